Background: an optimization exercise with open tools, aiming at small area, a short achievable clock period and few clock cycles. Do not read the settings as production practice.
Function was checked by simulation only, so behaviour that the tests miss may differ from the original.
The runs stand in the order in which they began. Some may have run side by side, so a run need not build on the results above it, and the first need not be the original design.
Some runs may be left out. An edit can pass the tests and still lose a function that they never use.
No activity file was given, so power comes from the tool's default toggle rates.

## run.sh

```bash
#!/bin/bash
# synth_recipe.tcl (not shown) runs the flow's synth.tcl, then flattens the netlist and writes it again
# the make line also repeats each setting of config.mk as NAME=value (left out here)
make -C /OpenROAD-flow-scripts/flow DESIGN_CONFIG=/design/flow/config.mk WORK_HOME=/design/flow/orfs CLKGATE_MAP_FILE= SYNTH_SCRIPT=/design/flow/synth_recipe.tcl finish
```

## config.mk

```make
export PLATFORM = sky130hd
export DESIGN_NAME = calc_top
export DESIGN_NICKNAME = calc_top
export VERILOG_FILES = /design/flow/design.v
export SDC_FILE = /design/flow/constraint.sdc
export NUM_CORES = 4
export LEC_CHECK = 0
export CAP_MARGIN = 20
export CORE_MARGIN = 2
export CORE_UTILIZATION = 40
export SLEW_MARGIN = 20
```

## constraint.sdc

```tcl
create_clock -name core_clock -period 4.4 [get_ports {c_clk}]
set_input_delay 0.8800 -clock core_clock [delete_from_list [all_inputs] [get_ports {c_clk}]]
set_output_delay 0.8800 -clock core_clock [all_outputs]
set_load 0.01 [all_outputs]
```

## design.v

```verilog
`default_nettype none
package calc_pkg;
	localparam int DATA_W    = 32;
	localparam int CMD_W     = 4;
	localparam int RESP_W    = 2;
	localparam int NUM_PORTS = 4;
	localparam int PORT_ID_W = 2;
	localparam int SHAMT_W   = 5;
	typedef enum logic [CMD_W-1:0] {
		CMD_NOP = 4'd0,
		CMD_ADD = 4'd1,
		CMD_SUB = 4'd2,
		CMD_SHL = 4'd5,
		CMD_SHR = 4'd6
	} cmd_e;
	typedef enum logic [RESP_W-1:0] {
		RESP_NONE    = 2'd0,
		RESP_OK      = 2'd1,
		RESP_OVFL    = 2'd2,	 
		RESP_BAD_CMD = 2'd3
	} resp_e;
	typedef enum logic [1:0] {
		OP_ADD,
		OP_SUB,
		OP_SHL,
		OP_SHR
	} op_kind_e;
	typedef struct packed {
		logic [DATA_W-SHAMT_W-1:0] pad;	 
		logic [SHAMT_W-1:0]        shamt;
	} shift_op_t;
	typedef union packed {
		logic [DATA_W-1:0] word;
		shift_op_t         sh;
	} operand2_u;
endpackage
`default_nettype wire
`timescale 1ns/1ps
`default_nettype none
module port_front #(
	parameter logic [calc_pkg::PORT_ID_W-1:0] PORT_ID = '0
) (
	input  logic                           c_clk,
	input  logic                           rst_n,
	input  logic [calc_pkg::CMD_W-1:0]     cmd,
	input  logic [calc_pkg::DATA_W-1:0]    data,
	output logic                           req_pending,
	output calc_pkg::op_kind_e             req_op_kind,
	output logic [calc_pkg::DATA_W-1:0]    req_op1,
	output logic [calc_pkg::DATA_W-1:0]            req_op2,
	input  logic                           req_grant,
	input  logic                           as_valid,
	input  logic [calc_pkg::PORT_ID_W-1:0] as_port_id,
	input  calc_pkg::resp_e                as_resp,
	input  logic [calc_pkg::DATA_W-1:0]    as_data,
	input  logic                           sh_valid,
	input  logic [calc_pkg::PORT_ID_W-1:0] sh_port_id,
	input  calc_pkg::resp_e                sh_resp,
	input  logic [calc_pkg::DATA_W-1:0]    sh_data,
	output calc_pkg::resp_e                resp,
	output logic [calc_pkg::DATA_W-1:0]    resp_data
);
	localparam logic [1:0] S_IDLE = 2'd0;
	localparam logic [1:0] S_OP2  = 2'd1;	 
	localparam logic [1:0] S_PEND = 2'd2;	 
	localparam logic [1:0] S_WAIT = 2'd3;	 
	logic [1:0]                        state;
	logic [calc_pkg::CMD_W-1:0]        cmd_q;
	logic [calc_pkg::DATA_W-1:0]       op1_q;
	logic [calc_pkg::DATA_W-1:0]               op2_q;
	calc_pkg::op_kind_e                kind_q;
	calc_pkg::op_kind_e                kind_d;
	logic                              bad_cmd;
	logic                              hit_as;
	logic                              hit_sh;
	always_comb begin
		bad_cmd = 1'b0;
		kind_d  = calc_pkg::OP_ADD;
		case (cmd_q)
			calc_pkg::CMD_ADD: kind_d = calc_pkg::OP_ADD;
			calc_pkg::CMD_SUB: kind_d = calc_pkg::OP_SUB;
			calc_pkg::CMD_SHL: kind_d = calc_pkg::OP_SHL;
			calc_pkg::CMD_SHR: kind_d = calc_pkg::OP_SHR;
			default: bad_cmd = 1'b1;
		endcase
	end
	assign hit_as = as_valid && (as_port_id == PORT_ID);
	assign hit_sh = sh_valid && (sh_port_id == PORT_ID);
	always_ff @(posedge c_clk or negedge rst_n) begin
		if (!rst_n) begin
			state     <= S_IDLE;
			resp      <= calc_pkg::RESP_NONE;
			resp_data <= '0;
		end else begin
			resp      <= calc_pkg::RESP_NONE;	 
			resp_data <= '0;
			case (state)
				S_IDLE: begin
					if (cmd != calc_pkg::CMD_NOP)
						state <= S_OP2;
				end
				S_OP2: begin
					if (bad_cmd) begin
						state <= S_IDLE;
						resp  <= calc_pkg::RESP_BAD_CMD;	 
					end else begin
						state <= S_PEND;
					end
				end
				S_PEND: begin
					if (req_grant)
						state <= S_WAIT;
				end
				default: begin
					if (hit_as) begin
						state     <= S_IDLE;
						resp      <= as_resp;
						resp_data <= as_data;
					end else if (hit_sh) begin
						state     <= S_IDLE;
						resp      <= sh_resp;
						resp_data <= sh_data;
					end
				end
			endcase
		end
	end
	always_ff @(posedge c_clk) begin
		if (state == S_IDLE) begin
			cmd_q <= cmd;
			op1_q <= data;
		end
		if (state == S_OP2) begin
			op2_q  <= data;
			kind_q <= kind_d;
		end
	end
	assign req_pending = (state == S_PEND);
	assign req_op_kind = kind_q;
	assign req_op1     = op1_q;
	assign req_op2     = op2_q;
endmodule
`default_nettype wire
`timescale 1ns/1ps
`default_nettype none
module dispatch_arbiter #(
	parameter int QUEUE_DEPTH = 2
) (
	input  logic                                              c_clk,
	input  logic                                              rst_n,
	input  logic [calc_pkg::NUM_PORTS-1:0]                    port_pending,
	input  logic [calc_pkg::NUM_PORTS-1:0][1:0]               port_op_kind,
	input  logic [calc_pkg::NUM_PORTS-1:0][calc_pkg::DATA_W-1:0] port_op1,
	input  logic [calc_pkg::NUM_PORTS-1:0][calc_pkg::DATA_W-1:0] port_op2,
	output logic [calc_pkg::NUM_PORTS-1:0]                    port_grant,
	output logic                                              as_valid,
	output logic [calc_pkg::PORT_ID_W-1:0]                    as_port_id,
	output calc_pkg::op_kind_e                                as_op_kind,
	output logic [calc_pkg::DATA_W-1:0]                       as_op1,
	output logic [calc_pkg::DATA_W-1:0]                               as_op2,
	input  logic                                              as_credit,
	output logic                                              sh_valid,
	output logic [calc_pkg::PORT_ID_W-1:0]                    sh_port_id,
	output calc_pkg::op_kind_e                                sh_op_kind,
	output logic [calc_pkg::DATA_W-1:0]                       sh_op1,
	output logic [calc_pkg::DATA_W-1:0]                               sh_op2,
	input  logic                                              sh_credit
);
	localparam int NUM_PORTS = calc_pkg::NUM_PORTS;
	localparam int PORT_ID_W = calc_pkg::PORT_ID_W;
	localparam int DATA_W    = calc_pkg::DATA_W;
	localparam int NUM_UNITS = 2;	 
	localparam int CNT_W     = $clog2(QUEUE_DEPTH + 1);
	logic [NUM_PORTS-1:0] pend;
	logic [NUM_PORTS-1:0] for_sh;
	logic [NUM_PORTS-1:0] grant_d;
	logic [NUM_PORTS-1:0] grant_q;
	logic [NUM_UNITS-1:0] hit;
	logic [NUM_UNITS-1:0] go;
	logic [NUM_UNITS-1:0] vld_q;
	logic [NUM_UNITS-1:0] credit;
	logic [CNT_W-1:0]     credit_cnt [NUM_UNITS];
	logic [PORT_ID_W-1:0] sel [NUM_UNITS];
	logic [PORT_ID_W-1:0] pid_q [NUM_UNITS];
	logic [1:0]           kind_q [NUM_UNITS];
	logic [DATA_W-1:0]    op1_q [NUM_UNITS];
	logic [DATA_W-1:0]    op2_q [NUM_UNITS];
	for (genvar i = 0; i < NUM_PORTS; i++) begin : g_port
		assign pend[i]   = port_pending[i];
		assign for_sh[i] = (port_op_kind[i] == calc_pkg::OP_SHL) || (port_op_kind[i] == calc_pkg::OP_SHR);
	end
	assign port_grant = grant_q;
	always_comb begin
		for (int u = 0; u < NUM_UNITS; u++) begin
			hit[u] = 1'b0;
			sel[u] = '0;
			for (int i = NUM_PORTS - 1; i >= 0; i--) begin
				if (pend[i] && !grant_q[i] && (for_sh[i] == (u == 1))) begin
					hit[u] = 1'b1;
					sel[u] = PORT_ID_W'(i);
				end
			end
			go[u] = hit[u] && (credit_cnt[u] > CNT_W'(vld_q[u]));	 
		end
		for (int i = 0; i < NUM_PORTS; i++) begin
			grant_d[i] = (go[0] && (sel[0] == PORT_ID_W'(i))) ||
			             (go[1] && (sel[1] == PORT_ID_W'(i)));
		end
	end
	always_ff @(posedge c_clk or negedge rst_n) begin
		if (!rst_n) begin
			grant_q <= '0;
			vld_q   <= '0;
			for (int u = 0; u < NUM_UNITS; u++)
				credit_cnt[u] <= CNT_W'(QUEUE_DEPTH);
		end else begin
			grant_q <= grant_d;
			vld_q   <= go;
			for (int u = 0; u < NUM_UNITS; u++)
				credit_cnt[u] <= credit_cnt[u] - CNT_W'(vld_q[u]) + CNT_W'(credit[u]);
		end
	end
	always_ff @(posedge c_clk) begin
		for (int u = 0; u < NUM_UNITS; u++) begin
			if (go[u]) begin
				pid_q[u]  <= sel[u];
				kind_q[u] <= port_op_kind[sel[u]];
				op1_q[u]  <= port_op1[sel[u]];
				op2_q[u]  <= port_op2[sel[u]];
			end
		end
	end
	assign credit[0]  = as_credit;
	assign credit[1]  = sh_credit;
	assign as_valid   = vld_q[0];
	assign as_port_id = pid_q[0];
	assign as_op_kind = calc_pkg::op_kind_e'(kind_q[0]);
	assign as_op1     = op1_q[0];
	assign as_op2     = op2_q[0];
	assign sh_valid   = vld_q[1];
	assign sh_port_id = pid_q[1];
	assign sh_op_kind = calc_pkg::op_kind_e'(kind_q[1]);
	assign sh_op1     = op1_q[1];
	assign sh_op2     = op2_q[1];
endmodule
`default_nettype wire
`timescale 1ns/1ps
`default_nettype none
module add_sub_unit #(
	parameter int QUEUE_DEPTH = 2
) (
	input  logic                           c_clk,
	input  logic                           rst_n,
	input  logic                           cmd_valid,
	input  logic [calc_pkg::PORT_ID_W-1:0] cmd_port_id,
	input  calc_pkg::op_kind_e             cmd_op_kind,
	input  logic [calc_pkg::DATA_W-1:0]    cmd_op1,
	input  logic [calc_pkg::DATA_W-1:0]            cmd_op2,
	output logic                           cmd_credit,
	output logic                           res_valid,
	output logic [calc_pkg::PORT_ID_W-1:0] res_port_id,
	output calc_pkg::resp_e                res_resp,
	output logic [calc_pkg::DATA_W-1:0]    res_data
);
	localparam int PORT_ID_W = calc_pkg::PORT_ID_W;
	localparam int DATA_W    = calc_pkg::DATA_W;
	localparam int SHAMT_W   = calc_pkg::SHAMT_W;
	localparam int PTR_W = (QUEUE_DEPTH > 1) ? $clog2(QUEUE_DEPTH) : 1;
	localparam int CNT_W = $clog2(QUEUE_DEPTH + 1);
	logic [PORT_ID_W-1:0] q_pid [QUEUE_DEPTH];
	calc_pkg::op_kind_e             q_kind [QUEUE_DEPTH];
	logic [DATA_W-1:0]    q_op1 [QUEUE_DEPTH];
	logic [calc_pkg::DATA_W-1:0]            q_op2 [QUEUE_DEPTH];
	logic [PTR_W-1:0]     wr_ptr;
	logic [PTR_W-1:0]     rd_ptr;
	logic [CNT_W-1:0]     count;
	logic                 pop;
	logic [calc_pkg::DATA_W-1:0]  op2_head;
	logic [DATA_W-1:0]    a;
	logic [DATA_W-1:0]    b;
	logic [DATA_W:0]      sum;
	logic                 ovfl;
	logic [DATA_W-1:0]    result;
	function automatic logic [PTR_W-1:0] next_ptr(input logic [PTR_W-1:0] p);
		next_ptr = (p == PTR_W'(QUEUE_DEPTH - 1)) ? '0 : p + 1'b1;
	endfunction
	assign pop           = (count != '0);	 
	assign cmd_credit = pop;
	always_ff @(posedge c_clk or negedge rst_n) begin
		if (!rst_n) begin
			wr_ptr <= '0;
			rd_ptr <= '0;
			count  <= '0;
		end else begin
			if (cmd_valid)
				wr_ptr <= next_ptr(wr_ptr);
			if (pop)
				rd_ptr <= next_ptr(rd_ptr);
			count <= count + CNT_W'(cmd_valid) - CNT_W'(pop);
		end
	end
	always_ff @(posedge c_clk) begin
		if (cmd_valid) begin
			q_pid[wr_ptr]  <= cmd_port_id;
			q_kind[wr_ptr] <= cmd_op_kind;
			q_op1[wr_ptr]  <= cmd_op1;
			q_op2[wr_ptr]  <= cmd_op2;
		end
	end
	assign a   = q_op1[rd_ptr];
	assign op2_head = q_op2[rd_ptr];
	assign b   = op2_head;
	assign sum = {1'b0, a} + {1'b0, b};
	always_comb begin
		if (q_kind[rd_ptr] == calc_pkg::OP_SUB) begin
			ovfl   = (a < b);	 
			result = a - b;
		end else begin
			ovfl   = sum[DATA_W];	 
			result = sum[DATA_W-1:0];
		end
	end
	always_ff @(posedge c_clk or negedge rst_n) begin
		if (!rst_n)
			res_valid <= 1'b0;
		else
			res_valid <= pop;
	end
	always_ff @(posedge c_clk) begin
		if (pop) begin
			res_port_id <= q_pid[rd_ptr];
			res_resp    <= ovfl ? calc_pkg::RESP_OVFL : calc_pkg::RESP_OK;
			res_data    <= ovfl ? '0 : result;
		end
	end
endmodule
`default_nettype wire
`timescale 1ns/1ps
`default_nettype none
module shift_unit #(
	parameter int QUEUE_DEPTH = 2
) (
	input  logic                           c_clk,
	input  logic                           rst_n,
	input  logic                           cmd_valid,
	input  logic [calc_pkg::PORT_ID_W-1:0] cmd_port_id,
	input  calc_pkg::op_kind_e             cmd_op_kind,
	input  logic [calc_pkg::DATA_W-1:0]    cmd_op1,
	input  logic [calc_pkg::DATA_W-1:0]            cmd_op2,
	output logic                           cmd_credit,
	output logic                           res_valid,
	output logic [calc_pkg::PORT_ID_W-1:0] res_port_id,
	output calc_pkg::resp_e                res_resp,
	output logic [calc_pkg::DATA_W-1:0]    res_data
);
	localparam int PORT_ID_W = calc_pkg::PORT_ID_W;
	localparam int DATA_W    = calc_pkg::DATA_W;
	localparam int SHAMT_W   = calc_pkg::SHAMT_W;
	localparam int PTR_W = (QUEUE_DEPTH > 1) ? $clog2(QUEUE_DEPTH) : 1;
	localparam int CNT_W = $clog2(QUEUE_DEPTH + 1);
	logic [PORT_ID_W-1:0] q_pid [QUEUE_DEPTH];
	calc_pkg::op_kind_e             q_kind [QUEUE_DEPTH];
	logic [DATA_W-1:0]    q_op1 [QUEUE_DEPTH];
	logic [calc_pkg::DATA_W-1:0]            q_op2 [QUEUE_DEPTH];
	logic [PTR_W-1:0]     wr_ptr;
	logic [PTR_W-1:0]     rd_ptr;
	logic [CNT_W-1:0]     count;
	logic                 pop;
	logic [calc_pkg::DATA_W-1:0]  op2_head;
	logic [SHAMT_W-1:0]   shamt;
	function automatic logic [PTR_W-1:0] next_ptr(input logic [PTR_W-1:0] p);
		next_ptr = (p == PTR_W'(QUEUE_DEPTH - 1)) ? '0 : p + 1'b1;
	endfunction
	assign pop           = (count != '0);
	assign cmd_credit = pop;
	always_ff @(posedge c_clk or negedge rst_n) begin
		if (!rst_n) begin
			wr_ptr <= '0;
			rd_ptr <= '0;
			count  <= '0;
		end else begin
			if (cmd_valid)
				wr_ptr <= next_ptr(wr_ptr);
			if (pop)
				rd_ptr <= next_ptr(rd_ptr);
			count <= count + CNT_W'(cmd_valid) - CNT_W'(pop);
		end
	end
	always_ff @(posedge c_clk) begin
		if (cmd_valid) begin
			q_pid[wr_ptr]  <= cmd_port_id;
			q_kind[wr_ptr] <= cmd_op_kind;
			q_op1[wr_ptr]  <= cmd_op1;
			q_op2[wr_ptr]  <= cmd_op2;
		end
	end
	assign op2_head = q_op2[rd_ptr];
	assign shamt = op2_head[SHAMT_W-1:0];	 
	always_ff @(posedge c_clk or negedge rst_n) begin
		if (!rst_n)
			res_valid <= 1'b0;
		else
			res_valid <= pop;
	end
	always_ff @(posedge c_clk) begin
		if (pop) begin
			res_port_id <= q_pid[rd_ptr];
			res_resp    <= calc_pkg::RESP_OK;
			if (q_kind[rd_ptr] == calc_pkg::OP_SHL)
				res_data <= q_op1[rd_ptr] << shamt;
			else
				res_data <= q_op1[rd_ptr] >> shamt;
		end
	end
endmodule
`default_nettype wire
`timescale 1ns/1ps
`default_nettype none
module calc_top #(
	parameter int QUEUE_DEPTH = 2
) (
	input  logic                        c_clk,
	input  logic                        rst_n,
	input  logic [calc_pkg::CMD_W-1:0]  req1_cmd,
	input  logic [calc_pkg::DATA_W-1:0] req1_data,
	input  logic [calc_pkg::CMD_W-1:0]  req2_cmd,
	input  logic [calc_pkg::DATA_W-1:0] req2_data,
	input  logic [calc_pkg::CMD_W-1:0]  req3_cmd,
	input  logic [calc_pkg::DATA_W-1:0] req3_data,
	input  logic [calc_pkg::CMD_W-1:0]  req4_cmd,
	input  logic [calc_pkg::DATA_W-1:0] req4_data,
	output logic [calc_pkg::RESP_W-1:0] resp1,
	output logic [calc_pkg::DATA_W-1:0] data1,
	output logic [calc_pkg::RESP_W-1:0] resp2,
	output logic [calc_pkg::DATA_W-1:0] data2,
	output logic [calc_pkg::RESP_W-1:0] resp3,
	output logic [calc_pkg::DATA_W-1:0] data3,
	output logic [calc_pkg::RESP_W-1:0] resp4,
	output logic [calc_pkg::DATA_W-1:0] data4
);
	localparam int NUM_PORTS = calc_pkg::NUM_PORTS;
	localparam int PORT_ID_W = calc_pkg::PORT_ID_W;
	localparam int DATA_W    = calc_pkg::DATA_W;
	localparam int CMD_W     = calc_pkg::CMD_W;
	localparam int RESP_W    = calc_pkg::RESP_W;
	logic [NUM_PORTS-1:0]             req_pending;
	logic [NUM_PORTS-1:0][1:0]        req_op_kind;
	logic [NUM_PORTS-1:0][DATA_W-1:0] req_op1;
	logic [NUM_PORTS-1:0][DATA_W-1:0] req_op2;
	logic [NUM_PORTS-1:0]             req_grant;
	logic                 as_d_valid,   sh_d_valid;
	logic [PORT_ID_W-1:0] as_d_port_id, sh_d_port_id;
	calc_pkg::op_kind_e   as_d_op_kind, sh_d_op_kind;
	logic [DATA_W-1:0]    as_d_op1,     sh_d_op1;
	logic [calc_pkg::DATA_W-1:0]  as_d_op2,     sh_d_op2;
	logic                 as_d_credit,  sh_d_credit;
	logic                 as_r_valid,   sh_r_valid;
	logic [PORT_ID_W-1:0] as_r_port_id, sh_r_port_id;
	calc_pkg::resp_e      as_r_resp,    sh_r_resp;
	logic [DATA_W-1:0]    as_r_data,    sh_r_data;
	logic [CMD_W-1:0]     cmd_in   [NUM_PORTS];
	logic [DATA_W-1:0]    data_in  [NUM_PORTS];
	calc_pkg::resp_e      resp_out [NUM_PORTS];
	logic [DATA_W-1:0]    data_out [NUM_PORTS];
	calc_pkg::op_kind_e   kind_w   [NUM_PORTS];
	logic [calc_pkg::DATA_W-1:0]  op2_w    [NUM_PORTS];
	assign cmd_in[0] = req1_cmd;  assign data_in[0] = req1_data;
	assign cmd_in[1] = req2_cmd;  assign data_in[1] = req2_data;
	assign cmd_in[2] = req3_cmd;  assign data_in[2] = req3_data;
	assign cmd_in[3] = req4_cmd;  assign data_in[3] = req4_data;
	assign resp1 = resp_out[0];   assign data1 = data_out[0];
	assign resp2 = resp_out[1];   assign data2 = data_out[1];
	assign resp3 = resp_out[2];   assign data3 = data_out[2];
	assign resp4 = resp_out[3];   assign data4 = data_out[3];
	for (genvar i = 0; i < NUM_PORTS; i++) begin : g_port
		port_front #(.PORT_ID(PORT_ID_W'(i))) u_port (
			.c_clk, .rst_n, .cmd(cmd_in[i]), .data(data_in[i]),
			.req_pending(req_pending[i]), .req_op_kind(kind_w[i]),
			.req_op1(req_op1[i]), .req_op2(op2_w[i]), .req_grant(req_grant[i]),
			.as_valid(as_r_valid), .as_port_id(as_r_port_id), .as_resp(as_r_resp), .as_data(as_r_data),
			.sh_valid(sh_r_valid), .sh_port_id(sh_r_port_id), .sh_resp(sh_r_resp), .sh_data(sh_r_data),
			.resp(resp_out[i]), .resp_data(data_out[i]));
		assign req_op_kind[i] = kind_w[i];
		assign req_op2[i]     = op2_w[i];
	end
	dispatch_arbiter #(.QUEUE_DEPTH(QUEUE_DEPTH)) u_arb (
		.c_clk, .rst_n,
		.port_pending(req_pending), .port_op_kind(req_op_kind),
		.port_op1(req_op1), .port_op2(req_op2), .port_grant(req_grant),
		.as_valid(as_d_valid), .as_port_id(as_d_port_id), .as_op_kind(as_d_op_kind),
		.as_op1(as_d_op1), .as_op2(as_d_op2), .as_credit(as_d_credit),
		.sh_valid(sh_d_valid), .sh_port_id(sh_d_port_id), .sh_op_kind(sh_d_op_kind),
		.sh_op1(sh_d_op1), .sh_op2(sh_d_op2), .sh_credit(sh_d_credit));
	add_sub_unit #(.QUEUE_DEPTH(QUEUE_DEPTH)) u_add_sub (
		.c_clk, .rst_n,
		.cmd_valid(as_d_valid), .cmd_port_id(as_d_port_id), .cmd_op_kind(as_d_op_kind),
		.cmd_op1(as_d_op1), .cmd_op2(as_d_op2), .cmd_credit(as_d_credit),
		.res_valid(as_r_valid), .res_port_id(as_r_port_id), .res_resp(as_r_resp), .res_data(as_r_data));
	shift_unit #(.QUEUE_DEPTH(QUEUE_DEPTH)) u_shift (
		.c_clk, .rst_n,
		.cmd_valid(sh_d_valid), .cmd_port_id(sh_d_port_id), .cmd_op_kind(sh_d_op_kind),
		.cmd_op1(sh_d_op1), .cmd_op2(sh_d_op2), .cmd_credit(sh_d_credit),
		.res_valid(sh_r_valid), .res_port_id(sh_r_port_id), .res_resp(sh_r_resp), .res_data(sh_r_data));
endmodule
`default_nettype wire
```

==> results by group, run 1 <==
Cells and area
  • Synthesis-to-finish area growth: 20.0%
  • N_diodes: 0
  • Nets: 3,460
  • Cell area after layout: roughly 45,000 sq um
  • Filler cells: 8,224
  • Share of cells above drive strength 1: 10.8%
  • Layout Cells excl Fill: 4,567

STA
  • Worst Tran Pin Value: between 1 and 1.5 ns
  • Max Slew Vio Count: 0
  • Max_slew headroom: ~22%
  • Crit path time final: 4.11 ns
  • Fin Hold WS: ~0.22 ns
  • Clk_skew: 0.0403 ns
  • RSZ-0062 raised after global routing: no
  • Setup-failing EPs final: 0
  • FMAX: roughly 0.24 GHz
  • Fin Setup TNS: 0 ns
  • Final hold violations: 0
  • Final period utilization: 93.3%

Clocking
  • H-tree Lvls: 3
  • Post-CTS setup buffers: 0
  • Clock-pin slew on the worst setup and hold paths: 0.07 ns
  • Cts hold-fix bufs: 0
  • Clock Latency Late Sink: 0.67 ns
  • Root Driver: clkbuf_16
  • Total CTS buffers: 88
  • Clk sinks: 841
  • Clk buf depth: 3
  • CTS tree: done
  • Post-CTS Resized: 0

Die
  • Die H: a little over 300 microns
  • Initial core utilization: 40.2%
  • Die footprint: 95,900 sq um
  • Ports: 282
  • Die Width: just over 300 microns
  • Core area: 93,000 sq um
  • Rows: 112

Synthesis
  • Main synth FF type: edfxtp_1
  • Synth area leaders: edfxtp_1 (54%), dfrtp_1 (11%), nand2_1 (3.7%)
  • Syn_area_per_cell: 12.6 sq um
  • Post-synth design cell area: 37,400 sq um
  • Post-synth top area cell: edfxtp_1
  • Post-synthesis simple-gate area fraction: approximately a tenth
  • Post-synth cell types: 90
  • Post-synthesis adder-cell area fraction: 2.52%
  • Ys async rst share: 19.5%
  • Post-synth EDFFs: between 600 and 700
  • Sequential share of the synthesized area: 65.3%
  • Most numerous cell in the Yosys netlist: edfxtp_1
  • Synthesized Nets: roughly 3,200
  • Cells after Synth: 2,965
  • Share of the synthesized area in the top cell type: between 50% and 60%
  • Multiplexer area fraction after synthesis: 4.69%
  • Post-synth top cells: edfxtp_1 (677), nand2_1 (373), nor2_1 (322)
  • Yosys warns: 22
  • Compound-cell area share of the yosys netlist: 13.5%
  • Largest family of logic cells by synthesized area: compound AO/OA/AOI/OAI gates
  • FF+latch count, synth: between 800 and 900
  • Xor and xnor fraction of the mapped netlist area: 0.960%

Route
  • Final ANT Viol Nets: 0
  • Drt pass-1 iters: 9
  • Routed length on met1: 49,500 microns
  • Metal2 WL: between 50,000 and 60,000 microns
  • DR iter-0 viols: 3,165
  • WL final: 113,000 microns
  • Highest routed layer: met4
  • Total number of vias: 25,696
  • Metal3 WL: 8740 microns
  • Drt via density: 5.63
  • Wire per inst: around 25 microns
  • # DRC: 0

Critical path
  • CP arrival: between 4 and 5 ns
  • Crit path launch: u_add_sub.rd_ptr
  • Setup CP Type: register to register
  • CP Launch Type: register
  • FF-to-FF Start: u_add_sub.rd_ptr
  • Crit-path cells: mux2i_1 -> inv_1 -> ha_1 -> fa_1 -> nand2b_1 -> a21oi_1 -> o21ai_1 -> a211oi_2 -> o2111ai_2 -> nand2_1 -> o41ai_4 -> o211ai_2 -> buf_12 -> buf_12 -> nor2_1
  • Max stage delay on crit path: just under 0.6 ns
  • CP Max Fanout: 23
  • Cell family with most CP delay: compound AO/OA/AOI/OAI gates
  • Slowest stage cell, crit path: dfrtp_4
  • CP required: 4.89 ns
  • CP Capture Type: register
  • Most frequent CP cell: buf_12
  • WP buf/inv: 3

Power
  • P_leak: 16.2 nW
  • Gate power share: around an eighth
  • Clk pwr share: slightly below 40%
  • Pint: 13.9 mW
  • Switching fraction of total power: 26.6%
  • Power per cell area: 421 nW/um^2
  • Pwr Total: 18.9 mW
  • Share of power burned in registers: between 40% and 50%
  • Psw: 5.03 mW
  • Max rail drop VDD: roughly 0.00034 V

Place
  • Final HPWL from detailed placement: 81,600 microns
  • Final GP Congestion: about 1.0
  • I/O Buffers: 281
  • Area after DPL: 42,000 sq um
  • Post-placement cell count: ~4,400

Global routing
  • Largest net degree at the start of global routing: 68
  • GRT overflow: 0
  • Overall Global Routing Usage: 23.6%
  • Initial antenna violation count: 0
  • Global-route wire length before repair: 167,000 microns
  • Vias in the first global route: 25,033

Hold path
  • Min-delay worst type: input pin to async pin

Job
  • Number of max-cap violations: 0

Outcome
  • Status: no timing/DRC/antenna violations
sequential cells by signal (all words and copies together), names as in the netlist, 8 cells and up:
register,cells
g_port.u_port.cmd_q,16
u_shift.q_op2,10
g_port.u_port.op2_q,128
u_add_sub.res_data,32
u_add_sub.q_op1,64
u_shift.q_op1,64
g_port.u_port.op1_q,128
g_port.u_port.state,8
u_shift.res_data,32
g_port.u_port.kind_q,8
u_add_sub.q_op2,64
g_port.u_port.resp,8
u_arb.op1_q,64
u_arb.op2_q,37
g_port.u_port.resp_data,128
layout by cell type, fill, tap and decap left out, types with 10 or more instances in the layout:
master,count
and3_1,10
nand2b_1,17
clkinv_1,12
a22oi_1,133
mux2_2,55
nor2b_1,14
nor3_1,26
clkbuf_8,10
mux2i_1,90
a21oi_1,141
a222oi_1,103
nor2_1,306
o21ai_0,112
clkbuf_16,90
ha_1,72
nand2_1,372
o22ai_1,18
nand3_1,34
buf_4,83
inv_1,76
xnor2_1,36
nor4_1,10
o31ai_1,14
a211oi_1,29
a21o_1,18
o211ai_1,18
clkinv_2,11
clkdlybuf4s50_1,280
a31oi_1,20
dfrtp_1,160
edfxtp_1,677
clkbuf_1,24
metal layers:
metal	up-vias	GRT usage, %
met4	0	7.26
met3	145	3.77
met1	12680	33.6
li1	11732	-
met2	1139	37.1
met5	-	0
metrics by stage:
stage / worst slack [ns] / util (%)
final: 0.293 / 48.2
after global routing: 0.0295 / 48.2
after CTS: 0.280 / 48.2
after detailed placement: 0.361 / 45.1
after global placement: 0.389 / 45.1
after floorplan: 0.286 / -
worst paths after layout:
path	slack, ns	to	cells after the start
setup / recovery	0.29	u_add_sub.res_data[24]	15
hold / removal	0.22	g_port[2].u_port.resp_data[1]	1
setup reg to reg	0.29	u_add_sub.res_data[24]	15
hold reg to reg	0.43	u_add_sub.q_kind[1][1]	0
max in group asynchronous	3.23	g_port[3].u_port.resp_data[25]	2
min in group core_clock	0.43	u_add_sub.q_kind[1][1]	0
cells by family (layout without fill, tap and decap cells):
family,Yosys count,count (layout)
muxes,158,158
DFF,841,841
adders and majority gates,74,74
xor gates and xnor gates,41,41
AOI/OAI and AO/OA,708,708
buffers and inverters,270,618
and+or+nand+nor,873,873
cell type report:
class / instances / area [sq um] / share of cell area [%]
Sequential cell: 841 / 24400 / 54.5
Multi-Input combinational cell: 1854 / 12100 / 26.9
Timing Repair Buffer: 373 / 3620 / 8.06
Clock buffer: 124 / 2480 / 5.53
Tap cell: 1254 / 1570 / 3.50
Clock inverter: 39 / 372 / 0.828
Inverter: 82 / 308 / 0.686
power groups by stage:
| stage | clock, mW | combinational [mW] | sequential [mW] |
|---|---|---|---|
| after CTS | 7.46 | 2.50 | 9.08 |
| after global routing | 7.76 | 2.71 | 9.11 |
| after floorplan | 0 | 1.37 | 9.17 |
| after detailed placement | 0 | 2.49 | 9.25 |
| final | 7.30 | 2.51 | 9.09 |
| after global placement | 0 | 2.48 | 9.24 |
Testbench counts, summed over its fixed seeds: cycles 7,162.
==> run 2, diff against run 1 <==
==> design.v (replaced) <==
`default_nettype none
package calc_pkg;
	localparam int DATA_W    = 32;
	localparam int CMD_W     = 4;
	localparam int RESP_W    = 2;
	localparam int NUM_PORTS = 4;
	localparam int PORT_ID_W = 2;
	localparam int SHAMT_W   = 5;
	typedef enum logic [CMD_W-1:0] {
		CMD_NOP = 4'd0,
		CMD_ADD = 4'd1,
		CMD_SUB = 4'd2,
		CMD_SHL = 4'd5,
		CMD_SHR = 4'd6
	} cmd_e;
	typedef enum logic [RESP_W-1:0] {
		RESP_NONE    = 2'd0,
		RESP_OK      = 2'd1,
		RESP_OVFL    = 2'd2,	 
		RESP_BAD_CMD = 2'd3
	} resp_e;
	typedef enum logic [1:0] {
		OP_ADD,
		OP_SUB,
		OP_SHL,
		OP_SHR
	} op_kind_e;
	typedef struct packed {
		logic [DATA_W-SHAMT_W-1:0] pad;	 
		logic [SHAMT_W-1:0]        shamt;
	} shift_op_t;
	typedef union packed {
		logic [DATA_W-1:0] word;
		shift_op_t         sh;
	} operand2_u;
endpackage
`default_nettype wire
`timescale 1ns/1ps
`default_nettype none
module port_front (
	input  logic                        c_clk,
	input  logic                        rst_n,
	input  logic [calc_pkg::CMD_W-1:0]  cmd,
	input  logic [calc_pkg::DATA_W-1:0] data,
	output logic [calc_pkg::RESP_W-1:0] resp,
	output logic [calc_pkg::DATA_W-1:0] resp_data
);
	localparam int DATA_W = calc_pkg::DATA_W;
	logic              opc;	 
	logic              k_sub, k_shl, k_shift, k_bad;	 
	logic              o_rev;	 
	logic [1:0]        rq;	 
	logic [DATA_W-1:0] acc;	 
	logic [DATA_W-1:0] sum;
	logic              cout;
	logic [DATA_W-1:0] shr;
	logic [DATA_W-1:0] sh_in;
	add_sub_unit u_as (.a(acc), .b(data), .sub(k_sub), .res(sum), .cout(cout));
	for (genvar i = 0; i < DATA_W; i++) begin : g_rev
		assign sh_in[i] = k_shl ? acc[DATA_W-1-i] : acc[i];
	end
	shift_unit u_sh (.a(sh_in), .shamt(data[calc_pkg::SHAMT_W-1:0]), .res(shr));
	always_ff @(posedge c_clk or negedge rst_n) begin
		if (!rst_n) begin
			opc <= 1'b0;
			rq  <= calc_pkg::RESP_NONE;
		end else begin
			opc <= !opc && (cmd != calc_pkg::CMD_NOP);
			if (!opc)
				rq <= calc_pkg::RESP_NONE;
			else if (k_bad)
				rq <= calc_pkg::RESP_BAD_CMD;
			else if (!k_shift && cout)
				rq <= calc_pkg::RESP_OVFL;
			else
				rq <= calc_pkg::RESP_OK;
		end
	end
	always_ff @(posedge c_clk) begin
		k_sub   <= (cmd == calc_pkg::CMD_SUB);
		k_shl   <= (cmd == calc_pkg::CMD_SHL);
		k_shift <= (cmd == calc_pkg::CMD_SHL) || (cmd == calc_pkg::CMD_SHR);
		k_bad   <= (cmd != calc_pkg::CMD_ADD) && (cmd != calc_pkg::CMD_SUB) &&
		           (cmd != calc_pkg::CMD_SHL) && (cmd != calc_pkg::CMD_SHR);
		o_rev   <= k_shl;
		if (!opc)
			acc <= data;
		else if (k_shift)
			acc <= shr;
		else
			acc <= sum;
	end
	logic ok;
	assign ok   = (rq == calc_pkg::RESP_OK);
	assign resp = rq;
	for (genvar i = 0; i < DATA_W; i++) begin : g_out
		assign resp_data[i] = ok && (o_rev ? acc[DATA_W-1-i] : acc[i]);
	end
endmodule
`default_nettype wire
`timescale 1ns/1ps
`default_nettype none
module add_sub_unit (
	input  logic [calc_pkg::DATA_W-1:0] a,
	input  logic [calc_pkg::DATA_W-1:0] b,
	input  logic                        sub,
	output logic [calc_pkg::DATA_W-1:0] res,
	output logic                        cout
);
	localparam int DATA_W = calc_pkg::DATA_W;
	logic [DATA_W:0] s;
	assign s    = {1'b0, a ^ {DATA_W{sub}}} + {1'b0, b};
	assign cout = s[DATA_W];
	assign res  = s[DATA_W-1:0] ^ {DATA_W{sub}};
endmodule
`default_nettype wire
`timescale 1ns/1ps
`default_nettype none
module shift_unit (
	input  logic [calc_pkg::DATA_W-1:0]  a,
	input  logic [calc_pkg::SHAMT_W-1:0] shamt,
	output logic [calc_pkg::DATA_W-1:0]  res
);
	assign res = a >> shamt;
endmodule
`default_nettype wire
`timescale 1ns/1ps
`default_nettype none
module calc_top (
	input  logic                        c_clk,
	input  logic                        rst_n,
	input  logic [calc_pkg::CMD_W-1:0]  req1_cmd,
	input  logic [calc_pkg::DATA_W-1:0] req1_data,
	input  logic [calc_pkg::CMD_W-1:0]  req2_cmd,
	input  logic [calc_pkg::DATA_W-1:0] req2_data,
	input  logic [calc_pkg::CMD_W-1:0]  req3_cmd,
	input  logic [calc_pkg::DATA_W-1:0] req3_data,
	input  logic [calc_pkg::CMD_W-1:0]  req4_cmd,
	input  logic [calc_pkg::DATA_W-1:0] req4_data,
	output logic [calc_pkg::RESP_W-1:0] resp1,
	output logic [calc_pkg::DATA_W-1:0] data1,
	output logic [calc_pkg::RESP_W-1:0] resp2,
	output logic [calc_pkg::DATA_W-1:0] data2,
	output logic [calc_pkg::RESP_W-1:0] resp3,
	output logic [calc_pkg::DATA_W-1:0] data3,
	output logic [calc_pkg::RESP_W-1:0] resp4,
	output logic [calc_pkg::DATA_W-1:0] data4
);
	port_front u_p1 (.c_clk, .rst_n, .cmd(req1_cmd), .data(req1_data), .resp(resp1), .resp_data(data1));
	port_front u_p2 (.c_clk, .rst_n, .cmd(req2_cmd), .data(req2_data), .resp(resp2), .resp_data(data2));
	port_front u_p3 (.c_clk, .rst_n, .cmd(req3_cmd), .data(req3_data), .resp(resp3), .resp_data(data3));
	port_front u_p4 (.c_clk, .rst_n, .cmd(req4_cmd), .data(req4_data), .resp(resp4), .resp_data(data4));
endmodule
`default_nettype wire
==> results by group, run 2 <==
Job
  • Number of max-cap violations: 0 (unchanged)

Clocking
  • Clk buf depth: 2 (-1)
  • Clock-pin slew on the worst setup and hold paths: 0.07 ns (about the same)
  • Root Driver: clkbuf_16
  • H-tree Lvls: 4 (+1)
  • Clock Latency Late Sink: 0.51 ns (-0.16 ns)
  • Cts hold-fix bufs: 0 (unchanged)
  • Post-CTS Resized: 0 (unchanged)
  • Total CTS buffers: 17 (-81%)
  • Post-CTS setup buffers: 0 (unchanged)
  • CTS tree: done
  • Clk sinks: 160 (-81%)

Power
  • Max rail drop VDD: 0.000359 V (+4.6%)
  • Share of power burned in registers: 19.9% (-28 points)
  • Power per cell area: 687 nW/um^2 (+63%)
  • Pint: 9.56 mW (-31%)
  • Gate power share: 71.4% (+58 points)
  • P_leak: 11.5 nW (-29%)
  • Switching fraction of total power: 51.3% (+25 points)
  • Clk pwr share: 8.7% (-30 points)
  • Psw: 10.1 mW (+100%)

Cells and area
  • Most frequent cells in the layout: nor2_1 (403), mux2i_1 (280), a21oi_1 (277), clkdlybuf4s50_1 (277), nand2_1 (250)
  • Flip-flop and latch area: 3330 sq um (-86%)
  • Synthesis-to-finish area growth: 16.5%
  • Cell area after layout: 28,600 sq um (-36%)
  • N_diodes: 0 (unchanged)
  • Multi-input gate area: 20,100 sq um (+66%)
  • Filler cells: 5,983 (-27%)
  • Nets: 3,572 (+3.2%)
  • Share of cells above drive strength 1: 8.79% (-2.0 points)
  • Commonest non-fill, non-tap cell in the layout: nor2_1

Global routing
  • Initial antenna violation count: 0 (unchanged)
  • Largest net degree at the start of global routing: 54 (-21%)
  • Overall Global Routing Usage: 27.6% (+4.0 points)
  • Vias in the first global route: 23,387 (-6.6%)
  • Global-route wire length before repair: 138,000 microns (-17%)
  • GRT overflow: 0 (unchanged)

STA
  • FMAX: 0.261 GHz (+7.4%)
  • RSZ-0062 raised after global routing: no
  • Final hold violations: 0 (unchanged)
  • Max Slew Vio Count: 0 (unchanged)
  • Final period utilization: 86.9% (-6.4 points)
  • Crit path time final: 3.82 ns (-0.282 ns)
  • Fin Setup TNS: 0 ns (unchanged)
  • Clk_skew: 0.0194 ns (-0.0209 ns)
  • Max_slew headroom: 30.6% (+8.3 points)
  • Worst Tran Pin Value: 1.04 ns (-0.122 ns)
  • Setup-failing EPs final: 0 (unchanged)
  • Final worst setup slack: 0.575 ns (+0.282 ns)

Route
  • WL final: 89,800 microns (-21%)
  • Drt pass-1 iters: 8 (-1)
  • DR iter-0 viols: 2,422 (-23%)
  • Total number of vias: 24,896 (-3.1%)
  • Drt via density: 6.14 (+9.1%)
  • # DRC: 0 (unchanged)
  • Wire per inst: 22.1 microns (-11%)
  • Final ANT Viol Nets: 0 (unchanged)

Synthesis
  • Largest family of logic cells by synthesized area: multiplexers
  • Post-synthesis simple-gate area fraction: 15.1% (+5.1 points)
  • Multiplexer area fraction after synthesis: 23.6% (+19 points)
  • Post-synth cell types: 78 (-13%)
  • Syn_area_per_cell: 7.85 sq um (-38%)
  • Post-synth top area cell: dfxtp_1
  • Post-synthesis adder-cell area fraction: 8.49% (+6.0 points)
  • FF+latch count, synth: 160 (-81%)
  • Main synth FF type: dfxtp_1
  • Post-synth top cells: nor2_1 (403), mux2i_1 (280), a21oi_1 (277)
  • Post-synth EDFFs: 4 (-99%)
  • Cells after Synth: 3,126 (+5.4%)
  • Share of the synthesized area in the top cell type: 11.8% (-43 points)
  • Yosys warns: 1 (-95%)
  • Compound-cell area share of the yosys netlist: 21.2% (+7.7 points)
  • Ys async rst share: 7.50% (-12 points)
  • Synthesized Nets: 3,436 (+7.9%)
  • Sequential share of the synthesized area: 13.5% (-52 points)
  • Most numerous cell in the Yosys netlist: nor2_1
  • Synth area leaders: dfxtp_1 (12%), mux2i_1 (11%), mux4_2 (10%)
  • Xor and xnor fraction of the mapped netlist area: 13.4% (+12 points)
  • Post-synth design cell area: 24,500 sq um (-34%)

Die
  • Rows: 90 (-20%)
  • Die H: 252 microns (-19%)
  • Core area: 60,500 sq um (-35%)
  • Ports: 282 (unchanged)
  • Initial core utilization: 40.6% (+0.38 points)
  • Die Width: 252 microns (-19%)
  • Die footprint: 63,300 sq um (-34%)

Outcome
  • Status: no timing/DRC/antenna violations

Hold path
  • Min-delay worst type: register to register

Place
  • Area after DPL: 27,900 sq um (-34%)
  • Pre-CTS setup slack: 0.189 ns (-0.172 ns)
  • Final HPWL from detailed placement: 70,900 microns (-13%)
  • Final GP Congestion: 0.963 (-3.5%)
  • I/O Buffers: 281 (unchanged)

Critical path
  • CP Launch Type: register
  • CP Capture Type: register
  • CP required: 4.79 ns (-0.10 ns)
  • CP arrival: 4.22 ns (-0.38 ns)
  • Setup CP Type: register to register
  • CP Max Fanout: 20 (-13%)
==> run 2: stage by stage <==
step	instances	hold WS, ns	power, mW	utilization [%]
finish	4057	0.499	19.6	47.3
global route	4057	0.525	21.1	47.3
CTS	4057	0.499	19.5	47.2
detailed placement	4025	0.476	17.6	46.2
global placement	4025	0.461	17.5	46.2
floorplan	3126	0.326	13.2	-
==> run 2: logic make-up (layout without fill, tap and decap cells) <==
logic type	count (synthesis)	in the layout
buffers and inverters	299	448
adder cells (fa/ha/maj)	164	164
AO/OA/AOI/OAI	834	834
flip-flops	160	160
multiplexers	435	435
AND/OR/NAND/NOR	860	860
XOR/XNOR	374	374
==> run 2: layout make-up <==
class / instances / share of cell area [%]
Sequential cell: 160 / 11.7
Timing Repair Buffer: 344 / 11.5
Multi-Input combinational cell: 2667 / 70.2
Clock inverter: 13 / 0.600
Clock buffer: 19 / 1.62
Tap cell: 782 / 3.42
Inverter: 72 / 0.946
==> run 2: critical path, cell delays in order, from the launching register on <==
cell,delay [ns]
dfxtp_4,0.48
buf_4,0.38
xor2_1,0.28
ha_1,0.30
a21oi_1,0.17
o21ai_0,0.10
nor3_1,0.60
a31oi_1,0.21
o21ai_1,0.30
a311oi_2,0.22
a221o_1,0.35
a211oi_1,0.24
nor2_1,0.07
==> run 2: power groups by stage <==
| stage | Clock [mW] | Combinational [mW] | Sequential, mW |
|---|---|---|---|
| global route | 1.78 | 15.4 | 3.95 |
| detailed placement | 0 | 13.8 | 3.84 |
| floorplan | 0 | 10.2 | 2.93 |
| CTS | 1.75 | 13.9 | 3.81 |
| global placement | 0 | 13.7 | 3.78 |
| finish | 1.71 | 14.0 | 3.90 |
==> run 2: final timing paths <==
check,startpoint,end,slack (ns),depth (start not counted)
worst max-delay path,u_p3.k_sub,u_p3.rq[1],0.58,12
worst min-delay path,u_p1.k_bad,u_p1.rq[1],0.50,2
worst max register to register,u_p3.k_sub,u_p3.rq[1],0.58,12
worst min register to register,u_p1.k_bad,u_p1.rq[1],0.50,2
max in group asynchronous,rst_n,u_p4.opc,3.12,1
min in group asynchronous,rst_n,u_p2.opc,0.79,1
==> run 2: per-layer routing <==
metal  global-route usage [%]  up-vias  wire length [microns]  share of wire [%]
met3                     3.60      125                   6260                7.0
met2                     42.5     1072                  39800                 44
met1                     39.9    12022                  41400                 46
met5                        0        -                      0                  0
li1                         -    11677                      -                  -
met4                     8.49        0                   2350                2.6
Testbench counts for the RTL of run 2, summed over its fixed seeds: cycles 2,408.
==> run 3, diff against run 2 <==
--- a/design.v
+++ b/design.v
@@ -49,5 +49,6 @@
 	logic              opc;	 
 	logic              k_sub, k_shl, k_shift, k_bad;	 
-	logic              o_rev;	 
+	logic              g_fwd;	 
+	logic              g_rev;	 
 	logic [1:0]        rq;	 
 	logic [DATA_W-1:0] acc;	 
@@ -55,14 +56,19 @@
 	logic              cout;
 	logic [DATA_W-1:0] shr;
-	logic [DATA_W-1:0] sh_in;
+	logic [DATA_W-1:0] prep;
+	for (genvar i = 0; i < DATA_W; i++) begin : g_prep
+		assign prep[i] = (cmd == calc_pkg::CMD_SHL) ? data[DATA_W-1-i] :
+		                 (cmd == calc_pkg::CMD_SUB) ? !data[i] : data[i];
+	end
 	add_sub_unit u_as (.a(acc), .b(data), .sub(k_sub), .res(sum), .cout(cout));
-	for (genvar i = 0; i < DATA_W; i++) begin : g_rev
-		assign sh_in[i] = k_shl ? acc[DATA_W-1-i] : acc[i];
-	end
-	shift_unit u_sh (.a(sh_in), .shamt(data[calc_pkg::SHAMT_W-1:0]), .res(shr));
+	shift_unit u_sh (.a(acc), .shamt(data[calc_pkg::SHAMT_W-1:0]), .res(shr));
+	logic ovfl;
+	assign ovfl = !k_shift && cout;
 	always_ff @(posedge c_clk or negedge rst_n) begin
 		if (!rst_n) begin
-			opc <= 1'b0;
-			rq  <= calc_pkg::RESP_NONE;
+			opc   <= 1'b0;
+			rq    <= calc_pkg::RESP_NONE;
+			g_fwd <= 1'b0;
+			g_rev <= 1'b0;
 		end else begin
 			opc <= !opc && (cmd != calc_pkg::CMD_NOP);
@@ -71,8 +77,10 @@
 			else if (k_bad)
 				rq <= calc_pkg::RESP_BAD_CMD;
-			else if (!k_shift && cout)
+			else if (ovfl)
 				rq <= calc_pkg::RESP_OVFL;
 			else
 				rq <= calc_pkg::RESP_OK;
+			g_fwd <= opc && !k_bad && !ovfl && !k_shl;
+			g_rev <= opc && !k_bad && k_shl;
 		end
 	end
@@ -83,7 +91,6 @@
 		k_bad   <= (cmd != calc_pkg::CMD_ADD) && (cmd != calc_pkg::CMD_SUB) &&
 		           (cmd != calc_pkg::CMD_SHL) && (cmd != calc_pkg::CMD_SHR);
-		o_rev   <= k_shl;
 		if (!opc)
-			acc <= data;
+			acc <= prep;
 		else if (k_shift)
 			acc <= shr;
@@ -91,15 +98,15 @@
 			acc <= sum;
 	end
-	logic ok;
-	assign ok   = (rq == calc_pkg::RESP_OK);
 	assign resp = rq;
 	for (genvar i = 0; i < DATA_W; i++) begin : g_out
-		assign resp_data[i] = ok && (o_rev ? acc[DATA_W-1-i] : acc[i]);
-	end
-endmodule
-`default_nettype wire
-`timescale 1ns/1ps
-`default_nettype none
-module add_sub_unit (
+		assign resp_data[i] = (g_fwd && acc[i]) || (g_rev && acc[DATA_W-1-i]);
+	end
+endmodule
+`default_nettype wire
+`timescale 1ns/1ps
+`default_nettype none
+module add_sub_unit #(
+	parameter int ARCH = 1
+) (
 	input  logic [calc_pkg::DATA_W-1:0] a,
 	input  logic [calc_pkg::DATA_W-1:0] b,
@@ -108,9 +115,49 @@
 	output logic                        cout
 );
-	localparam int DATA_W = calc_pkg::DATA_W;
-	logic [DATA_W:0] s;
-	assign s    = {1'b0, a ^ {DATA_W{sub}}} + {1'b0, b};
-	assign cout = s[DATA_W];
-	assign res  = s[DATA_W-1:0] ^ {DATA_W{sub}};
+	localparam int N  = calc_pkg::DATA_W;
+	localparam int LV = $clog2(N);
+	logic [N-1:0] g [LV+1];
+	logic [N-1:0] p [LV+1];
+	assign g[0] = a & b;
+	assign p[0] = a ^ b;
+	for (genvar l = 0; l < LV; l++) begin : g_lv
+		for (genvar i = 0; i < N; i++) begin : g_bit
+			localparam int D = 1 << l;
+			localparam bit KS = (i >= D);
+			localparam bit SK = ((i >> l) & 1) == 1;
+			localparam int SKJ = ((i >> l) << l) - 1;
+			localparam bit BKU = ((i + 1) % (2 * D)) == 0;
+			localparam bit USE = (ARCH == 0) ? KS : (ARCH == 1) ? SK : BKU;
+			localparam int J = (ARCH == 0) ? i - D : (ARCH == 1) ? SKJ : i - D;
+			if (USE) begin : g_op
+				assign g[l+1][i] = g[l][i] | (p[l][i] & g[l][J]);
+				assign p[l+1][i] = p[l][i] & p[l][J];
+			end else begin : g_pass
+				assign g[l+1][i] = g[l][i];
+				assign p[l+1][i] = p[l][i];
+			end
+		end
+	end
+	logic [N-1:0] c;
+	if (ARCH == 2) begin : g_bk_down
+		logic [N-1:0] gd [LV];
+		assign gd[LV-1] = g[LV];
+		for (genvar l = LV - 2; l >= 0; l--) begin : g_dn
+			for (genvar i = 0; i < N; i++) begin : g_bit
+				localparam int D = 1 << l;
+				localparam bit USE = ((i + 1) % (2 * D)) == D && i >= 2 * D;
+				if (USE) begin : g_op
+					assign gd[l][i] = gd[l+1][i] | (p[l][i] & gd[l+1][i-D]);
+				end else begin : g_pass
+					assign gd[l][i] = gd[l+1][i];
+				end
+			end
+		end
+		assign c = gd[0];
+	end else begin : g_direct
+		assign c = g[LV];
+	end
+	assign cout = c[N-1];
+	assign res  = p[0] ^ {c[N-2:0], 1'b0} ^ {N{sub}};
 endmodule
 `default_nettype wire
==> flow/run.sh (new file) <==
#!/bin/bash
# The standard layout, with the ports buffered by buf_1 instead of the
# default clkdlybuf4s50_1 delay cell. Every port still gets its own buffer.
set -e
cp standard.sh standard.sh.log
echo "export BUFFER_PORTS_ARGS = -buffer_cell sky130_fd_sc_hd__buf_1" >> config.mk
export BUFFER_PORTS_ARGS="-buffer_cell sky130_fd_sc_hd__buf_1"
bash standard.sh > standard.log 2>&1
==> standard.sh (new file) <==
#!/bin/bash
# synth_recipe.tcl (not shown) runs the flow's synth.tcl, then flattens the netlist and writes it again
# the make line also repeats each setting of config.mk as NAME=value (left out here)
make -C /OpenROAD-flow-scripts/flow DESIGN_CONFIG=/design/flow/config.mk WORK_HOME=/design/flow/orfs CLKGATE_MAP_FILE= SYNTH_SCRIPT=/design/flow/synth_recipe.tcl "${@:-finish}"
--- a/config.mk
+++ b/config.mk
@@ -9,3 +9,5 @@
 export CORE_MARGIN = 2
 export CORE_UTILIZATION = 40
+export SETUP_SLACK_MARGIN = 1.5
 export SLEW_MARGIN = 20
+export BUFFER_PORTS_ARGS = -buffer_cell sky130_fd_sc_hd__buf_1
removed: run.sh
==> results by group, run 3 <==
Synthesis
  • Largest family of logic cells by synthesized area: compound AO/OA/AOI/OAI gates
  • Synth area leaders: dfxtp_1 (12%), xnor2_1 (11%), mux4_2 (8.6%)
  • Xor and xnor fraction of the mapped netlist area: 14.1% (+0.72 points)
  • Share of the synthesized area in the top cell type: 12.5% (+0.75 points)
  • Post-synth cell types: 88 (+13%)
  • Post-synthesis simple-gate area fraction: 14.1% (-1.0 points)
  • Compound-cell area share of the yosys netlist: 28.7% (+7.4 points)
  • Multiplexer area fraction after synthesis: 13.1% (-10 points)
  • Sequential share of the synthesized area: 15.9% (+2.4 points)
  • Post-synth top area cell: dfxtp_1
  • Most numerous cell in the Yosys netlist: nand2_1
  • Main synth FF type: dfxtp_1
  • Post-synthesis adder-cell area fraction: 8.96% (+0.47 points)
  • Post-synth top cells: nand2_1 (384), xnor2_1 (280), o21ai_0 (220)
  • FF+latch count, synth: 164 (+2.5%)
  • Post-synth EDFFs: 8 (+4)
  • Synthesized Nets: 3,033 (-12%)
  • Post-synth design cell area: 21,800 sq um (-11%)
  • Yosys warns: 4 (+3)
  • Cells after Synth: 2,743 (-12%)
  • Syn_area_per_cell: 7.94 sq um (+1.2%)
  • Ys async rst share: 12.2% (+4.7 points)

Die
  • Die Width: 237 microns (-5.7%)
  • Ports: 282 (unchanged)
  • Die footprint: 56,300 sq um (-11%)
  • Core area: 53,800 sq um (-11%)
  • Die H: 237 microns (-5.7%)
  • Initial core utilization: 40.5% (-0.090 points)
  • Rows: 85 (-5.6%)

Route
  • Wire per inst: 22.5 microns (+1.6%)
  • Final ANT Viol Nets: 0 (unchanged)
  • Highest routed layer: met5
  • Total number of vias: 22,388 (-10%)
  • # DRC: 0 (unchanged)
  • Drt pass-1 iters: 6 (-2)
  • Metal3 WL: 6260 microns (about the same)
  • Metal2 WL: 37,500 microns (-5.7%)
  • Routed length on met1: 35,800 microns (-14%)
  • WL final: 81,500 microns (-9.2%)
  • DR iter-0 viols: 1,971 (-19%)
  • Drt via density: 6.17 (+0.56%)

Hold path
  • Min-delay worst type: register to register

Global routing
  • Overall Global Routing Usage: 28.3% (+0.66 points)
  • Initial antenna violation count: 7 (+7)
  • GRT overflow: 0 (unchanged)
  • Global-route wire length before repair: 125,000 microns (-9.3%)
  • Vias in the first global route: 21,191 (-9.4%)
  • Largest net degree at the start of global routing: 66 (+22%)

Cells and area
  • Synthesis-to-finish area growth: 14.8%
  • Most frequent cells in the layout: nand2_1 (382), xnor2_1 (273), buf_1 (257)
  • Layout Utilization: 46.5% (-0.79 points)
  • Commonest non-fill, non-tap cell in the layout: nand2_1
  • Cell area after layout: 25,000 sq um (-12%)
  • Share of cells above drive strength 1: 14.1% (+5.3 points)
  • Nets: 3,207 (-10%)
  • Layout Cells excl Fill: 3,628 (-11%)

Clocking
  • Total CTS buffers: 17 (unchanged)
  • CTS tree: done
  • Clock Latency Late Sink: 0.51 ns (about the same)
  • Clock-pin slew on the worst setup and hold paths: 0.08 ns (about the same)
  • Clk sinks: 164 (+2.5%)
  • Root Driver: clkbuf_16
  • Clk buf depth: 2 (unchanged)
  • H-tree Lvls: 4 (unchanged)

Critical path
  • CP Launch Type: input pin
  • Setup CP Type: input pin to register
  • CP arrival: 3.34 ns (-0.88 ns)
  • CP required: 4.77 ns (-0.02 ns)
  • CP Capture Type: register
  • CP Max Fanout: 4 (-80%)

STA
  • Worst Tran Pin Value: 1.17 ns (+0.127 ns)
  • RSZ-0062 raised after global routing: yes
  • Setup-failing EPs final: 0 (unchanged)
  • FMAX: 0.337 GHz (+29%)
  • Clk_skew: 0.0185 ns (-0.000849 ns)
  • Final period utilization: 67.4% (-19 points)
  • Crit path time final: 2.97 ns (-0.857 ns)
  • Max_slew headroom: 22.1% (-8.5 points)
  • Fin Setup TNS: 0 ns (unchanged)
  • Final hold violations: 0 (unchanged)
  • Max Slew Vio Count: 0 (unchanged)

Job
  • Number of max-cap violations: 0 (unchanged)

Power
  • Pwr Total: 15.8 mW (-20%)
  • Max rail drop VDD: 0.000379 V (+5.8%)
  • P_leak: 9.70 nW (-15%)
  • Power per cell area: 632 nW/um^2 (-8.0%)

Place
  • I/O Buffers: 281 (unchanged)
  • Post-placement cell count: 3,549 (-12%)
  • Final GP Congestion: 0.947 (-1.7%)
  • Final HPWL from detailed placement: 59,600 microns (-16%)
  • Area after DPL: 23,600 sq um (-16%)

Outcome
  • Status: no timing/DRC/antenna violations
run 3: final timing paths:
| check | slack (ns) | endpoint | from | depth (start not counted) |
|---|---|---|---|---|
| max in group asynchronous | 3.41 | u_p4.g_rev | rst_n | 1 |
| setup reg to reg | 1.46 | u_p1.acc[16] | u_p1.acc[5] | 10 |
| setup / recovery | 1.43 | u_p1.acc[16] | req1_data[0] | 14 |
| hold / removal | 0.40 | u_p2.g_fwd | u_p2.k_shl | 1 |
| min in group asynchronous | 0.45 | u_p3.opc | rst_n | 1 |
| hold reg to reg | 0.40 | u_p2.g_fwd | u_p2.k_shl | 1 |
run 3: cell type report:
type                    count  area [sq um]
well taps                 696           871
clock buffers              17           425
fillers                  5434         28800
repair buffers            372          1870
inverters                  73           302
diodes                      2          5.00
flip-flops and latches    164          3500
multi-input cells        2289         17900
clock inverters            15           153
run 3: per-layer routing:
layer	vias up	global-route usage, %
met2	893	45.2
li1	10452	-
met1	10898	38.8
met5	-	0
met3	135	4.95
met4	10	8.65
run 3: kinds of logic (layout without fill, tap and decap cells):
logic type      Yosys count  in the layout
compound gates          903            903
simple gates            711            711
xor+xnor                350            350
buf+inv                 290            477
mux                     181            181
flops                   164            164
fa+ha+maj               144            144
other cells               0              2
run 3: critical path: stages:
cell and delay, ns:
clkbuf_16 0.13, ha_4 0.14, inv_2 0.05, fa_2 0.19, nor2b_1 0.05, o21a_1 0.20, a311o_2 0.39, a21oi_4 0.25
o31ai_4 0.11, fa_2 0.57, xnor2_1 0.12, o22ai_1 0.09, nand2_1 0.10, o21ai_1 0.06
run 3: repair_timing:
action,4_1_cts,5_1_grt
setup buffers,23,21
setup endpoints to repair,162,114
gates cloned,0,0
pin swaps,38,50
resized for setup,48,82
hold buffers,0,0
run 3: through the flow:
step / hold slack, ns / worst slack, ns
2_1_floorplan: 0.385 / 1.14
3_3_place_gp: 0.394 / 0.701
3_5_place_dp: 0.413 / 0.632
4_1_cts: 0.419 / 1.43
5_1_grt: 0.435 / 1.35
6_report: 0.405 / 1.43
run 3: power by group:
| group | leakage [nW] | internal (mW) | total, mW | switching [mW] |
|---|---|---|---|---|
| Sequential | 1.47 | 2.20 | 3.92 | 1.72 |
| Combinational | 7.95 | 4.96 | 10.3 | 5.34 |
| Clock | 0.283 | 0.756 | 1.58 | 0.828 |
| Total | 9.70 | 7.91 | 15.8 | 7.89 |
Testbench counts for the RTL of run 3, summed over its fixed seeds: cycles 2,408.
==> run 4, diff against run 3 <==
==> design.v (replaced) <==
`default_nettype none
package calc_pkg;
	localparam int DATA_W    = 32;
	localparam int CMD_W     = 4;
	localparam int RESP_W    = 2;
	localparam int NUM_PORTS = 4;
	localparam int PORT_ID_W = 2;
	localparam int SHAMT_W   = 5;
	typedef enum logic [CMD_W-1:0] {
		CMD_NOP = 4'd0,
		CMD_ADD = 4'd1,
		CMD_SUB = 4'd2,
		CMD_SHL = 4'd5,
		CMD_SHR = 4'd6
	} cmd_e;
	typedef enum logic [RESP_W-1:0] {
		RESP_NONE    = 2'd0,
		RESP_OK      = 2'd1,
		RESP_OVFL    = 2'd2,	 
		RESP_BAD_CMD = 2'd3
	} resp_e;
	typedef enum logic [1:0] {
		OP_ADD,
		OP_SUB,
		OP_SHL,
		OP_SHR
	} op_kind_e;
	typedef struct packed {
		logic [DATA_W-SHAMT_W-1:0] pad;	 
		logic [SHAMT_W-1:0]        shamt;
	} shift_op_t;
	typedef union packed {
		logic [DATA_W-1:0] word;
		shift_op_t         sh;
	} operand2_u;
endpackage
`default_nettype wire
`timescale 1ns/1ps
`default_nettype none
module port_front (
	input  logic                        c_clk,
	input  logic                        rst_n,
	input  logic [calc_pkg::CMD_W-1:0]  cmd,
	input  logic [calc_pkg::DATA_W-1:0] data,
	output logic [calc_pkg::RESP_W-1:0] resp,
	output logic [calc_pkg::DATA_W-1:0] resp_data
);
	localparam int DATA_W = calc_pkg::DATA_W;
	logic              opc;	 
	logic              k_sub, k_shl, k_shift, k_bad;	 
	logic [1:0]        rq;	 
	logic [DATA_W-1:0] acc;	 
	logic [DATA_W-1:0] acc_d;
	logic [DATA_W-1:0] sum;
	logic              cout;
	logic [DATA_W-1:0] shr_n;
	logic [DATA_W-1:0] xa;
	logic [DATA_W-1:0] xs;
	logic              in_shl, in_sub, fwd_in, rev_in;
	logic [DATA_W-1:0] xd;
	logic [DATA_W-1:0] prep_n;	 
	assign in_shl = (cmd == calc_pkg::CMD_SHL);
	assign in_sub = (cmd == calc_pkg::CMD_SUB);
	assign fwd_in = !opc && !in_shl;
	assign rev_in = !opc && in_shl;
	for (genvar i = 0; i < DATA_W; i++) begin : g_prep
		cell_xor2 u_x (.a(data[i]), .b(in_sub), .y(xd[i]));
		cell_a22oi u_p (.a1(xd[i]), .a2(fwd_in), .b1(data[DATA_W-1-i]), .b2(rev_in), .y(prep_n[i]));
	end
	for (genvar i = 0; i < DATA_W; i++) begin : g_xs
		cell_xor2 u_xa (.a(acc[i]), .b(k_sub), .y(xa[i]));
		cell_xor2 u_xs (.a(xa[i]), .b(data[i]), .y(xs[i]));
	end
	assign sum[0] = xs[0];
	add_sub_unit u_as (.a(acc), .b(data), .xs(xs), .res(sum[DATA_W-1:1]), .cout(cout));
	shift_unit u_sh (.a(acc), .sh(data[calc_pkg::SHAMT_W-1:0]), .res_n(shr_n));
	logic e_sum, e_shr_n;
	assign e_sum   = opc && !k_shift;
	assign e_shr_n = !(opc && k_shift);
	for (genvar i = 0; i < DATA_W; i++) begin : g_acc
		logic t;
		cell_a2bb2oi u_t (.a1_n(shr_n[i]), .a2_n(e_shr_n), .b1(sum[i]), .b2(e_sum), .y(t));
		cell_nand2 u_d (.a(t), .b(prep_n[i]), .y(acc_d[i]));
	end
	logic ovfl;
	assign ovfl = !k_shift && cout;
	always_ff @(posedge c_clk or negedge rst_n) begin
		if (!rst_n) begin
			opc   <= 1'b0;
			rq    <= calc_pkg::RESP_NONE;
		end else begin
			opc <= !opc && (cmd != calc_pkg::CMD_NOP);
			if (!opc)
				rq <= calc_pkg::RESP_NONE;
			else if (k_bad)
				rq <= calc_pkg::RESP_BAD_CMD;
			else if (ovfl)
				rq <= calc_pkg::RESP_OVFL;
			else
				rq <= calc_pkg::RESP_OK;
		end
	end
	always_ff @(posedge c_clk) begin
		k_sub   <= (cmd == calc_pkg::CMD_SUB);
		k_shl   <= (cmd == calc_pkg::CMD_SHL);
		k_shift <= (cmd == calc_pkg::CMD_SHL) || (cmd == calc_pkg::CMD_SHR);
		k_bad   <= (cmd != calc_pkg::CMD_ADD) && (cmd != calc_pkg::CMD_SUB) &&
		           (cmd != calc_pkg::CMD_SHL) && (cmd != calc_pkg::CMD_SHR);
		acc     <= acc_d;
	end
	logic g_fwd_d, g_rev_d;
	assign g_fwd_d = opc && !k_bad && !ovfl && !k_shl;
	assign g_rev_d = opc && !k_bad && k_shl;
	assign resp = rq;
	for (genvar s = 0; s < DATA_W / 8; s++) begin : g_out
		out_slice u_o (.c_clk, .rst_n, .fwd_d(g_fwd_d), .rev_d(g_rev_d),
			.acc(acc[8*s +: 8]), .acc_rev(acc[DATA_W-1-8*s -: 8]), .y(resp_data[8*s +: 8]));
	end
endmodule
module out_slice (
	input  logic       c_clk,
	input  logic       rst_n,
	input  logic       fwd_d,
	input  logic       rev_d,
	input  logic [7:0] acc,
	input  logic [0:7] acc_rev,
	output logic [7:0] y
);
	logic fwd, rev;
	always_ff @(posedge c_clk or negedge rst_n) begin
		if (!rst_n) begin
			fwd <= 1'b0;
			rev <= 1'b0;
		end else begin
			fwd <= fwd_d;
			rev <= rev_d;
		end
	end
	for (genvar i = 0; i < 8; i++) begin : g_bit
		cell_a22o u_o (.a1(fwd), .a2(acc[i]), .b1(rev), .b2(acc_rev[i]), .y(y[i]));
	end
endmodule
`default_nettype wire
`timescale 1ns/1ps
`default_nettype none
module cell_inv (input logic a, output logic y);
	assign y = ~a;
endmodule
module cell_nand2 (input logic a, input logic b, output logic y);
	assign y = ~(a & b);
endmodule
module cell_nor2 (input logic a, input logic b, output logic y);
	assign y = ~(a | b);
endmodule
module cell_nand2b (input logic a_n, input logic b, output logic y);
	assign y = ~(~a_n & b);
endmodule
module cell_xor2 (input logic a, input logic b, output logic y);
	assign y = a ^ b;
endmodule
module cell_xnor2 (input logic a, input logic b, output logic y);
	assign y = ~(a ^ b);
endmodule
module cell_aoi21 (input logic a1, input logic a2, input logic b1, output logic y);
	assign y = ~((a1 & a2) | b1);
endmodule
module cell_oai21 (input logic a1, input logic a2, input logic b1, output logic y);
	assign y = ~((a1 | a2) & b1);
endmodule
module cell_mux2i (input logic a0, input logic a1, input logic s, output logic y);
	assign y = ~(s ? a1 : a0);
endmodule
module cell_a22o (input logic a1, input logic a2, input logic b1, input logic b2, output logic y);
	assign y = (a1 & a2) | (b1 & b2);
endmodule
module cell_a22oi (input logic a1, input logic a2, input logic b1, input logic b2, output logic y);
	assign y = ~((a1 & a2) | (b1 & b2));
endmodule
module cell_a2bb2oi (input logic a1_n, input logic a2_n, input logic b1, input logic b2, output logic y);
	assign y = ~((~a1_n & ~a2_n) | (b1 & b2));
endmodule
`default_nettype wire
`timescale 1ns/1ps
`default_nettype none
module add_sub_unit (
	input  logic [31:0] a,
	input  logic [31:0] b,
	input  logic [31:0] xs,
	output logic [31:1] res,
	output logic        cout
);
	logic n1;
	cell_nand2 u1 (.a(a[0]), .b(b[0]), .y(n1));
	logic n2;
	cell_nor2 u2 (.a(a[0]), .b(b[0]), .y(n2));
	logic n3;
	cell_nand2 u3 (.a(a[1]), .b(b[1]), .y(n3));
	logic n4;
	cell_nor2 u4 (.a(a[1]), .b(b[1]), .y(n4));
	logic n5;
	cell_nand2 u5 (.a(a[2]), .b(b[2]), .y(n5));
	logic n6;
	cell_nor2 u6 (.a(a[2]), .b(b[2]), .y(n6));
	logic n7;
	cell_nand2 u7 (.a(a[3]), .b(b[3]), .y(n7));
	logic n8;
	cell_nor2 u8 (.a(a[3]), .b(b[3]), .y(n8));
	logic n9;
	cell_nand2 u9 (.a(a[4]), .b(b[4]), .y(n9));
	logic n10;
	cell_nor2 u10 (.a(a[4]), .b(b[4]), .y(n10));
	logic n11;
	cell_nand2 u11 (.a(a[5]), .b(b[5]), .y(n11));
	logic n12;
	cell_nor2 u12 (.a(a[5]), .b(b[5]), .y(n12));
	logic n13;
	cell_nand2 u13 (.a(a[6]), .b(b[6]), .y(n13));
	logic n14;
	cell_nor2 u14 (.a(a[6]), .b(b[6]), .y(n14));
	logic n15;
	cell_nand2 u15 (.a(a[7]), .b(b[7]), .y(n15));
	logic n16;
	cell_nor2 u16 (.a(a[7]), .b(b[7]), .y(n16));
	logic n17;
	cell_nand2 u17 (.a(a[8]), .b(b[8]), .y(n17));
	logic n18;
	cell_nor2 u18 (.a(a[8]), .b(b[8]), .y(n18));
	logic n19;
	cell_nand2 u19 (.a(a[9]), .b(b[9]), .y(n19));
	logic n20;
	cell_nor2 u20 (.a(a[9]), .b(b[9]), .y(n20));
	logic n21;
	cell_nand2 u21 (.a(a[10]), .b(b[10]), .y(n21));
	logic n22;
	cell_nor2 u22 (.a(a[10]), .b(b[10]), .y(n22));
	logic n23;
	cell_nand2 u23 (.a(a[11]), .b(b[11]), .y(n23));
	logic n24;
	cell_nor2 u24 (.a(a[11]), .b(b[11]), .y(n24));
	logic n25;
	cell_nand2 u25 (.a(a[12]), .b(b[12]), .y(n25));
	logic n26;
	cell_nor2 u26 (.a(a[12]), .b(b[12]), .y(n26));
	logic n27;
	cell_nand2 u27 (.a(a[13]), .b(b[13]), .y(n27));
	logic n28;
	cell_nor2 u28 (.a(a[13]), .b(b[13]), .y(n28));
	logic n29;
	cell_nand2 u29 (.a(a[14]), .b(b[14]), .y(n29));
	logic n30;
	cell_nor2 u30 (.a(a[14]), .b(b[14]), .y(n30));
	logic n31;
	cell_nand2 u31 (.a(a[15]), .b(b[15]), .y(n31));
	logic n32;
	cell_nor2 u32 (.a(a[15]), .b(b[15]), .y(n32));
	logic n33;
	cell_nand2 u33 (.a(a[16]), .b(b[16]), .y(n33));
	logic n34;
	cell_nor2 u34 (.a(a[16]), .b(b[16]), .y(n34));
	logic n35;
	cell_nand2 u35 (.a(a[17]), .b(b[17]), .y(n35));
	logic n36;
	cell_nor2 u36 (.a(a[17]), .b(b[17]), .y(n36));
	logic n37;
	cell_nand2 u37 (.a(a[18]), .b(b[18]), .y(n37));
	logic n38;
	cell_nor2 u38 (.a(a[18]), .b(b[18]), .y(n38));
	logic n39;
	cell_nand2 u39 (.a(a[19]), .b(b[19]), .y(n39));
	logic n40;
	cell_nor2 u40 (.a(a[19]), .b(b[19]), .y(n40));
	logic n41;
	cell_nand2 u41 (.a(a[20]), .b(b[20]), .y(n41));
	logic n42;
	cell_nor2 u42 (.a(a[20]), .b(b[20]), .y(n42));
	logic n43;
	cell_nand2 u43 (.a(a[21]), .b(b[21]), .y(n43));
	logic n44;
	cell_nor2 u44 (.a(a[21]), .b(b[21]), .y(n44));
	logic n45;
	cell_nand2 u45 (.a(a[22]), .b(b[22]), .y(n45));
	logic n46;
	cell_nor2 u46 (.a(a[22]), .b(b[22]), .y(n46));
	logic n47;
	cell_nand2 u47 (.a(a[23]), .b(b[23]), .y(n47));
	logic n48;
	cell_nor2 u48 (.a(a[23]), .b(b[23]), .y(n48));
	logic n49;
	cell_nand2 u49 (.a(a[24]), .b(b[24]), .y(n49));
	logic n50;
	cell_nor2 u50 (.a(a[24]), .b(b[24]), .y(n50));
	logic n51;
	cell_nand2 u51 (.a(a[25]), .b(b[25]), .y(n51));
	logic n52;
	cell_nor2 u52 (.a(a[25]), .b(b[25]), .y(n52));
	logic n53;
	cell_nand2 u53 (.a(a[26]), .b(b[26]), .y(n53));
	logic n54;
	cell_nor2 u54 (.a(a[26]), .b(b[26]), .y(n54));
	logic n55;
	cell_nand2 u55 (.a(a[27]), .b(b[27]), .y(n55));
	logic n56;
	cell_nor2 u56 (.a(a[27]), .b(b[27]), .y(n56));
	logic n57;
	cell_nand2 u57 (.a(a[28]), .b(b[28]), .y(n57));
	logic n58;
	cell_nor2 u58 (.a(a[28]), .b(b[28]), .y(n58));
	logic n59;
	cell_nand2 u59 (.a(a[29]), .b(b[29]), .y(n59));
	logic n60;
	cell_nor2 u60 (.a(a[29]), .b(b[29]), .y(n60));
	logic n61;
	cell_nand2 u61 (.a(a[30]), .b(b[30]), .y(n61));
	logic n62;
	cell_nor2 u62 (.a(a[30]), .b(b[30]), .y(n62));
	logic n63;
	cell_nand2 u63 (.a(a[31]), .b(b[31]), .y(n63));
	logic n64;
	cell_nor2 u64 (.a(a[31]), .b(b[31]), .y(n64));
	logic n65;
	cell_oai21 u65 (.a1(n4), .a2(n1), .b1(n3), .y(n65));
	logic n66;
	cell_oai21 u66 (.a1(n8), .a2(n5), .b1(n7), .y(n66));
	logic n67;
	cell_nor2 u67 (.a(n8), .b(n6), .y(n67));
	logic n68;
	cell_oai21 u68 (.a1(n12), .a2(n9), .b1(n11), .y(n68));
	logic n69;
	cell_nor2 u69 (.a(n12), .b(n10), .y(n69));
	logic n70;
	cell_oai21 u70 (.a1(n16), .a2(n13), .b1(n15), .y(n70));
	logic n71;
	cell_nor2 u71 (.a(n16), .b(n14), .y(n71));
	logic n72;
	cell_oai21 u72 (.a1(n20), .a2(n17), .b1(n19), .y(n72));
	logic n73;
	cell_nor2 u73 (.a(n20), .b(n18), .y(n73));
	logic n74;
	cell_oai21 u74 (.a1(n24), .a2(n21), .b1(n23), .y(n74));
	logic n75;
	cell_nor2 u75 (.a(n24), .b(n22), .y(n75));
	logic n76;
	cell_oai21 u76 (.a1(n28), .a2(n25), .b1(n27), .y(n76));
	logic n77;
	cell_nor2 u77 (.a(n28), .b(n26), .y(n77));
	logic n78;
	cell_oai21 u78 (.a1(n32), .a2(n29), .b1(n31), .y(n78));
	logic n79;
	cell_nor2 u79 (.a(n32), .b(n30), .y(n79));
	logic n80;
	cell_oai21 u80 (.a1(n36), .a2(n33), .b1(n35), .y(n80));
	logic n81;
	cell_nor2 u81 (.a(n36), .b(n34), .y(n81));
	logic n82;
	cell_oai21 u82 (.a1(n40), .a2(n37), .b1(n39), .y(n82));
	logic n83;
	cell_nor2 u83 (.a(n40), .b(n38), .y(n83));
	logic n84;
	cell_oai21 u84 (.a1(n44), .a2(n41), .b1(n43), .y(n84));
	logic n85;
	cell_nor2 u85 (.a(n44), .b(n42), .y(n85));
	logic n86;
	cell_oai21 u86 (.a1(n48), .a2(n45), .b1(n47), .y(n86));
	logic n87;
	cell_nor2 u87 (.a(n48), .b(n46), .y(n87));
	logic n88;
	cell_oai21 u88 (.a1(n52), .a2(n49), .b1(n51), .y(n88));
	logic n89;
	cell_nor2 u89 (.a(n52), .b(n50), .y(n89));
	logic n90;
	cell_oai21 u90 (.a1(n56), .a2(n53), .b1(n55), .y(n90));
	logic n91;
	cell_nor2 u91 (.a(n56), .b(n54), .y(n91));
	logic n92;
	cell_oai21 u92 (.a1(n60), .a2(n57), .b1(n59), .y(n92));
	logic n93;
	cell_nor2 u93 (.a(n60), .b(n58), .y(n93));
	logic n94;
	cell_oai21 u94 (.a1(n64), .a2(n61), .b1(n63), .y(n94));
	logic n95;
	cell_nor2 u95 (.a(n64), .b(n62), .y(n95));
	logic n96;
	cell_inv u96 (.a(n5), .y(n96));
	logic n97;
	cell_inv u97 (.a(n6), .y(n97));
	logic n98;
	cell_aoi21 u98 (.a1(n97), .a2(n65), .b1(n96), .y(n98));
	logic n99;
	cell_aoi21 u99 (.a1(n67), .a2(n65), .b1(n66), .y(n99));
	logic n100;
	cell_inv u100 (.a(n13), .y(n100));
	logic n101;
	cell_inv u101 (.a(n14), .y(n101));
	logic n102;
	cell_aoi21 u102 (.a1(n101), .a2(n68), .b1(n100), .y(n102));
	logic n103;
	cell_nand2 u103 (.a(n101), .b(n69), .y(n103));
	logic n104;
	cell_aoi21 u104 (.a1(n71), .a2(n68), .b1(n70), .y(n104));
	logic n105;
	cell_nand2 u105 (.a(n71), .b(n69), .y(n105));
	logic n106;
	cell_inv u106 (.a(n21), .y(n106));
	logic n107;
	cell_inv u107 (.a(n22), .y(n107));
	logic n108;
	cell_aoi21 u108 (.a1(n107), .a2(n72), .b1(n106), .y(n108));
	logic n109;
	cell_nand2 u109 (.a(n107), .b(n73), .y(n109));
	logic n110;
	cell_aoi21 u110 (.a1(n75), .a2(n72), .b1(n74), .y(n110));
	logic n111;
	cell_nand2 u111 (.a(n75), .b(n73), .y(n111));
	logic n112;
	cell_inv u112 (.a(n29), .y(n112));
	logic n113;
	cell_inv u113 (.a(n30), .y(n113));
	logic n114;
	cell_aoi21 u114 (.a1(n113), .a2(n76), .b1(n112), .y(n114));
	logic n115;
	cell_nand2 u115 (.a(n113), .b(n77), .y(n115));
	logic n116;
	cell_aoi21 u116 (.a1(n79), .a2(n76), .b1(n78), .y(n116));
	logic n117;
	cell_nand2 u117 (.a(n79), .b(n77), .y(n117));
	logic n118;
	cell_inv u118 (.a(n37), .y(n118));
	logic n119;
	cell_inv u119 (.a(n38), .y(n119));
	logic n120;
	cell_aoi21 u120 (.a1(n119), .a2(n80), .b1(n118), .y(n120));
	logic n121;
	cell_nand2 u121 (.a(n119), .b(n81), .y(n121));
	logic n122;
	cell_aoi21 u122 (.a1(n83), .a2(n80), .b1(n82), .y(n122));
	logic n123;
	cell_nand2 u123 (.a(n83), .b(n81), .y(n123));
	logic n124;
	cell_inv u124 (.a(n45), .y(n124));
	logic n125;
	cell_inv u125 (.a(n46), .y(n125));
	logic n126;
	cell_aoi21 u126 (.a1(n125), .a2(n84), .b1(n124), .y(n126));
	logic n127;
	cell_nand2 u127 (.a(n125), .b(n85), .y(n127));
	logic n128;
	cell_aoi21 u128 (.a1(n87), .a2(n84), .b1(n86), .y(n128));
	logic n129;
	cell_nand2 u129 (.a(n87), .b(n85), .y(n129));
	logic n130;
	cell_inv u130 (.a(n53), .y(n130));
	logic n131;
	cell_inv u131 (.a(n54), .y(n131));
	logic n132;
	cell_aoi21 u132 (.a1(n131), .a2(n88), .b1(n130), .y(n132));
	logic n133;
	cell_nand2 u133 (.a(n131), .b(n89), .y(n133));
	logic n134;
	cell_aoi21 u134 (.a1(n91), .a2(n88), .b1(n90), .y(n134));
	logic n135;
	cell_nand2 u135 (.a(n91), .b(n89), .y(n135));
	logic n136;
	cell_inv u136 (.a(n61), .y(n136));
	logic n137;
	cell_inv u137 (.a(n62), .y(n137));
	logic n138;
	cell_aoi21 u138 (.a1(n137), .a2(n92), .b1(n136), .y(n138));
	logic n139;
	cell_nand2 u139 (.a(n137), .b(n93), .y(n139));
	logic n140;
	cell_aoi21 u140 (.a1(n95), .a2(n92), .b1(n94), .y(n140));
	logic n141;
	cell_nand2 u141 (.a(n95), .b(n93), .y(n141));
	logic n142;
	cell_oai21 u142 (.a1(n10), .a2(n99), .b1(n9), .y(n142));
	logic n143;
	cell_inv u143 (.a(n68), .y(n143));
	logic n144;
	cell_inv u144 (.a(n69), .y(n144));
	logic n145;
	cell_oai21 u145 (.a1(n144), .a2(n99), .b1(n143), .y(n145));
	logic n146;
	cell_oai21 u146 (.a1(n103), .a2(n99), .b1(n102), .y(n146));
	logic n147;
	cell_oai21 u147 (.a1(n105), .a2(n99), .b1(n104), .y(n147));
	logic n148;
	cell_oai21 u148 (.a1(n26), .a2(n110), .b1(n25), .y(n148));
	logic n149;
	cell_nor2 u149 (.a(n26), .b(n111), .y(n149));
	logic n150;
	cell_inv u150 (.a(n76), .y(n150));
	logic n151;
	cell_inv u151 (.a(n77), .y(n151));
	logic n152;
	cell_oai21 u152 (.a1(n151), .a2(n110), .b1(n150), .y(n152));
	logic n153;
	cell_nor2 u153 (.a(n151), .b(n111), .y(n153));
	logic n154;
	cell_oai21 u154 (.a1(n115), .a2(n110), .b1(n114), .y(n154));
	logic n155;
	cell_nor2 u155 (.a(n115), .b(n111), .y(n155));
	logic n156;
	cell_oai21 u156 (.a1(n117), .a2(n110), .b1(n116), .y(n156));
	logic n157;
	cell_nor2 u157 (.a(n117), .b(n111), .y(n157));
	logic n158;
	cell_oai21 u158 (.a1(n42), .a2(n122), .b1(n41), .y(n158));
	logic n159;
	cell_nor2 u159 (.a(n42), .b(n123), .y(n159));
	logic n160;
	cell_inv u160 (.a(n84), .y(n160));
	logic n161;
	cell_inv u161 (.a(n85), .y(n161));
	logic n162;
	cell_oai21 u162 (.a1(n161), .a2(n122), .b1(n160), .y(n162));
	logic n163;
	cell_nor2 u163 (.a(n161), .b(n123), .y(n163));
	logic n164;
	cell_oai21 u164 (.a1(n127), .a2(n122), .b1(n126), .y(n164));
	logic n165;
	cell_nor2 u165 (.a(n127), .b(n123), .y(n165));
	logic n166;
	cell_oai21 u166 (.a1(n129), .a2(n122), .b1(n128), .y(n166));
	logic n167;
	cell_nor2 u167 (.a(n129), .b(n123), .y(n167));
	logic n168;
	cell_oai21 u168 (.a1(n58), .a2(n134), .b1(n57), .y(n168));
	logic n169;
	cell_nor2 u169 (.a(n58), .b(n135), .y(n169));
	logic n170;
	cell_inv u170 (.a(n92), .y(n170));
	logic n171;
	cell_inv u171 (.a(n93), .y(n171));
	logic n172;
	cell_oai21 u172 (.a1(n171), .a2(n134), .b1(n170), .y(n172));
	logic n173;
	cell_nor2 u173 (.a(n171), .b(n135), .y(n173));
	logic n174;
	cell_oai21 u174 (.a1(n139), .a2(n134), .b1(n138), .y(n174));
	logic n175;
	cell_nor2 u175 (.a(n139), .b(n135), .y(n175));
	logic n176;
	cell_oai21 u176 (.a1(n141), .a2(n134), .b1(n140), .y(n176));
	logic n177;
	cell_nor2 u177 (.a(n141), .b(n135), .y(n177));
	logic n178;
	cell_inv u178 (.a(n17), .y(n178));
	logic n179;
	cell_inv u179 (.a(n18), .y(n179));
	logic n180;
	cell_aoi21 u180 (.a1(n179), .a2(n147), .b1(n178), .y(n180));
	logic n181;
	cell_aoi21 u181 (.a1(n73), .a2(n147), .b1(n72), .y(n181));
	logic n182;
	cell_inv u182 (.a(n108), .y(n182));
	logic n183;
	cell_inv u183 (.a(n109), .y(n183));
	logic n184;
	cell_aoi21 u184 (.a1(n183), .a2(n147), .b1(n182), .y(n184));
	logic n185;
	cell_inv u185 (.a(n110), .y(n185));
	logic n186;
	cell_inv u186 (.a(n111), .y(n186));
	logic n187;
	cell_aoi21 u187 (.a1(n186), .a2(n147), .b1(n185), .y(n187));
	logic n188;
	cell_aoi21 u188 (.a1(n149), .a2(n147), .b1(n148), .y(n188));
	logic n189;
	cell_aoi21 u189 (.a1(n153), .a2(n147), .b1(n152), .y(n189));
	logic n190;
	cell_aoi21 u190 (.a1(n155), .a2(n147), .b1(n154), .y(n190));
	logic n191;
	cell_aoi21 u191 (.a1(n157), .a2(n147), .b1(n156), .y(n191));
	logic n192;
	cell_inv u192 (.a(n49), .y(n192));
	logic n193;
	cell_inv u193 (.a(n50), .y(n193));
	logic n194;
	cell_aoi21 u194 (.a1(n193), .a2(n166), .b1(n192), .y(n194));
	logic n195;
	cell_nand2 u195 (.a(n193), .b(n167), .y(n195));
	logic n196;
	cell_aoi21 u196 (.a1(n89), .a2(n166), .b1(n88), .y(n196));
	logic n197;
	cell_nand2 u197 (.a(n89), .b(n167), .y(n197));
	logic n198;
	cell_inv u198 (.a(n132), .y(n198));
	logic n199;
	cell_inv u199 (.a(n133), .y(n199));
	logic n200;
	cell_aoi21 u200 (.a1(n199), .a2(n166), .b1(n198), .y(n200));
	logic n201;
	cell_nand2 u201 (.a(n199), .b(n167), .y(n201));
	logic n202;
	cell_inv u202 (.a(n134), .y(n202));
	logic n203;
	cell_inv u203 (.a(n135), .y(n203));
	logic n204;
	cell_aoi21 u204 (.a1(n203), .a2(n166), .b1(n202), .y(n204));
	logic n205;
	cell_nand2 u205 (.a(n203), .b(n167), .y(n205));
	logic n206;
	cell_aoi21 u206 (.a1(n169), .a2(n166), .b1(n168), .y(n206));
	logic n207;
	cell_nand2 u207 (.a(n169), .b(n167), .y(n207));
	logic n208;
	cell_aoi21 u208 (.a1(n173), .a2(n166), .b1(n172), .y(n208));
	logic n209;
	cell_nand2 u209 (.a(n173), .b(n167), .y(n209));
	logic n210;
	cell_aoi21 u210 (.a1(n175), .a2(n166), .b1(n174), .y(n210));
	logic n211;
	cell_nand2 u211 (.a(n175), .b(n167), .y(n211));
	logic n212;
	cell_aoi21 u212 (.a1(n177), .a2(n166), .b1(n176), .y(n212));
	logic n213;
	cell_nand2 u213 (.a(n177), .b(n167), .y(n213));
	logic n214;
	cell_oai21 u214 (.a1(n34), .a2(n191), .b1(n33), .y(n214));
	logic n215;
	cell_inv u215 (.a(n80), .y(n215));
	logic n216;
	cell_inv u216 (.a(n81), .y(n216));
	logic n217;
	cell_oai21 u217 (.a1(n216), .a2(n191), .b1(n215), .y(n217));
	logic n218;
	cell_oai21 u218 (.a1(n121), .a2(n191), .b1(n120), .y(n218));
	logic n219;
	cell_oai21 u219 (.a1(n123), .a2(n191), .b1(n122), .y(n219));
	logic n220;
	cell_inv u220 (.a(n158), .y(n220));
	logic n221;
	cell_inv u221 (.a(n159), .y(n221));
	logic n222;
	cell_oai21 u222 (.a1(n221), .a2(n191), .b1(n220), .y(n222));
	logic n223;
	cell_inv u223 (.a(n162), .y(n223));
	logic n224;
	cell_inv u224 (.a(n163), .y(n224));
	logic n225;
	cell_oai21 u225 (.a1(n224), .a2(n191), .b1(n223), .y(n225));
	logic n226;
	cell_inv u226 (.a(n164), .y(n226));
	logic n227;
	cell_inv u227 (.a(n165), .y(n227));
	logic n228;
	cell_oai21 u228 (.a1(n227), .a2(n191), .b1(n226), .y(n228));
	logic n229;
	cell_inv u229 (.a(n166), .y(n229));
	logic n230;
	cell_inv u230 (.a(n167), .y(n230));
	logic n231;
	cell_oai21 u231 (.a1(n230), .a2(n191), .b1(n229), .y(n231));
	logic n232;
	cell_oai21 u232 (.a1(n195), .a2(n191), .b1(n194), .y(n232));
	logic n233;
	cell_oai21 u233 (.a1(n197), .a2(n191), .b1(n196), .y(n233));
	logic n234;
	cell_oai21 u234 (.a1(n201), .a2(n191), .b1(n200), .y(n234));
	logic n235;
	cell_oai21 u235 (.a1(n205), .a2(n191), .b1(n204), .y(n235));
	logic n236;
	cell_oai21 u236 (.a1(n207), .a2(n191), .b1(n206), .y(n236));
	logic n237;
	cell_oai21 u237 (.a1(n209), .a2(n191), .b1(n208), .y(n237));
	logic n238;
	cell_oai21 u238 (.a1(n211), .a2(n191), .b1(n210), .y(n238));
	logic n239;
	cell_oai21 u239 (.a1(n213), .a2(n191), .b1(n212), .y(cout));
	cell_xnor2 u240 (.a(xs[1]), .b(n1), .y(res[1]));
	cell_xor2 u241 (.a(xs[2]), .b(n65), .y(res[2]));
	cell_xnor2 u242 (.a(xs[3]), .b(n98), .y(res[3]));
	cell_xnor2 u243 (.a(xs[4]), .b(n99), .y(res[4]));
	cell_xor2 u244 (.a(xs[5]), .b(n142), .y(res[5]));
	cell_xor2 u245 (.a(xs[6]), .b(n145), .y(res[6]));
	cell_xor2 u246 (.a(xs[7]), .b(n146), .y(res[7]));
	cell_xor2 u247 (.a(xs[8]), .b(n147), .y(res[8]));
	cell_xnor2 u248 (.a(xs[9]), .b(n180), .y(res[9]));
	cell_xnor2 u249 (.a(xs[10]), .b(n181), .y(res[10]));
	cell_xnor2 u250 (.a(xs[11]), .b(n184), .y(res[11]));
	cell_xnor2 u251 (.a(xs[12]), .b(n187), .y(res[12]));
	cell_xnor2 u252 (.a(xs[13]), .b(n188), .y(res[13]));
	cell_xnor2 u253 (.a(xs[14]), .b(n189), .y(res[14]));
	cell_xnor2 u254 (.a(xs[15]), .b(n190), .y(res[15]));
	cell_xnor2 u255 (.a(xs[16]), .b(n191), .y(res[16]));
	cell_xor2 u256 (.a(xs[17]), .b(n214), .y(res[17]));
	cell_xor2 u257 (.a(xs[18]), .b(n217), .y(res[18]));
	cell_xor2 u258 (.a(xs[19]), .b(n218), .y(res[19]));
	cell_xor2 u259 (.a(xs[20]), .b(n219), .y(res[20]));
	cell_xor2 u260 (.a(xs[21]), .b(n222), .y(res[21]));
	cell_xor2 u261 (.a(xs[22]), .b(n225), .y(res[22]));
	cell_xor2 u262 (.a(xs[23]), .b(n228), .y(res[23]));
	cell_xor2 u263 (.a(xs[24]), .b(n231), .y(res[24]));
	cell_xor2 u264 (.a(xs[25]), .b(n232), .y(res[25]));
	cell_xor2 u265 (.a(xs[26]), .b(n233), .y(res[26]));
	cell_xor2 u266 (.a(xs[27]), .b(n234), .y(res[27]));
	cell_xor2 u267 (.a(xs[28]), .b(n235), .y(res[28]));
	cell_xor2 u268 (.a(xs[29]), .b(n236), .y(res[29]));
	cell_xor2 u269 (.a(xs[30]), .b(n237), .y(res[30]));
	cell_xor2 u270 (.a(xs[31]), .b(n238), .y(res[31]));
endmodule
`default_nettype wire
`timescale 1ns/1ps
`default_nettype none
module shift_unit (
	input  logic [31:0] a,
	input  logic [4:0]  sh,
	output logic [31:0] res_n
);
	logic n1;
	cell_mux2i u1 (.a0(a[0]), .a1(a[1]), .s(sh[0]), .y(n1));
	logic n2;
	cell_mux2i u2 (.a0(a[1]), .a1(a[2]), .s(sh[0]), .y(n2));
	logic n3;
	cell_mux2i u3 (.a0(a[2]), .a1(a[3]), .s(sh[0]), .y(n3));
	logic n4;
	cell_mux2i u4 (.a0(a[3]), .a1(a[4]), .s(sh[0]), .y(n4));
	logic n5;
	cell_mux2i u5 (.a0(a[4]), .a1(a[5]), .s(sh[0]), .y(n5));
	logic n6;
	cell_mux2i u6 (.a0(a[5]), .a1(a[6]), .s(sh[0]), .y(n6));
	logic n7;
	cell_mux2i u7 (.a0(a[6]), .a1(a[7]), .s(sh[0]), .y(n7));
	logic n8;
	cell_mux2i u8 (.a0(a[7]), .a1(a[8]), .s(sh[0]), .y(n8));
	logic n9;
	cell_mux2i u9 (.a0(a[8]), .a1(a[9]), .s(sh[0]), .y(n9));
	logic n10;
	cell_mux2i u10 (.a0(a[9]), .a1(a[10]), .s(sh[0]), .y(n10));
	logic n11;
	cell_mux2i u11 (.a0(a[10]), .a1(a[11]), .s(sh[0]), .y(n11));
	logic n12;
	cell_mux2i u12 (.a0(a[11]), .a1(a[12]), .s(sh[0]), .y(n12));
	logic n13;
	cell_mux2i u13 (.a0(a[12]), .a1(a[13]), .s(sh[0]), .y(n13));
	logic n14;
	cell_mux2i u14 (.a0(a[13]), .a1(a[14]), .s(sh[0]), .y(n14));
	logic n15;
	cell_mux2i u15 (.a0(a[14]), .a1(a[15]), .s(sh[0]), .y(n15));
	logic n16;
	cell_mux2i u16 (.a0(a[15]), .a1(a[16]), .s(sh[0]), .y(n16));
	logic n17;
	cell_mux2i u17 (.a0(a[16]), .a1(a[17]), .s(sh[0]), .y(n17));
	logic n18;
	cell_mux2i u18 (.a0(a[17]), .a1(a[18]), .s(sh[0]), .y(n18));
	logic n19;
	cell_mux2i u19 (.a0(a[18]), .a1(a[19]), .s(sh[0]), .y(n19));
	logic n20;
	cell_mux2i u20 (.a0(a[19]), .a1(a[20]), .s(sh[0]), .y(n20));
	logic n21;
	cell_mux2i u21 (.a0(a[20]), .a1(a[21]), .s(sh[0]), .y(n21));
	logic n22;
	cell_mux2i u22 (.a0(a[21]), .a1(a[22]), .s(sh[0]), .y(n22));
	logic n23;
	cell_mux2i u23 (.a0(a[22]), .a1(a[23]), .s(sh[0]), .y(n23));
	logic n24;
	cell_mux2i u24 (.a0(a[23]), .a1(a[24]), .s(sh[0]), .y(n24));
	logic n25;
	cell_mux2i u25 (.a0(a[24]), .a1(a[25]), .s(sh[0]), .y(n25));
	logic n26;
	cell_mux2i u26 (.a0(a[25]), .a1(a[26]), .s(sh[0]), .y(n26));
	logic n27;
	cell_mux2i u27 (.a0(a[26]), .a1(a[27]), .s(sh[0]), .y(n27));
	logic n28;
	cell_mux2i u28 (.a0(a[27]), .a1(a[28]), .s(sh[0]), .y(n28));
	logic n29;
	cell_mux2i u29 (.a0(a[28]), .a1(a[29]), .s(sh[0]), .y(n29));
	logic n30;
	cell_mux2i u30 (.a0(a[29]), .a1(a[30]), .s(sh[0]), .y(n30));
	logic n31;
	cell_mux2i u31 (.a0(a[30]), .a1(a[31]), .s(sh[0]), .y(n31));
	logic n32;
	cell_nand2b u32 (.a_n(sh[0]), .b(a[31]), .y(n32));
	logic n33;
	cell_mux2i u33 (.a0(n1), .a1(n3), .s(sh[1]), .y(n33));
	logic n34;
	cell_mux2i u34 (.a0(n2), .a1(n4), .s(sh[1]), .y(n34));
	logic n35;
	cell_mux2i u35 (.a0(n3), .a1(n5), .s(sh[1]), .y(n35));
	logic n36;
	cell_mux2i u36 (.a0(n4), .a1(n6), .s(sh[1]), .y(n36));
	logic n37;
	cell_mux2i u37 (.a0(n5), .a1(n7), .s(sh[1]), .y(n37));
	logic n38;
	cell_mux2i u38 (.a0(n6), .a1(n8), .s(sh[1]), .y(n38));
	logic n39;
	cell_mux2i u39 (.a0(n7), .a1(n9), .s(sh[1]), .y(n39));
	logic n40;
	cell_mux2i u40 (.a0(n8), .a1(n10), .s(sh[1]), .y(n40));
	logic n41;
	cell_mux2i u41 (.a0(n9), .a1(n11), .s(sh[1]), .y(n41));
	logic n42;
	cell_mux2i u42 (.a0(n10), .a1(n12), .s(sh[1]), .y(n42));
	logic n43;
	cell_mux2i u43 (.a0(n11), .a1(n13), .s(sh[1]), .y(n43));
	logic n44;
	cell_mux2i u44 (.a0(n12), .a1(n14), .s(sh[1]), .y(n44));
	logic n45;
	cell_mux2i u45 (.a0(n13), .a1(n15), .s(sh[1]), .y(n45));
	logic n46;
	cell_mux2i u46 (.a0(n14), .a1(n16), .s(sh[1]), .y(n46));
	logic n47;
	cell_mux2i u47 (.a0(n15), .a1(n17), .s(sh[1]), .y(n47));
	logic n48;
	cell_mux2i u48 (.a0(n16), .a1(n18), .s(sh[1]), .y(n48));
	logic n49;
	cell_mux2i u49 (.a0(n17), .a1(n19), .s(sh[1]), .y(n49));
	logic n50;
	cell_mux2i u50 (.a0(n18), .a1(n20), .s(sh[1]), .y(n50));
	logic n51;
	cell_mux2i u51 (.a0(n19), .a1(n21), .s(sh[1]), .y(n51));
	logic n52;
	cell_mux2i u52 (.a0(n20), .a1(n22), .s(sh[1]), .y(n52));
	logic n53;
	cell_mux2i u53 (.a0(n21), .a1(n23), .s(sh[1]), .y(n53));
	logic n54;
	cell_mux2i u54 (.a0(n22), .a1(n24), .s(sh[1]), .y(n54));
	logic n55;
	cell_mux2i u55 (.a0(n23), .a1(n25), .s(sh[1]), .y(n55));
	logic n56;
	cell_mux2i u56 (.a0(n24), .a1(n26), .s(sh[1]), .y(n56));
	logic n57;
	cell_mux2i u57 (.a0(n25), .a1(n27), .s(sh[1]), .y(n57));
	logic n58;
	cell_mux2i u58 (.a0(n26), .a1(n28), .s(sh[1]), .y(n58));
	logic n59;
	cell_mux2i u59 (.a0(n27), .a1(n29), .s(sh[1]), .y(n59));
	logic n60;
	cell_mux2i u60 (.a0(n28), .a1(n30), .s(sh[1]), .y(n60));
	logic n61;
	cell_mux2i u61 (.a0(n29), .a1(n31), .s(sh[1]), .y(n61));
	logic n62;
	cell_mux2i u62 (.a0(n30), .a1(n32), .s(sh[1]), .y(n62));
	logic n63;
	cell_nor2 u63 (.a(sh[1]), .b(n31), .y(n63));
	logic n64;
	cell_nor2 u64 (.a(sh[1]), .b(n32), .y(n64));
	logic n65;
	cell_mux2i u65 (.a0(n33), .a1(n37), .s(sh[2]), .y(n65));
	logic n66;
	cell_mux2i u66 (.a0(n34), .a1(n38), .s(sh[2]), .y(n66));
	logic n67;
	cell_mux2i u67 (.a0(n35), .a1(n39), .s(sh[2]), .y(n67));
	logic n68;
	cell_mux2i u68 (.a0(n36), .a1(n40), .s(sh[2]), .y(n68));
	logic n69;
	cell_mux2i u69 (.a0(n37), .a1(n41), .s(sh[2]), .y(n69));
	logic n70;
	cell_mux2i u70 (.a0(n38), .a1(n42), .s(sh[2]), .y(n70));
	logic n71;
	cell_mux2i u71 (.a0(n39), .a1(n43), .s(sh[2]), .y(n71));
	logic n72;
	cell_mux2i u72 (.a0(n40), .a1(n44), .s(sh[2]), .y(n72));
	logic n73;
	cell_mux2i u73 (.a0(n41), .a1(n45), .s(sh[2]), .y(n73));
	logic n74;
	cell_mux2i u74 (.a0(n42), .a1(n46), .s(sh[2]), .y(n74));
	logic n75;
	cell_mux2i u75 (.a0(n43), .a1(n47), .s(sh[2]), .y(n75));
	logic n76;
	cell_mux2i u76 (.a0(n44), .a1(n48), .s(sh[2]), .y(n76));
	logic n77;
	cell_mux2i u77 (.a0(n45), .a1(n49), .s(sh[2]), .y(n77));
	logic n78;
	cell_mux2i u78 (.a0(n46), .a1(n50), .s(sh[2]), .y(n78));
	logic n79;
	cell_mux2i u79 (.a0(n47), .a1(n51), .s(sh[2]), .y(n79));
	logic n80;
	cell_mux2i u80 (.a0(n48), .a1(n52), .s(sh[2]), .y(n80));
	logic n81;
	cell_mux2i u81 (.a0(n49), .a1(n53), .s(sh[2]), .y(n81));
	logic n82;
	cell_mux2i u82 (.a0(n50), .a1(n54), .s(sh[2]), .y(n82));
	logic n83;
	cell_mux2i u83 (.a0(n51), .a1(n55), .s(sh[2]), .y(n83));
	logic n84;
	cell_mux2i u84 (.a0(n52), .a1(n56), .s(sh[2]), .y(n84));
	logic n85;
	cell_mux2i u85 (.a0(n53), .a1(n57), .s(sh[2]), .y(n85));
	logic n86;
	cell_mux2i u86 (.a0(n54), .a1(n58), .s(sh[2]), .y(n86));
	logic n87;
	cell_mux2i u87 (.a0(n55), .a1(n59), .s(sh[2]), .y(n87));
	logic n88;
	cell_mux2i u88 (.a0(n56), .a1(n60), .s(sh[2]), .y(n88));
	logic n89;
	cell_mux2i u89 (.a0(n57), .a1(n61), .s(sh[2]), .y(n89));
	logic n90;
	cell_mux2i u90 (.a0(n58), .a1(n62), .s(sh[2]), .y(n90));
	logic n91;
	cell_mux2i u91 (.a0(n59), .a1(n63), .s(sh[2]), .y(n91));
	logic n92;
	cell_mux2i u92 (.a0(n60), .a1(n64), .s(sh[2]), .y(n92));
	logic n93;
	cell_nand2b u93 (.a_n(sh[2]), .b(n61), .y(n93));
	logic n94;
	cell_nand2b u94 (.a_n(sh[2]), .b(n62), .y(n94));
	logic n95;
	cell_nand2b u95 (.a_n(sh[2]), .b(n63), .y(n95));
	logic n96;
	cell_nand2b u96 (.a_n(sh[2]), .b(n64), .y(n96));
	logic n97;
	cell_mux2i u97 (.a0(n65), .a1(n73), .s(sh[3]), .y(n97));
	logic n98;
	cell_mux2i u98 (.a0(n66), .a1(n74), .s(sh[3]), .y(n98));
	logic n99;
	cell_mux2i u99 (.a0(n67), .a1(n75), .s(sh[3]), .y(n99));
	logic n100;
	cell_mux2i u100 (.a0(n68), .a1(n76), .s(sh[3]), .y(n100));
	logic n101;
	cell_mux2i u101 (.a0(n69), .a1(n77), .s(sh[3]), .y(n101));
	logic n102;
	cell_mux2i u102 (.a0(n70), .a1(n78), .s(sh[3]), .y(n102));
	logic n103;
	cell_mux2i u103 (.a0(n71), .a1(n79), .s(sh[3]), .y(n103));
	logic n104;
	cell_mux2i u104 (.a0(n72), .a1(n80), .s(sh[3]), .y(n104));
	logic n105;
	cell_mux2i u105 (.a0(n73), .a1(n81), .s(sh[3]), .y(n105));
	logic n106;
	cell_mux2i u106 (.a0(n74), .a1(n82), .s(sh[3]), .y(n106));
	logic n107;
	cell_mux2i u107 (.a0(n75), .a1(n83), .s(sh[3]), .y(n107));
	logic n108;
	cell_mux2i u108 (.a0(n76), .a1(n84), .s(sh[3]), .y(n108));
	logic n109;
	cell_mux2i u109 (.a0(n77), .a1(n85), .s(sh[3]), .y(n109));
	logic n110;
	cell_mux2i u110 (.a0(n78), .a1(n86), .s(sh[3]), .y(n110));
	logic n111;
	cell_mux2i u111 (.a0(n79), .a1(n87), .s(sh[3]), .y(n111));
	logic n112;
	cell_mux2i u112 (.a0(n80), .a1(n88), .s(sh[3]), .y(n112));
	logic n113;
	cell_mux2i u113 (.a0(n81), .a1(n89), .s(sh[3]), .y(n113));
	logic n114;
	cell_mux2i u114 (.a0(n82), .a1(n90), .s(sh[3]), .y(n114));
	logic n115;
	cell_mux2i u115 (.a0(n83), .a1(n91), .s(sh[3]), .y(n115));
	logic n116;
	cell_mux2i u116 (.a0(n84), .a1(n92), .s(sh[3]), .y(n116));
	logic n117;
	cell_mux2i u117 (.a0(n85), .a1(n93), .s(sh[3]), .y(n117));
	logic n118;
	cell_mux2i u118 (.a0(n86), .a1(n94), .s(sh[3]), .y(n118));
	logic n119;
	cell_mux2i u119 (.a0(n87), .a1(n95), .s(sh[3]), .y(n119));
	logic n120;
	cell_mux2i u120 (.a0(n88), .a1(n96), .s(sh[3]), .y(n120));
	logic n121;
	cell_nor2 u121 (.a(sh[3]), .b(n89), .y(n121));
	logic n122;
	cell_nor2 u122 (.a(sh[3]), .b(n90), .y(n122));
	logic n123;
	cell_nor2 u123 (.a(sh[3]), .b(n91), .y(n123));
	logic n124;
	cell_nor2 u124 (.a(sh[3]), .b(n92), .y(n124));
	logic n125;
	cell_nor2 u125 (.a(sh[3]), .b(n93), .y(n125));
	logic n126;
	cell_nor2 u126 (.a(sh[3]), .b(n94), .y(n126));
	logic n127;
	cell_nor2 u127 (.a(sh[3]), .b(n95), .y(n127));
	logic n128;
	cell_nor2 u128 (.a(sh[3]), .b(n96), .y(n128));
	cell_mux2i u129 (.a0(n97), .a1(n113), .s(sh[4]), .y(res_n[0]));
	cell_mux2i u130 (.a0(n98), .a1(n114), .s(sh[4]), .y(res_n[1]));
	cell_mux2i u131 (.a0(n99), .a1(n115), .s(sh[4]), .y(res_n[2]));
	cell_mux2i u132 (.a0(n100), .a1(n116), .s(sh[4]), .y(res_n[3]));
	cell_mux2i u133 (.a0(n101), .a1(n117), .s(sh[4]), .y(res_n[4]));
	cell_mux2i u134 (.a0(n102), .a1(n118), .s(sh[4]), .y(res_n[5]));
	cell_mux2i u135 (.a0(n103), .a1(n119), .s(sh[4]), .y(res_n[6]));
	cell_mux2i u136 (.a0(n104), .a1(n120), .s(sh[4]), .y(res_n[7]));
	cell_mux2i u137 (.a0(n105), .a1(n121), .s(sh[4]), .y(res_n[8]));
	cell_mux2i u138 (.a0(n106), .a1(n122), .s(sh[4]), .y(res_n[9]));
	cell_mux2i u139 (.a0(n107), .a1(n123), .s(sh[4]), .y(res_n[10]));
	cell_mux2i u140 (.a0(n108), .a1(n124), .s(sh[4]), .y(res_n[11]));
	cell_mux2i u141 (.a0(n109), .a1(n125), .s(sh[4]), .y(res_n[12]));
	cell_mux2i u142 (.a0(n110), .a1(n126), .s(sh[4]), .y(res_n[13]));
	cell_mux2i u143 (.a0(n111), .a1(n127), .s(sh[4]), .y(res_n[14]));
	cell_mux2i u144 (.a0(n112), .a1(n128), .s(sh[4]), .y(res_n[15]));
	cell_nand2b u145 (.a_n(sh[4]), .b(n113), .y(res_n[16]));
	cell_nand2b u146 (.a_n(sh[4]), .b(n114), .y(res_n[17]));
	cell_nand2b u147 (.a_n(sh[4]), .b(n115), .y(res_n[18]));
	cell_nand2b u148 (.a_n(sh[4]), .b(n116), .y(res_n[19]));
	cell_nand2b u149 (.a_n(sh[4]), .b(n117), .y(res_n[20]));
	cell_nand2b u150 (.a_n(sh[4]), .b(n118), .y(res_n[21]));
	cell_nand2b u151 (.a_n(sh[4]), .b(n119), .y(res_n[22]));
	cell_nand2b u152 (.a_n(sh[4]), .b(n120), .y(res_n[23]));
	cell_nand2b u153 (.a_n(sh[4]), .b(n121), .y(res_n[24]));
	cell_nand2b u154 (.a_n(sh[4]), .b(n122), .y(res_n[25]));
	cell_nand2b u155 (.a_n(sh[4]), .b(n123), .y(res_n[26]));
	cell_nand2b u156 (.a_n(sh[4]), .b(n124), .y(res_n[27]));
	cell_nand2b u157 (.a_n(sh[4]), .b(n125), .y(res_n[28]));
	cell_nand2b u158 (.a_n(sh[4]), .b(n126), .y(res_n[29]));
	cell_nand2b u159 (.a_n(sh[4]), .b(n127), .y(res_n[30]));
	cell_nand2b u160 (.a_n(sh[4]), .b(n128), .y(res_n[31]));
endmodule
`default_nettype wire
`timescale 1ns/1ps
`default_nettype none
module calc_top (
	input  logic                        c_clk,
	input  logic                        rst_n,
	input  logic [calc_pkg::CMD_W-1:0]  req1_cmd,
	input  logic [calc_pkg::DATA_W-1:0] req1_data,
	input  logic [calc_pkg::CMD_W-1:0]  req2_cmd,
	input  logic [calc_pkg::DATA_W-1:0] req2_data,
	input  logic [calc_pkg::CMD_W-1:0]  req3_cmd,
	input  logic [calc_pkg::DATA_W-1:0] req3_data,
	input  logic [calc_pkg::CMD_W-1:0]  req4_cmd,
	input  logic [calc_pkg::DATA_W-1:0] req4_data,
	output logic [calc_pkg::RESP_W-1:0] resp1,
	output logic [calc_pkg::DATA_W-1:0] data1,
	output logic [calc_pkg::RESP_W-1:0] resp2,
	output logic [calc_pkg::DATA_W-1:0] data2,
	output logic [calc_pkg::RESP_W-1:0] resp3,
	output logic [calc_pkg::DATA_W-1:0] data3,
	output logic [calc_pkg::RESP_W-1:0] resp4,
	output logic [calc_pkg::DATA_W-1:0] data4
);
	port_front u_p1 (.c_clk, .rst_n, .cmd(req1_cmd), .data(req1_data), .resp(resp1), .resp_data(data1));
	port_front u_p2 (.c_clk, .rst_n, .cmd(req2_cmd), .data(req2_data), .resp(resp2), .resp_data(data2));
	port_front u_p3 (.c_clk, .rst_n, .cmd(req3_cmd), .data(req3_data), .resp(resp3), .resp_data(data3));
	port_front u_p4 (.c_clk, .rst_n, .cmd(req4_cmd), .data(req4_data), .resp(resp4), .resp_data(data4));
endmodule
`default_nettype wire
==> flow/run.sh (replaced) <==
#!/bin/bash
# The standard layout with two changes to how it is made:
# - the ports are buffered by buf_1 instead of the default clkdlybuf4s50_1
#   delay cell (every port still gets its own buffer);
# - before floorplanning, combinational cells that synthesis sized up are set
#   back to their smallest size (flow/downsize.tcl); the resizer sizes up
#   again where timing needs it.
set -e
cp standard.sh standard.sh.log
{
	echo "export BUFFER_PORTS_ARGS = -buffer_cell sky130_fd_sc_hd__buf_1"
	echo "export PRE_FLOORPLAN_TCL = $(pwd)/flow/downsize.tcl"
} >> config.mk
export BUFFER_PORTS_ARGS="-buffer_cell sky130_fd_sc_hd__buf_1"
export PRE_FLOORPLAN_TCL="$(pwd)/flow/downsize.tcl"
bash standard.sh > standard.log 2>&1
==> flow/downsize.tcl (new file) <==
# Before floorplanning: set every combinational cell that synthesis sized up
# back to the smallest cell of its kind. The resizer sizes up again where
# timing needs it. Flip-flops, buffers and tie cells are left as they are.
set db [ord::get_db]
set lib_masters {}
foreach lib [$db getLibs] {
  foreach m [$lib getMasters] {
    dict set lib_masters [$m getName] $m
  }
}
set n 0
foreach inst [[ord::get_db_block] getInsts] {
  set name [[$inst getMaster] getName]
  if { ![regexp {^(sky130_fd_sc_hd__)([a-z0-9]+)_([0-9]+)$} $name -> pre base size] } { continue }
  if { [regexp {^(df|edf|sdf|dl|buf|clkbuf|clkdly|dlygate|conb|tap|fill|decap|inv|clkinv)} $base] } { continue }
  set best ""
  set best_area 1e9
  foreach s {0 1 2 4} {
    set cand "${pre}${base}_$s"
    if { [dict exists $lib_masters $cand] } {
      set m [dict get $lib_masters $cand]
      set a [expr {[$m getWidth] * [$m getHeight]}]
      if { $a < $best_area } { set best $cand; set best_area $a }
    }
  }
  if { $best ne "" && $best ne $name } {
    replace_cell [$inst getName] $best
    incr n
  }
}
puts "downsize: $n cells set to their smallest size"
--- a/config.mk
+++ b/config.mk
@@ -9,5 +9,7 @@
 export CORE_MARGIN = 2
 export CORE_UTILIZATION = 40
-export SETUP_SLACK_MARGIN = 1.5
+export SETUP_SLACK_MARGIN = 2.0
 export SLEW_MARGIN = 20
+export SYNTH_HIERARCHICAL = 1
 export BUFFER_PORTS_ARGS = -buffer_cell sky130_fd_sc_hd__buf_1
+export PRE_FLOORPLAN_TCL = /design/flow/flow/downsize.tcl
==> results by group, run 4 <==
Outcome
  • Status: no timing/DRC/antenna violations

Power
  • Power per cell area: 605 nW/um^2 (-4.3%)
  • P_leak: 12.6 nW (+30%)
  • Max rail drop VDD: 0.000335 V (-12%)

Global routing
  • Initial antenna violation count: 5 (-2)
  • Vias in the first global route: 20,517 (-3.2%)
  • GRT overflow: 0 (unchanged)
  • Global-route wire length before repair: 119,000 microns (-4.8%)
  • Largest net degree at the start of global routing: 36 (-45%)
  • Overall Global Routing Usage: 26.3% (-2.0 points)

Route
  • # DRC: 0 (unchanged)
  • Drt pass-1 iters: 6 (unchanged)
  • Wire per inst: 19.8 microns (-12%)
  • Drt via density: 5.67 (-8.1%)
  • Total number of vias: 22,619 (+1.0%)
  • DR iter-0 viols: 1,981 (+0.51%)
  • WL final: 79,000 microns (-3.1%)
  • Final ANT Viol Nets: 0 (unchanged)

Clocking
  • Clk sinks: 188 (+15%)
  • Root Driver: clkbuf_16
  • Clk buf depth: 2 (unchanged)
  • Clock Latency Late Sink: 0.52 ns (about the same)
  • Cts hold-fix bufs: 0 (unchanged)
  • Clock-pin slew on the worst setup and hold paths: 0.08 ns (about the same)
  • H-tree Lvls: 4 (unchanged)
  • CTS tree: done
  • Total CTS buffers: 17 (unchanged)

Critical path
  • CP required: 3.52 ns (-1.25 ns)
  • FF-to-FF Start: u_p1.acc[0]
  • CP Max Fanout: 8 (+4)
  • Setup CP Type: register to output pin
  • Worst R2R End: u_p1.acc[22]
  • CP Capture Type: output pin
  • R2r setup slk: 2.11 ns (+0.65 ns)
  • Reg2Reg Depth: 10 (unchanged)
  • CP arrival: 1.51 ns (-1.83 ns)
  • CP Launch Type: register

Cells and area
  • Most frequent cells in the layout: mux2i_1 (504), xor2_1 (468), nand2_1 (346)
  • Layout Utilization: 47.6% (+1.2 points)
  • Filler cells: 5,601 (+3.1%)
  • Commonest non-fill, non-tap cell in the layout: mux2i_1
  • Nets: 3,373 (+5.2%)
  • Share of cells above drive strength 1: 7.53% (-6.5 points)

STA
  • FMAX: 0.419 GHz (+24%)
  • Crit path time final: 2.39 ns (-0.582 ns)
  • Final hold violations: 0 (unchanged)
  • Worst Tran Pin Value: 1.12 ns (-0.0517 ns)
  • Max Slew Vio Count: 0 (unchanged)
  • Fin Setup TNS: 0 ns (unchanged)
  • Setup-failing EPs final: 0 (unchanged)
  • RSZ-0062 raised after global routing: yes
  • Max_slew headroom: 25.6% (+3.4 points)
  • Final period utilization: 54.2% (-13 points)
  • Clk_skew: 0.0123 ns (-0.00616 ns)

Synthesis
  • Synthesized Nets: 3,014 (-0.63%)
  • Yosys warns: 8 (+4)
  • Cells after Synth: 2,868 (+4.6%)

Place
  • I/O Buffers: 281 (unchanged)
  • Final GP Congestion: 0.922 (-2.6%)
  • Final HPWL from detailed placement: 56,800 microns (-4.7%)

Hold path
  • Min-delay worst type: input pin to async pin

Die
  • Rows: 86 (+1.2%)
  • Die H: 241 microns (+1.4%)
  • Die Width: 241 microns (+1.4%)
  • Initial core utilization: 40.6% (+0.087 points)
  • Ports: 282 (unchanged)
  • Core area: 55,200 sq um (+2.6%)
  • Die footprint: 57,900 sq um (+2.8%)

Job
  • Number of max-cap violations: 0 (unchanged)
-- run 4: worst max-delay path by stage --
stage,startpoint,to,slack (ns),depth (start not counted)
after floorplan,req1_cmd[0],u_p1.acc[0],1.48,4
after global placement,req1_data[17],u_p1.g_out[0].u_o.fwd,1.08,9
after detailed placement,req1_data[17],u_p1.g_out[1].u_o.fwd,1.09,9
after CTS,u_p1.g_out[3].u_o.fwd,data1[25],2.01,2
after global routing,req2_data[0],u_p2.acc[12],1.97,9
final,u_p2.g_out[2].u_o.rev,data2[23],2.01,2
-- run 4: where the power goes --
part	total (mW)	leakage [nW]	switching, mW	internal [mW]
combinational	10.1	10.6	5.85	4.27
clock	1.65	0.286	0.853	0.800
sequential	4.13	1.78	1.73	2.40
-- run 4: cell type report --
cell class / count / area (sq um) / area share [%]
Clock inverter: 15 / 154 / 0.585
Timing Repair Buffer: 339 / 1700 / 6.46
Antenna cell: 1 / 2.50 / 0.00952
Tap cell: 748 / 936 / 3.56
Clock buffer: 17 / 425 / 1.62
Multi-Input combinational cell: 2493 / 18300 / 69.8
Sequential cell: 188 / 4020 / 15.3
Inverter: 188 / 706 / 2.68
-- run 4: critical path, stage by stage (launching register included) --
cell and delay (ns):
dfrtp_1 0.61, a22o_1 0.20, buf_1 0.17
-- run 4: metrics by stage --
step	total power, mW	area [sq um]	setup WS, ns	cells	hold WS, ns
finish	15.9	26300	2.01	3989	0.403
detailed placement	13.4	25000	1.09	3929	0.443
global placement	13.3	25000	1.08	3929	0.437
global route	17.1	26300	1.97	3989	0.422
floorplan	10.6	22700	1.48	2868	0.418
CTS	15.4	25800	2.01	3974	0.393
-- run 4: timing repair --
item,4_1_cts,5_1_grt
endpoints found under the setup margin,148,135
gates cloned,0,3
pin swaps,3,14
setup buffers,13,11
gates resized for setup,40,90
-- run 4: layer usage --
| metal | GRT usage, % | vias to the layer above | routed length, microns |
|---|---|---|---|
| met2 | 42.4 | 733 | 36800 |
| met4 | 8.90 | 8 | 1700 |
| li1 | - | 10902 | - |
| met5 | 0 | - | 49 |
| met3 | 3.21 | 94 | 4450 |
| met1 | 36.2 | 10882 | 36000 |
Testbench counts for the RTL of run 4, summed over its fixed seeds: cycles 2,408.
==> run 5, diff against run 4 <==
--- a/design.v
+++ b/design.v
@@ -55,23 +55,20 @@
 	logic              cout;
 	logic [DATA_W-1:0] shr_n;
-	logic [DATA_W-1:0] xa;
+	logic [DATA_W-1:0] xa;	 
 	logic [DATA_W-1:0] xs;
-	logic              in_shl, in_sub, fwd_in, rev_in;
-	logic [DATA_W-1:0] xd;
+	logic              in_shl, fwd_in, rev_in;
 	logic [DATA_W-1:0] prep_n;	 
 	assign in_shl = (cmd == calc_pkg::CMD_SHL);
-	assign in_sub = (cmd == calc_pkg::CMD_SUB);
 	assign fwd_in = !opc && !in_shl;
 	assign rev_in = !opc && in_shl;
 	for (genvar i = 0; i < DATA_W; i++) begin : g_prep
-		cell_xor2 u_x (.a(data[i]), .b(in_sub), .y(xd[i]));
-		cell_a22oi u_p (.a1(xd[i]), .a2(fwd_in), .b1(data[DATA_W-1-i]), .b2(rev_in), .y(prep_n[i]));
+		cell_a22oi u_p (.a1(data[i]), .a2(fwd_in), .b1(data[DATA_W-1-i]), .b2(rev_in), .y(prep_n[i]));
 	end
 	for (genvar i = 0; i < DATA_W; i++) begin : g_xs
 		cell_xor2 u_xa (.a(acc[i]), .b(k_sub), .y(xa[i]));
-		cell_xor2 u_xs (.a(xa[i]), .b(data[i]), .y(xs[i]));
+		cell_xor2 u_xs (.a(acc[i]), .b(data[i]), .y(xs[i]));
 	end
 	assign sum[0] = xs[0];
-	add_sub_unit u_as (.a(acc), .b(data), .xs(xs), .res(sum[DATA_W-1:1]), .cout(cout));
+	add_sub_unit u_as (.a(xa), .b(data), .xs(xs), .res(sum[DATA_W-1:1]), .cout(cout));
 	shift_unit u_sh (.a(acc), .sh(data[calc_pkg::SHAMT_W-1:0]), .res_n(shr_n));
 	logic e_sum, e_shr_n;
==> results by group, run 5 <==
Hold path
  • Min-delay worst type: input pin to async pin

Critical path
  • R2r setup slk: 1.89 ns (-0.22 ns)
  • CP Launch Type: register
  • WP depth: 14 (+12)
  • Crit-path cells: buf_6 -> buf_16 -> xor2_2 -> nor2_2 -> o21ai_2 -> a21oi_2 -> o21ai_4 -> a21oi_4 -> buf_12 -> buf_12 -> o21ai_2 -> xor2_1 -> a2bb2oi_1 -> nand2_1
  • Reg2Reg Depth: 14 (+4)
  • Slowest stage cell, crit path: dfxtp_4
  • CP required: 4.79 ns (+1.27 ns)
  • CP arrival: 2.89 ns (+1.38 ns)
  • WP buf/inv: 4 (+3)
  • Cell family with most CP delay: compound AO/OA/AOI/OAI gates
  • CP Capture Type: register
  • Setup CP Type: register to register
  • CP Max Fanout: 8 (unchanged)
  • Max stage delay on crit path: 0.39 ns (-0.22 ns)

Clocking
  • H-tree Lvls: 4 (unchanged)
  • CTS tree: done
  • Clock-pin slew on the worst setup and hold paths: 0.08 ns (about the same)
  • Root Driver: clkbuf_16
  • Clk buf depth: 2 (unchanged)
  • Clk sinks: 188 (unchanged)
  • Clock Latency Late Sink: 0.50 ns (-0.02 ns)
  • Total CTS buffers: 17 (unchanged)
  • Cts hold-fix bufs: 0 (unchanged)

Route
  • Total number of vias: 22,667 (+0.21%)
  • WL final: 82,900 microns (+5.0%)
  • Metal2 WL: 39,000 microns (+6.0%)
  • Metal3 WL: 6120 microns (+38%)
  • Drt pass-1 iters: 6 (unchanged)
  • # DRC: 0 (unchanged)
  • Highest routed layer: met5
  • DR iter-0 viols: 1,952 (-1.5%)
  • Routed length on met1: 35,300 microns (-2.1%)
  • Drt via density: 5.86 (+3.4%)
  • Wire per inst: 21.4 microns (+8.3%)
  • Final ANT Viol Nets: 0 (unchanged)

Synthesis
  • Cells after Synth: 2,740 (-4.5%)
  • Yosys warns: 8 (unchanged)
  • Synthesized Nets: 2,886 (-4.2%)

STA
  • Max Slew Vio Count: 0 (unchanged)
  • Max_slew headroom: 34.9% (+9.3 points)
  • FMAX: 0.399 GHz (-4.9%)
  • Fin Setup TNS: 0 ns (unchanged)
  • RSZ-0062 raised after global routing: yes
  • Final hold violations: 0 (unchanged)
  • Setup-failing EPs final: 0 (unchanged)
  • Worst Tran Pin Value: 0.974 ns (-0.142 ns)
  • Fin Hold WS: 0.455 ns (+0.0520 ns)
  • Final period utilization: 57.0% (+2.8 points)
  • Clk_skew: 0.0107 ns (-0.00162 ns)
  • Crit path time final: 2.51 ns (+0.122 ns)

Die
  • Initial core utilization: 40.5% (-0.088 points)
  • Rows: 84 (-2.3%)
  • Core area: 52,600 sq um (-4.8%)
  • Die footprint: 55,000 sq um (-4.9%)
  • Die Width: 235 microns (-2.5%)
  • Die H: 235 microns (-2.5%)
  • Ports: 282 (unchanged)

Cells and area
  • Flip-flop and latch area: 4040 sq um (+0.53%)
  • Cell area after layout: 26,800 sq um (+2.0%)
  • Commonest non-fill, non-tap cell in the layout: mux2i_1
  • Most frequent cells in the layout: mux2i_1 (500), nand2_1 (330), xor2_1 (298)
  • Nets: 3,305 (-2.0%)
  • Filler cells: 5,077 (-9.4%)
  • Share of cells above drive strength 1: 15.1% (+7.6 points)
  • Multi-input gate area: 18,200 sq um (-0.95%)

Global routing
  • GRT overflow: 0 (unchanged)
  • Initial antenna violation count: 12 (+7)
  • Largest net degree at the start of global routing: 45 (+25%)
  • Vias in the first global route: 21,350 (+4.1%)
  • Overall Global Routing Usage: 27.8% (+1.5 points)
  • Global-route wire length before repair: 123,000 microns (+3.0%)

Power
  • P_leak: 12.4 nW (-1.8%)
  • Power per cell area: 653 nW/um^2 (+7.9%)
  • Max rail drop VDD: 0.000304 V (-9.3%)

Place
  • I/O Buffers: 281 (unchanged)
  • Area after DPL: 23,700 sq um (-5.1%)
  • Final HPWL from detailed placement: 57,700 microns (+1.5%)
  • Final GP Congestion: 0.920 (-0.20%)

Outcome
  • Status: no timing/DRC/antenna violations

Job
  • Number of max-cap violations: 0 (unchanged)
==> run 5: cell types whose count changed in the layout (fill, tap and decap cells not counted), moves of 14 or more <==
cell      previous run  this run
nand2_1            346       330
xor2_1             468       298
o21ai_2              5        36
xor2_2               0        37
o21ai_1             22        47
nor2_1             263       203
buf_4               44        76
clkbuf_2            32        18
nor2_2              10        64
o21ai_0            155        90
==> run 5: metrics by stage <==
stage               utilization (%)  std cells  power (mW)  worst slack (ns)
floorplan                         -       2740        10.6              2.00
global placement               45.2       3744        13.3              1.10
detailed placement             45.2       3744        13.5              1.00
CTS                            48.1       3820        16.1              1.96
global route                   51.0       3863        18.7              1.82
finish                         51.0       3866        17.5              1.89
==> run 5: path summary, 6_finish.rpt <==
check                                start               endpoint
worst max-delay path            u_p1.k_sub           u_p1.acc[20]
max in group asynchronous            rst_n  u_p1.g_out[0].u_o.fwd
worst min register to register  u_p4.k_shl  u_p4.g_out[3].u_o.fwd
worst max register to register  u_p1.k_sub           u_p1.acc[20]
worst min-delay path                 rst_n               u_p2.opc
min in group core_clock         u_p4.k_shl  u_p4.g_out[3].u_o.fwd
==> run 5: where the power goes <==
| part | total, mW | internal, mW | switching [mW] | leakage, nW |
|---|---|---|---|---|
| clock | 1.75 | 0.871 | 0.874 | 0.305 |
| combinational | 11.7 | 4.94 | 6.74 | 10.3 |
| sequential | 4.09 | 2.39 | 1.69 | 1.76 |
==> run 5: metal layers <==
layer	global-route usage, %	vias to the layer above
met2	45.5	959
met5	0	-
met3	5.70	153
li1	-	10620
met4	9.93	12
met1	36.0	10923
==> run 5: what timing repair did <==
| action | CTS | global route |
|---|---|---|
| gates cloned | 0 | 10 |
| resized for setup | 130 | 287 |
| setup buffers | 44 | 30 |
| pin swaps | 22 | 78 |
| endpoints found under the setup margin | 164 | 158 |
==> run 5: cell type report <==
cell class / count / share of cell area (%)
Clock buffer: 17 / 1.59
Multi-Input combinational cell: 2367 / 67.8
Antenna cell: 6 / 0.0560
Timing Repair Buffer: 397 / 8.98
Clock inverter: 15 / 0.714
Sequential cell: 188 / 15.1
Tap cell: 688 / 3.21
Inverter: 188 / 2.63
Testbench counts for the RTL of run 5, summed over its fixed seeds: cycles 2,408.
==> run 6, diff against run 5 <==
--- a/design.v
+++ b/design.v
@@ -135,5 +135,8 @@
 	end
 	for (genvar i = 0; i < 8; i++) begin : g_bit
-		cell_a22o u_o (.a1(fwd), .a2(acc[i]), .b1(rev), .b2(acc_rev[i]), .y(y[i]));
+		logic f_n, r_n;
+		cell_nand2 u_f (.a(fwd), .b(acc[i]), .y(f_n));
+		cell_nand2 u_r (.a(rev), .b(acc_rev[i]), .y(r_n));
+		cell_nand2 u_o (.a(f_n), .b(r_n), .y(y[i]));
 	end
 endmodule
==> results by group, run 6 <==
Place
  • Area after DPL: 24,100 sq um (+1.4%)
  • Final GP Congestion: 0.927 (+0.76%)
  • Pre-CTS setup slack: 1.04 ns (+0.0388 ns)
  • Final HPWL from detailed placement: 54,800 microns (-4.9%)
  • I/O Buffers: 281 (unchanged)

Critical path
  • CP required: 4.78 ns (about the same)
  • Setup CP Type: register to register
  • R2r setup slk: 1.92 ns (+0.02 ns)
  • CP Launch Type: register
  • Reg2Reg Depth: 13 (-1)
  • CP Max Fanout: 7 (-1)
  • CP Capture Type: register
  • FF-to-FF Start: u_p1.k_sub
  • CP arrival: 2.86 ns (-0.03 ns)
  • Worst R2R End: u_p1.acc[31]

Route
  • DR iter-0 viols: 1,998 (+2.4%)
  • Wire per inst: 19.0 microns (-11%)
  • WL final: 78,600 microns (-5.2%)
  • Drt via density: 5.52 (-5.8%)
  • Final ANT Viol Nets: 0 (unchanged)
  • # DRC: 0 (unchanged)
  • Total number of vias: 22,825 (+0.70%)
  • Drt pass-1 iters: 6 (unchanged)

Power
  • Psw: 8.95 mW (-3.9%)
  • Pint: 7.86 mW (-4.1%)
  • Max rail drop VDD: 0.000324 V (+6.8%)
  • Clk pwr share: 9.3% (-0.7 points)
  • Share of power burned in registers: 24.1% (+0.8 points)
  • Power per cell area: 623 nW/um^2 (-4.7%)
  • P_leak: 13.1 nW (+5.2%)
  • Switching fraction of total power: 53.2% (+0.067 points)
  • Gate power share: 66.7% (about the same)

Die
  • Rows: 85 (+1.2%)
  • Die footprint: 55,900 sq um (+1.5%)
  • Die Width: 236 microns (+0.74%)
  • Ports: 282 (unchanged)
  • Initial core utilization: 40.3% (-0.20 points)
  • Die H: 236 microns (+0.74%)
  • Core area: 53,600 sq um (+2.0%)

Clocking
  • Clock Latency Late Sink: 0.50 ns (about the same)
  • H-tree Lvls: 4 (unchanged)
  • Total CTS buffers: 17 (unchanged)
  • Clk buf depth: 2 (unchanged)
  • Clock-pin slew on the worst setup and hold paths: 0.08 ns (about the same)
  • Root Driver: clkbuf_16
  • CTS tree: done
  • Clk sinks: 188 (unchanged)

STA
  • Max Slew Vio Count: 0 (unchanged)
  • Clk_skew: 0.0130 ns (+0.00228 ns)
  • Fin Setup TNS: 0 ns (unchanged)
  • Crit path time final: 2.48 ns (-0.0247 ns)
  • Max_slew headroom: 27.9% (-7.0 points)
  • Setup-failing EPs final: 0 (unchanged)
  • Final period utilization: 56.4% (-0.56 points)
  • RSZ-0062 raised after global routing: yes
  • FMAX: 0.403 GHz (+1.0%)
  • Final hold violations: 0 (unchanged)
  • Worst Tran Pin Value: 1.08 ns (+0.103 ns)
  • Final worst setup slack: 1.92 ns (+0.0247 ns)

Cells and area
  • Share of cells above drive strength 1: 13.5% (-1.6 points)
  • Commonest non-fill, non-tap cell in the layout: nand2_1
  • Multi-input gate area: 18,400 sq um (+1.0%)
  • Flip-flop and latch area: 4020 sq um (-0.46%)
  • Filler cells: 5,459 (+7.5%)
  • Nets: 3,568 (+8.0%)
  • Cell area after layout: 27,000 sq um (+0.68%)
  • Most frequent cells in the layout: nand2_1 (714), mux2i_1 (506), xor2_1 (302)

Global routing
  • Initial antenna violation count: 3 (-9)
  • Largest net degree at the start of global routing: 45 (unchanged)
  • Vias in the first global route: 20,580 (-3.6%)
  • Global-route wire length before repair: 117,000 microns (-4.7%)
  • GRT overflow: 0 (unchanged)
  • Overall Global Routing Usage: 26.1% (-1.6 points)

Synthesis
  • Cells after Synth: 2,996 (+9.3%)
  • Yosys warns: 8 (unchanged)
  • Synthesized Nets: 3,142 (+8.9%)

Hold path
  • Min-delay worst type: input pin to async pin

Job
  • Number of max-cap violations: 0 (unchanged)

Outcome
  • Status: no timing/DRC/antenna violations
## run 6: worst max-delay path by stage
stage / from / endpoint / slack, ns
after floorplan: req1_data[1] / u_p1.g_out[0].u_o.fwd / 2.00
after global placement: req3_data[1] / u_p3.g_out[1].u_o.fwd / 1.09
after detailed placement: req3_data[1] / u_p3.g_out[2].u_o.fwd / 1.04
after CTS: u_p1.k_sub / u_p1.acc[31] / 1.95
after global routing: u_p4.k_sub / u_p4.g_out[2].u_o.fwd / 1.83
final: u_p1.k_sub / u_p1.acc[31] / 1.92
## run 6: power by group through the flow
stage,logic [mW],registers (mW),clock network (mW)
floorplan,7.24,3.34,0
global placement,9.23,4.00,0
detailed placement,9.31,3.98,0
CTS,9.87,3.94,1.61
global route,12.3,4.14,1.66
finish,11.2,4.04,1.56
## run 6: critical path, cell delays in order, from the launching register on
cell and delay [ns]:
dfxtp_4 0.36, buf_12 0.15, buf_4 0.14, xor2_1 0.21
nor2_1 0.10, nor2_1 0.27, nand2_2 0.24, nor2_4 0.23
buf_4 0.15, nand2_1 0.04, o21ai_1 0.15, xor2_1 0.09
a2bb2oi_1 0.14, nand2_1 0.08
## run 6: cell type report
class	count	share of cell area, %
antenna	2	0.0185
timing repair buffer	402	9.23
inverter	188	2.61
clock inverter	14	0.454
tap	696	3.23
clock buffer	18	1.59
sequential	188	14.9
multi-input combinational	2625	68.0
## run 6: timing repair
item,CTS,global route
hold endpoints to repair,0,0
setup endpoints to repair,153,156
resized for setup,76,338
pin swaps,12,84
hold buffers,0,0
cloned,0,9
setup buffers,36,43
## run 6: stage by stage
step	utilization [%]	cells	hold slack (ns)	power, mW
2_1_floorplan	-	2996	0.418	10.6
3_3_place_gp	44.9	4011	0.438	13.2
3_5_place_dp	44.9	4011	0.436	13.3
4_1_cts	47.4	4079	0.451	15.4
5_1_grt	50.4	4131	0.495	18.0
6_report	50.4	4133	0.457	16.8
## run 6: layer usage
layer	GRT usage (%)	up-vias	wire length (microns)
li1	-	11150	-
met1	36.0	10837	35700
met2	41.9	734	36400
met3	3.74	98	4840
met4	8.19	6	1680
met5	0	-	34
Testbench counts for the RTL of run 6, summed over its fixed seeds: cycles 2,408.
==> run 7, diff against run 6 <==
--- a/design.v
+++ b/design.v
@@ -48,35 +48,37 @@
 	localparam int DATA_W = calc_pkg::DATA_W;
 	logic              opc;	 
-	logic              k_sub, k_shl, k_shift, k_bad;	 
+	logic              k_shl, k_shift, k_bad;	 
 	logic [1:0]        rq;	 
-	logic [DATA_W-1:0] acc;	 
-	logic [DATA_W-1:0] acc_d;
+	logic [DATA_W-1:0] acc_n;	 
+	logic [DATA_W-1:0] acc_n_d;
 	logic [DATA_W-1:0] sum;
 	logic              cout;
-	logic [DATA_W-1:0] shr_n;
+	logic [DATA_W-1:0] shr;
 	logic [DATA_W-1:0] xa;	 
 	logic [DATA_W-1:0] xs;
 	logic              in_shl, fwd_in, rev_in;
-	logic [DATA_W-1:0] prep_n;	 
+	logic [DATA_W-1:0] prep;	 
 	assign in_shl = (cmd == calc_pkg::CMD_SHL);
 	assign fwd_in = !opc && !in_shl;
 	assign rev_in = !opc && in_shl;
 	for (genvar i = 0; i < DATA_W; i++) begin : g_prep
-		cell_a22oi u_p (.a1(data[i]), .a2(fwd_in), .b1(data[DATA_W-1-i]), .b2(rev_in), .y(prep_n[i]));
+		cell_a22o u_p (.a1(data[i]), .a2(fwd_in), .b1(data[DATA_W-1-i]), .b2(rev_in), .y(prep[i]));
+	end
+	logic sub_d;
+	assign sub_d = (cmd == calc_pkg::CMD_SUB);
+	for (genvar s = 0; s < DATA_W / 8; s++) begin : g_xa
+		xa_slice u_xa (.c_clk, .sub_d, .acc_n(acc_n[8*s +: 8]), .xa(xa[8*s +: 8]));
 	end
 	for (genvar i = 0; i < DATA_W; i++) begin : g_xs
-		cell_xor2 u_xa (.a(acc[i]), .b(k_sub), .y(xa[i]));
-		cell_xor2 u_xs (.a(acc[i]), .b(data[i]), .y(xs[i]));
+		cell_xnor2 u_xs (.a(acc_n[i]), .b(data[i]), .y(xs[i]));
 	end
 	assign sum[0] = xs[0];
 	add_sub_unit u_as (.a(xa), .b(data), .xs(xs), .res(sum[DATA_W-1:1]), .cout(cout));
-	shift_unit u_sh (.a(acc), .sh(data[calc_pkg::SHAMT_W-1:0]), .res_n(shr_n));
-	logic e_sum, e_shr_n;
-	assign e_sum   = opc && !k_shift;
-	assign e_shr_n = !(opc && k_shift);
+	shift_unit u_sh (.a_n(acc_n), .sh(data[calc_pkg::SHAMT_W-1:0]), .res(shr));
+	logic e_sum, e_shr;
+	assign e_sum = opc && !k_shift;
+	assign e_shr = opc && k_shift;
 	for (genvar i = 0; i < DATA_W; i++) begin : g_acc
-		logic t;
-		cell_a2bb2oi u_t (.a1_n(shr_n[i]), .a2_n(e_shr_n), .b1(sum[i]), .b2(e_sum), .y(t));
-		cell_nand2 u_d (.a(t), .b(prep_n[i]), .y(acc_d[i]));
+		cell_a221oi u_d (.a1(sum[i]), .a2(e_sum), .b1(shr[i]), .b2(e_shr), .c1(prep[i]), .y(acc_n_d[i]));
 	end
 	logic ovfl;
@@ -99,10 +101,9 @@
 	end
 	always_ff @(posedge c_clk) begin
-		k_sub   <= (cmd == calc_pkg::CMD_SUB);
 		k_shl   <= (cmd == calc_pkg::CMD_SHL);
 		k_shift <= (cmd == calc_pkg::CMD_SHL) || (cmd == calc_pkg::CMD_SHR);
 		k_bad   <= (cmd != calc_pkg::CMD_ADD) && (cmd != calc_pkg::CMD_SUB) &&
 		           (cmd != calc_pkg::CMD_SHL) && (cmd != calc_pkg::CMD_SHR);
-		acc     <= acc_d;
+		acc_n   <= acc_n_d;
 	end
 	logic g_fwd_d, g_rev_d;
@@ -112,5 +113,5 @@
 	for (genvar s = 0; s < DATA_W / 8; s++) begin : g_out
 		out_slice u_o (.c_clk, .rst_n, .fwd_d(g_fwd_d), .rev_d(g_rev_d),
-			.acc(acc[8*s +: 8]), .acc_rev(acc[DATA_W-1-8*s -: 8]), .y(resp_data[8*s +: 8]));
+			.acc_n(acc_n[8*s +: 8]), .acc_n_rev(acc_n[DATA_W-1-8*s -: 8]), .y(resp_data[8*s +: 8]));
 	end
 endmodule
@@ -120,23 +121,33 @@
 	input  logic       fwd_d,
 	input  logic       rev_d,
-	input  logic [7:0] acc,
-	input  logic [0:7] acc_rev,
+	input  logic [7:0] acc_n,
+	input  logic [0:7] acc_n_rev,
 	output logic [7:0] y
 );
-	logic fwd, rev;
+	logic fwd_n, rev_n;
 	always_ff @(posedge c_clk or negedge rst_n) begin
 		if (!rst_n) begin
-			fwd <= 1'b0;
-			rev <= 1'b0;
+			fwd_n <= 1'b1;
+			rev_n <= 1'b1;
 		end else begin
-			fwd <= fwd_d;
-			rev <= rev_d;
+			fwd_n <= !fwd_d;
+			rev_n <= !rev_d;
 		end
 	end
 	for (genvar i = 0; i < 8; i++) begin : g_bit
-		logic f_n, r_n;
-		cell_nand2 u_f (.a(fwd), .b(acc[i]), .y(f_n));
-		cell_nand2 u_r (.a(rev), .b(acc_rev[i]), .y(r_n));
-		cell_nand2 u_o (.a(f_n), .b(r_n), .y(y[i]));
+		cell_o22ai u_o (.a1(fwd_n), .a2(acc_n[i]), .b1(rev_n), .b2(acc_n_rev[i]), .y(y[i]));
+	end
+endmodule
+module xa_slice (
+	input  logic       c_clk,
+	input  logic       sub_d,
+	input  logic [7:0] acc_n,
+	output logic [7:0] xa
+);
+	logic sub;
+	always_ff @(posedge c_clk)
+		sub <= sub_d;
+	for (genvar i = 0; i < 8; i++) begin : g_bit
+		cell_xnor2 u_x (.a(acc_n[i]), .b(sub), .y(xa[i]));
 	end
 endmodule
@@ -180,4 +191,10 @@
 	assign y = ~((~a1_n & ~a2_n) | (b1 & b2));
 endmodule
+module cell_a221oi (input logic a1, input logic a2, input logic b1, input logic b2, input logic c1, output logic y);
+	assign y = ~((a1 & a2) | (b1 & b2) | c1);
+endmodule
+module cell_o22ai (input logic a1, input logic a2, input logic b1, input logic b2, output logic y);
+	assign y = ~((a1 | a2) & (b1 | b2));
+endmodule
 `default_nettype wire
 `timescale 1ns/1ps
@@ -704,72 +721,72 @@
 `default_nettype none
 module shift_unit (
-	input  logic [31:0] a,
+	input  logic [31:0] a_n,
 	input  logic [4:0]  sh,
-	output logic [31:0] res_n
+	output logic [31:0] res
 );
 	logic n1;
-	cell_mux2i u1 (.a0(a[0]), .a1(a[1]), .s(sh[0]), .y(n1));
+	cell_mux2i u1 (.a0(a_n[0]), .a1(a_n[1]), .s(sh[0]), .y(n1));
 	logic n2;
-	cell_mux2i u2 (.a0(a[1]), .a1(a[2]), .s(sh[0]), .y(n2));
+	cell_mux2i u2 (.a0(a_n[1]), .a1(a_n[2]), .s(sh[0]), .y(n2));
 	logic n3;
-	cell_mux2i u3 (.a0(a[2]), .a1(a[3]), .s(sh[0]), .y(n3));
+	cell_mux2i u3 (.a0(a_n[2]), .a1(a_n[3]), .s(sh[0]), .y(n3));
 	logic n4;
-	cell_mux2i u4 (.a0(a[3]), .a1(a[4]), .s(sh[0]), .y(n4));
+	cell_mux2i u4 (.a0(a_n[3]), .a1(a_n[4]), .s(sh[0]), .y(n4));
 	logic n5;
-	cell_mux2i u5 (.a0(a[4]), .a1(a[5]), .s(sh[0]), .y(n5));
+	cell_mux2i u5 (.a0(a_n[4]), .a1(a_n[5]), .s(sh[0]), .y(n5));
 	logic n6;
-	cell_mux2i u6 (.a0(a[5]), .a1(a[6]), .s(sh[0]), .y(n6));
+	cell_mux2i u6 (.a0(a_n[5]), .a1(a_n[6]), .s(sh[0]), .y(n6));
 	logic n7;
-	cell_mux2i u7 (.a0(a[6]), .a1(a[7]), .s(sh[0]), .y(n7));
+	cell_mux2i u7 (.a0(a_n[6]), .a1(a_n[7]), .s(sh[0]), .y(n7));
 	logic n8;
-	cell_mux2i u8 (.a0(a[7]), .a1(a[8]), .s(sh[0]), .y(n8));
+	cell_mux2i u8 (.a0(a_n[7]), .a1(a_n[8]), .s(sh[0]), .y(n8));
 	logic n9;
-	cell_mux2i u9 (.a0(a[8]), .a1(a[9]), .s(sh[0]), .y(n9));
+	cell_mux2i u9 (.a0(a_n[8]), .a1(a_n[9]), .s(sh[0]), .y(n9));
 	logic n10;
-	cell_mux2i u10 (.a0(a[9]), .a1(a[10]), .s(sh[0]), .y(n10));
+	cell_mux2i u10 (.a0(a_n[9]), .a1(a_n[10]), .s(sh[0]), .y(n10));
 	logic n11;
-	cell_mux2i u11 (.a0(a[10]), .a1(a[11]), .s(sh[0]), .y(n11));
+	cell_mux2i u11 (.a0(a_n[10]), .a1(a_n[11]), .s(sh[0]), .y(n11));
 	logic n12;
-	cell_mux2i u12 (.a0(a[11]), .a1(a[12]), .s(sh[0]), .y(n12));
+	cell_mux2i u12 (.a0(a_n[11]), .a1(a_n[12]), .s(sh[0]), .y(n12));
 	logic n13;
-	cell_mux2i u13 (.a0(a[12]), .a1(a[13]), .s(sh[0]), .y(n13));
+	cell_mux2i u13 (.a0(a_n[12]), .a1(a_n[13]), .s(sh[0]), .y(n13));
 	logic n14;
-	cell_mux2i u14 (.a0(a[13]), .a1(a[14]), .s(sh[0]), .y(n14));
+	cell_mux2i u14 (.a0(a_n[13]), .a1(a_n[14]), .s(sh[0]), .y(n14));
 	logic n15;
-	cell_mux2i u15 (.a0(a[14]), .a1(a[15]), .s(sh[0]), .y(n15));
+	cell_mux2i u15 (.a0(a_n[14]), .a1(a_n[15]), .s(sh[0]), .y(n15));
 	logic n16;
-	cell_mux2i u16 (.a0(a[15]), .a1(a[16]), .s(sh[0]), .y(n16));
+	cell_mux2i u16 (.a0(a_n[15]), .a1(a_n[16]), .s(sh[0]), .y(n16));
 	logic n17;
-	cell_mux2i u17 (.a0(a[16]), .a1(a[17]), .s(sh[0]), .y(n17));
+	cell_mux2i u17 (.a0(a_n[16]), .a1(a_n[17]), .s(sh[0]), .y(n17));
 	logic n18;
-	cell_mux2i u18 (.a0(a[17]), .a1(a[18]), .s(sh[0]), .y(n18));
+	cell_mux2i u18 (.a0(a_n[17]), .a1(a_n[18]), .s(sh[0]), .y(n18));
 	logic n19;
-	cell_mux2i u19 (.a0(a[18]), .a1(a[19]), .s(sh[0]), .y(n19));
+	cell_mux2i u19 (.a0(a_n[18]), .a1(a_n[19]), .s(sh[0]), .y(n19));
 	logic n20;
-	cell_mux2i u20 (.a0(a[19]), .a1(a[20]), .s(sh[0]), .y(n20));
+	cell_mux2i u20 (.a0(a_n[19]), .a1(a_n[20]), .s(sh[0]), .y(n20));
 	logic n21;
-	cell_mux2i u21 (.a0(a[20]), .a1(a[21]), .s(sh[0]), .y(n21));
+	cell_mux2i u21 (.a0(a_n[20]), .a1(a_n[21]), .s(sh[0]), .y(n21));
 	logic n22;
-	cell_mux2i u22 (.a0(a[21]), .a1(a[22]), .s(sh[0]), .y(n22));
+	cell_mux2i u22 (.a0(a_n[21]), .a1(a_n[22]), .s(sh[0]), .y(n22));
 	logic n23;
-	cell_mux2i u23 (.a0(a[22]), .a1(a[23]), .s(sh[0]), .y(n23));
+	cell_mux2i u23 (.a0(a_n[22]), .a1(a_n[23]), .s(sh[0]), .y(n23));
 	logic n24;
-	cell_mux2i u24 (.a0(a[23]), .a1(a[24]), .s(sh[0]), .y(n24));
+	cell_mux2i u24 (.a0(a_n[23]), .a1(a_n[24]), .s(sh[0]), .y(n24));
 	logic n25;
-	cell_mux2i u25 (.a0(a[24]), .a1(a[25]), .s(sh[0]), .y(n25));
+	cell_mux2i u25 (.a0(a_n[24]), .a1(a_n[25]), .s(sh[0]), .y(n25));
 	logic n26;
-	cell_mux2i u26 (.a0(a[25]), .a1(a[26]), .s(sh[0]), .y(n26));
+	cell_mux2i u26 (.a0(a_n[25]), .a1(a_n[26]), .s(sh[0]), .y(n26));
 	logic n27;
-	cell_mux2i u27 (.a0(a[26]), .a1(a[27]), .s(sh[0]), .y(n27));
+	cell_mux2i u27 (.a0(a_n[26]), .a1(a_n[27]), .s(sh[0]), .y(n27));
 	logic n28;
-	cell_mux2i u28 (.a0(a[27]), .a1(a[28]), .s(sh[0]), .y(n28));
+	cell_mux2i u28 (.a0(a_n[27]), .a1(a_n[28]), .s(sh[0]), .y(n28));
 	logic n29;
-	cell_mux2i u29 (.a0(a[28]), .a1(a[29]), .s(sh[0]), .y(n29));
+	cell_mux2i u29 (.a0(a_n[28]), .a1(a_n[29]), .s(sh[0]), .y(n29));
 	logic n30;
-	cell_mux2i u30 (.a0(a[29]), .a1(a[30]), .s(sh[0]), .y(n30));
+	cell_mux2i u30 (.a0(a_n[29]), .a1(a_n[30]), .s(sh[0]), .y(n30));
 	logic n31;
-	cell_mux2i u31 (.a0(a[30]), .a1(a[31]), .s(sh[0]), .y(n31));
+	cell_mux2i u31 (.a0(a_n[30]), .a1(a_n[31]), .s(sh[0]), .y(n31));
 	logic n32;
-	cell_nand2b u32 (.a_n(sh[0]), .b(a[31]), .y(n32));
+	cell_nor2 u32 (.a(sh[0]), .b(a_n[31]), .y(n32));
 	logic n33;
 	cell_mux2i u33 (.a0(n1), .a1(n3), .s(sh[1]), .y(n33));
@@ -833,7 +850,7 @@
 	cell_mux2i u62 (.a0(n30), .a1(n32), .s(sh[1]), .y(n62));
 	logic n63;
-	cell_nor2 u63 (.a(sh[1]), .b(n31), .y(n63));
+	cell_nand2b u63 (.a_n(sh[1]), .b(n31), .y(n63));
 	logic n64;
-	cell_nor2 u64 (.a(sh[1]), .b(n32), .y(n64));
+	cell_nand2b u64 (.a_n(sh[1]), .b(n32), .y(n64));
 	logic n65;
 	cell_mux2i u65 (.a0(n33), .a1(n37), .s(sh[2]), .y(n65));
@@ -893,11 +910,11 @@
 	cell_mux2i u92 (.a0(n60), .a1(n64), .s(sh[2]), .y(n92));
 	logic n93;
-	cell_nand2b u93 (.a_n(sh[2]), .b(n61), .y(n93));
+	cell_nor2 u93 (.a(sh[2]), .b(n61), .y(n93));
 	logic n94;
-	cell_nand2b u94 (.a_n(sh[2]), .b(n62), .y(n94));
+	cell_nor2 u94 (.a(sh[2]), .b(n62), .y(n94));
 	logic n95;
-	cell_nand2b u95 (.a_n(sh[2]), .b(n63), .y(n95));
+	cell_nor2 u95 (.a(sh[2]), .b(n63), .y(n95));
 	logic n96;
-	cell_nand2b u96 (.a_n(sh[2]), .b(n64), .y(n96));
+	cell_nor2 u96 (.a(sh[2]), .b(n64), .y(n96));
 	logic n97;
 	cell_mux2i u97 (.a0(n65), .a1(n73), .s(sh[3]), .y(n97));
@@ -949,51 +966,51 @@
 	cell_mux2i u120 (.a0(n88), .a1(n96), .s(sh[3]), .y(n120));
 	logic n121;
-	cell_nor2 u121 (.a(sh[3]), .b(n89), .y(n121));
+	cell_nand2b u121 (.a_n(sh[3]), .b(n89), .y(n121));
 	logic n122;
-	cell_nor2 u122 (.a(sh[3]), .b(n90), .y(n122));
+	cell_nand2b u122 (.a_n(sh[3]), .b(n90), .y(n122));
 	logic n123;
-	cell_nor2 u123 (.a(sh[3]), .b(n91), .y(n123));
+	cell_nand2b u123 (.a_n(sh[3]), .b(n91), .y(n123));
 	logic n124;
-	cell_nor2 u124 (.a(sh[3]), .b(n92), .y(n124));
+	cell_nand2b u124 (.a_n(sh[3]), .b(n92), .y(n124));
 	logic n125;
-	cell_nor2 u125 (.a(sh[3]), .b(n93), .y(n125));
+	cell_nand2b u125 (.a_n(sh[3]), .b(n93), .y(n125));
 	logic n126;
-	cell_nor2 u126 (.a(sh[3]), .b(n94), .y(n126));
+	cell_nand2b u126 (.a_n(sh[3]), .b(n94), .y(n126));
 	logic n127;
-	cell_nor2 u127 (.a(sh[3]), .b(n95), .y(n127));
+	cell_nand2b u127 (.a_n(sh[3]), .b(n95), .y(n127));
 	logic n128;
-	cell_nor2 u128 (.a(sh[3]), .b(n96), .y(n128));
-	cell_mux2i u129 (.a0(n97), .a1(n113), .s(sh[4]), .y(res_n[0]));
-	cell_mux2i u130 (.a0(n98), .a1(n114), .s(sh[4]), .y(res_n[1]));
-	cell_mux2i u131 (.a0(n99), .a1(n115), .s(sh[4]), .y(res_n[2]));
-	cell_mux2i u132 (.a0(n100), .a1(n116), .s(sh[4]), .y(res_n[3]));
-	cell_mux2i u133 (.a0(n101), .a1(n117), .s(sh[4]), .y(res_n[4]));
-	cell_mux2i u134 (.a0(n102), .a1(n118), .s(sh[4]), .y(res_n[5]));
-	cell_mux2i u135 (.a0(n103), .a1(n119), .s(sh[4]), .y(res_n[6]));
-	cell_mux2i u136 (.a0(n104), .a1(n120), .s(sh[4]), .y(res_n[7]));
-	cell_mux2i u137 (.a0(n105), .a1(n121), .s(sh[4]), .y(res_n[8]));
-	cell_mux2i u138 (.a0(n106), .a1(n122), .s(sh[4]), .y(res_n[9]));
-	cell_mux2i u139 (.a0(n107), .a1(n123), .s(sh[4]), .y(res_n[10]));
-	cell_mux2i u140 (.a0(n108), .a1(n124), .s(sh[4]), .y(res_n[11]));
-	cell_mux2i u141 (.a0(n109), .a1(n125), .s(sh[4]), .y(res_n[12]));
-	cell_mux2i u142 (.a0(n110), .a1(n126), .s(sh[4]), .y(res_n[13]));
-	cell_mux2i u143 (.a0(n111), .a1(n127), .s(sh[4]), .y(res_n[14]));
-	cell_mux2i u144 (.a0(n112), .a1(n128), .s(sh[4]), .y(res_n[15]));
-	cell_nand2b u145 (.a_n(sh[4]), .b(n113), .y(res_n[16]));
-	cell_nand2b u146 (.a_n(sh[4]), .b(n114), .y(res_n[17]));
-	cell_nand2b u147 (.a_n(sh[4]), .b(n115), .y(res_n[18]));
-	cell_nand2b u148 (.a_n(sh[4]), .b(n116), .y(res_n[19]));
-	cell_nand2b u149 (.a_n(sh[4]), .b(n117), .y(res_n[20]));
-	cell_nand2b u150 (.a_n(sh[4]), .b(n118), .y(res_n[21]));
-	cell_nand2b u151 (.a_n(sh[4]), .b(n119), .y(res_n[22]));
-	cell_nand2b u152 (.a_n(sh[4]), .b(n120), .y(res_n[23]));
-	cell_nand2b u153 (.a_n(sh[4]), .b(n121), .y(res_n[24]));
-	cell_nand2b u154 (.a_n(sh[4]), .b(n122), .y(res_n[25]));
-	cell_nand2b u155 (.a_n(sh[4]), .b(n123), .y(res_n[26]));
-	cell_nand2b u156 (.a_n(sh[4]), .b(n124), .y(res_n[27]));
-	cell_nand2b u157 (.a_n(sh[4]), .b(n125), .y(res_n[28]));
-	cell_nand2b u158 (.a_n(sh[4]), .b(n126), .y(res_n[29]));
-	cell_nand2b u159 (.a_n(sh[4]), .b(n127), .y(res_n[30]));
-	cell_nand2b u160 (.a_n(sh[4]), .b(n128), .y(res_n[31]));
+	cell_nand2b u128 (.a_n(sh[3]), .b(n96), .y(n128));
+	cell_mux2i u129 (.a0(n97), .a1(n113), .s(sh[4]), .y(res[0]));
+	cell_mux2i u130 (.a0(n98), .a1(n114), .s(sh[4]), .y(res[1]));
+	cell_mux2i u131 (.a0(n99), .a1(n115), .s(sh[4]), .y(res[2]));
+	cell_mux2i u132 (.a0(n100), .a1(n116), .s(sh[4]), .y(res[3]));
+	cell_mux2i u133 (.a0(n101), .a1(n117), .s(sh[4]), .y(res[4]));
+	cell_mux2i u134 (.a0(n102), .a1(n118), .s(sh[4]), .y(res[5]));
+	cell_mux2i u135 (.a0(n103), .a1(n119), .s(sh[4]), .y(res[6]));
+	cell_mux2i u136 (.a0(n104), .a1(n120), .s(sh[4]), .y(res[7]));
+	cell_mux2i u137 (.a0(n105), .a1(n121), .s(sh[4]), .y(res[8]));
+	cell_mux2i u138 (.a0(n106), .a1(n122), .s(sh[4]), .y(res[9]));
+	cell_mux2i u139 (.a0(n107), .a1(n123), .s(sh[4]), .y(res[10]));
+	cell_mux2i u140 (.a0(n108), .a1(n124), .s(sh[4]), .y(res[11]));
+	cell_mux2i u141 (.a0(n109), .a1(n125), .s(sh[4]), .y(res[12]));
+	cell_mux2i u142 (.a0(n110), .a1(n126), .s(sh[4]), .y(res[13]));
+	cell_mux2i u143 (.a0(n111), .a1(n127), .s(sh[4]), .y(res[14]));
+	cell_mux2i u144 (.a0(n112), .a1(n128), .s(sh[4]), .y(res[15]));
+	cell_nor2 u145 (.a(sh[4]), .b(n113), .y(res[16]));
+	cell_nor2 u146 (.a(sh[4]), .b(n114), .y(res[17]));
+	cell_nor2 u147 (.a(sh[4]), .b(n115), .y(res[18]));
+	cell_nor2 u148 (.a(sh[4]), .b(n116), .y(res[19]));
+	cell_nor2 u149 (.a(sh[4]), .b(n117), .y(res[20]));
+	cell_nor2 u150 (.a(sh[4]), .b(n118), .y(res[21]));
+	cell_nor2 u151 (.a(sh[4]), .b(n119), .y(res[22]));
+	cell_nor2 u152 (.a(sh[4]), .b(n120), .y(res[23]));
+	cell_nor2 u153 (.a(sh[4]), .b(n121), .y(res[24]));
+	cell_nor2 u154 (.a(sh[4]), .b(n122), .y(res[25]));
+	cell_nor2 u155 (.a(sh[4]), .b(n123), .y(res[26]));
+	cell_nor2 u156 (.a(sh[4]), .b(n124), .y(res[27]));
+	cell_nor2 u157 (.a(sh[4]), .b(n125), .y(res[28]));
+	cell_nor2 u158 (.a(sh[4]), .b(n126), .y(res[29]));
+	cell_nor2 u159 (.a(sh[4]), .b(n127), .y(res[30]));
+	cell_nor2 u160 (.a(sh[4]), .b(n128), .y(res[31]));
 endmodule
 `default_nettype wire
--- a/config.mk
+++ b/config.mk
@@ -9,7 +9,8 @@
 export CORE_MARGIN = 2
 export CORE_UTILIZATION = 40
-export SETUP_SLACK_MARGIN = 2.0
+export SETUP_SLACK_MARGIN = 2.2
 export SLEW_MARGIN = 20
 export SYNTH_HIERARCHICAL = 1
+export TNS_END_PERCENT = 0
 export BUFFER_PORTS_ARGS = -buffer_cell sky130_fd_sc_hd__buf_1
 export PRE_FLOORPLAN_TCL = /design/flow/flow/downsize.tcl
==> results by group, run 7 <==
Critical path
  • CP required: 4.78 ns (about the same)
  • CP Launch Type: register
  • CP Capture Type: register
  • Setup CP Type: register to register
  • CP arrival: 2.84 ns (-0.02 ns)
  • CP Max Fanout: 11 (+4)

Global routing
  • GRT overflow: 0 (unchanged)
  • Largest net degree at the start of global routing: 40 (-11%)
  • Overall Global Routing Usage: 28.0% (+1.9 points)
  • Vias in the first global route: 21,279 (+3.4%)
  • Initial antenna violation count: 5 (+2)
  • Global-route wire length before repair: 120,000 microns (+2.4%)

Die
  • Ports: 282 (unchanged)
  • Die Width: 233 microns (-1.5%)
  • Die H: 233 microns (-1.5%)
  • Rows: 83 (-2.4%)
  • Initial core utilization: 40.6% (+0.35 points)
  • Die footprint: 54,200 sq um (-3.0%)
  • Core area: 51,500 sq um (-3.9%)

STA
  • Fin Setup TNS: 0 ns (unchanged)
  • Crit path time final: 2.46 ns (-0.0245 ns)
  • Max Slew Vio Count: 0 (unchanged)
  • RSZ-0062 raised after global routing: yes
  • Worst Tran Pin Value: 0.986 ns (-0.0911 ns)
  • Clk_skew: 0.0225 ns (+0.00954 ns)
  • Final period utilization: 55.9% (-0.56 points)
  • Final hold violations: 0 (unchanged)
  • FMAX: 0.407 GHz (+1.0%)
  • Setup-failing EPs final: 0 (unchanged)
  • Max_slew headroom: 34.1% (+6.2 points)

Cells and area
  • N_diodes: 0 (-2)
  • Commonest non-fill, non-tap cell in the layout: mux2i_1
  • Nets: 3,172 (-11%)
  • Share of cells above drive strength 1: 12.5% (-0.97 points)
  • Most frequent cells in the layout: mux2i_1 (510), nor2_1 (295), xnor2_1 (293)

Job
  • Number of max-cap violations: 0 (unchanged)

Place
  • Final HPWL from detailed placement: 57,100 microns (+4.0%)
  • Final GP Congestion: 0.982 (+5.9%)
  • I/O Buffers: 281 (unchanged)

Synthesis
  • Yosys warns: 9 (+1)
  • Cells after Synth: 2,656 (-11%)
  • Synthesized Nets: 2,802 (-11%)

Route
  • WL final: 78,800 microns (+0.20%)
  • Drt via density: 6.07 (+9.9%)
  • # DRC: 0 (unchanged)
  • Wire per inst: 21.2 microns (+11%)
  • Drt pass-1 iters: 6 (unchanged)
  • Total number of vias: 22,575 (-1.1%)
  • Final ANT Viol Nets: 0 (unchanged)
  • DR iter-0 viols: 2,241 (+12%)

Clocking
  • CTS tree: done
  • Clk buf depth: 2 (unchanged)
  • Total CTS buffers: 17 (unchanged)
  • H-tree Lvls: 4 (unchanged)
  • Clock Latency Late Sink: 0.49 ns (about the same)
  • Clk sinks: 200 (+6.4%)
  • Root Driver: clkbuf_16
  • Clock-pin slew on the worst setup and hold paths: 0.08 ns (about the same)

Power
  • Max rail drop VDD: 0.000355 V (+9.6%)
  • P_leak: 10.5 nW (-19%)
  • Pwr Total: 17.0 mW (+1.1%)
  • Power per cell area: 676 nW/um^2 (+8.6%)

Outcome
  • Status: no timing/DRC/antenna violations

Hold path
  • Min-delay worst type: input pin to async pin
-- run 7: worst max-delay path, stage by stage (launching register included) --
cell and delay, ns:
dfxtp_4 0.43, xnor2_1 0.27, nand2_1 0.17, o21ai_4 0.21, a21oi_4 0.11, o21ai_4 0.23, a21oi_4 0.13, buf_12 0.15
o21ai_0 0.24, xor2_1 0.11, a221oi_1 0.29
-- run 7: final cells by class --
class                      instances  area, sq um
fill                            5085        26400
multi-input combinational       2242        16700
sequential                       200         4420
timing repair buffer             345         1720
tap                              680          851
inverter                         220          826
clock buffer                      21          460
clock inverter                    11          216
-- run 7: layer usage --
| layer | share of wire, % | GRT usage (%) |
|---|---|---|
| met2 | 46 | 45.3 |
| met4 | 3.5 | 12.6 |
| met1 | 43 | 36.7 |
| met5 | 0.061 | 0 |
| met3 | 7.3 | 4.17 |
-- run 7: report_power, final --
part	leakage [nW]	switching (mW)	internal [mW]
clock	0.332	0.783	1.10
sequential	1.79	1.78	2.61
combinational	8.39	6.08	4.65
total	10.5	8.64	8.36
-- run 7: path summary, 6_finish.rpt --
check / startpoint / depth (start not counted) / to / slack, ns
min: rst_n / 1 / u_p4.opc / 0.22
max reg2reg: u_p4.g_xa[0].u_xa.sub / 10 / u_p4.acc_n[22] / 1.94
min in group core_clock: u_p3.k_shl / 2 / u_p3.g_out[3].u_o.fwd_n / 0.52
max in group asynchronous: rst_n / 2 / u_p3.rq[1] / 3.34
max: u_p4.g_xa[0].u_xa.sub / 10 / u_p4.acc_n[22] / 1.94
min reg2reg: u_p3.k_shl / 2 / u_p3.g_out[3].u_o.fwd_n / 0.52
-- run 7: through the flow --
step | hold slack (ns) | setup WS (ns) | util, % | instances | area [sq um]
after floorplan | 0.476 | 1.98 | - | 2656 | 21200
after global placement | 0.493 | 1.12 | 45.5 | 3653 | 23400
after detailed placement | 0.498 | 1.01 | 45.5 | 3653 | 23400
after CTS | 0.165 | 2.02 | 47.7 | 3701 | 24600
after global routing | 0.194 | 1.93 | 48.8 | 3719 | 25100
final | 0.218 | 1.94 | 48.8 | 3719 | 25100
-- run 7: timing repair --
item / 4_1_cts / 5_1_grt
gates cloned: 2 / 4
hold buffers: 0 / 0
resized for setup: 105 / 164
pin swaps: 10 / 31
hold endpoints to repair: 0 / 0
setup buffers: 14 / 14
setup endpoints to repair: 278 / 280
Testbench counts for the RTL of run 7, summed over its fixed seeds: cycles 2,408.
==> run 8, diff against run 7 <==
--- a/design.v
+++ b/design.v
@@ -125,14 +125,16 @@
 	output logic [7:0] y
 );
-	logic fwd_n, rev_n;
+	logic fwd, rev, fwd_n, rev_n;
 	always_ff @(posedge c_clk or negedge rst_n) begin
 		if (!rst_n) begin
-			fwd_n <= 1'b1;
-			rev_n <= 1'b1;
+			fwd <= 1'b0;
+			rev <= 1'b0;
 		end else begin
-			fwd_n <= !fwd_d;
-			rev_n <= !rev_d;
+			fwd <= fwd_d;
+			rev <= rev_d;
 		end
 	end
+	cell_inv u_fn (.a(fwd), .y(fwd_n));
+	cell_inv u_rn (.a(rev), .y(rev_n));
 	for (genvar i = 0; i < 8; i++) begin : g_bit
 		cell_o22ai u_o (.a1(fwd_n), .a2(acc_n[i]), .b1(rev_n), .b2(acc_n_rev[i]), .y(y[i]));
==> results by group, run 8 <==
Outcome
  • Status: no timing/DRC/antenna violations

Place
  • Final HPWL from detailed placement: 56,300 microns (-1.4%)
  • Post-placement cell count: 3,654 (+0.027%)
  • I/O Buffers: 281 (unchanged)
  • Final GP Congestion: 0.952 (-3.0%)

Clocking
  • Root Driver: clkbuf_16
  • Clk sinks: 200 (unchanged)
  • Cts hold-fix bufs: 0 (unchanged)
  • Clock-pin slew on the worst setup and hold paths: 0.08 ns (about the same)
  • Clk buf depth: 2 (unchanged)
  • H-tree Lvls: 4 (unchanged)
  • Total CTS buffers: 17 (unchanged)
  • CTS tree: done
  • Clock Latency Late Sink: 0.52 ns (+0.03 ns)

Global routing
  • Global-route wire length before repair: 115,000 microns (-3.5%)
  • GRT overflow: 0 (unchanged)
  • Initial antenna violation count: 10 (+5)
  • Vias in the first global route: 20,697 (-2.7%)
  • Overall Global Routing Usage: 27.1% (-0.88 points)
  • Largest net degree at the start of global routing: 45 (+13%)

Critical path
  • FF-to-FF Start: u_p1.acc_n[22]
  • Slowest stage cell, crit path: dfrtp_1
  • Max stage delay on crit path: 0.36 ns (-0.07 ns)
  • CP arrival: 1.59 ns (-1.25 ns)
  • CP Max Fanout: 8 (-3)
  • Setup CP Type: register to output pin
  • CP required: 3.52 ns (-1.26 ns)
  • CP Capture Type: output pin
  • Reg2Reg Depth: 9 (-1)
  • CP Launch Type: register
  • Crit-path cells: inv_1 -> o22ai_1 -> buf_1
  • Crit path launch: u_p3.g_out[0].u_o.rev

Die
  • Die Width: 233 microns (about the same)
  • Ports: 282 (unchanged)
  • Die H: 233 microns (about the same)
  • Rows: 83 (unchanged)
  • Initial core utilization: 40.6% (-0.078 points)
  • Core area: 51,500 sq um (unchanged)
  • Die footprint: 54,100 sq um (-0.18%)

Cells and area
  • Commonest non-fill, non-tap cell in the layout: mux2i_1
  • Most frequent cells in the layout: mux2i_1 (516), nor2_1 (309), xnor2_1 (299)
  • Share of cells above drive strength 1: 8.52% (-4.0 points)
  • Filler cells: 5,183 (+1.9%)
  • Nets: 3,160 (-0.38%)
  • Layout Cells excl Fill: 3,708 (-0.30%)

STA
  • Final period utilization: 56.1% (+0.20 points)
  • FMAX: 0.405 GHz (-0.36%)
  • Crit path time final: 2.47 ns (+0.00889 ns)
  • Clk_skew: 0.0152 ns (-0.00729 ns)
  • RSZ-0062 raised after global routing: yes
  • Max_slew headroom: 23.7% (-10 points)
  • Worst Tran Pin Value: 1.14 ns (+0.155 ns)
  • Final hold violations: 0 (unchanged)
  • Max Slew Vio Count: 0 (unchanged)
  • Fin Setup TNS: 0 ns (unchanged)
  • Setup-failing EPs final: 0 (unchanged)

Route
  • WL final: 77,000 microns (-2.3%)
  • Drt via density: 6.01 (-1.0%)
  • DR iter-0 viols: 2,020 (-9.9%)
  • Final ANT Viol Nets: 0 (unchanged)
  • Total number of vias: 22,280 (-1.3%)
  • Wire per inst: 20.8 microns (-2.0%)
  • # DRC: 0 (unchanged)
  • Drt pass-1 iters: 8 (+2)

Power
  • Power per cell area: 661 nW/um^2 (-2.2%)
  • P_leak: 10.4 nW (-0.91%)
  • Max rail drop VDD: 0.000449 V (+26%)

Job
  • Number of max-cap violations: 0 (unchanged)

Synthesis
  • Cells after Synth: 2,656 (unchanged)
  • Yosys warns: 9 (unchanged)
  • Synthesized Nets: 2,802 (unchanged)

Hold path
  • Min-delay worst type: input pin to async pin
==> run 8: through the flow <==
stage	area (sq um)	hold slack [ns]	util [%]	setup slack [ns]	power, mW
final	24600	0.465	47.7	1.93	16.2
after global routing	24600	0.499	47.7	1.89	17.3
after CTS	24200	0.447	47.0	1.93	15.7
after detailed placement	23300	0.436	45.3	1.03	13.6
after global placement	23300	0.431	45.3	1.17	13.3
after floorplan	21100	0.418	-	1.97	10.8
==> run 8: metal layers <==
metal | global-route usage, % | wire length, microns
met1 | 35.2 | 33200
met2 | 43.0 | 35200
met3 | 5.31 | 5250
met4 | 12.9 | 3240
met5 | 0 | 98
==> run 8: path summary, 6_finish.rpt <==
check	to	slack, ns
max	data3[0]	1.93
min	u_p4.g_out[0].u_o.rev	0.47
max reg2reg	u_p1.acc_n[27]	2.00
min reg2reg	u_p1.g_out[1].u_o.fwd	0.49
max in group asynchronous	u_p1.g_out[3].u_o.rev	3.49
min in group core_clock	u_p1.g_out[1].u_o.fwd	0.49
==> run 8: cell type report <==
cell class	count	area, sq um	area share, %
Sequential cell	200	4330	17.6
Multi-Input combinational cell	2238	16400	66.6
Antenna cell	1	2.50	0.0102
Clock inverter	13	158	0.642
Clock buffer	19	443	1.80
Timing Repair Buffer	337	1580	6.44
Inverter	220	830	3.38
Tap cell	680	851	3.46
==> run 8: repair_timing <==
item / 4_1_cts / 5_1_grt
setup endpoints to repair: 279 / 280
gates resized for setup: 53 / 116
pin swaps: 7 / 11
gates cloned: 0 / 2
setup buffers: 13 / 6
==> run 8: worst max-delay path, delay by kind of cell, from the launching register on <==
family / cells / cell delay (ns)
buffers and inverters: 2 / 0.53
DFF: 1 / 0.36
AOI/OAI and AO/OA: 1 / 0.19
==> run 8: report_power, final <==
part / internal (mW) / switching [mW]
combinational: 4.44 / 5.88
clock: 0.870 / 0.862
sequential: 2.56 / 1.63
total: 7.87 / 8.37
Testbench counts for the RTL of run 8, summed over its fixed seeds: cycles 2,408.
==> run 9, diff against run 8 <==
--- a/design.v
+++ b/design.v
@@ -125,5 +125,5 @@
 	output logic [7:0] y
 );
-	logic fwd, rev, fwd_n, rev_n;
+	logic fwd, rev;
 	always_ff @(posedge c_clk or negedge rst_n) begin
 		if (!rst_n) begin
@@ -135,8 +135,11 @@
 		end
 	end
-	cell_inv u_fn (.a(fwd), .y(fwd_n));
-	cell_inv u_rn (.a(rev), .y(rev_n));
-	for (genvar i = 0; i < 8; i++) begin : g_bit
-		cell_o22ai u_o (.a1(fwd_n), .a2(acc_n[i]), .b1(rev_n), .b2(acc_n_rev[i]), .y(y[i]));
+	for (genvar h = 0; h < 2; h++) begin : g_half
+		logic fwd_n, rev_n;
+		cell_inv u_fn (.a(fwd), .y(fwd_n));
+		cell_inv u_rn (.a(rev), .y(rev_n));
+		for (genvar i = 4 * h; i < 4 * h + 4; i++) begin : g_bit
+			cell_o22ai u_o (.a1(fwd_n), .a2(acc_n[i]), .b1(rev_n), .b2(acc_n_rev[i]), .y(y[i]));
+		end
 	end
 endmodule
--- a/config.mk
+++ b/config.mk
@@ -8,5 +8,5 @@
 export CAP_MARGIN = 20
 export CORE_MARGIN = 2
-export CORE_UTILIZATION = 40
+export CORE_UTILIZATION = 60
 export SETUP_SLACK_MARGIN = 2.2
 export SLEW_MARGIN = 20
==> results by group, run 9 <==
Outcome
  • Status: no timing/DRC/antenna violations

Clocking
  • Cts hold-fix bufs: 0 (unchanged)
  • Clk buf depth: 2 (unchanged)
  • Root Driver: clkbuf_16
  • Total CTS buffers: 17 (unchanged)
  • Clock Latency Late Sink: 0.47 ns (-0.05 ns)
  • Clk sinks: 200 (unchanged)
  • Clock-pin slew on the worst setup and hold paths: 0.09 ns (about the same)
  • H-tree Lvls: 4 (unchanged)
  • CTS tree: done

Power
  • Share of power burned in registers: 24.8% (-1.0 points)
  • Power per cell area: 673 nW/um^2 (+1.8%)
  • Max rail drop VDD: 0.000513 V (+14%)
  • Switching fraction of total power: 51.9% (+0.35 points)
  • Psw: 8.82 mW (+5.4%)
  • Clk pwr share: 10.1% (-0.6 points)
  • P_leak: 10.8 nW (+3.8%)
  • Pint: 8.18 mW (+3.9%)
  • Gate power share: 65.1% (+1.5 points)

Global routing
  • Initial antenna violation count: 4 (-6)
  • GRT overflow: 0 (unchanged)
  • Largest net degree at the start of global routing: 45 (unchanged)
  • Vias in the first global route: 20,825 (+0.62%)
  • Overall Global Routing Usage: 38.6% (+12 points)
  • Global-route wire length before repair: 113,000 microns (-2.4%)

Place
  • I/O Buffers: 281 (unchanged)
  • Pre-CTS setup slack: 0.995 ns (-0.0351 ns)
  • Final HPWL from detailed placement: 52,100 microns (-7.5%)
  • Final GP Congestion: 0.978 (+2.7%)

Route
  • Final ANT Viol Nets: 0 (unchanged)
  • Wire per inst: 21.1 microns (+1.4%)
  • Drt via density: 6.49 (+7.9%)
  • DR iter-0 viols: 2,509 (+24%)
  • Drt pass-1 iters: 7 (-1)
  • Total number of vias: 23,043 (+3.4%)
  • # DRC: 0 (unchanged)
  • WL final: 74,800 microns (-2.8%)

Cells and area
  • Most frequent cells in the layout: mux2i_1 (513), xnor2_1 (287), nor2_1 (281)
  • Share of cells above drive strength 1: 13.7% (+5.2 points)
  • Nets: 3,226 (+2.1%)
  • Layout Utilization: 73.1% (+25 points)
  • Commonest non-fill, non-tap cell in the layout: mux2i_1
  • Filler cells: 2,814 (-46%)

STA
  • FMAX: 0.421 GHz (+4.0%)
  • Final worst setup slack: 2.03 ns (+0.0940 ns)
  • Worst Tran Pin Value: 0.913 ns (-0.228 ns)
  • Crit path time final: 2.37 ns (-0.0940 ns)
  • Fin Setup TNS: 0 ns (unchanged)
  • Clk_skew: 0.0172 ns (+0.00196 ns)
  • Setup-failing EPs final: 0 (unchanged)
  • Max_slew headroom: 38.3% (+15 points)
  • RSZ-0062 raised after global routing: yes
  • Final period utilization: 53.9% (-2.1 points)
  • Max Slew Vio Count: 0 (unchanged)
  • Final hold violations: 0 (unchanged)

Die
  • Die H: 191 microns (-18%)
  • Die Width: 191 microns (-18%)
  • Ports: 282 (unchanged)
  • Initial core utilization: 60.8% (+20 points)
  • Core area: 34,500 sq um (-33%)
  • Rows: 68 (-18%)
  • Die footprint: 36,500 sq um (-32%)

Critical path
  • Setup CP Type: input pin to register
  • Reg2Reg Depth: 10 (+1)
  • CP arrival: 2.70 ns (+1.11 ns)
  • CP Capture Type: register
  • CP Max Fanout: 35 (+27)
  • CP required: 4.73 ns (+1.21 ns)
  • CP Launch Type: input pin

Hold path
  • Min-delay worst type: register to register
  • WHS Path Cells: 1

Synthesis
  • Yosys warns: 9 (unchanged)
  • Cells after Synth: 2,688 (+1.2%)
  • Synthesized Nets: 2,834 (+1.1%)

Job
  • Number of max-cap violations: 0 (unchanged)
-- run 9: metal layers --
layer | vias to the layer above | GRT usage [%] | routed length [microns] | share of wire, %
met4 | 0 | 19.3 | 3580 | 4.8
met5 | - | 0 | 0 | 0
met2 | 1340 | 62.5 | 34400 | 46
li1 | 10512 | - | - | -
met3 | 237 | 5.76 | 6890 | 9.2
met1 | 10954 | 50.1 | 30000 | 40
-- run 9: timing repair --
item / in CTS / in global routing
pin swaps: 32 / 42
resized for setup: 212 / 162
cloned: 7 / 1
setup buffers: 34 / 13
setup endpoints to repair: 261 / 280
-- run 9: through the flow --
stage	hold slack [ns]	power, mW	instance area, sq um	std cells
2_1_floorplan	0.418	10.8	21200	2688
4_1_cts	0.489	16.1	24700	3534
6_report	0.483	17.0	25300	3553
5_1_grt	0.497	18.0	25300	3552
3_3_place_gp	0.430	13.1	23100	3461
3_5_place_dp	0.456	13.4	23100	3461
-- run 9: layout make-up --
type	instances	area [sq um]	area share, %
Timing Repair Buffer	366	1970	7.79
Antenna cell	5	12.5	0.0495
Inverter	252	946	3.75
Multi-Input combinational cell	2243	16700	66.3
Sequential cell	200	4380	17.3
Tap cell	455	569	2.25
Clock buffer	17	425	1.68
Clock inverter	15	205	0.812
-- run 9: final timing paths --
path	start	end	slack (ns)
min in group asynchronous	rst_n	u_p2.g_out[2].u_o.rev	0.50
hold / removal	u_p4.k_shl	u_p4.g_out[2].u_o.fwd	0.48
hold reg to reg	u_p4.k_shl	u_p4.g_out[2].u_o.fwd	0.48
setup / recovery	req1_data[0]	u_p1.acc_n[6]	2.03
setup reg to reg	u_p3.g_xa[0].u_xa.sub	u_p3.acc_n[22]	2.08
max in group asynchronous	rst_n	u_p4.g_out[2].u_o.fwd	3.42
-- run 9: power groups by stage --
stage | Clock, mW | Sequential [mW] | Combinational, mW
final | 1.71 | 4.22 | 11.1
after global routing | 1.80 | 4.28 | 11.9
after CTS | 1.72 | 4.07 | 10.3
after detailed placement | 0 | 4.05 | 9.36
after global placement | 0 | 4.04 | 9.08
after floorplan | 0 | 3.45 | 7.34
-- run 9: worst max-delay path, cell delays in order --
cell and delay, ns:
clkbuf_2 0.11, buf_8 0.29, mux2i_1 0.40, mux2i_1 0.19, mux2i_1 0.21, mux2i_1 0.17, mux2i_1 0.30, a221oi_1 0.12
Testbench counts for the RTL of run 9, summed over its fixed seeds: cycles 2,408.
==> run 10, diff against run 9 <==
--- a/design.v
+++ b/design.v
@@ -202,4 +202,10 @@
 	assign y = ~((a1 | a2) & (b1 | b2));
 endmodule
+module cell_and2 (input logic a, input logic b, output logic y);
+	assign y = a & b;
+endmodule
+module cell_nor2b (input logic a, input logic b_n, output logic y);
+	assign y = ~(a | ~b_n);
+endmodule
 `default_nettype wire
 `timescale 1ns/1ps
@@ -731,291 +737,415 @@
 );
 	logic n1;
-	cell_mux2i u1 (.a0(a_n[0]), .a1(a_n[1]), .s(sh[0]), .y(n1));
+	cell_nor2 u1 (.a(sh[1]), .b(sh[0]), .y(n1));
 	logic n2;
-	cell_mux2i u2 (.a0(a_n[1]), .a1(a_n[2]), .s(sh[0]), .y(n2));
+	cell_nor2b u2 (.a(sh[1]), .b_n(sh[0]), .y(n2));
 	logic n3;
-	cell_mux2i u3 (.a0(a_n[2]), .a1(a_n[3]), .s(sh[0]), .y(n3));
+	cell_nor2b u3 (.a(sh[0]), .b_n(sh[1]), .y(n3));
 	logic n4;
-	cell_mux2i u4 (.a0(a_n[3]), .a1(a_n[4]), .s(sh[0]), .y(n4));
+	cell_and2 u4 (.a(sh[1]), .b(sh[0]), .y(n4));
 	logic n5;
-	cell_mux2i u5 (.a0(a_n[4]), .a1(a_n[5]), .s(sh[0]), .y(n5));
+	cell_a22oi u5 (.a1(n1), .a2(a_n[0]), .b1(n2), .b2(a_n[1]), .y(n5));
 	logic n6;
-	cell_mux2i u6 (.a0(a_n[5]), .a1(a_n[6]), .s(sh[0]), .y(n6));
+	cell_a22oi u6 (.a1(n3), .a2(a_n[2]), .b1(n4), .b2(a_n[3]), .y(n6));
 	logic n7;
-	cell_mux2i u7 (.a0(a_n[6]), .a1(a_n[7]), .s(sh[0]), .y(n7));
+	cell_nand2 u7 (.a(n5), .b(n6), .y(n7));
 	logic n8;
-	cell_mux2i u8 (.a0(a_n[7]), .a1(a_n[8]), .s(sh[0]), .y(n8));
+	cell_a22oi u8 (.a1(n1), .a2(a_n[1]), .b1(n2), .b2(a_n[2]), .y(n8));
 	logic n9;
-	cell_mux2i u9 (.a0(a_n[8]), .a1(a_n[9]), .s(sh[0]), .y(n9));
+	cell_a22oi u9 (.a1(n3), .a2(a_n[3]), .b1(n4), .b2(a_n[4]), .y(n9));
 	logic n10;
-	cell_mux2i u10 (.a0(a_n[9]), .a1(a_n[10]), .s(sh[0]), .y(n10));
+	cell_nand2 u10 (.a(n8), .b(n9), .y(n10));
 	logic n11;
-	cell_mux2i u11 (.a0(a_n[10]), .a1(a_n[11]), .s(sh[0]), .y(n11));
+	cell_a22oi u11 (.a1(n1), .a2(a_n[2]), .b1(n2), .b2(a_n[3]), .y(n11));
 	logic n12;
-	cell_mux2i u12 (.a0(a_n[11]), .a1(a_n[12]), .s(sh[0]), .y(n12));
+	cell_a22oi u12 (.a1(n3), .a2(a_n[4]), .b1(n4), .b2(a_n[5]), .y(n12));
 	logic n13;
-	cell_mux2i u13 (.a0(a_n[12]), .a1(a_n[13]), .s(sh[0]), .y(n13));
+	cell_nand2 u13 (.a(n11), .b(n12), .y(n13));
 	logic n14;
-	cell_mux2i u14 (.a0(a_n[13]), .a1(a_n[14]), .s(sh[0]), .y(n14));
+	cell_a22oi u14 (.a1(n1), .a2(a_n[3]), .b1(n2), .b2(a_n[4]), .y(n14));
 	logic n15;
-	cell_mux2i u15 (.a0(a_n[14]), .a1(a_n[15]), .s(sh[0]), .y(n15));
+	cell_a22oi u15 (.a1(n3), .a2(a_n[5]), .b1(n4), .b2(a_n[6]), .y(n15));
 	logic n16;
-	cell_mux2i u16 (.a0(a_n[15]), .a1(a_n[16]), .s(sh[0]), .y(n16));
+	cell_nand2 u16 (.a(n14), .b(n15), .y(n16));
 	logic n17;
-	cell_mux2i u17 (.a0(a_n[16]), .a1(a_n[17]), .s(sh[0]), .y(n17));
+	cell_a22oi u17 (.a1(n1), .a2(a_n[4]), .b1(n2), .b2(a_n[5]), .y(n17));
 	logic n18;
-	cell_mux2i u18 (.a0(a_n[17]), .a1(a_n[18]), .s(sh[0]), .y(n18));
+	cell_a22oi u18 (.a1(n3), .a2(a_n[6]), .b1(n4), .b2(a_n[7]), .y(n18));
 	logic n19;
-	cell_mux2i u19 (.a0(a_n[18]), .a1(a_n[19]), .s(sh[0]), .y(n19));
+	cell_nand2 u19 (.a(n17), .b(n18), .y(n19));
 	logic n20;
-	cell_mux2i u20 (.a0(a_n[19]), .a1(a_n[20]), .s(sh[0]), .y(n20));
+	cell_a22oi u20 (.a1(n1), .a2(a_n[5]), .b1(n2), .b2(a_n[6]), .y(n20));
 	logic n21;
-	cell_mux2i u21 (.a0(a_n[20]), .a1(a_n[21]), .s(sh[0]), .y(n21));
+	cell_a22oi u21 (.a1(n3), .a2(a_n[7]), .b1(n4), .b2(a_n[8]), .y(n21));
 	logic n22;
-	cell_mux2i u22 (.a0(a_n[21]), .a1(a_n[22]), .s(sh[0]), .y(n22));
+	cell_nand2 u22 (.a(n20), .b(n21), .y(n22));
 	logic n23;
-	cell_mux2i u23 (.a0(a_n[22]), .a1(a_n[23]), .s(sh[0]), .y(n23));
+	cell_a22oi u23 (.a1(n1), .a2(a_n[6]), .b1(n2), .b2(a_n[7]), .y(n23));
 	logic n24;
-	cell_mux2i u24 (.a0(a_n[23]), .a1(a_n[24]), .s(sh[0]), .y(n24));
+	cell_a22oi u24 (.a1(n3), .a2(a_n[8]), .b1(n4), .b2(a_n[9]), .y(n24));
 	logic n25;
-	cell_mux2i u25 (.a0(a_n[24]), .a1(a_n[25]), .s(sh[0]), .y(n25));
+	cell_nand2 u25 (.a(n23), .b(n24), .y(n25));
 	logic n26;
-	cell_mux2i u26 (.a0(a_n[25]), .a1(a_n[26]), .s(sh[0]), .y(n26));
+	cell_a22oi u26 (.a1(n1), .a2(a_n[7]), .b1(n2), .b2(a_n[8]), .y(n26));
 	logic n27;
-	cell_mux2i u27 (.a0(a_n[26]), .a1(a_n[27]), .s(sh[0]), .y(n27));
+	cell_a22oi u27 (.a1(n3), .a2(a_n[9]), .b1(n4), .b2(a_n[10]), .y(n27));
 	logic n28;
-	cell_mux2i u28 (.a0(a_n[27]), .a1(a_n[28]), .s(sh[0]), .y(n28));
+	cell_nand2 u28 (.a(n26), .b(n27), .y(n28));
 	logic n29;
-	cell_mux2i u29 (.a0(a_n[28]), .a1(a_n[29]), .s(sh[0]), .y(n29));
+	cell_a22oi u29 (.a1(n1), .a2(a_n[8]), .b1(n2), .b2(a_n[9]), .y(n29));
 	logic n30;
-	cell_mux2i u30 (.a0(a_n[29]), .a1(a_n[30]), .s(sh[0]), .y(n30));
+	cell_a22oi u30 (.a1(n3), .a2(a_n[10]), .b1(n4), .b2(a_n[11]), .y(n30));
 	logic n31;
-	cell_mux2i u31 (.a0(a_n[30]), .a1(a_n[31]), .s(sh[0]), .y(n31));
+	cell_nand2 u31 (.a(n29), .b(n30), .y(n31));
 	logic n32;
-	cell_nor2 u32 (.a(sh[0]), .b(a_n[31]), .y(n32));
+	cell_a22oi u32 (.a1(n1), .a2(a_n[9]), .b1(n2), .b2(a_n[10]), .y(n32));
 	logic n33;
-	cell_mux2i u33 (.a0(n1), .a1(n3), .s(sh[1]), .y(n33));
+	cell_a22oi u33 (.a1(n3), .a2(a_n[11]), .b1(n4), .b2(a_n[12]), .y(n33));
 	logic n34;
-	cell_mux2i u34 (.a0(n2), .a1(n4), .s(sh[1]), .y(n34));
+	cell_nand2 u34 (.a(n32), .b(n33), .y(n34));
 	logic n35;
-	cell_mux2i u35 (.a0(n3), .a1(n5), .s(sh[1]), .y(n35));
+	cell_a22oi u35 (.a1(n1), .a2(a_n[10]), .b1(n2), .b2(a_n[11]), .y(n35));
 	logic n36;
-	cell_mux2i u36 (.a0(n4), .a1(n6), .s(sh[1]), .y(n36));
+	cell_a22oi u36 (.a1(n3), .a2(a_n[12]), .b1(n4), .b2(a_n[13]), .y(n36));
 	logic n37;
-	cell_mux2i u37 (.a0(n5), .a1(n7), .s(sh[1]), .y(n37));
+	cell_nand2 u37 (.a(n35), .b(n36), .y(n37));
 	logic n38;
-	cell_mux2i u38 (.a0(n6), .a1(n8), .s(sh[1]), .y(n38));
+	cell_a22oi u38 (.a1(n1), .a2(a_n[11]), .b1(n2), .b2(a_n[12]), .y(n38));
 	logic n39;
-	cell_mux2i u39 (.a0(n7), .a1(n9), .s(sh[1]), .y(n39));
+	cell_a22oi u39 (.a1(n3), .a2(a_n[13]), .b1(n4), .b2(a_n[14]), .y(n39));
 	logic n40;
-	cell_mux2i u40 (.a0(n8), .a1(n10), .s(sh[1]), .y(n40));
+	cell_nand2 u40 (.a(n38), .b(n39), .y(n40));
 	logic n41;
-	cell_mux2i u41 (.a0(n9), .a1(n11), .s(sh[1]), .y(n41));
+	cell_a22oi u41 (.a1(n1), .a2(a_n[12]), .b1(n2), .b2(a_n[13]), .y(n41));
 	logic n42;
-	cell_mux2i u42 (.a0(n10), .a1(n12), .s(sh[1]), .y(n42));
+	cell_a22oi u42 (.a1(n3), .a2(a_n[14]), .b1(n4), .b2(a_n[15]), .y(n42));
 	logic n43;
-	cell_mux2i u43 (.a0(n11), .a1(n13), .s(sh[1]), .y(n43));
+	cell_nand2 u43 (.a(n41), .b(n42), .y(n43));
 	logic n44;
-	cell_mux2i u44 (.a0(n12), .a1(n14), .s(sh[1]), .y(n44));
+	cell_a22oi u44 (.a1(n1), .a2(a_n[13]), .b1(n2), .b2(a_n[14]), .y(n44));
 	logic n45;
-	cell_mux2i u45 (.a0(n13), .a1(n15), .s(sh[1]), .y(n45));
+	cell_a22oi u45 (.a1(n3), .a2(a_n[15]), .b1(n4), .b2(a_n[16]), .y(n45));
 	logic n46;
-	cell_mux2i u46 (.a0(n14), .a1(n16), .s(sh[1]), .y(n46));
+	cell_nand2 u46 (.a(n44), .b(n45), .y(n46));
 	logic n47;
-	cell_mux2i u47 (.a0(n15), .a1(n17), .s(sh[1]), .y(n47));
+	cell_a22oi u47 (.a1(n1), .a2(a_n[14]), .b1(n2), .b2(a_n[15]), .y(n47));
 	logic n48;
-	cell_mux2i u48 (.a0(n16), .a1(n18), .s(sh[1]), .y(n48));
+	cell_a22oi u48 (.a1(n3), .a2(a_n[16]), .b1(n4), .b2(a_n[17]), .y(n48));
 	logic n49;
-	cell_mux2i u49 (.a0(n17), .a1(n19), .s(sh[1]), .y(n49));
+	cell_nand2 u49 (.a(n47), .b(n48), .y(n49));
 	logic n50;
-	cell_mux2i u50 (.a0(n18), .a1(n20), .s(sh[1]), .y(n50));
+	cell_a22oi u50 (.a1(n1), .a2(a_n[15]), .b1(n2), .b2(a_n[16]), .y(n50));
 	logic n51;
-	cell_mux2i u51 (.a0(n19), .a1(n21), .s(sh[1]), .y(n51));
+	cell_a22oi u51 (.a1(n3), .a2(a_n[17]), .b1(n4), .b2(a_n[18]), .y(n51));
 	logic n52;
-	cell_mux2i u52 (.a0(n20), .a1(n22), .s(sh[1]), .y(n52));
+	cell_nand2 u52 (.a(n50), .b(n51), .y(n52));
 	logic n53;
-	cell_mux2i u53 (.a0(n21), .a1(n23), .s(sh[1]), .y(n53));
+	cell_a22oi u53 (.a1(n1), .a2(a_n[16]), .b1(n2), .b2(a_n[17]), .y(n53));
 	logic n54;
-	cell_mux2i u54 (.a0(n22), .a1(n24), .s(sh[1]), .y(n54));
+	cell_a22oi u54 (.a1(n3), .a2(a_n[18]), .b1(n4), .b2(a_n[19]), .y(n54));
 	logic n55;
-	cell_mux2i u55 (.a0(n23), .a1(n25), .s(sh[1]), .y(n55));
+	cell_nand2 u55 (.a(n53), .b(n54), .y(n55));
 	logic n56;
-	cell_mux2i u56 (.a0(n24), .a1(n26), .s(sh[1]), .y(n56));
+	cell_a22oi u56 (.a1(n1), .a2(a_n[17]), .b1(n2), .b2(a_n[18]), .y(n56));
 	logic n57;
-	cell_mux2i u57 (.a0(n25), .a1(n27), .s(sh[1]), .y(n57));
+	cell_a22oi u57 (.a1(n3), .a2(a_n[19]), .b1(n4), .b2(a_n[20]), .y(n57));
 	logic n58;
-	cell_mux2i u58 (.a0(n26), .a1(n28), .s(sh[1]), .y(n58));
+	cell_nand2 u58 (.a(n56), .b(n57), .y(n58));
 	logic n59;
-	cell_mux2i u59 (.a0(n27), .a1(n29), .s(sh[1]), .y(n59));
+	cell_a22oi u59 (.a1(n1), .a2(a_n[18]), .b1(n2), .b2(a_n[19]), .y(n59));
 	logic n60;
-	cell_mux2i u60 (.a0(n28), .a1(n30), .s(sh[1]), .y(n60));
+	cell_a22oi u60 (.a1(n3), .a2(a_n[20]), .b1(n4), .b2(a_n[21]), .y(n60));
 	logic n61;
-	cell_mux2i u61 (.a0(n29), .a1(n31), .s(sh[1]), .y(n61));
+	cell_nand2 u61 (.a(n59), .b(n60), .y(n61));
 	logic n62;
-	cell_mux2i u62 (.a0(n30), .a1(n32), .s(sh[1]), .y(n62));
+	cell_a22oi u62 (.a1(n1), .a2(a_n[19]), .b1(n2), .b2(a_n[20]), .y(n62));
 	logic n63;
-	cell_nand2b u63 (.a_n(sh[1]), .b(n31), .y(n63));
+	cell_a22oi u63 (.a1(n3), .a2(a_n[21]), .b1(n4), .b2(a_n[22]), .y(n63));
 	logic n64;
-	cell_nand2b u64 (.a_n(sh[1]), .b(n32), .y(n64));
+	cell_nand2 u64 (.a(n62), .b(n63), .y(n64));
 	logic n65;
-	cell_mux2i u65 (.a0(n33), .a1(n37), .s(sh[2]), .y(n65));
+	cell_a22oi u65 (.a1(n1), .a2(a_n[20]), .b1(n2), .b2(a_n[21]), .y(n65));
 	logic n66;
-	cell_mux2i u66 (.a0(n34), .a1(n38), .s(sh[2]), .y(n66));
+	cell_a22oi u66 (.a1(n3), .a2(a_n[22]), .b1(n4), .b2(a_n[23]), .y(n66));
 	logic n67;
-	cell_mux2i u67 (.a0(n35), .a1(n39), .s(sh[2]), .y(n67));
+	cell_nand2 u67 (.a(n65), .b(n66), .y(n67));
 	logic n68;
-	cell_mux2i u68 (.a0(n36), .a1(n40), .s(sh[2]), .y(n68));
+	cell_a22oi u68 (.a1(n1), .a2(a_n[21]), .b1(n2), .b2(a_n[22]), .y(n68));
 	logic n69;
-	cell_mux2i u69 (.a0(n37), .a1(n41), .s(sh[2]), .y(n69));
+	cell_a22oi u69 (.a1(n3), .a2(a_n[23]), .b1(n4), .b2(a_n[24]), .y(n69));
 	logic n70;
-	cell_mux2i u70 (.a0(n38), .a1(n42), .s(sh[2]), .y(n70));
+	cell_nand2 u70 (.a(n68), .b(n69), .y(n70));
 	logic n71;
-	cell_mux2i u71 (.a0(n39), .a1(n43), .s(sh[2]), .y(n71));
+	cell_a22oi u71 (.a1(n1), .a2(a_n[22]), .b1(n2), .b2(a_n[23]), .y(n71));
 	logic n72;
-	cell_mux2i u72 (.a0(n40), .a1(n44), .s(sh[2]), .y(n72));
+	cell_a22oi u72 (.a1(n3), .a2(a_n[24]), .b1(n4), .b2(a_n[25]), .y(n72));
 	logic n73;
-	cell_mux2i u73 (.a0(n41), .a1(n45), .s(sh[2]), .y(n73));
+	cell_nand2 u73 (.a(n71), .b(n72), .y(n73));
 	logic n74;
-	cell_mux2i u74 (.a0(n42), .a1(n46), .s(sh[2]), .y(n74));
+	cell_a22oi u74 (.a1(n1), .a2(a_n[23]), .b1(n2), .b2(a_n[24]), .y(n74));
 	logic n75;
-	cell_mux2i u75 (.a0(n43), .a1(n47), .s(sh[2]), .y(n75));
+	cell_a22oi u75 (.a1(n3), .a2(a_n[25]), .b1(n4), .b2(a_n[26]), .y(n75));
 	logic n76;
-	cell_mux2i u76 (.a0(n44), .a1(n48), .s(sh[2]), .y(n76));
+	cell_nand2 u76 (.a(n74), .b(n75), .y(n76));
 	logic n77;
-	cell_mux2i u77 (.a0(n45), .a1(n49), .s(sh[2]), .y(n77));
+	cell_a22oi u77 (.a1(n1), .a2(a_n[24]), .b1(n2), .b2(a_n[25]), .y(n77));
 	logic n78;
-	cell_mux2i u78 (.a0(n46), .a1(n50), .s(sh[2]), .y(n78));
+	cell_a22oi u78 (.a1(n3), .a2(a_n[26]), .b1(n4), .b2(a_n[27]), .y(n78));
 	logic n79;
-	cell_mux2i u79 (.a0(n47), .a1(n51), .s(sh[2]), .y(n79));
+	cell_nand2 u79 (.a(n77), .b(n78), .y(n79));
 	logic n80;
-	cell_mux2i u80 (.a0(n48), .a1(n52), .s(sh[2]), .y(n80));
+	cell_a22oi u80 (.a1(n1), .a2(a_n[25]), .b1(n2), .b2(a_n[26]), .y(n80));
 	logic n81;
-	cell_mux2i u81 (.a0(n49), .a1(n53), .s(sh[2]), .y(n81));
+	cell_a22oi u81 (.a1(n3), .a2(a_n[27]), .b1(n4), .b2(a_n[28]), .y(n81));
 	logic n82;
-	cell_mux2i u82 (.a0(n50), .a1(n54), .s(sh[2]), .y(n82));
+	cell_nand2 u82 (.a(n80), .b(n81), .y(n82));
 	logic n83;
-	cell_mux2i u83 (.a0(n51), .a1(n55), .s(sh[2]), .y(n83));
+	cell_a22oi u83 (.a1(n1), .a2(a_n[26]), .b1(n2), .b2(a_n[27]), .y(n83));
 	logic n84;
-	cell_mux2i u84 (.a0(n52), .a1(n56), .s(sh[2]), .y(n84));
+	cell_a22oi u84 (.a1(n3), .a2(a_n[28]), .b1(n4), .b2(a_n[29]), .y(n84));
 	logic n85;
-	cell_mux2i u85 (.a0(n53), .a1(n57), .s(sh[2]), .y(n85));
+	cell_nand2 u85 (.a(n83), .b(n84), .y(n85));
 	logic n86;
-	cell_mux2i u86 (.a0(n54), .a1(n58), .s(sh[2]), .y(n86));
+	cell_a22oi u86 (.a1(n1), .a2(a_n[27]), .b1(n2), .b2(a_n[28]), .y(n86));
 	logic n87;
-	cell_mux2i u87 (.a0(n55), .a1(n59), .s(sh[2]), .y(n87));
+	cell_a22oi u87 (.a1(n3), .a2(a_n[29]), .b1(n4), .b2(a_n[30]), .y(n87));
 	logic n88;
-	cell_mux2i u88 (.a0(n56), .a1(n60), .s(sh[2]), .y(n88));
+	cell_nand2 u88 (.a(n86), .b(n87), .y(n88));
 	logic n89;
-	cell_mux2i u89 (.a0(n57), .a1(n61), .s(sh[2]), .y(n89));
+	cell_a22oi u89 (.a1(n1), .a2(a_n[28]), .b1(n2), .b2(a_n[29]), .y(n89));
 	logic n90;
-	cell_mux2i u90 (.a0(n58), .a1(n62), .s(sh[2]), .y(n90));
+	cell_a22oi u90 (.a1(n3), .a2(a_n[30]), .b1(n4), .b2(a_n[31]), .y(n90));
 	logic n91;
-	cell_mux2i u91 (.a0(n59), .a1(n63), .s(sh[2]), .y(n91));
+	cell_nand2 u91 (.a(n89), .b(n90), .y(n91));
 	logic n92;
-	cell_mux2i u92 (.a0(n60), .a1(n64), .s(sh[2]), .y(n92));
+	cell_a22oi u92 (.a1(n1), .a2(a_n[29]), .b1(n2), .b2(a_n[30]), .y(n92));
 	logic n93;
-	cell_nor2 u93 (.a(sh[2]), .b(n61), .y(n93));
+	cell_aoi21 u93 (.a1(n3), .a2(a_n[31]), .b1(n4), .y(n93));
 	logic n94;
-	cell_nor2 u94 (.a(sh[2]), .b(n62), .y(n94));
+	cell_nand2 u94 (.a(n92), .b(n93), .y(n94));
 	logic n95;
-	cell_nor2 u95 (.a(sh[2]), .b(n63), .y(n95));
+	cell_a22oi u95 (.a1(n1), .a2(a_n[30]), .b1(n2), .b2(a_n[31]), .y(n95));
 	logic n96;
-	cell_nor2 u96 (.a(sh[2]), .b(n64), .y(n96));
+	cell_nor2 u96 (.a(n3), .b(n4), .y(n96));
 	logic n97;
-	cell_mux2i u97 (.a0(n65), .a1(n73), .s(sh[3]), .y(n97));
+	cell_nand2 u97 (.a(n95), .b(n96), .y(n97));
 	logic n98;
-	cell_mux2i u98 (.a0(n66), .a1(n74), .s(sh[3]), .y(n98));
+	cell_nand2b u98 (.a_n(a_n[31]), .b(n1), .y(n98));
 	logic n99;
-	cell_mux2i u99 (.a0(n67), .a1(n75), .s(sh[3]), .y(n99));
+	cell_nor2 u99 (.a(sh[3]), .b(sh[2]), .y(n99));
 	logic n100;
-	cell_mux2i u100 (.a0(n68), .a1(n76), .s(sh[3]), .y(n100));
+	cell_nor2b u100 (.a(sh[3]), .b_n(sh[2]), .y(n100));
 	logic n101;
-	cell_mux2i u101 (.a0(n69), .a1(n77), .s(sh[3]), .y(n101));
+	cell_nor2b u101 (.a(sh[2]), .b_n(sh[3]), .y(n101));
 	logic n102;
-	cell_mux2i u102 (.a0(n70), .a1(n78), .s(sh[3]), .y(n102));
+	cell_and2 u102 (.a(sh[3]), .b(sh[2]), .y(n102));
 	logic n103;
-	cell_mux2i u103 (.a0(n71), .a1(n79), .s(sh[3]), .y(n103));
+	cell_a22oi u103 (.a1(n99), .a2(n7), .b1(n100), .b2(n19), .y(n103));
 	logic n104;
-	cell_mux2i u104 (.a0(n72), .a1(n80), .s(sh[3]), .y(n104));
+	cell_a22oi u104 (.a1(n101), .a2(n31), .b1(n102), .b2(n43), .y(n104));
 	logic n105;
-	cell_mux2i u105 (.a0(n73), .a1(n81), .s(sh[3]), .y(n105));
+	cell_nand2 u105 (.a(n103), .b(n104), .y(n105));
 	logic n106;
-	cell_mux2i u106 (.a0(n74), .a1(n82), .s(sh[3]), .y(n106));
+	cell_a22oi u106 (.a1(n99), .a2(n10), .b1(n100), .b2(n22), .y(n106));
 	logic n107;
-	cell_mux2i u107 (.a0(n75), .a1(n83), .s(sh[3]), .y(n107));
+	cell_a22oi u107 (.a1(n101), .a2(n34), .b1(n102), .b2(n46), .y(n107));
 	logic n108;
-	cell_mux2i u108 (.a0(n76), .a1(n84), .s(sh[3]), .y(n108));
+	cell_nand2 u108 (.a(n106), .b(n107), .y(n108));
 	logic n109;
-	cell_mux2i u109 (.a0(n77), .a1(n85), .s(sh[3]), .y(n109));
+	cell_a22oi u109 (.a1(n99), .a2(n13), .b1(n100), .b2(n25), .y(n109));
 	logic n110;
-	cell_mux2i u110 (.a0(n78), .a1(n86), .s(sh[3]), .y(n110));
+	cell_a22oi u110 (.a1(n101), .a2(n37), .b1(n102), .b2(n49), .y(n110));
 	logic n111;
-	cell_mux2i u111 (.a0(n79), .a1(n87), .s(sh[3]), .y(n111));
+	cell_nand2 u111 (.a(n109), .b(n110), .y(n111));
 	logic n112;
-	cell_mux2i u112 (.a0(n80), .a1(n88), .s(sh[3]), .y(n112));
+	cell_a22oi u112 (.a1(n99), .a2(n16), .b1(n100), .b2(n28), .y(n112));
 	logic n113;
-	cell_mux2i u113 (.a0(n81), .a1(n89), .s(sh[3]), .y(n113));
+	cell_a22oi u113 (.a1(n101), .a2(n40), .b1(n102), .b2(n52), .y(n113));
 	logic n114;
-	cell_mux2i u114 (.a0(n82), .a1(n90), .s(sh[3]), .y(n114));
+	cell_nand2 u114 (.a(n112), .b(n113), .y(n114));
 	logic n115;
-	cell_mux2i u115 (.a0(n83), .a1(n91), .s(sh[3]), .y(n115));
+	cell_a22oi u115 (.a1(n99), .a2(n19), .b1(n100), .b2(n31), .y(n115));
 	logic n116;
-	cell_mux2i u116 (.a0(n84), .a1(n92), .s(sh[3]), .y(n116));
+	cell_a22oi u116 (.a1(n101), .a2(n43), .b1(n102), .b2(n55), .y(n116));
 	logic n117;
-	cell_mux2i u117 (.a0(n85), .a1(n93), .s(sh[3]), .y(n117));
+	cell_nand2 u117 (.a(n115), .b(n116), .y(n117));
 	logic n118;
-	cell_mux2i u118 (.a0(n86), .a1(n94), .s(sh[3]), .y(n118));
+	cell_a22oi u118 (.a1(n99), .a2(n22), .b1(n100), .b2(n34), .y(n118));
 	logic n119;
-	cell_mux2i u119 (.a0(n87), .a1(n95), .s(sh[3]), .y(n119));
+	cell_a22oi u119 (.a1(n101), .a2(n46), .b1(n102), .b2(n58), .y(n119));
 	logic n120;
-	cell_mux2i u120 (.a0(n88), .a1(n96), .s(sh[3]), .y(n120));
+	cell_nand2 u120 (.a(n118), .b(n119), .y(n120));
 	logic n121;
-	cell_nand2b u121 (.a_n(sh[3]), .b(n89), .y(n121));
+	cell_a22oi u121 (.a1(n99), .a2(n25), .b1(n100), .b2(n37), .y(n121));
 	logic n122;
-	cell_nand2b u122 (.a_n(sh[3]), .b(n90), .y(n122));
+	cell_a22oi u122 (.a1(n101), .a2(n49), .b1(n102), .b2(n61), .y(n122));
 	logic n123;
-	cell_nand2b u123 (.a_n(sh[3]), .b(n91), .y(n123));
+	cell_nand2 u123 (.a(n121), .b(n122), .y(n123));
 	logic n124;
-	cell_nand2b u124 (.a_n(sh[3]), .b(n92), .y(n124));
+	cell_a22oi u124 (.a1(n99), .a2(n28), .b1(n100), .b2(n40), .y(n124));
 	logic n125;
-	cell_nand2b u125 (.a_n(sh[3]), .b(n93), .y(n125));
+	cell_a22oi u125 (.a1(n101), .a2(n52), .b1(n102), .b2(n64), .y(n125));
 	logic n126;
-	cell_nand2b u126 (.a_n(sh[3]), .b(n94), .y(n126));
+	cell_nand2 u126 (.a(n124), .b(n125), .y(n126));
 	logic n127;
-	cell_nand2b u127 (.a_n(sh[3]), .b(n95), .y(n127));
+	cell_a22oi u127 (.a1(n99), .a2(n31), .b1(n100), .b2(n43), .y(n127));
 	logic n128;
-	cell_nand2b u128 (.a_n(sh[3]), .b(n96), .y(n128));
-	cell_mux2i u129 (.a0(n97), .a1(n113), .s(sh[4]), .y(res[0]));
-	cell_mux2i u130 (.a0(n98), .a1(n114), .s(sh[4]), .y(res[1]));
-	cell_mux2i u131 (.a0(n99), .a1(n115), .s(sh[4]), .y(res[2]));
-	cell_mux2i u132 (.a0(n100), .a1(n116), .s(sh[4]), .y(res[3]));
-	cell_mux2i u133 (.a0(n101), .a1(n117), .s(sh[4]), .y(res[4]));
-	cell_mux2i u134 (.a0(n102), .a1(n118), .s(sh[4]), .y(res[5]));
-	cell_mux2i u135 (.a0(n103), .a1(n119), .s(sh[4]), .y(res[6]));
-	cell_mux2i u136 (.a0(n104), .a1(n120), .s(sh[4]), .y(res[7]));
-	cell_mux2i u137 (.a0(n105), .a1(n121), .s(sh[4]), .y(res[8]));
-	cell_mux2i u138 (.a0(n106), .a1(n122), .s(sh[4]), .y(res[9]));
-	cell_mux2i u139 (.a0(n107), .a1(n123), .s(sh[4]), .y(res[10]));
-	cell_mux2i u140 (.a0(n108), .a1(n124), .s(sh[4]), .y(res[11]));
-	cell_mux2i u141 (.a0(n109), .a1(n125), .s(sh[4]), .y(res[12]));
-	cell_mux2i u142 (.a0(n110), .a1(n126), .s(sh[4]), .y(res[13]));
-	cell_mux2i u143 (.a0(n111), .a1(n127), .s(sh[4]), .y(res[14]));
-	cell_mux2i u144 (.a0(n112), .a1(n128), .s(sh[4]), .y(res[15]));
-	cell_nor2 u145 (.a(sh[4]), .b(n113), .y(res[16]));
-	cell_nor2 u146 (.a(sh[4]), .b(n114), .y(res[17]));
-	cell_nor2 u147 (.a(sh[4]), .b(n115), .y(res[18]));
-	cell_nor2 u148 (.a(sh[4]), .b(n116), .y(res[19]));
-	cell_nor2 u149 (.a(sh[4]), .b(n117), .y(res[20]));
-	cell_nor2 u150 (.a(sh[4]), .b(n118), .y(res[21]));
-	cell_nor2 u151 (.a(sh[4]), .b(n119), .y(res[22]));
-	cell_nor2 u152 (.a(sh[4]), .b(n120), .y(res[23]));
-	cell_nor2 u153 (.a(sh[4]), .b(n121), .y(res[24]));
-	cell_nor2 u154 (.a(sh[4]), .b(n122), .y(res[25]));
-	cell_nor2 u155 (.a(sh[4]), .b(n123), .y(res[26]));
-	cell_nor2 u156 (.a(sh[4]), .b(n124), .y(res[27]));
-	cell_nor2 u157 (.a(sh[4]), .b(n125), .y(res[28]));
-	cell_nor2 u158 (.a(sh[4]), .b(n126), .y(res[29]));
-	cell_nor2 u159 (.a(sh[4]), .b(n127), .y(res[30]));
-	cell_nor2 u160 (.a(sh[4]), .b(n128), .y(res[31]));
+	cell_a22oi u128 (.a1(n101), .a2(n55), .b1(n102), .b2(n67), .y(n128));
+	logic n129;
+	cell_nand2 u129 (.a(n127), .b(n128), .y(n129));
+	logic n130;
+	cell_a22oi u130 (.a1(n99), .a2(n34), .b1(n100), .b2(n46), .y(n130));
+	logic n131;
+	cell_a22oi u131 (.a1(n101), .a2(n58), .b1(n102), .b2(n70), .y(n131));
+	logic n132;
+	cell_nand2 u132 (.a(n130), .b(n131), .y(n132));
+	logic n133;
+	cell_a22oi u133 (.a1(n99), .a2(n37), .b1(n100), .b2(n49), .y(n133));
+	logic n134;
+	cell_a22oi u134 (.a1(n101), .a2(n61), .b1(n102), .b2(n73), .y(n134));
+	logic n135;
+	cell_nand2 u135 (.a(n133), .b(n134), .y(n135));
+	logic n136;
+	cell_a22oi u136 (.a1(n99), .a2(n40), .b1(n100), .b2(n52), .y(n136));
+	logic n137;
+	cell_a22oi u137 (.a1(n101), .a2(n64), .b1(n102), .b2(n76), .y(n137));
+	logic n138;
+	cell_nand2 u138 (.a(n136), .b(n137), .y(n138));
+	logic n139;
+	cell_a22oi u139 (.a1(n99), .a2(n43), .b1(n100), .b2(n55), .y(n139));
+	logic n140;
+	cell_a22oi u140 (.a1(n101), .a2(n67), .b1(n102), .b2(n79), .y(n140));
+	logic n141;
+	cell_nand2 u141 (.a(n139), .b(n140), .y(n141));
+	logic n142;
+	cell_a22oi u142 (.a1(n99), .a2(n46), .b1(n100), .b2(n58), .y(n142));
+	logic n143;
+	cell_a22oi u143 (.a1(n101), .a2(n70), .b1(n102), .b2(n82), .y(n143));
+	logic n144;
+	cell_nand2 u144 (.a(n142), .b(n143), .y(n144));
+	logic n145;
+	cell_a22oi u145 (.a1(n99), .a2(n49), .b1(n100), .b2(n61), .y(n145));
+	logic n146;
+	cell_a22oi u146 (.a1(n101), .a2(n73), .b1(n102), .b2(n85), .y(n146));
+	logic n147;
+	cell_nand2 u147 (.a(n145), .b(n146), .y(n147));
+	logic n148;
+	cell_a22oi u148 (.a1(n99), .a2(n52), .b1(n100), .b2(n64), .y(n148));
+	logic n149;
+	cell_a22oi u149 (.a1(n101), .a2(n76), .b1(n102), .b2(n88), .y(n149));
+	logic n150;
+	cell_nand2 u150 (.a(n148), .b(n149), .y(n150));
+	logic n151;
+	cell_a22oi u151 (.a1(n99), .a2(n55), .b1(n100), .b2(n67), .y(n151));
+	logic n152;
+	cell_a22oi u152 (.a1(n101), .a2(n79), .b1(n102), .b2(n91), .y(n152));
+	logic n153;
+	cell_nand2 u153 (.a(n151), .b(n152), .y(n153));
+	logic n154;
+	cell_a22oi u154 (.a1(n99), .a2(n58), .b1(n100), .b2(n70), .y(n154));
+	logic n155;
+	cell_a22oi u155 (.a1(n101), .a2(n82), .b1(n102), .b2(n94), .y(n155));
+	logic n156;
+	cell_nand2 u156 (.a(n154), .b(n155), .y(n156));
+	logic n157;
+	cell_a22oi u157 (.a1(n99), .a2(n61), .b1(n100), .b2(n73), .y(n157));
+	logic n158;
+	cell_a22oi u158 (.a1(n101), .a2(n85), .b1(n102), .b2(n97), .y(n158));
+	logic n159;
+	cell_nand2 u159 (.a(n157), .b(n158), .y(n159));
+	logic n160;
+	cell_a22oi u160 (.a1(n99), .a2(n64), .b1(n100), .b2(n76), .y(n160));
+	logic n161;
+	cell_a22oi u161 (.a1(n101), .a2(n88), .b1(n102), .b2(n98), .y(n161));
+	logic n162;
+	cell_nand2 u162 (.a(n160), .b(n161), .y(n162));
+	logic n163;
+	cell_a22oi u163 (.a1(n99), .a2(n67), .b1(n100), .b2(n79), .y(n163));
+	logic n164;
+	cell_aoi21 u164 (.a1(n101), .a2(n91), .b1(n102), .y(n164));
+	logic n165;
+	cell_nand2 u165 (.a(n163), .b(n164), .y(n165));
+	logic n166;
+	cell_a22oi u166 (.a1(n99), .a2(n70), .b1(n100), .b2(n82), .y(n166));
+	logic n167;
+	cell_aoi21 u167 (.a1(n101), .a2(n94), .b1(n102), .y(n167));
+	logic n168;
+	cell_nand2 u168 (.a(n166), .b(n167), .y(n168));
+	logic n169;
+	cell_a22oi u169 (.a1(n99), .a2(n73), .b1(n100), .b2(n85), .y(n169));
+	logic n170;
+	cell_aoi21 u170 (.a1(n101), .a2(n97), .b1(n102), .y(n170));
+	logic n171;
+	cell_nand2 u171 (.a(n169), .b(n170), .y(n171));
+	logic n172;
+	cell_a22oi u172 (.a1(n99), .a2(n76), .b1(n100), .b2(n88), .y(n172));
+	logic n173;
+	cell_aoi21 u173 (.a1(n101), .a2(n98), .b1(n102), .y(n173));
+	logic n174;
+	cell_nand2 u174 (.a(n172), .b(n173), .y(n174));
+	logic n175;
+	cell_a22oi u175 (.a1(n99), .a2(n79), .b1(n100), .b2(n91), .y(n175));
+	logic n176;
+	cell_nor2 u176 (.a(n101), .b(n102), .y(n176));
+	logic n177;
+	cell_nand2 u177 (.a(n175), .b(n176), .y(n177));
+	logic n178;
+	cell_a22oi u178 (.a1(n99), .a2(n82), .b1(n100), .b2(n94), .y(n178));
+	logic n179;
+	cell_nor2 u179 (.a(n101), .b(n102), .y(n179));
+	logic n180;
+	cell_nand2 u180 (.a(n178), .b(n179), .y(n180));
+	logic n181;
+	cell_a22oi u181 (.a1(n99), .a2(n85), .b1(n100), .b2(n97), .y(n181));
+	logic n182;
+	cell_nor2 u182 (.a(n101), .b(n102), .y(n182));
+	logic n183;
+	cell_nand2 u183 (.a(n181), .b(n182), .y(n183));
+	logic n184;
+	cell_a22oi u184 (.a1(n99), .a2(n88), .b1(n100), .b2(n98), .y(n184));
+	logic n185;
+	cell_nor2 u185 (.a(n101), .b(n102), .y(n185));
+	logic n186;
+	cell_nand2 u186 (.a(n184), .b(n185), .y(n186));
+	logic n187;
+	cell_nand2b u187 (.a_n(n91), .b(n99), .y(n187));
+	logic n188;
+	cell_nand2b u188 (.a_n(n94), .b(n99), .y(n188));
+	logic n189;
+	cell_nand2b u189 (.a_n(n97), .b(n99), .y(n189));
+	logic n190;
+	cell_nand2b u190 (.a_n(n98), .b(n99), .y(n190));
+	cell_mux2i u191 (.a0(n105), .a1(n153), .s(sh[4]), .y(res[0]));
+	cell_mux2i u192 (.a0(n108), .a1(n156), .s(sh[4]), .y(res[1]));
+	cell_mux2i u193 (.a0(n111), .a1(n159), .s(sh[4]), .y(res[2]));
+	cell_mux2i u194 (.a0(n114), .a1(n162), .s(sh[4]), .y(res[3]));
+	cell_mux2i u195 (.a0(n117), .a1(n165), .s(sh[4]), .y(res[4]));
+	cell_mux2i u196 (.a0(n120), .a1(n168), .s(sh[4]), .y(res[5]));
+	cell_mux2i u197 (.a0(n123), .a1(n171), .s(sh[4]), .y(res[6]));
+	cell_mux2i u198 (.a0(n126), .a1(n174), .s(sh[4]), .y(res[7]));
+	cell_mux2i u199 (.a0(n129), .a1(n177), .s(sh[4]), .y(res[8]));
+	cell_mux2i u200 (.a0(n132), .a1(n180), .s(sh[4]), .y(res[9]));
+	cell_mux2i u201 (.a0(n135), .a1(n183), .s(sh[4]), .y(res[10]));
+	cell_mux2i u202 (.a0(n138), .a1(n186), .s(sh[4]), .y(res[11]));
+	cell_mux2i u203 (.a0(n141), .a1(n187), .s(sh[4]), .y(res[12]));
+	cell_mux2i u204 (.a0(n144), .a1(n188), .s(sh[4]), .y(res[13]));
+	cell_mux2i u205 (.a0(n147), .a1(n189), .s(sh[4]), .y(res[14]));
+	cell_mux2i u206 (.a0(n150), .a1(n190), .s(sh[4]), .y(res[15]));
+	cell_nor2 u207 (.a(sh[4]), .b(n153), .y(res[16]));
+	cell_nor2 u208 (.a(sh[4]), .b(n156), .y(res[17]));
+	cell_nor2 u209 (.a(sh[4]), .b(n159), .y(res[18]));
+	cell_nor2 u210 (.a(sh[4]), .b(n162), .y(res[19]));
+	cell_nor2 u211 (.a(sh[4]), .b(n165), .y(res[20]));
+	cell_nor2 u212 (.a(sh[4]), .b(n168), .y(res[21]));
+	cell_nor2 u213 (.a(sh[4]), .b(n171), .y(res[22]));
+	cell_nor2 u214 (.a(sh[4]), .b(n174), .y(res[23]));
+	cell_nor2 u215 (.a(sh[4]), .b(n177), .y(res[24]));
+	cell_nor2 u216 (.a(sh[4]), .b(n180), .y(res[25]));
+	cell_nor2 u217 (.a(sh[4]), .b(n183), .y(res[26]));
+	cell_nor2 u218 (.a(sh[4]), .b(n186), .y(res[27]));
+	cell_nor2 u219 (.a(sh[4]), .b(n187), .y(res[28]));
+	cell_nor2 u220 (.a(sh[4]), .b(n188), .y(res[29]));
+	cell_nor2 u221 (.a(sh[4]), .b(n189), .y(res[30]));
+	cell_nor2 u222 (.a(sh[4]), .b(n190), .y(res[31]));
 endmodule
 `default_nettype wire
--- a/config.mk
+++ b/config.mk
@@ -8,6 +8,6 @@
 export CAP_MARGIN = 20
 export CORE_MARGIN = 2
-export CORE_UTILIZATION = 60
-export SETUP_SLACK_MARGIN = 2.2
+export CORE_UTILIZATION = 40
+export SETUP_SLACK_MARGIN = 2.1
 export SLEW_MARGIN = 20
 export SYNTH_HIERARCHICAL = 1
==> results by group, run 10 <==
Place
  • I/O Buffers: 281 (unchanged)
  • Pre-CTS setup slack: 0.961 ns (-0.0338 ns)
  • Final HPWL from detailed placement: 63,000 microns (+21%)
  • Post-placement cell count: 3,948 (+14%)
  • Final GP Congestion: 0.983 (+0.49%)

Clocking
  • Clk sinks: 200 (unchanged)
  • CTS tree: done
  • Clk buf depth: 2 (unchanged)
  • H-tree Lvls: 4 (unchanged)
  • Root Driver: clkbuf_16
  • Clock Latency Late Sink: 0.53 ns (+0.06 ns)
  • Total CTS buffers: 17 (unchanged)
  • Cts hold-fix bufs: 0 (unchanged)
  • Clock-pin slew on the worst setup and hold paths: 0.10 ns (about the same)

Route
  • WL final: 89,600 microns (+20%)
  • DR iter-0 viols: 2,811 (+12%)
  • Final ANT Viol Nets: 0 (unchanged)
  • Wire per inst: 22.2 microns (+5.5%)
  • Drt via density: 6.35 (-2.1%)
  • # DRC: 0 (unchanged)
  • Total number of vias: 25,623 (+11%)
  • Drt pass-1 iters: 6 (-1)

Die
  • Die footprint: 53,800 sq um (+47%)
  • Die Width: 232 microns (+21%)
  • Die H: 232 microns (+21%)
  • Rows: 83 (+22%)
  • Ports: 282 (unchanged)
  • Core area: 51,300 sq um (+49%)
  • Initial core utilization: 40.5% (-20 points)

STA
  • Worst Tran Pin Value: 0.939 ns (+0.0251 ns)
  • FMAX: 0.414 GHz (-1.8%)
  • Final hold violations: 0 (unchanged)
  • Final worst setup slack: 1.98 ns (-0.0434 ns)
  • Setup-failing EPs final: 0 (unchanged)
  • Max_slew headroom: 36.6% (-1.7 points)
  • Final period utilization: 54.9% (+0.99 points)
  • Clk_skew: 0.0159 ns (-0.00126 ns)
  • Crit path time final: 2.42 ns (+0.0434 ns)
  • Max Slew Vio Count: 0 (unchanged)
  • Fin Setup TNS: 0 ns (unchanged)
  • RSZ-0062 raised after global routing: yes

Critical path
  • Setup CP Type: register to register
  • CP Capture Type: register
  • CP Launch Type: register
  • Slowest stage cell, crit path: dfxtp_4
  • CP required: 4.82 ns (+0.09 ns)
  • Reg2Reg Depth: 11 (+1)
  • Crit-path cells: xnor2_1 -> nor2_1 -> nor2_1 -> nand2_1 -> o21ai_4 -> a21oi_4 -> buf_12 -> buf_6 -> o21ai_1 -> xor2_1 -> a221oi_1
  • CP arrival: 2.84 ns (+0.14 ns)
  • CP Max Fanout: 7 (-80%)
  • Max stage delay on crit path: 0.42 ns (+0.02 ns)
  • Most frequent CP cell: nor2_1

Global routing
  • Global-route wire length before repair: 133,000 microns (+18%)
  • Largest net degree at the start of global routing: 45 (unchanged)
  • Overall Global Routing Usage: 31.4% (-7.3 points)
  • Initial antenna violation count: 13 (+9)
  • GRT overflow: 0 (unchanged)
  • Vias in the first global route: 23,081 (+11%)

Hold path
  • Min-delay worst type: input pin to async pin

Power
  • Max rail drop VDD: 0.000352 V (-31%)
  • P_leak: 10.0 nW (-7.5%)
  • Power per cell area: 651 nW/um^2 (-3.3%)

Cells and area
  • Layout Cells excl Fill: 4,034 (+14%)
  • Multi-input gate area: 16,600 sq um (-0.67%)
  • Most frequent cells in the layout: nand2_1 (444), a22oi_1 (432), nor2_1 (300)
  • Nets: 3,481 (+7.9%)
  • Filler cells: 5,217 (+85%)
  • Share of cells above drive strength 1: 13.3% (-0.48 points)
  • Flip-flop and latch area: 4440 sq um (+1.4%)
  • Commonest non-fill, non-tap cell in the layout: nand2_1

Job
  • Number of max-cap violations: 0 (unchanged)

Synthesis
  • Cells after Synth: 2,936 (+9.2%)
  • Yosys warns: 9 (unchanged)
  • Synthesized Nets: 3,082 (+8.8%)

Outcome
  • Status: no timing/DRC/antenna violations
run 10: cell count changes in the layout (fill, tap and decap cells not counted), sizes merged, moves of 4 or more:
cell	previous run	this run
a21oi	130	148
a22oi	0	432
and2	4	12
buf	332	356
clkbuf	50	30
inv	260	264
mux2i	516	64
nand2	216	452
nand2b	44	24
nor2	326	337
nor2b	12	34
run 10: report_power, final:
group / internal (mW) / switching [mW]
clock: 0.830 / 1.03
combinational: 4.36 / 5.73
sequential: 2.63 / 1.98
total: 7.82 / 8.74
run 10: through the flow:
step / power, mW / hold slack (ns) / utilization, % / cell area (sq um)
after floorplan: 10.5 / 0.418 / - / 21100
after global placement: 13.0 / 0.431 / 45.5 / 23400
after detailed placement: 13.2 / 0.444 / 45.5 / 23400
after CTS: 15.7 / 0.445 / 48.0 / 24600
after global routing: 17.6 / 0.477 / 49.6 / 25400
final: 16.6 / 0.427 / 49.6 / 25400
run 10: cell type report:
class                      instances  area share (%)
antenna                            6          0.0590
clock buffer                      17            1.67
clock inverter                    15           0.978
inverter                         252            3.72
multi-input combinational       2495            65.4
sequential                       200            17.5
tap                              680            3.34
timing repair buffer             369            7.39
run 10: metal layers:
metal / vias up / wire length [microns] / GRT usage (%)
met3: 243 / 8290 / 6.68
met1: 12268 / 37200 / 41.1
met4: 16 / 3560 / 13.0
met2: 1401 / 40500 / 49.8
met5: - / 103 / 0
li1: 11695 / - / -
run 10: critical path, delay by kind of cell (launching register included):
kind            cells  cell delay, ns
xor+xnor            2            0.35
compound gates      4            0.80
simple gates        3            0.47
flops               1            0.42
buf+inv             2            0.27
run 10: worst paths after layout:
kind	endpoint	start	slack (ns)
setup / recovery	u_p2.acc_n[17]	u_p2.g_xa[0].u_xa.sub	1.98
hold / removal	u_p1.g_out[3].u_o.rev	rst_n	0.43
setup reg to reg	u_p2.acc_n[17]	u_p2.g_xa[0].u_xa.sub	1.98
hold reg to reg	u_p3.g_out[3].u_o.fwd	u_p3.k_shl	0.48
max in group asynchronous	u_p3.g_out[1].u_o.fwd	rst_n	3.50
min in group core_clock	u_p3.g_out[3].u_o.fwd	u_p3.k_shl	0.48
run 10: timing repair:
action,CTS,global route
gates resized for setup,156,211
setup buffers,21,16
pin swaps,8,45
gates cloned,4,7
endpoints found under the setup margin,271,276
Testbench counts for the RTL of run 10, summed over its fixed seeds: cycles 2,408.

## separate check: timing with driven ports
The flow's constraints put no driver on any port. The routed layouts listed below were extracted and timed again, unchanged, in two steps. Step 1 assumes that a clkbuf_16 drives the clock port and a buf_2 every other input. Step 2 adds t to the input delays and takes it off the output delays; t is the mean of the earliest and latest rising clock arrival at the registers after step 1. Input paths then give back, and output paths get back, about the clock's delay inside the block. Three values: no drivers, after step 1, after step 2; two values: the first two.
run	t, ns	slack for setup (ns)	worst setup path after step 2	latest minus earliest clock arrival (ns)
run 1	0.724	0.293 / 0.293 / 0.293	register to register	0.040 / 0.041
run 2	0.562	0.575 / 0.575 / 0.120	input to register	0.021 / 0.022
run 3	0.553	1.432 / 1.445 / 0.892	input to register	0.024 / 0.024
run 4	0.564	2.015 / 1.959 / 1.503	input to register	0.015 / 0.015
run 5	0.546	1.893 / 1.893 / 1.405	input to register	0.018 / 0.017
run 6	0.556	1.917 / 1.917 / 1.512	input to register	0.021 / 0.021
run 7	0.536	1.942 / 1.942 / 1.488	input to register	0.027 / 0.028
run 8	0.567	1.933 / 1.875 / 1.421	input to register	0.020 / 0.021
run 9	0.514	2.027 / 2.054 / 1.545	input to register	0.019 / 0.019
run 10	0.579	1.984 / 1.941 / 1.447	input to register	0.021 / 0.021
After both steps setup and hold are still met in every run listed. The setup slack of run 3, which loses most, moves by +0.013 ns with the drivers and by -0.540 ns with both steps.
